Background: an optimization exercise with open tools, aiming at small area, a short achievable clock period and few clock cycles per item. Do not read the settings as production practice. In this exercise RTL edits were held to simulation tests only and were not proved equivalent to the original. Runs are listed by start time; runs that overlapped did not see each other's results, and the first one shown may already differ from the original design. Not every run is shown, and edits may drop behaviour that the tests do not exercise. Power is estimated from default activity; no workload was simulated.

===== flow/design.v =====
package lru_tc_pkg;
    localparam int ENTRIES  = 16;
    localparam int TAG_BITS = 64;
    localparam int MODE_W  = 2;
    localparam int KEY_W   = 64;
    localparam int LOC_W   = 8;
    localparam int STAMP_W = 32;
    localparam int IDX_W   = $clog2(ENTRIES);
    localparam int CNT_W   = $clog2(ENTRIES + 1);
    typedef enum logic [MODE_W-1:0] {
        MODE_LOOKUP = 2'd0,
        MODE_INSERT = 2'd1,
        MODE_REMOVE = 2'd2
    } mode_t;
    typedef enum logic [2:0] {
        ST_IDLE,
        ST_SCAN,
        ST_ACT,
        ST_SHIFT,
        ST_FINISH
    } state_t;
    typedef struct packed {
        logic load;
        logic scan;
        logic act;
        logic shift_init;
        logic shift;
        logic cnt_dec;
        logic finish;
    } dp_cmd_t;
    typedef struct packed {
        logic walk_done;
        logic remove_hit;
        logic out_free;
    } dp_status_t;
endpackage
module lru_tc_ctrl (
    input  logic       clk,
    input  logic       rst_n,
    input  logic       req_valid,
    output logic       req_ready,
    output lru_tc_pkg::dp_cmd_t    cmd,
    input  lru_tc_pkg::dp_status_t status
);
    lru_tc_pkg::state_t state_reg;
    lru_tc_pkg::state_t state_next;
    always_ff @(posedge clk or negedge rst_n)
    begin
        if (!rst_n)
        begin
            state_reg <= lru_tc_pkg::ST_IDLE;
        end
        else
        begin
            state_reg <= state_next;
        end
    end
    always_comb
    begin
        state_next = state_reg;
        cmd        = '0;
        req_ready  = 1'b0;
        unique case (state_reg)
            lru_tc_pkg::ST_IDLE:
            begin
                req_ready = 1'b1;
                if (req_valid)
                begin
                    cmd.load   = 1'b1;
                    state_next = lru_tc_pkg::ST_SCAN;
                end
            end
            lru_tc_pkg::ST_SCAN:
            begin
                cmd.scan = 1'b1;
                if (status.walk_done)
                begin
                    state_next = lru_tc_pkg::ST_ACT;
                end
            end
            lru_tc_pkg::ST_ACT:
            begin
                cmd.act = 1'b1;
                if (status.remove_hit)
                begin
                    cmd.shift_init = 1'b1;
                    state_next     = lru_tc_pkg::ST_SHIFT;
                end
                else
                begin
                    state_next = lru_tc_pkg::ST_FINISH;
                end
            end
            lru_tc_pkg::ST_SHIFT:
            begin
                cmd.shift = 1'b1;
                if (status.walk_done)
                begin
                    cmd.cnt_dec = 1'b1;
                    state_next  = lru_tc_pkg::ST_FINISH;
                end
            end
            lru_tc_pkg::ST_FINISH:
            begin
                if (status.out_free)
                begin
                    cmd.finish = 1'b1;
                    state_next = lru_tc_pkg::ST_IDLE;
                end
            end
            default:
            begin
                state_next = lru_tc_pkg::ST_IDLE;
            end
        endcase
    end
endmodule
module lru_tc_dpath (
    input  logic               clk,
    input  logic               rst_n,
    input  lru_tc_pkg::dp_cmd_t            cmd,
    output lru_tc_pkg::dp_status_t         status,
    input  logic [lru_tc_pkg::MODE_W-1:0]  mode,
    input  logic [lru_tc_pkg::KEY_W-1:0]   key_tag,
    input  logic [lru_tc_pkg::LOC_W-1:0]   location,
    input  logic [lru_tc_pkg::STAMP_W-1:0] now,
    input  logic               rsp_ready,
    output logic               rsp_valid,
    output logic               hit,
    output logic [lru_tc_pkg::LOC_W-1:0]   found_location,
    output logic [lru_tc_pkg::CNT_W-1:0]   occupancy
);
    logic [lru_tc_pkg::TAG_BITS-1:0] tag_mem   [lru_tc_pkg::ENTRIES];
    logic [lru_tc_pkg::LOC_W-1:0]    loc_mem   [lru_tc_pkg::ENTRIES];
    logic [lru_tc_pkg::STAMP_W-1:0]  stamp_mem [lru_tc_pkg::ENTRIES];
    logic [lru_tc_pkg::MODE_W-1:0]   mode_reg;
    logic [lru_tc_pkg::TAG_BITS-1:0] tag_reg;
    logic [lru_tc_pkg::LOC_W-1:0]    loc_reg;
    logic [lru_tc_pkg::STAMP_W-1:0]  now_reg;
    logic [lru_tc_pkg::CNT_W-1:0]    count_reg, count_next;
    logic [lru_tc_pkg::CNT_W-1:0]    ptr_reg, ptr_next;
    logic                pend_reg, pend_next;
    logic [lru_tc_pkg::IDX_W-1:0]    pidx_reg;
    logic [lru_tc_pkg::TAG_BITS-1:0] rd_tag_reg;
    logic [lru_tc_pkg::LOC_W-1:0]    rd_loc_reg;
    logic [lru_tc_pkg::STAMP_W-1:0]  rd_stamp_reg;
    logic                found_reg, found_next;
    logic [lru_tc_pkg::IDX_W-1:0]    match_idx_reg, match_idx_next;
    logic [lru_tc_pkg::LOC_W-1:0]    found_loc_reg, found_loc_next;
    logic [lru_tc_pkg::IDX_W-1:0]    min_idx_reg, min_idx_next;
    logic [lru_tc_pkg::STAMP_W-1:0]  min_stamp_reg, min_stamp_next;
    logic                out_valid_reg, out_valid_next;
    logic                hit_reg;
    logic [lru_tc_pkg::LOC_W-1:0]    out_loc_reg;
    logic [lru_tc_pkg::CNT_W-1:0]    occ_reg;
    logic                tag_we, loc_we, stamp_we;
    logic [lru_tc_pkg::IDX_W-1:0]    wr_addr;
    logic [lru_tc_pkg::TAG_BITS-1:0] wr_tag;
    logic [lru_tc_pkg::LOC_W-1:0]    wr_loc;
    logic [lru_tc_pkg::STAMP_W-1:0]  wr_stamp;
    logic                rd_go;
    logic [lru_tc_pkg::IDX_W-1:0]    rd_addr;
    logic                not_full;
    logic                mode_ok;
    assign rd_addr  = ptr_reg[lru_tc_pkg::IDX_W-1:0];
    assign rd_go    = (cmd.scan || cmd.shift) && (ptr_reg < count_reg);
    assign not_full = count_reg < lru_tc_pkg::CNT_W'(lru_tc_pkg::ENTRIES);
    assign mode_ok  = (mode_reg == lru_tc_pkg::MODE_LOOKUP) || (mode_reg == lru_tc_pkg::MODE_INSERT)
                      || (mode_reg == lru_tc_pkg::MODE_REMOVE);
    assign status.walk_done  = (ptr_reg >= count_reg) && !pend_reg;
    assign status.remove_hit = (mode_reg == lru_tc_pkg::MODE_REMOVE) && found_reg;
    assign status.out_free   = !out_valid_reg || rsp_ready;
    always_comb
    begin
        ptr_next       = ptr_reg;
        pend_next      = pend_reg;
        found_next     = found_reg;
        match_idx_next = match_idx_reg;
        found_loc_next = found_loc_reg;
        min_idx_next   = min_idx_reg;
        min_stamp_next = min_stamp_reg;
        count_next     = count_reg;
        tag_we         = 1'b0;
        loc_we         = 1'b0;
        stamp_we       = 1'b0;
        wr_addr        = match_idx_reg;
        wr_tag         = tag_reg;
        wr_loc         = loc_reg;
        wr_stamp       = now_reg;
        if (cmd.load)
        begin
            ptr_next   = '0;
            pend_next  = 1'b0;
            found_next = 1'b0;
        end
        else if (cmd.shift_init)
        begin
            ptr_next  = lru_tc_pkg::CNT_W'(match_idx_reg) + lru_tc_pkg::CNT_W'(1);
            pend_next = 1'b0;
        end
        else if (cmd.scan || cmd.shift)
        begin
            pend_next = rd_go;
            if (rd_go)
            begin
                ptr_next = ptr_reg + lru_tc_pkg::CNT_W'(1);
            end
        end
        if (cmd.scan && pend_reg)
        begin
            if ((rd_tag_reg == tag_reg) && !found_reg)
            begin
                found_next     = 1'b1;
                match_idx_next = pidx_reg;
                found_loc_next = rd_loc_reg;
            end
            if ((pidx_reg == '0) || (rd_stamp_reg < min_stamp_reg))
            begin
                min_idx_next   = pidx_reg;
                min_stamp_next = rd_stamp_reg;
            end
        end
        if (cmd.shift && pend_reg)
        begin
            tag_we   = 1'b1;
            loc_we   = 1'b1;
            stamp_we = 1'b1;
            wr_addr  = pidx_reg - lru_tc_pkg::IDX_W'(1);
            wr_tag   = rd_tag_reg;
            wr_loc   = rd_loc_reg;
            wr_stamp = rd_stamp_reg;
        end
        if (cmd.act)
        begin
            if ((mode_reg == lru_tc_pkg::MODE_LOOKUP) && found_reg)
            begin
                stamp_we = 1'b1;
            end
            else if (mode_reg == lru_tc_pkg::MODE_INSERT)
            begin
                loc_we   = 1'b1;
                stamp_we = 1'b1;
                if (!found_reg)
                begin
                    tag_we = 1'b1;
                    if (not_full)
                    begin
                        wr_addr    = count_reg[lru_tc_pkg::IDX_W-1:0];
                        count_next = count_reg + lru_tc_pkg::CNT_W'(1);
                    end
                    else
                    begin
                        wr_addr = min_idx_reg;
                    end
                end
            end
        end
        if (cmd.cnt_dec)
        begin
            count_next = count_reg - lru_tc_pkg::CNT_W'(1);
        end
    end
    always_comb
    begin
        out_valid_next = out_valid_reg;
        if (cmd.finish)
        begin
            out_valid_next = 1'b1;
        end
        else if (rsp_ready)
        begin
            out_valid_next = 1'b0;
        end
    end
    always_ff @(posedge clk or negedge rst_n)
    begin
        if (!rst_n)
        begin
            count_reg     <= '0;
            ptr_reg       <= '0;
            pend_reg      <= 1'b0;
            found_reg     <= 1'b0;
            out_valid_reg <= 1'b0;
        end
        else
        begin
            count_reg     <= count_next;
            ptr_reg       <= ptr_next;
            pend_reg      <= pend_next;
            found_reg     <= found_next;
            out_valid_reg <= out_valid_next;
        end
    end
    always_ff @(posedge clk)
    begin
        if (cmd.load)
        begin
            mode_reg <= mode;
            tag_reg  <= key_tag[lru_tc_pkg::TAG_BITS-1:0];
            loc_reg  <= location;
            now_reg  <= now;
        end
        if (rd_go)
        begin
            pidx_reg <= rd_addr;
        end
        match_idx_reg <= match_idx_next;
        found_loc_reg <= found_loc_next;
        min_idx_reg   <= min_idx_next;
        min_stamp_reg <= min_stamp_next;
        if (cmd.finish)
        begin
            hit_reg     <= found_reg && mode_ok;
            out_loc_reg <= ((mode_reg == lru_tc_pkg::MODE_LOOKUP) && found_reg) ? found_loc_reg : '0;
            occ_reg     <= count_reg;
        end
    end
    always_ff @(posedge clk)
    begin
        if (tag_we)
        begin
            tag_mem[wr_addr] <= wr_tag;
        end
        if (loc_we)
        begin
            loc_mem[wr_addr] <= wr_loc;
        end
        if (stamp_we)
        begin
            stamp_mem[wr_addr] <= wr_stamp;
        end
        if (rd_go)
        begin
            rd_tag_reg   <= tag_mem[rd_addr];
            rd_loc_reg   <= loc_mem[rd_addr];
            rd_stamp_reg <= stamp_mem[rd_addr];
        end
    end
    assign rsp_valid      = out_valid_reg;
    assign hit            = hit_reg;
    assign found_location = out_loc_reg;
    assign occupancy      = occ_reg;
endmodule
module lru_tag_cache_top (
    input  logic               clk,
    input  logic               rst_n,
    input  logic               req_valid,
    output logic               req_ready,
    input  logic [lru_tc_pkg::MODE_W-1:0]  req_mode,
    input  logic [lru_tc_pkg::KEY_W-1:0]   req_key_tag,
    input  logic [lru_tc_pkg::LOC_W-1:0]   req_location,
    input  logic [lru_tc_pkg::STAMP_W-1:0] req_now,
    input  logic               rsp_ready,
    output logic               rsp_valid,
    output logic               rsp_hit,
    output logic [lru_tc_pkg::LOC_W-1:0]   rsp_found_location,
    output logic [lru_tc_pkg::CNT_W-1:0]   rsp_occupancy
);
    lru_tc_pkg::dp_cmd_t    cmd;
    lru_tc_pkg::dp_status_t status;
    lru_tc_ctrl u_ctrl (
        .clk       (clk),
        .rst_n     (rst_n),
        .req_valid (req_valid),
        .req_ready (req_ready),
        .cmd       (cmd),
        .status    (status)
    );
    lru_tc_dpath u_dpath (
        .clk            (clk),
        .rst_n          (rst_n),
        .cmd            (cmd),
        .status         (status),
        .mode           (req_mode),
        .key_tag        (req_key_tag),
        .location       (req_location),
        .now            (req_now),
        .rsp_ready      (rsp_ready),
        .rsp_valid      (rsp_valid),
        .hit            (rsp_hit),
        .found_location (rsp_found_location),
        .occupancy      (rsp_occupancy)
    );
endmodule

===== flow/run.sh =====
#!/bin/bash
# synth_recipe.tcl (not shown) runs the flow's synth.tcl, then flattens the netlist and writes it again
# the make line also repeats each setting of config.mk as NAME=value (left out here)
make -C /OpenROAD-flow-scripts/flow DESIGN_CONFIG=/design/flow/config.mk WORK_HOME=/design/flow/orfs CLKGATE_MAP_FILE= SYNTH_SCRIPT=/design/flow/synth_recipe.tcl finish

===== flow/config.mk =====
export PLATFORM = sky130hd
export DESIGN_NAME = lru_tag_cache_top
export DESIGN_NICKNAME = lru_tag_cache_top
export VERILOG_FILES = /design/flow/design.v
export SDC_FILE = /design/flow/constraint.sdc
export NUM_CORES = 4
export LEC_CHECK = 0
export CAP_MARGIN = 20
export CORE_MARGIN = 2
export CORE_UTILIZATION = 40
export SLEW_MARGIN = 20

===== flow/constraint.sdc =====
create_clock -name core_clock -period 5.0 [get_ports {clk}]
set_input_delay 1.0000 -clock core_clock [delete_from_list [all_inputs] [get_ports {clk}]]
set_output_delay 1.0000 -clock core_clock [all_outputs]
set_load 0.01 [all_outputs]

==> impl_metrics.yaml, run 1 <==
pwr:
  power_mw: 44.29
  p_per_area_nw_per_um2: 511.6
  p_leak_nw: 26.51
  max-vdd-ir-drop_mv: 0.3551
clock_tree:
  h-tree-depth: 4
  cts_resized: 0
  cts_tree: "built"
  holdBufCountCts: 0
  cts_made_buffers: 199
  clock_sinks: 1956
  clk_latency_ns: 0.85
  cts.clk_slew.worst_paths_ns: 0.06
  cts_buffer_depth: 3
  clock-root-buffer: "clkbuf_16"
  cts_setup_buffers: 0
yosys:
  netlist_instances: 3154
  synth.avg_cell_area_sq_um: 23.85
  postSynthNetCount: 3307
  ys_ff_latch: 1956
  async_flop_share_pct: 0.8180
  yosysWarningCount: 2
  netlist_area_sq_um: 75220
  seq_area_frac_synth_pct: 77.98
  synth_edf_count: 1940
  synth_cell_types: 57
  synthFlopType: "edfxtp_1"
cells_and_area:
  fin_nets: 3573
  regMostFlops: "u_dpath.tag_mem"
  reg_top3: "u_dpath.tag_mem: 1024 flops, u_dpath.stamp_mem: 512 flops, u_dpath.loc_mem: 128 flops"
  area.growth.synth_to_final_pct: 15.09
  largest_register_ff_count: 1024
  instances_no_fill: 6087
  design_area_sq_um: 86570
  finish.utilization_pct: 46.19
  layout-drive-gt1-share_pct: 29.12
timing:
  hold_viol: 0
  maxSlewViolCount: 0
  report.final.setup_viol: 0
  fin_skew_ns: 0.07497
  maxSlewHeadroom_pct: 28.32
  holdWs_ns: 0.4442
  finalCritPeriodShare_pct: 75.48
  setup_tns_ns: 0
  max_slew.worst_pin.slew_ns: 1.073
  period_needed_ns: 3.774
  fin_ws_ns: 1.226
  grt_setup_unrepaired: "no"
  timing.fmax_ghz: 0.2650
critical_path:
  path_class: "register to register"
  crit_path_end_kind: "register"
  cp-start-kind: "register"
  arrival_ns: 4.24
  path_delay_family: "simple AND/OR/NAND/NOR gates"
  slowest_stage: "nand2_1"
  crit_path_start: "u_ctrl.state_reg[0]"
  worstPathRequired_ns: 5.46
  timing.rr.start: "u_ctrl.state_reg[0]"
  crit_chain: "nand4b_1 > nor2b_1 > o31ai_1 > nand2_1 > nor2_4 > buf_4"
  critical-path-max-stage-delay_ns: 0.69
  critPathMaxFanout: 39
  path_buf_inv: 1
floorplanning:
  die-area_sq_um: 191500
  rows: 159
  start_util_pct: 40.14
  ioPinCount: 126
  coreArea_sq_um: 187400
  dieHeight_um: 437.6
  die_w_um: 437.6
placement:
  place_area_sq_um: 79880
  port_buffers: 125
  place_congestion: 0.7772
  dp_hpwl_mm: 99.91
  place_ws_ns: 0.9456
  place_inst: 5713
routing:
  drt_first_pass_iters: 7
  vias: 33328
  viasPerCell: 5.475
  wirelength_mm: 172.0
  ant_nets: 0
  post_drt_wl_per_cell_um: 28.26
  drtIter0Drc: 3313
  drc_errors: 0
hold_path:
  hold_start: "u_dpath.rd_loc_reg[4]"
  worstHoldPathType: "register to register"
grt:
  antenna_found_initial: 6
  grt_first_pass_wirelength_mm: 248.8
  grt_usage_pct: 17.97
  grt_pass1_vias: 34059
  grt_max_degree: 122
  grt_overflow_total: 0
outcome:
  status: "finished clean"
run:
  drv_cap: 0
==> placed cells by master, fill, tap and decap left out, types with 6 or more instances in the layout <==
cell and count:
buf_12 19, nand2_1 42, nand3_1 7, dfrtp_1 12, inv_1 58, clkbuf_16 199
xnor2_1 42, o21ai_0 14, bufinv_16 23, nor4_1 6, clkinv_1 53, mux2i_1 11
nor2b_1 6, a21oi_1 22, clkdlybuf4s50_1 125, clkinv_2 34, clkinvlp_4 12, ha_1 42
edfxtp_1 1940, nor2_4 32, and2_1 9, mux4_2 520, mux2_2 104, clkinv_16 8
clkbuf_1 28, nor2_1 27, nor3_1 6, nand4_1 22, xor2_1 22, buf_4 61
==> synthesized netlist by cell type, types with 2 or more instances <==
master	instances	area, sq um
buf_1	7	26.28
o21ai_0	18	90.09
mux2_2	104	1171
o22ai_1	3	18.77
xnor2_1	42	367.9
a2111oi_0	2	17.52
edfxtp_1	1940	58260
dfrtp_1	16	400.4
inv_1	60	225.2
and2_1	9	56.30
o31ai_1	3	22.52
a211oi_1	3	22.52
nor4_1	6	37.54
a31oi_1	3	18.77
and4_1	2	17.52
nor3_1	7	35.03
nand3_1	7	35.03
o31ai_2	2	25.02
o31a_1	2	17.52
mux4_2	520	11710
o221ai_1	2	17.52
nor2b_1	6	37.54
mux2_1	2	22.52
nor2_1	59	221.5
a221oi_1	4	35.03
a21oi_1	24	120.1
nand4_1	22	137.6
buf_2	25	125.1
mux2i_1	11	110.1
buf_6	25	281.5
xor2_1	22	192.7
ha_1	42	525.5
clkbuf_1	61	229.0
nand2_1	42	157.7
buf_4	23	172.7
a22oi_1	2	15.01
a21o_1	4	30.03
and3_1	3	18.77
==> power breakdown <==
group	switching, mW	internal (mW)	total, mW
logic	4.82	3.40	8.22
registers	0.832	20.2	21.1
clock network	6.45	8.56	15.0
total	12.1	32.2	44.3
==> path summary, 6_finish.rpt <==
path / slack, ns / cells past startpoint / to
max: 1.23 / 6 / u_dpath.tag_mem[15][15]
min: 0.44 / 0 / u_dpath.found_loc_reg[4]
max reg2reg: 1.23 / 6 / u_dpath.tag_mem[15][15]
min reg2reg: 0.44 / 0 / u_dpath.found_loc_reg[4]
max in group asynchronous: 3.58 / 1 / u_dpath.ptr_reg[2]
min in group asynchronous: 0.68 / 1 / u_dpath.count_reg[0]
==> worst register-to-register path, delay by kind of cell (launching register included) <==
kind	cells	cell delay (ns)
AND/OR/NAND/NOR	4	1.93
flip-flops	1	0.54
AO/OA/AOI/OAI	1	0.32
buffers and inverters	1	0.54
==> logic make-up after synthesis <==
family	after synthesis	synth area share, %
DFF	1956	77.98
muxes	637	17.30
xor gates and xnor gates	64	0.7452
and+or+nand+nor	172	1.119
buffers and inverters	201	1.409
adders and majority gates	43	0.7252
AOI/OAI and AO/OA	81	0.7186
==> layout make-up <==
class,count,area (sq um)
Clock buffer,227,5085
Fill cell,15312,100800
Tap cell,2495,3122
Inverter,60,235.2
Clock inverter,143,1573
Antenna cell,3,7.507
Multi-Input combinational cell,997,15770
Timing Repair Buffer,206,2105
Sequential cell,1956,58670
==> routing by layer <==
| metal | routed length, um | vias to the layer above | GRT usage (%) |
|---|---|---|---|
| li1 | - | 13970 | - |
| met1 | 73790 | 18160 | 25.09 |
| met2 | 86050 | 988 | 29.57 |
| met3 | 8395 | 210 | 2.705 |
| met4 | 3781 | 0 | 4.905 |
| met5 | 0 | - | 0 |
Testbench counts, summed over its fixed seeds: cycles 407,542, items 20,000.
==> inputs of run 2 (changes only) <==
==> flow/design.v (replaced) <==
package lru_tc_pkg;
    localparam int ENTRIES  = 16;
    localparam int TAG_BITS = 64;
    localparam int MODE_W  = 2;
    localparam int KEY_W   = 64;
    localparam int LOC_W   = 8;
    localparam int STAMP_W = 32;
    localparam int IDX_W   = $clog2(ENTRIES);
    localparam int CNT_W   = $clog2(ENTRIES + 1);
    typedef enum logic [MODE_W-1:0] {
        MODE_LOOKUP = 2'd0,
        MODE_INSERT = 2'd1,
        MODE_REMOVE = 2'd2
    } mode_t;
    typedef enum logic [2:0] {
        ST_IDLE,
        ST_SCAN,
        ST_ACT,
        ST_SHIFT,
        ST_FINISH
    } state_t;
    typedef struct packed {
        logic load;
        logic scan;
        logic act;
        logic shift_init;
        logic shift;
        logic cnt_dec;
        logic finish;
    } dp_cmd_t;
    typedef struct packed {
        logic walk_done;
        logic remove_hit;
        logic out_free;
    } dp_status_t;
endpackage
module lru_tag_cache_top (
    input  logic               clk,
    input  logic               rst_n,
    input  logic               req_valid,
    output logic               req_ready,
    input  logic [lru_tc_pkg::MODE_W-1:0]  req_mode,
    input  logic [lru_tc_pkg::KEY_W-1:0]   req_key_tag,
    input  logic [lru_tc_pkg::LOC_W-1:0]   req_location,
    input  logic [lru_tc_pkg::STAMP_W-1:0] req_now,
    input  logic               rsp_ready,
    output logic               rsp_valid,
    output logic               rsp_hit,
    output logic [lru_tc_pkg::LOC_W-1:0]   rsp_found_location,
    output logic [lru_tc_pkg::CNT_W-1:0]   rsp_occupancy
);
    localparam int N  = lru_tc_pkg::ENTRIES;
    localparam int TW = lru_tc_pkg::TAG_BITS;
    localparam int LW = lru_tc_pkg::LOC_W;
    localparam int SW = lru_tc_pkg::STAMP_W;
    localparam int CW = lru_tc_pkg::CNT_W;
    logic [N-1:0]  v_q;
    logic [CW-1:0] cnt_q;
    logic [TW-1:0] tag_q [N];
    logic [LW-1:0] loc_q [N];
    logic [SW-1:0] stp_q [N];
    logic [N-1:0]  bef_q [N];
    logic [N-1:0]  bt_q  [N];
    logic          r_v_q;
    logic          rdy_q;
    logic [1:0]    r_mode_q;
    logic [TW-1:0] r_tag_q;
    logic [LW-1:0] r_loc_q;
    logic [SW-1:0] r_now_q;
    logic [N-1:0]  r_m_q;
    logic          h_v_q, s_v_q;
    logic          h_hit_q, s_hit_q;
    logic [LW-1:0] h_loc_q, s_loc_q;
    logic [CW-1:0] h_occ_q, s_occ_q;
    logic          fire, hit, full;
    logic          is_l, is_i, is_r;
    logic [N-1:0]  free_oh, min_oh, tgt;
    logic [N-1:0]  w_new, w_stp, w_loc, w_app, rm;
    logic [N-1:0]  v_next;
    logic [CW-1:0] cnt_next;
    logic [N-1:0]  lt, eq;
    logic          res_hit;
    logic [LW-1:0] res_loc;
    assign fire = r_v_q && !s_v_q;
    assign hit  = |r_m_q;
    assign full = cnt_q[CW-1];
    assign is_l = (r_mode_q == 2'd0);
    assign is_i = (r_mode_q == 2'd1);
    assign is_r = (r_mode_q == 2'd2);
    always_comb
    begin
        free_oh = '0;
        for (int i = N - 1; i >= 0; i--)
        begin
            if (!v_q[i])
            begin
                free_oh    = '0;
                free_oh[i] = 1'b1;
            end
        end
    end
    always_comb
    begin
        for (int i = 0; i < N; i++)
        begin
            min_oh[i] = 1'b1;
            for (int j = 0; j < N; j++)
            begin
                if (j > i)
                    min_oh[i] = min_oh[i] & bt_q[i][j];
                else if (j < i)
                    min_oh[i] = min_oh[i] & !bt_q[j][i];
            end
        end
    end
    assign tgt = full ? min_oh : free_oh;
    always_comb
    begin
        for (int i = 0; i < N; i++)
        begin
            w_new[i] = fire && is_i && !hit && tgt[i];
            w_app[i] = w_new[i] && !full;
            w_stp[i] = w_new[i] || (fire && (is_l || is_i) && r_m_q[i]);
            w_loc[i] = fire && is_i && (hit ? r_m_q[i] : tgt[i]);
            rm[i]    = fire && is_r && r_m_q[i];
            lt[i]    = r_now_q < stp_q[i];
            eq[i]    = r_now_q == stp_q[i];
        end
    end
    assign v_next = (v_q | w_app) & ~rm;
    always_comb
    begin
        cnt_next = cnt_q;
        if (fire && is_i && !hit && !full)
            cnt_next = cnt_q + CW'(1);
        else if (fire && is_r && hit)
            cnt_next = cnt_q - CW'(1);
    end
    assign res_hit = hit && (is_l || is_i || is_r);
    always_comb
    begin
        res_loc = '0;
        for (int i = 0; i < N; i++)
            res_loc = res_loc | (r_m_q[i] ? loc_q[i] : '0);
        if (!is_l)
            res_loc = '0;
    end
    always_ff @(posedge clk or negedge rst_n)
    begin
        if (!rst_n)
        begin
            v_q   <= '0;
            cnt_q <= '0;
        end
        else
        begin
            v_q   <= v_next;
            cnt_q <= cnt_next;
        end
    end
    for (genvar i = 0; i < N; i++)
    begin : g_ent
        always_ff @(posedge clk)
        begin
            if (w_new[i])
                tag_q[i] <= r_tag_q;
            if (w_loc[i])
                loc_q[i] <= r_loc_q;
            if (w_stp[i])
                stp_q[i] <= r_now_q;
        end
        for (genvar j = i + 1; j < N; j++)
        begin : g_pair
            always_ff @(posedge clk)
            begin
                if (w_app[i])
                    bef_q[i][j] <= 1'b0;
                else if (w_app[j])
                    bef_q[i][j] <= 1'b1;
                if (w_stp[i])
                    bt_q[i][j] <= lt[j] || (eq[j] && !w_app[i] && bef_q[i][j]);
                else if (w_stp[j])
                    bt_q[i][j] <= !(lt[i] || (eq[i] && !w_app[j] && !bef_q[i][j]));
            end
        end
    end
    logic          acc;
    logic          same;
    logic [N-1:0]  m_in;
    logic          r_v_next, s_v_next, h_keep;
    assign acc  = req_valid && rdy_q;
    assign same = (req_key_tag == r_tag_q);
    always_comb
    begin
        for (int i = 0; i < N; i++)
        begin
            if (w_new[i])
                m_in[i] = same;
            else if (rm[i])
                m_in[i] = 1'b0;
            else
                m_in[i] = v_q[i] && (req_key_tag == tag_q[i]);
        end
    end
    assign r_v_next = acc || (r_v_q && !fire);
    always_ff @(posedge clk)
    begin
        if (rdy_q)
        begin
            r_mode_q <= req_mode;
            r_tag_q  <= req_key_tag;
            r_loc_q  <= req_location;
            r_now_q  <= req_now;
            r_m_q    <= m_in;
        end
    end
    assign h_keep   = h_v_q && !rsp_ready;
    assign s_v_next = h_keep && (s_v_q || fire);
    always_ff @(posedge clk or negedge rst_n)
    begin
        if (!rst_n)
        begin
            r_v_q <= 1'b0;
            rdy_q <= 1'b1;
            h_v_q <= 1'b0;
            s_v_q <= 1'b0;
        end
        else
        begin
            r_v_q <= r_v_next;
            rdy_q <= !(r_v_next && s_v_next);
            h_v_q <= h_keep || s_v_q || fire;
            s_v_q <= s_v_next;
        end
    end
    always_ff @(posedge clk)
    begin
        if (!h_keep)
        begin
            if (s_v_q)
            begin
                h_hit_q <= s_hit_q;
                h_loc_q <= s_loc_q;
                h_occ_q <= s_occ_q;
            end
            else
            begin
                h_hit_q <= res_hit;
                h_loc_q <= res_loc;
                h_occ_q <= cnt_next;
            end
        end
        if (!s_v_q)
        begin
            s_hit_q <= res_hit;
            s_loc_q <= res_loc;
            s_occ_q <= cnt_next;
        end
    end
    assign req_ready          = rdy_q;
    assign rsp_valid          = h_v_q;
    assign rsp_hit            = h_hit_q;
    assign rsp_found_location = h_loc_q;
    assign rsp_occupancy      = h_occ_q;
endmodule
==> impl_metrics.yaml, run 2 <==
outcome:
  status: "finished clean"
clock_tree:
  cts_buffer_depth: 3
  holdBufCountCts: 0
  clock-root-buffer: "clkbuf_16"
  clk_latency_ns: 0.93
  h-tree-depth: 4
  cts_setup_buffers: 0
  cts_made_buffers: 220
  cts_resized: 0
  cts.clk_slew.worst_paths_ns: 0.06
  clock_sinks: 2079
  cts_tree: "built"
floorplanning:
  dieHeight_um: 487.6
  ioPinCount: 126
  die-area_sq_um: 237700
  coreArea_sq_um: 232500
  rows: 177
  start_util_pct: 40.23
  die_w_um: 487.6
timing:
  setup_tns_ns: 0
  holdWs_ns: 0.4515
  fin_skew_ns: 0.08380
  maxSlewHeadroom_pct: 19.46
  period_needed_ns: 4.252
  grt_setup_unrepaired: "no"
  finalCritPeriodShare_pct: 85.04
  maxSlewViolCount: 0
  max_slew.worst_pin.slew_ns: 1.202
  timing.fmax_ghz: 0.2352
  report.final.setup_viol: 0
  hold_viol: 0
pwr:
  power_mw: 41.76
  p_leak_nw: 41.10
  p_per_area_nw_per_um2: 381.1
  max-vdd-ir-drop_mv: 0.3969
grt:
  grt_usage_pct: 31.00
  grt_first_pass_wirelength_mm: 507.1
  antenna_found_initial: 35
  grt_pass1_vias: 62021
  grt_overflow_total: 0
  grt_max_degree: 69
critical_path:
  cp-start-kind: "register"
  arrival_ns: 4.94
  reg2regPathDepth: 11
  worstPathRequired_ns: 5.69
  worstSetupEndpoint: "bt_q[2][5]"
  critPathMaxFanout: 10
  r2r_end: "bt_q[2][5]"
  crit_path_start: "r_now_q[28]"
  r2r_slack_ns: 0.75
  crit_path_end_kind: "register"
  timing.rr.start: "r_now_q[28]"
  path_class: "register to register"
cells_and_area:
  layout_common_cells: "1920 x edfxtp_1, 653 x inv_1, 514 x ha_1, 510 x xnor2_1, 451 x buf_4"
  final_common_cell: "edfxtp_1"
  fin_nets: 8143
  seqCellArea_sq_um: 60970
  multi_input_area_sq_um: 29320
  design_area_sq_um: 109600
  num-fill-cells: 20474
  area.growth.synth_to_final_pct: 17.16
  layout-drive-gt1-share_pct: 12.11
  reg_top3: "tag_q: 1024 flops, stp_q: 512 flops, loc_q: 128 flops"
  largest_register_ff_count: 1024
  regMostFlops: "tag_q"
routing:
  drc_errors: 0
  drtIter0Drc: 9605
  post_drt_wl_per_cell_um: 34.81
  ant_nets: 0
  viasPerCell: 6.051
  vias: 65158
  drt_first_pass_iters: 8
  wirelength_mm: 374.8
hold_path:
  worstHoldPathType: "register to register"
  hold_start: "r_tag_q[6]"
yosys:
  netlist_instances: 6937
  synth_top_area_share_pct: 61.63
  synth_area_leader_cell: "edfxtp_1"
  yosysMostFrequentCell: "edfxtp_1"
  postSynthNetCount: 7561
  synthFlopType: "edfxtp_1"
  yosysWarningCount: 6
  synth_area_leaders: "edfxtp_1 62%, ha_1 6.9%, xnor2_1 4.8%"
  synth_cell_types: 89
  synth.avg_cell_area_sq_um: 13.49
  netlist_area_sq_um: 93550
  seq_area_frac_synth_pct: 65.17
  async_flop_share_pct: 1.203
  synth_common_cells: "1920 x edfxtp_1, 658 x inv_1, 514 x ha_1"
  synth_edf_count: 1920
  ys_ff_latch: 2079
placement:
  port_buffers: 125
  place_congestion: 1.073
  place_area_sq_um: 102000
  dp_hpwl_mm: 257.8
run:
  drv_cap: 0
[run 2: cells by family (layout without fill, tap and decap cells)]
kind of cell    after synthesis  after routing  synth area share [%]
buf+inv                     934           1710                 3.821
fa+ha+maj                   514            514                 6.875
compound gates             1097           1097                 8.075
simple gates               1458           1458                 8.010
mux                          24             24                0.2675
other cells                   0             13                     0
flops                      2079           2079                 65.17
xor+xnor                    831            831                 7.780
[run 2: critical path: stages (launching register included)]
cell	delay [ns]
edfxtp_1	0.76
buf_4	0.34
ha_1	0.29
nand4_1	0.17
nor4_1	0.59
buf_4	0.30
inv_1	0.08
nor3_1	0.84
buf_4	0.31
nand3_1	0.08
a21oi_1	0.17
o21bai_1	0.12
[run 2: power by group]
part	total (mW)	leakage (nW)	switching (mW)	internal, mW
combinational	4.56	18.5	3.16	1.40
clock	17.2	3.68	7.35	9.84
sequential	20.0	18.9	0.390	19.6
total	41.8	41.1	10.9	30.9
[run 2: worst min path at each step]
stage                  endpoint  slack [ns]  depth (start not counted)
floorplan               s_hit_q        0.42                          1
global placement    tag_q[1][6]        0.44                          0
detailed placement  tag_q[1][6]        0.44                          0
CTS                 tag_q[1][6]        0.46                          0
global route              r_v_q        0.49                          2
finish              tag_q[1][6]        0.45                          0
[run 2: layout make-up]
class	count	area share, %
clock inverter	132	1.340
antenna	13	0.02968
sequential	2079	55.63
inverter	676	2.319
timing repair buffer	618	4.939
clock buffer	284	5.511
tap	3043	3.474
multi-input combinational	3924	26.76
[run 2: per-stage QoR]
stage / std cells / setup WS (ns) / utilization (%)
after global routing: 10760 / 0.7262 / 47.12
after detailed placement: 10339 / 0.1494 / 43.88
final: 10769 / 0.7481 / 47.13
after floorplan: 6937 / -0.05151 / -
after CTS: 10755 / 0.7150 / 47.11
after global placement: 10330 / -0.1768 / 43.81
[run 2: routing by layer]
| layer | GRT usage, % | routed length, um | share of wire, % |
|---|---|---|---|
| met4 | 20.09 | 29690 | 7.9 |
| met3 | 7.124 | 39920 | 11 |
| met5 | 0 | 117 | 0.031 |
| met2 | 48.34 | 168000 | 45 |
| met1 | 38.76 | 137200 | 37 |
Testbench counts for the RTL of run 2, summed over its fixed seeds: cycles 20,016, items 20,000.
==> inputs of run 3 (changes only) <==
--- a/flow/design.v
+++ b/flow/design.v
@@ -68,6 +68,8 @@
     logic [LW-1:0] r_loc_q;
     logic [SW-1:0] r_now_q;
     logic [N-1:0]  r_m_q;
+    logic          r_hit_q;
+    logic [N-1:0]  r_lt_q, r_eq_q;
     logic          h_v_q, s_v_q;
     logic          h_hit_q, s_hit_q;
     logic [LW-1:0] h_loc_q, s_loc_q;
@@ -75,14 +77,13 @@
     logic          fire, hit, full;
     logic          is_l, is_i, is_r;
     logic [N-1:0]  free_oh, min_oh, tgt;
-    logic [N-1:0]  w_new, w_stp, w_loc, w_app, rm;
+    logic [N-1:0]  wn_pre, w_new, w_stp, w_loc, w_app, rm;
     logic [N-1:0]  v_next;
     logic [CW-1:0] cnt_next;
-    logic [N-1:0]  lt, eq;
     logic          res_hit;
     logic [LW-1:0] res_loc;
     assign fire = r_v_q && !s_v_q;
-    assign hit  = |r_m_q;
+    assign hit  = r_hit_q;
     assign full = cnt_q[CW-1];
     assign is_l = (r_mode_q == 2'd0);
     assign is_i = (r_mode_q == 2'd1);
@@ -118,13 +119,12 @@
     begin
         for (int i = 0; i < N; i++)
         begin
-            w_new[i] = fire && is_i && !hit && tgt[i];
+            wn_pre[i] = fire && is_i && tgt[i];
+            w_new[i] = wn_pre[i] && !hit;
             w_app[i] = w_new[i] && !full;
             w_stp[i] = w_new[i] || (fire && (is_l || is_i) && r_m_q[i]);
             w_loc[i] = fire && is_i && (hit ? r_m_q[i] : tgt[i]);
             rm[i]    = fire && is_r && r_m_q[i];
-            lt[i]    = r_now_q < stp_q[i];
-            eq[i]    = r_now_q == stp_q[i];
         end
     end
     assign v_next = (v_q | w_app) & ~rm;
@@ -178,30 +178,46 @@
                 else if (w_app[j])
                     bef_q[i][j] <= 1'b1;
                 if (w_stp[i])
-                    bt_q[i][j] <= lt[j] || (eq[j] && !w_app[i] && bef_q[i][j]);
+                    bt_q[i][j] <= r_lt_q[j] || (r_eq_q[j] && !w_app[i] && bef_q[i][j]);
                 else if (w_stp[j])
-                    bt_q[i][j] <= !(lt[i] || (eq[i] && !w_app[j] && !bef_q[i][j]));
+                    bt_q[i][j] <= !(r_lt_q[i] || (r_eq_q[i] && !w_app[j] && !bef_q[i][j]));
             end
         end
     end
     logic          acc;
     logic          same;
-    logic [N-1:0]  m_in;
+    logic [N-1:0]  m_in, cmp_in, lt_in, eq_in;
+    logic          hit_in, lt_same, eq_same;
     logic          r_v_next, s_v_next, h_keep;
     assign acc  = req_valid && rdy_q;
     assign same = (req_key_tag == r_tag_q);
-    always_comb
-    begin
-        for (int i = 0; i < N; i++)
-        begin
+    assign lt_same = req_now < r_now_q;
+    assign eq_same = req_now == r_now_q;
+    always_comb
+    begin
+        for (int i = 0; i < N; i++)
+        begin
+            cmp_in[i] = v_q[i] && (req_key_tag == tag_q[i]);
             if (w_new[i])
                 m_in[i] = same;
             else if (rm[i])
                 m_in[i] = 1'b0;
             else
-                m_in[i] = v_q[i] && (req_key_tag == tag_q[i]);
-        end
-    end
+                m_in[i] = cmp_in[i];
+            if (w_stp[i])
+            begin
+                lt_in[i] = lt_same;
+                eq_in[i] = eq_same;
+            end
+            else
+            begin
+                lt_in[i] = req_now < stp_q[i];
+                eq_in[i] = req_now == stp_q[i];
+            end
+        end
+    end
+    assign hit_in = hit ? |(cmp_in & ~rm)
+                        : (|(cmp_in & ~rm & ~wn_pre)) || ((|wn_pre) && same);
     assign r_v_next = acc || (r_v_q && !fire);
     always_ff @(posedge clk)
     begin
@@ -212,6 +228,9 @@
             r_loc_q  <= req_location;
             r_now_q  <= req_now;
             r_m_q    <= m_in;
+            r_hit_q  <= hit_in;
+            r_lt_q   <= lt_in;
+            r_eq_q   <= eq_in;
         end
     end
     assign h_keep   = h_v_q && !rsp_ready;
==> impl_metrics.yaml, run 3 <==
outcome:
  status: "finished clean"
critical_path:
  timing.rr.start: "tag_q[5][17]"
  worstPathRequired_ns: 5.75
  crit_path_end_kind: "register"
  r2r_end: "r_hit_q"
  path_class: "input port to register"
  arrival_ns: 5.09
  worstSetupEndpoint: "r_hit_q"
  r2r_slack_ns: 0.87
  cp-start-kind: "input port"
  critPathMaxFanout: 13
  crit_path_start: "req_key_tag[47]"
  reg2regPathDepth: 11
timing:
  report.final.setup_viol: 0
  hold_viol: 0
  max_slew.worst_pin.slew_ns: 1.307
  period_needed_ns: 4.338
  grt_setup_unrepaired: "no"
  maxSlewViolCount: 0
  maxSlewHeadroom_pct: 12.05
  finalCritPeriodShare_pct: 86.76
  fin_skew_ns: 0.06495
  timing.fmax_ghz: 0.2305
  setup_tns_ns: 0
yosys:
  yosysWarningCount: 6
  synth_cell_types: 77
  synth.avg_cell_area_sq_um: 13.41
  synth_top_area_share_pct: 61.19
  postSynthNetCount: 7806
  ys_ff_latch: 2112
  yosysMostFrequentCell: "edfxtp_1"
  synthFlopType: "edfxtp_1"
  synth_area_leaders: "edfxtp_1 61%, ha_1 7.1%, xnor2_1 5.3%"
  netlist_area_sq_um: 95850
  synth_area_leader_cell: "edfxtp_1"
  netlist_instances: 7150
  synth_common_cells: "1953 x edfxtp_1, 645 x inv_1, 584 x xnor2_1"
  seq_area_frac_synth_pct: 64.64
  async_flop_share_pct: 1.184
  synth_edf_count: 1953
routing:
  ant_nets: 0
  wirelength_mm: 364.8
  vias: 66605
  viasPerCell: 6.039
  drtIter0Drc: 10695
  post_drt_wl_per_cell_um: 33.07
  drc_errors: 0
  drt_first_pass_iters: 9
cells_and_area:
  area.growth.synth_to_final_pct: 15.66
  fin_nets: 8317
  num-fill-cells: 20825
  regMostFlops: "tag_q"
  instances_no_fill: 11030
  seqCellArea_sq_um: 61960
  layout-drive-gt1-share_pct: 10.65
  layout_common_cells: "1953 x edfxtp_1, 629 x inv_1, 584 x xnor2_1, 546 x ha_1, 408 x buf_4"
  design_area_sq_um: 110900
  reg_top3: "tag_q: 1024 flops, stp_q: 512 flops, loc_q: 128 flops"
  largest_register_ff_count: 1024
  multi_input_area_sq_um: 30560
  finish.utilization_pct: 46.56
  final_common_cell: "edfxtp_1"
grt:
  grt_overflow_total: 0
  grt_usage_pct: 29.33
  grt_first_pass_wirelength_mm: 498.6
  grt_max_degree: 68
  grt_pass1_vias: 62815
  antenna_found_initial: 39
clock_tree:
  clock_sinks: 2112
  cts.clk_slew.worst_paths_ns: 0.06
  clock-root-buffer: "clkbuf_16"
  cts_resized: 0
  cts_buffer_depth: 3
  cts_tree: "built"
  h-tree-depth: 4
  cts_setup_buffers: 0
  holdBufCountCts: 0
  clk_latency_ns: 0.91
  cts_made_buffers: 221
placement:
  place_area_sq_um: 103800
  place_inst: 10605
  port_buffers: 125
  dp_hpwl_mm: 241.3
  place_congestion: 0.9994
pwr:
  max-vdd-ir-drop_mv: 0.3228
  net-switching-power_mw: 10.59
  p_int_mw: 30.27
  switching_share_pct: 25.92
  p_leak_nw: 42.02
  pwr-share-seq_pct: 50.5
  power_mw: 40.86
  pwr-share-comb_pct: 10.0
  p_per_area_nw_per_um2: 368.6
  p_clk_share_pct: 39.6
floorplanning:
  die_w_um: 493.5
  dieHeight_um: 493.5
  rows: 179
  die-area_sq_um: 243500
  start_util_pct: 40.26
  ioPinCount: 126
  coreArea_sq_um: 238100
hold_path:
  worstHoldPathType: "register to register"
run:
  drv_cap: 0
==> run 3: cell types whose count changed after synthesis, sizes merged, moves of 46 or more <==
cell,previous run,this run
a31oi,16,95
a21o,107,217
nor2b,23,69
nor2,334,387
nor3,119,54
xnor2,510,584
==> run 3: power groups by stage <==
stage	Sequential (mW)	Combinational, mW	Clock [mW]
5_1_grt	20.6	4.23	16.9
2_1_floorplan	20.7	1.79	0
3_3_place_gp	21.0	3.83	0
6_report	20.6	4.07	16.2
3_5_place_dp	21.0	3.92	0
4_1_cts	20.6	3.94	16.3
==> run 3: per-layer routing <==
metal,track usage (%),part of all wire [%],vias up
met3,8.266,13,895
met4,12.73,5.0,16
met2,42.56,42,4757
met5,0,0.035,-
li1,-,-,27473
met1,40.94,39,33464
==> run 3: worst max-delay path, cell delays in order <==
cell and delay (ns):
clkdlybuf4s50_1 0.63, buf_4 0.63, xnor2_1 0.19, nand4_1 0.25
nor4_1 0.66, nand3_1 0.66, nor3_1 0.54, a22oi_1 0.11
o21ai_0 0.15, nor4b_2 0.08, o22ai_1 0.15
==> run 3: metrics by stage <==
step | hold WS [ns] | setup WS [ns]
2_1_floorplan | 0.4307 | -0.09311
5_1_grt | 0.5011 | 0.7685
3_5_place_dp | 0.4706 | 0.08712
6_report | 0.4833 | 0.6619
3_3_place_gp | 0.4582 | -0.3092
4_1_cts | 0.4614 | 1.010
==> run 3: logic make-up (layout without fill, tap and decap cells) <==
group	after synthesis	in the layout	share of synthesized area [%]
AOI/OAI and AO/OA	1197	1197	8.356
adders and majority gates	546	546	7.128
and+or+nand+nor	1465	1465	7.848
muxes	16	16	0.1867
DFF	2112	2112	64.64
xor gates and xnor gates	885	885	8.087
buffers and inverters	929	1629	3.754
other	0	13	0
==> run 3: cell type report <==
class | instances | area share [%]
antenna | 13 | 0.02935
clock inverter | 130 | 0.9944
inverter | 652 | 2.209
timing repair buffer | 565 | 4.428
tap | 3167 | 3.575
multi-input combinational | 4109 | 27.57
sequential | 2112 | 55.89
clock buffer | 282 | 5.306
==> run 3: how the worst min path moves through the flow <==
stage                  from           end  slack, ns  cells past startpoint
2_1_floorplan       s_hit_q       s_hit_q       0.43                      2
5_1_grt         bef_q[2][8]   bef_q[2][8]       0.50                      2
3_3_place_gp   bef_q[3][10]  bef_q[3][10]       0.46                      2
6_report         s_occ_q[4]    s_occ_q[4]       0.48                      1
4_1_cts               rst_n         r_v_q       0.46                      2
3_5_place_dp   bef_q[3][10]  bef_q[3][10]       0.47                      2
Testbench counts for the RTL of run 3, summed over its fixed seeds: cycles 20,016, items 20,000.
==> inputs of run 4 (changes only) <==
==> flow/design.v (replaced) <==
package lru_tc_pkg;
    localparam int ENTRIES  = 16;
    localparam int TAG_BITS = 64;
    localparam int MODE_W  = 2;
    localparam int KEY_W   = 64;
    localparam int LOC_W   = 8;
    localparam int STAMP_W = 32;
    localparam int IDX_W   = $clog2(ENTRIES);
    localparam int CNT_W   = $clog2(ENTRIES + 1);
    typedef enum logic [MODE_W-1:0] {
        MODE_LOOKUP = 2'd0,
        MODE_INSERT = 2'd1,
        MODE_REMOVE = 2'd2
    } mode_t;
    typedef enum logic [2:0] {
        ST_IDLE,
        ST_SCAN,
        ST_ACT,
        ST_SHIFT,
        ST_FINISH
    } state_t;
    typedef struct packed {
        logic load;
        logic scan;
        logic act;
        logic shift_init;
        logic shift;
        logic cnt_dec;
        logic finish;
    } dp_cmd_t;
    typedef struct packed {
        logic walk_done;
        logic remove_hit;
        logic out_free;
    } dp_status_t;
endpackage
module lru_tag_cache_top (
    input  logic               clk,
    input  logic               rst_n,
    input  logic               req_valid,
    output logic               req_ready,
    input  logic [lru_tc_pkg::MODE_W-1:0]  req_mode,
    input  logic [lru_tc_pkg::KEY_W-1:0]   req_key_tag,
    input  logic [lru_tc_pkg::LOC_W-1:0]   req_location,
    input  logic [lru_tc_pkg::STAMP_W-1:0] req_now,
    input  logic               rsp_ready,
    output logic               rsp_valid,
    output logic               rsp_hit,
    output logic [lru_tc_pkg::LOC_W-1:0]   rsp_found_location,
    output logic [lru_tc_pkg::CNT_W-1:0]   rsp_occupancy
);
    localparam int N  = lru_tc_pkg::ENTRIES;
    localparam int TW = lru_tc_pkg::TAG_BITS;
    localparam int LW = lru_tc_pkg::LOC_W;
    localparam int SW = lru_tc_pkg::STAMP_W;
    localparam int CW = lru_tc_pkg::CNT_W;
    logic [N-1:0]  v_q;
    logic [CW-1:0] cnt_q;
    logic [TW-1:0] tag_q [N];
    logic [LW-1:0] loc_q [N];
    logic [SW-1:0] stp_q [N];
    logic [N-1:0]  bef_q [N];
    logic [N-1:0]  bt_q  [N];
    logic          r_v_q;
    logic          rdy_q;
    logic [1:0]    r_mode_q;
    logic [TW-1:0] r_tag_q;
    logic [LW-1:0] r_loc_q;
    logic [SW-1:0] r_now_q;
    logic [N-1:0]  r_m_q;
    logic [N-1:0]  r_lt_q, r_eq_q;
    logic          r_same_e_q, r_lt_e_q, r_eq_e_q;
    logic          r_same_w_q, r_lt_w_q, r_eq_w_q;
    logic [N-1:0]  r_wtag_q, r_wstp_q;
    logic [N-1:0]  w_tag_oh_q, w_loc_oh_q, w_stp_oh_q, w_rm_q;
    logic [TW-1:0] w_tag_q;
    logic [LW-1:0] w_loc_q;
    logic [SW-1:0] w_now_q;
    localparam int RW = 1 + LW + CW;
    logic [1:0]    f_cnt_q;
    logic          f_v_q;
    logic [RW-1:0] f_q [3];
    function automatic logic [1:0] lt_eq(input logic [SW-1:0] a, input logic [SW-1:0] b);
        logic [SW-1:0] l, e;
        l = ~a & b;
        e = ~(a ^ b);
        for (int w = 1; w < SW; w = w * 2)
        begin
            for (int k = 0; k < SW; k = k + 2 * w)
            begin
                l[k] = l[k + w] | (e[k + w] & l[k]);
                e[k] = e[k + w] & e[k];
            end
        end
        lt_eq = {l[0], e[0]};
    endfunction
    logic [N-1:0]  m_eff, lt_eff, eq_eff;
    logic          fire, hit, full;
    logic          is_l, is_i, is_r;
    logic [N-1:0]  free_oh, min_oh, tgt;
    logic [N-1:0]  w_new, w_stp, w_loc, w_app, rm;
    logic [N-1:0]  v_next;
    logic [CW-1:0] cnt_next;
    logic          res_hit;
    logic [LW-1:0] res_loc;
    always_comb
    begin
        for (int i = 0; i < N; i++)
        begin
            if (w_tag_oh_q[i])
                m_eff[i] = r_same_e_q;
            else if (w_rm_q[i])
                m_eff[i] = 1'b0;
            else if (r_wtag_q[i])
                m_eff[i] = r_same_w_q;
            else
                m_eff[i] = r_m_q[i];
            if (w_stp_oh_q[i])
            begin
                lt_eff[i] = r_lt_e_q;
                eq_eff[i] = r_eq_e_q;
            end
            else if (r_wstp_q[i])
            begin
                lt_eff[i] = r_lt_w_q;
                eq_eff[i] = r_eq_w_q;
            end
            else
            begin
                lt_eff[i] = r_lt_q[i];
                eq_eff[i] = r_eq_q[i];
            end
        end
    end
    assign fire = r_v_q;
    assign hit  = |m_eff;
    assign full = cnt_q[CW-1];
    assign is_l = (r_mode_q == 2'd0);
    assign is_i = (r_mode_q == 2'd1);
    assign is_r = (r_mode_q == 2'd2);
    always_comb
    begin
        free_oh = '0;
        for (int i = N - 1; i >= 0; i--)
        begin
            if (!v_q[i])
            begin
                free_oh    = '0;
                free_oh[i] = 1'b1;
            end
        end
    end
    always_comb
    begin
        for (int i = 0; i < N; i++)
        begin
            min_oh[i] = 1'b1;
            for (int j = 0; j < N; j++)
            begin
                if (j > i)
                    min_oh[i] = min_oh[i] & bt_q[i][j];
                else if (j < i)
                    min_oh[i] = min_oh[i] & !bt_q[j][i];
            end
        end
    end
    assign tgt = full ? min_oh : free_oh;
    always_comb
    begin
        for (int i = 0; i < N; i++)
        begin
            w_new[i] = fire && is_i && !hit && tgt[i];
            w_app[i] = w_new[i] && !full;
            w_stp[i] = w_new[i] || (fire && (is_l || is_i) && m_eff[i]);
            w_loc[i] = fire && is_i && (hit ? m_eff[i] : tgt[i]);
            rm[i]    = fire && is_r && m_eff[i];
        end
    end
    assign v_next = (v_q | w_app) & ~rm;
    always_comb
    begin
        cnt_next = cnt_q;
        if (fire && is_i && !hit && !full)
            cnt_next = cnt_q + CW'(1);
        else if (fire && is_r && hit)
            cnt_next = cnt_q - CW'(1);
    end
    assign res_hit = hit && (is_l || is_i || is_r);
    always_comb
    begin
        res_loc = '0;
        for (int i = 0; i < N; i++)
            res_loc = res_loc | (m_eff[i] ? (w_loc_oh_q[i] ? w_loc_q : loc_q[i]) : '0);
        if (!is_l)
            res_loc = '0;
    end
    always_ff @(posedge clk or negedge rst_n)
    begin
        if (!rst_n)
        begin
            v_q   <= '0;
            cnt_q <= '0;
        end
        else
        begin
            v_q   <= v_next;
            cnt_q <= cnt_next;
        end
    end
    for (genvar i = 0; i < N; i++)
    begin : g_ord
        for (genvar j = i + 1; j < N; j++)
        begin : g_pair
            always_ff @(posedge clk)
            begin
                if (w_app[i])
                    bef_q[i][j] <= 1'b0;
                else if (w_app[j])
                    bef_q[i][j] <= 1'b1;
                if (w_stp[i])
                    bt_q[i][j] <= lt_eff[j] || (eq_eff[j] && !w_app[i] && bef_q[i][j]);
                else if (w_stp[j])
                    bt_q[i][j] <= !(lt_eff[i] || (eq_eff[i] && !w_app[j] && !bef_q[i][j]));
            end
        end
    end
    always_ff @(posedge clk)
    begin
        w_tag_oh_q <= w_new;
        w_loc_oh_q <= w_loc;
        w_stp_oh_q <= w_stp;
        w_rm_q     <= rm;
        w_tag_q    <= r_tag_q;
        w_loc_q    <= r_loc_q;
        w_now_q    <= r_now_q;
    end
    for (genvar i = 0; i < N; i++)
    begin : g_ent
        always_ff @(posedge clk)
        begin
            if (w_tag_oh_q[i])
                tag_q[i] <= w_tag_q;
            if (w_loc_oh_q[i])
                loc_q[i] <= w_loc_q;
            if (w_stp_oh_q[i])
                stp_q[i] <= w_now_q;
        end
    end
    logic          acc;
    logic          same_e, same_w, lt_e, eq_e, lt_w, eq_w;
    logic [1:0]    le_e, le_w;
    logic [1:0]    le_q [N];
    logic [N-1:0]  m_in, lt_in, eq_in;
    assign acc    = req_valid && rdy_q;
    assign same_e = (req_key_tag == r_tag_q);
    assign same_w = (req_key_tag == w_tag_q);
    assign le_e   = lt_eq(req_now, r_now_q);
    assign le_w   = lt_eq(req_now, w_now_q);
    assign {lt_e, eq_e} = le_e;
    assign {lt_w, eq_w} = le_w;
    always_comb
    begin
        for (int i = 0; i < N; i++)
        begin
            m_in[i]  = v_q[i] && (req_key_tag == tag_q[i]);
            le_q[i]  = lt_eq(req_now, stp_q[i]);
            lt_in[i] = le_q[i][1];
            eq_in[i] = le_q[i][0];
        end
    end
    always_ff @(posedge clk)
    begin
        r_mode_q   <= req_mode;
        r_tag_q    <= req_key_tag;
        r_loc_q    <= req_location;
        r_now_q    <= req_now;
        r_m_q      <= m_in;
        r_lt_q     <= lt_in;
        r_eq_q     <= eq_in;
        r_same_e_q <= same_e;
        r_lt_e_q   <= lt_e;
        r_eq_e_q   <= eq_e;
        r_same_w_q <= same_w;
        r_lt_w_q   <= lt_w;
        r_eq_w_q   <= eq_w;
        r_wtag_q   <= w_tag_oh_q;
        r_wstp_q   <= w_stp_oh_q;
    end
    logic          pop;
    logic [1:0]    f_cnt_next;
    logic [RW-1:0] res;
    assign pop        = f_v_q && rsp_ready;
    assign f_cnt_next = f_cnt_q - 2'(pop) + 2'(fire);
    assign res        = {res_hit, res_loc, cnt_next};
    always_ff @(posedge clk or negedge rst_n)
    begin
        if (!rst_n)
        begin
            r_v_q   <= 1'b0;
            rdy_q   <= 1'b1;
            f_cnt_q <= '0;
            f_v_q   <= 1'b0;
        end
        else
        begin
            r_v_q   <= acc;
            rdy_q   <= (3'(f_cnt_next) + 3'(acc)) <= 3'd2;
            f_cnt_q <= f_cnt_next;
            f_v_q   <= f_cnt_next != 2'd0;
        end
    end
    always_ff @(posedge clk)
    begin
        for (int k = 0; k < 3; k++)
        begin
            if (pop)
                f_q[k] <= (k < 2 && 2'(k + 1) < f_cnt_q) ? f_q[(k < 2) ? k + 1 : k] : res;
            else
                f_q[k] <= (2'(k) < f_cnt_q) ? f_q[k] : res;
        end
    end
    assign req_ready          = rdy_q;
    assign rsp_valid          = f_v_q;
    assign {rsp_hit, rsp_found_location, rsp_occupancy} = f_q[0];
endmodule
--- a/flow/config.mk
+++ b/flow/config.mk
@@ -8,4 +8,8 @@
 export CAP_MARGIN = 20
 export CORE_MARGIN = 2
 export CORE_UTILIZATION = 40
+export CTS_CLUSTER_DIAMETER = 100
+export CTS_CLUSTER_SIZE = 20
+export SETUP_SLACK_MARGIN = 2.5
 export SLEW_MARGIN = 20
+export TNS_END_PERCENT = 5
==> impl_metrics.yaml, run 4 <==
cells_and_area:
  area.growth.synth_to_final_pct: 16.52
  seqCellArea_sq_um: 63690
  regMostFlops: "tag_q"
  num-fill-cells: 21907
  multi_input_area_sq_um: 36040
  final_common_cell: "edfxtp_1"
  largest_register_ff_count: 1024
  layout_common_cells: "1670 x edfxtp_1, 575 x ha_1, 565 x dfxtp_1, 553 x xor2_1, 551 x buf_4"
  fin_nets: 8774
  layout-drive-gt1-share_pct: 17.22
  reg_top3: "tag_q: 1024 flops, stp_q: 512 flops, loc_q: 128 flops"
timing:
  grt_setup_unrepaired: "yes"
  maxSlewViolCount: 0
  fin_skew_ns: 0.05705
  holdWs_ns: 0.3182
  hold_viol: 0
  report.final.setup_viol: 0
  max_slew.worst_pin.slew_ns: 1.156
  fin_ws_ns: 2.121
  finalCritPeriodShare_pct: 57.57
  timing.fmax_ghz: 0.3474
  maxSlewHeadroom_pct: 22.93
  period_needed_ns: 2.879
placement:
  place_ws_ns: 0.1686
  port_buffers: 125
  place_congestion: 1.006
  dp_hpwl_mm: 242.2
yosys:
  postSynthNetCount: 8125
  synth_area_leader_cell: "edfxtp_1"
  netlist_area_sq_um: 99950
  ys_ff_latch: 2332
  yosysWarningCount: 8
  seq_area_frac_synth_pct: 63.56
  synth_edf_count: 1670
  synth_top_area_share_pct: 50.17
  yosysMostFrequentCell: "edfxtp_1"
  synth_common_cells: "1670 x edfxtp_1, 636 x dfxtp_1, 583 x ha_1"
  netlist_instances: 7432
  synth.avg_cell_area_sq_um: 13.45
  synthFlopType: "edfxtp_1"
  synth_cell_types: 89
  async_flop_share_pct: 1.115
  synth_area_leaders: "edfxtp_1 50%, dfxtp_1 13%, ha_1 7.3%"
routing:
  vias: 70360
  drt_first_pass_iters: 8
  drc_errors: 0
  ant_nets: 0
  post_drt_wl_per_cell_um: 32.97
  wirelength_mm: 380.4
  drtIter0Drc: 11098
  viasPerCell: 6.099
grt:
  grt_max_degree: 68
  grt_usage_pct: 28.82
  grt_pass1_vias: 65943
  grt_overflow_total: 0
  grt_first_pass_wirelength_mm: 518.6
  antenna_found_initial: 37
floorplanning:
  coreArea_sq_um: 248700
  die-area_sq_um: 253900
  die_w_um: 503.9
  ioPinCount: 126
  start_util_pct: 40.20
  dieHeight_um: 503.9
  rows: 183
clock_tree:
  cts_tree: "built"
  cts_made_buffers: 136
  clk_latency_ns: 0.86
  cts.clk_slew.worst_paths_ns: 0.09
  h-tree-depth: 4
  clock_sinks: 2332
  clock-root-buffer: "clkbuf_16"
  cts_buffer_depth: 3
critical_path:
  reg2regPathDepth: 6
  r2r_slack_ns: 2.12
  path_buf_inv: 0
  crit_path_end_kind: "register"
  path_delay_family: "simple AND/OR/NAND/NOR gates"
  critical-path-max-stage-delay_ns: 0.81
  cp-start-kind: "register"
  worstPathRequired_ns: 5.59
  slowest_stage: "o32ai_2"
  critPathMaxFanout: 6
  cp.depth: 6
  path_class: "register to register"
  crit_chain: "nor4b_1 > nand2_1 > o32ai_2 > and3_4 > o21ai_0 > mux2_2"
  arrival_ns: 3.47
pwr:
  power_mw: 37.31
  p_per_area_nw_per_um2: 320.4
  max-vdd-ir-drop_mv: 0.3279
  p_leak_nw: 43.20
run:
  drv_cap: 0
hold_path:
  worstHoldPathType: "input port to register"
  min_path_cells: 1
outcome:
  status: "finished clean"
==> run 4: cell type report <==
cell class / instances / share of cell area (%)
diodes: 18 / 0.03867
clock buffers: 227 / 3.215
inverters: 232 / 0.8702
well taps: 3330 / 3.577
multi-input cells: 4578 / 30.95
clock inverters: 18 / 0.2331
flip-flops and latches: 2332 / 54.68
repair buffers: 801 / 6.433
==> run 4: path summary, 6_finish.rpt <==
check	startpoint	end
min reg2reg	r_loc_q[7]	w_loc_q[7]
max reg2reg	bt_q[2][8]	bt_q[8][11]
max	bt_q[2][8]	bt_q[8][11]
max in group asynchronous	rst_n	cnt_q[4]
min	req_now[1]	r_now_q[1]
min in group asynchronous	rst_n	f_cnt_q[0]
==> run 4: metrics by stage <==
step | setup TNS (ns) | cell area, sq um | util, % | std cells
final | 0 | 116500 | 46.84 | 11536
after global routing | 0 | 116400 | 46.82 | 11519
after CTS | 0 | 114700 | 46.12 | 11419
after detailed placement | 0 | 107600 | 43.27 | 10972
after global placement | -0.1422 | 107600 | 43.26 | 10972
after floorplan | 0 | 100400 | - | 7432
==> run 4: layer usage <==
layer / track usage (%) / share of wire [%] / vias up
li1: - / - / 29288
met1: 38.30 / 39 / 35400
met2: 44.17 / 44 / 4694
met3: 6.708 / 12 / 958
met4: 14.41 / 5.9 / 20
met5: 0 / 0.033 / -
==> run 4: cell families (layout without fill, tap and decap cells) <==
kind of cell	count (synthesis)	in the layout	share of synthesized area (%)
compound gates	1239	1243	8.546
xor+xnor	921	921	8.070
mux	215	215	2.358
simple gates	1605	1616	8.068
buf+inv	537	1278	2.098
fa+ha+maj	583	583	7.298
other cells	0	18	0
flops	2332	2332	63.56
==> run 4: repair_timing <==
item | 4_1_cts | 5_1_grt
gates resized for setup | 413 | 228
pin swaps | 65 | 72
cloned | 14 | 10
setup endpoints to repair | 542 | 482
hold buffers | 0 | 0
setup buffers | 188 | 88
==> run 4: report_power, final <==
group          switching, mW  leakage [nW]  internal, mW
Sequential             0.391          20.6          21.1
Clock                   6.69          1.90          5.25
Combinational           2.50          20.7          1.39
Testbench counts for the RTL of run 4, summed over its fixed seeds: cycles 20,016, items 20,000.
==> inputs of run 5 (changes only) <==
==> flow/flow/run.sh (new file) <==
#!/bin/bash
# The standard layout (standard.sh, unchanged synthesis, floorplan, power grid and
# routing), with two placement/repair settings changed:
#  - the port buffers are buf_4 cells instead of the delay buffers buffer_ports picks;
#  - timing repair may swap a cell for one of another footprint.
# make's full output goes to make_finish.log; each ORFS step keeps its own log under orfs/logs.
set -euo pipefail
bash standard.sh MATCH_CELL_FOOTPRINT=0 "BUFFER_PORTS_ARGS=-buffer_cell sky130_fd_sc_hd__buf_4" finish > make_finish.log 2>&1
==> flow/standard.sh (new file) <==
#!/bin/bash
# synth_recipe.tcl (not shown) runs the flow's synth.tcl, then flattens the netlist and writes it again
# the make line also repeats each setting of config.mk as NAME=value (left out here)
make -C /OpenROAD-flow-scripts/flow DESIGN_CONFIG=/design/flow/config.mk WORK_HOME=/design/flow/orfs CLKGATE_MAP_FILE= SYNTH_SCRIPT=/design/flow/synth_recipe.tcl "${@:-finish}"
removed: flow/run.sh
==> impl_metrics.yaml, run 5 <==
routing:
  viasPerCell: 6.089
  wirelength_mm: 363.8
  ant_nets: 0
  post_drt_wl_per_cell_um: 32.24
  drc_errors: 0
  vias: 68708
  drtIter0Drc: 10653
  drt_first_pass_iters: 8
critical_path:
  arrival_ns: 3.68
  cp.depth: 7
  critical-path-max-stage-delay_ns: 0.93
  critPathMaxFanout: 14
  reg2regPathDepth: 8
  crit_chain: "buf_4 > buf_4 > xnor2_1 > nand4_1 > nor4_1 > nand3_1 > and4b_1"
  cp-start-kind: "input port"
  path_class: "input port to register"
  slowest_stage: "nor4_1"
  cp_common_cell: "buf_4"
  path_buf_inv: 2
  crit_path_end_kind: "register"
  worstPathRequired_ns: 5.77
  path_delay_family: "simple AND/OR/NAND/NOR gates"
grt:
  antenna_found_initial: 34
  grt_pass1_vias: 65528
  grt_overflow_total: 0
  grt_usage_pct: 27.63
  grt_max_degree: 67
  grt_first_pass_wirelength_mm: 501.0
cells_and_area:
  area.growth.synth_to_final_pct: 14.00
  instances_no_fill: 11284
  regMostFlops: "tag_q"
  largest_register_ff_count: 1024
  reg_top3: "tag_q: 1024 flops, stp_q: 512 flops, loc_q: 128 flops"
  layout_common_cells: "1670 x edfxtp_1, 580 x ha_1, 575 x dfxtp_1, 553 x xor2_1, 452 x buf_4"
  final_common_cell: "edfxtp_1"
  fin_nets: 8528
  layout-drive-gt1-share_pct: 15.01
hold_path:
  worstHoldPathType: "input port to asynchronous set/reset pin"
placement:
  place_ws_ns: 0.4434
  port_buffers: 125
  dp_hpwl_mm: 226.6
  place_inst: 10832
  place_congestion: 0.9762
yosys:
  synth_area_leaders: "edfxtp_1 50%, dfxtp_1 13%, ha_1 7.3%"
  yosysWarningCount: 8
  netlist_area_sq_um: 99950
  async_flop_share_pct: 1.115
  seq_area_frac_synth_pct: 63.56
  synth_edf_count: 1670
  postSynthNetCount: 8125
  synthFlopType: "edfxtp_1"
  yosysMostFrequentCell: "edfxtp_1"
  synth_cell_types: 89
  synth_common_cells: "1670 x edfxtp_1, 636 x dfxtp_1, 583 x ha_1"
  synth.avg_cell_area_sq_um: 13.45
  ys_ff_latch: 2332
  synth_top_area_share_pct: 50.17
  netlist_instances: 7432
  synth_area_leader_cell: "edfxtp_1"
floorplanning:
  dieHeight_um: 503.9
  coreArea_sq_um: 248700
  die_w_um: 503.9
  start_util_pct: 40.20
  die-area_sq_um: 253900
  rows: 183
  ioPinCount: 126
clock_tree:
  clk_latency_ns: 0.87
  cts.clk_slew.worst_paths_ns: 0.09
  cts_tree: "built"
  h-tree-depth: 4
  clock_sinks: 2332
  cts_made_buffers: 135
  cts_buffer_depth: 3
  clock-root-buffer: "clkbuf_16"
timing:
  finalCritPeriodShare_pct: 58.17
  setup_tns_ns: 0
  hold_viol: 0
  maxSlewHeadroom_pct: 18.32
  period_needed_ns: 2.909
  max_slew.worst_pin.slew_ns: 1.224
  timing.fmax_ghz: 0.3438
  grt_setup_unrepaired: "yes"
  fin_ws_ns: 2.091
  maxSlewViolCount: 0
  report.final.setup_viol: 0
  fin_skew_ns: 0.07056
pwr:
  net-switching-power_mw: 9.579
  max-vdd-ir-drop_mv: 0.2754
  p_clk_share_pct: 32.5
  pwr-share-seq_pct: 57.9
  p_per_area_nw_per_um2: 326.7
  p_leak_nw: 41.75
  power_mw: 37.23
  p_int_mw: 27.65
  pwr-share-comb_pct: 9.6
  switching_share_pct: 25.73
run:
  drv_cap: 0
outcome:
  status: "finished clean"
-- run 5: cell types whose count changed in the layout (fill, tap and decap cells not counted), sizes merged, moves of 7 or more --
cell / change
clkdlybuf4s50: -33
clkinvlp: -7
clkbuf: -7
clkdlybuf4s15: -7
buf: -140
dlymetal6s2s: -26
dlygate4sd2: -29
-- run 5: cell type report --
cell class / count / area [sq um]
timing repair buffer: 558 / 5117
antenna: 14 / 35.03
inverter: 232 / 979.7
multi-input combinational: 4574 / 35810
clock inverter: 17 / 397.9
tap: 3330 / 4167
timing repair inverter: 2 / 15.01
clock buffer: 225 / 3747
sequential: 2332 / 63670
fill: 22191 / 134700
-- run 5: worst paths after layout --
kind / from / endpoint / slack (ns)
hold / removal: rst_n / f_v_q / 0.07
min in group core_clock: req_location[0] / r_loc_q[0] / 0.26
setup / recovery: req_key_tag[4] / r_m_q[12] / 2.09
max in group asynchronous: rst_n / v_q[0] / 4.60
hold reg to reg: r_loc_q[2] / w_loc_q[2] / 0.34
setup reg to reg: r_same_w_q / f_q[2][2] / 2.15
-- run 5: cells by family after synthesis --
kind of cell,share of synthesized area (%)
simple gates,8.068
buf+inv,2.098
compound gates,8.546
fa+ha+maj,7.298
flops,63.56
mux,2.358
xor+xnor,8.070
-- run 5: metal layers --
| metal | GRT usage (%) | vias up | wire length (um) |
|---|---|---|---|
| met2 | 44.12 | 4409 | 166100 |
| met4 | 12.30 | 12 | 18990 |
| li1 | - | 28757 | - |
| met3 | 5.503 | 884 | 40660 |
| met5 | 0 | - | 65 |
| met1 | 36.37 | 34646 | 137900 |
-- run 5: power groups by stage --
stage | Clock (mW) | Sequential [mW] | Combinational (mW)
floorplan | 0 | 21.8 | 1.83
global placement | 0 | 22.0 | 3.25
detailed placement | 0 | 22.0 | 3.33
CTS | 12.2 | 21.5 | 3.46
global route | 12.9 | 21.6 | 3.80
finish | 12.1 | 21.6 | 3.59
-- run 5: stage by stage --
step	cell area, sq um	hold WS (ns)	utilization, %
2_1_floorplan	100400	0.3096	-
3_3_place_gp	106200	0.3156	42.70
3_5_place_dp	106200	0.3147	42.71
4_1_cts	112800	0.02490	45.36
5_1_grt	113900	0.05284	45.81
6_report	113900	0.06916	45.82
-- run 5: worst reg2reg max path, stage by stage, from the launching register on --
cell	delay (ns)
dfxtp_4	0.41
buf_12	0.17
mux2_4	0.27
a22oi_2	0.19
nand3_2	0.15
or4_4	0.64
and3_4	0.25
a2111oi_0	0.55
a211o_1	0.17
-- run 5: repair_timing --
action | CTS | global route
hold buffers | 0 | 0
resized for setup | 293 | 87
setup buffers | 117 | 56
cloned | 15 | 8
setup endpoints to repair | 507 | 440
endpoints found under the hold margin | 0 | 0
pin swaps | 50 | 38
==> inputs of run 6 (changes only) <==
==> flow/run.sh (new file) <==
#!/bin/bash
# synth_recipe.tcl (not shown) runs the flow's synth.tcl, then flattens the netlist and writes it again
# the make line also repeats each setting of config.mk as NAME=value (left out here)
make -C /OpenROAD-flow-scripts/flow DESIGN_CONFIG=/design/flow/config.mk WORK_HOME=/design/flow/orfs CLKGATE_MAP_FILE= SYNTH_SCRIPT=/design/flow/synth_recipe.tcl finish
--- a/flow/config.mk
+++ b/flow/config.mk
@@ -7,9 +7,9 @@
 export LEC_CHECK = 0
 export CAP_MARGIN = 20
 export CORE_MARGIN = 2
-export CORE_UTILIZATION = 40
+export CORE_UTILIZATION = 55
 export CTS_CLUSTER_DIAMETER = 100
 export CTS_CLUSTER_SIZE = 20
-export SETUP_SLACK_MARGIN = 2.5
+export SETUP_SLACK_MARGIN = 2.4
 export SLEW_MARGIN = 20
-export TNS_END_PERCENT = 5
+export TNS_END_PERCENT = 100
removed: flow/flow/run.sh
removed: flow/standard.sh
==> impl_metrics.yaml, run 6 <==
floorplanning:
  die_w_um: 430.3
  coreArea_sq_um: 180700
  ioPinCount: 126
  start_util_pct: 55.30
  rows: 156
  die-area_sq_um: 185200
  dieHeight_um: 430.3
timing:
  grt_setup_unrepaired: "yes"
  maxSlewHeadroom_pct: 18.74
  timing.fmax_ghz: 0.3441
  hold_viol: 0
  maxSlewViolCount: 0
  period_needed_ns: 2.906
  max_slew.worst_pin.slew_ns: 1.219
  fin_skew_ns: 0.02756
  report.final.setup_viol: 0
  finalCritPeriodShare_pct: 58.12
outcome:
  status: "finished clean"
routing:
  wirelength_mm: 395.6
  drtIter0Drc: 12443
  drc_errors: 0
  ant_nets: 0
  vias: 72302
  post_drt_wl_per_cell_um: 36.96
  drt_first_pass_iters: 7
  viasPerCell: 6.757
yosys:
  synthFlopType: "edfxtp_1"
  async_flop_share_pct: 1.115
  seq_area_frac_synth_pct: 63.56
  synth_cell_types: 89
  synth_area_leader_cell: "edfxtp_1"
  synth.avg_cell_area_sq_um: 13.45
  netlist_instances: 7432
  netlist_area_sq_um: 99950
  yosysWarningCount: 8
  postSynthNetCount: 8125
  synth_common_cells: "1670 x edfxtp_1, 636 x dfxtp_1, 583 x ha_1"
  yosysMostFrequentCell: "edfxtp_1"
  synth_edf_count: 1670
  ys_ff_latch: 2332
  synth_top_area_share_pct: 50.17
  synth_area_leaders: "edfxtp_1 50%, dfxtp_1 13%, ha_1 7.3%"
critical_path:
  r2r_end: "bt_q[1][10]"
  r2r_slack_ns: 2.09
  critPathMaxFanout: 8
  crit_path_end_kind: "register"
  path_class: "register to register"
  worstPathRequired_ns: 5.58
  timing.rr.start: "r_same_w_q"
  arrival_ns: 3.48
  cp-start-kind: "register"
  reg2regPathDepth: 11
cells_and_area:
  reg_top3: "tag_q: 1024 flops, stp_q: 512 flops, loc_q: 128 flops"
  design_area_sq_um: 118500
  finish.utilization_pct: 65.57
  final_common_cell: "edfxtp_1"
  layout-drive-gt1-share_pct: 21.02
  regMostFlops: "tag_q"
  num-fill-cells: 13292
  area.growth.synth_to_final_pct: 18.56
  fin_nets: 8897
  layout_common_cells: "1670 x edfxtp_1, 569 x dfxtp_1, 567 x buf_4, 555 x ha_1, 552 x xor2_1"
  largest_register_ff_count: 1024
pwr:
  p_per_area_nw_per_um2: 316.3
  p_leak_nw: 44.30
  max-vdd-ir-drop_mv: 0.4399
placement:
  port_buffers: 125
  dp_hpwl_mm: 249.8
  place_area_sq_um: 106500
  place_congestion: 1.042
clock_tree:
  cts.clk_slew.worst_paths_ns: 0.09
  cts_buffer_depth: 3
  clock_sinks: 2332
  clk_latency_ns: 0.84
  clock-root-buffer: "clkbuf_16"
  cts_tree: "built"
  cts_made_buffers: 134
  h-tree-depth: 4
grt:
  grt_max_degree: 67
  grt_pass1_vias: 65877
  grt_overflow_total: 0
  grt_usage_pct: 41.11
  grt_first_pass_wirelength_mm: 526.4
  antenna_found_initial: 39
hold_path:
  min_path_cells: 1
  hold_start: "req_now[17]"
  min_to: "r_now_q[17]"
  worstHoldPathType: "input port to register"
run:
  drv_cap: 0
[run 6: cell type report]
type                    instances  area (sq um)  area share, %
diodes                         19         47.55        0.04012
clock buffers                 234          3836          3.237
clock inverters                10         117.6        0.09925
inverters                     232          1049         0.8848
multi-input cells            4583         37660          31.78
flip-flops and latches       2332         63670          53.73
well taps                    2370          2965          2.502
repair buffers                921          9161          7.731
[run 6: kinds of logic (layout without fill, tap and decap cells)]
| group | count (synthesis) | count (layout) | synth area share (%) |
|---|---|---|---|
| DFF | 2332 | 2332 | 63.56 |
| muxes | 215 | 215 | 2.358 |
| AOI/OAI and AO/OA | 1239 | 1245 | 8.546 |
| and+or+nand+nor | 1605 | 1619 | 8.068 |
| xor gates and xnor gates | 921 | 921 | 8.070 |
| buffers and inverters | 537 | 1397 | 2.098 |
| adders and majority gates | 583 | 583 | 7.298 |
| other | 0 | 19 | 0 |
[run 6: layer usage]
| layer | up-vias | share of wire, % | GRT usage (%) |
|---|---|---|---|
| met3 | 1204 | 14 | 12.09 |
| met5 | - | 0.031 | 0 |
| met2 | 5534 | 41 | 58.65 |
| met4 | 18 | 6.2 | 18.07 |
| li1 | 29530 | - | - |
| met1 | 36016 | 38 | 58.33 |
[run 6: how the worst max path moves through the flow]
| stage | slack [ns] | startpoint | depth (start not counted) | to |
|---|---|---|---|---|
| 6_report | 2.09 | r_same_w_q | 11 | bt_q[1][10] |
| 5_1_grt | 2.10 | r_same_w_q | 11 | bt_q[1][5] |
| 3_3_place_gp | -0.52 | req_now[25] | 9 | r_eq_q[15] |
| 3_5_place_dp | -0.55 | req_now[25] | 9 | r_eq_q[15] |
| 2_1_floorplan | 2.21 | req_now[17] | 9 | r_lt_q[12] |
| 4_1_cts | 2.24 | req_key_tag[7] | 8 | r_m_q[9] |
[run 6: repair_timing]
action,4_1_cts,5_1_grt
gates cloned,23,23
pin swaps,77,161
gates resized for setup,552,531
hold buffers,0,0
endpoints found under the setup margin,534,336
setup buffers,234,151
[run 6: where the power goes]
group | internal, mW | switching [mW]
sequential | 21.1 | 0.451
clock | 5.29 | 6.60
combinational | 1.50 | 2.56
total | 27.9 | 9.61
[run 6: through the flow]
step	TNS, ns	power, mW	std cells	hold slack (ns)	worst slack [ns]
floorplan	0	23.73	7432	0.3096	2.207
global placement	-0.5616	25.44	10003	0.3098	-0.5217
detailed placement	-0.5487	25.51	10004	0.3143	-0.5487
CTS	0	37.14	10505	0.2775	2.244
global route	0	38.33	10686	0.2650	2.097
finish	0	37.49	10701	0.2894	2.094
[run 6: critical path, cell delays in order, from the launching register on]
cell	delay [ns]
dfxtp_4	0.37
buf_8	0.15
mux2_4	0.28
a22oi_2	0.30
nand3_2	0.17
nor3_4	0.32
buf_6	0.21
a31oi_4	0.10
buf_12	0.17
o211ai_1	0.21
buf_6	0.29
o2bb2ai_2	0.08
==> inputs of run 7 (changes only) <==
--- a/flow/design.v
+++ b/flow/design.v
@@ -70,12 +70,7 @@
     logic [N-1:0]  r_m_q;
     logic [N-1:0]  r_lt_q, r_eq_q;
     logic          r_same_e_q, r_lt_e_q, r_eq_e_q;
-    logic          r_same_w_q, r_lt_w_q, r_eq_w_q;
-    logic [N-1:0]  r_wtag_q, r_wstp_q;
-    logic [N-1:0]  w_tag_oh_q, w_loc_oh_q, w_stp_oh_q, w_rm_q;
-    logic [TW-1:0] w_tag_q;
-    logic [LW-1:0] w_loc_q;
-    logic [SW-1:0] w_now_q;
+    logic [N-1:0]  w_tag_oh_q, w_stp_oh_q, w_rm_q;
     localparam int RW = 1 + LW + CW;
     logic [1:0]    f_cnt_q;
     logic          f_v_q;
@@ -111,8 +106,6 @@
                 m_eff[i] = r_same_e_q;
             else if (w_rm_q[i])
                 m_eff[i] = 1'b0;
-            else if (r_wtag_q[i])
-                m_eff[i] = r_same_w_q;
             else
                 m_eff[i] = r_m_q[i];
             if (w_stp_oh_q[i])
@@ -120,11 +113,6 @@
                 lt_eff[i] = r_lt_e_q;
                 eq_eff[i] = r_eq_e_q;
             end
-            else if (r_wstp_q[i])
-            begin
-                lt_eff[i] = r_lt_w_q;
-                eq_eff[i] = r_eq_w_q;
-            end
             else
             begin
                 lt_eff[i] = r_lt_q[i];
@@ -190,7 +178,7 @@
     begin
         res_loc = '0;
         for (int i = 0; i < N; i++)
-            res_loc = res_loc | (m_eff[i] ? (w_loc_oh_q[i] ? w_loc_q : loc_q[i]) : '0);
+            res_loc = res_loc | (m_eff[i] ? loc_q[i] : '0);
         if (!is_l)
             res_loc = '0;
     end
@@ -227,37 +215,30 @@
     always_ff @(posedge clk)
     begin
         w_tag_oh_q <= w_new;
-        w_loc_oh_q <= w_loc;
         w_stp_oh_q <= w_stp;
         w_rm_q     <= rm;
-        w_tag_q    <= r_tag_q;
-        w_loc_q    <= r_loc_q;
-        w_now_q    <= r_now_q;
     end
     for (genvar i = 0; i < N; i++)
     begin : g_ent
         always_ff @(posedge clk)
         begin
-            if (w_tag_oh_q[i])
-                tag_q[i] <= w_tag_q;
-            if (w_loc_oh_q[i])
-                loc_q[i] <= w_loc_q;
-            if (w_stp_oh_q[i])
-                stp_q[i] <= w_now_q;
+            if (w_new[i])
+                tag_q[i] <= r_tag_q;
+            if (w_loc[i])
+                loc_q[i] <= r_loc_q;
+            if (w_stp[i])
+                stp_q[i] <= r_now_q;
         end
     end
     logic          acc;
-    logic          same_e, same_w, lt_e, eq_e, lt_w, eq_w;
-    logic [1:0]    le_e, le_w;
+    logic          same_e, lt_e, eq_e;
+    logic [1:0]    le_e;
     logic [1:0]    le_q [N];
     logic [N-1:0]  m_in, lt_in, eq_in;
     assign acc    = req_valid && rdy_q;
     assign same_e = (req_key_tag == r_tag_q);
-    assign same_w = (req_key_tag == w_tag_q);
     assign le_e   = lt_eq(req_now, r_now_q);
-    assign le_w   = lt_eq(req_now, w_now_q);
     assign {lt_e, eq_e} = le_e;
-    assign {lt_w, eq_w} = le_w;
     always_comb
     begin
         for (int i = 0; i < N; i++)
@@ -280,11 +261,6 @@
         r_same_e_q <= same_e;
         r_lt_e_q   <= lt_e;
         r_eq_e_q   <= eq_e;
-        r_same_w_q <= same_w;
-        r_lt_w_q   <= lt_w;
-        r_eq_w_q   <= eq_w;
-        r_wtag_q   <= w_tag_oh_q;
-        r_wstp_q   <= w_stp_oh_q;
     end
     logic          pop;
     logic [1:0]    f_cnt_next;
--- a/flow/config.mk
+++ b/flow/config.mk
@@ -7,9 +7,9 @@
 export LEC_CHECK = 0
 export CAP_MARGIN = 20
 export CORE_MARGIN = 2
-export CORE_UTILIZATION = 55
+export CORE_UTILIZATION = 40
 export CTS_CLUSTER_DIAMETER = 100
 export CTS_CLUSTER_SIZE = 20
-export SETUP_SLACK_MARGIN = 2.4
+export SETUP_SLACK_MARGIN = 2.5
 export SLEW_MARGIN = 20
-export TNS_END_PERCENT = 100
+export TNS_END_PERCENT = 5
==> impl_metrics.yaml, run 7 <==
routing:
  drt_first_pass_iters: 6
  post_drt_wl_per_cell_um: 35.01
  ant_nets: 0
  drtIter0Drc: 10912
  vias: 67156
  viasPerCell: 6.209
  drc_errors: 0
  wirelength_mm: 378.6
placement:
  place_congestion: 0.9850
  port_buffers: 125
  dp_hpwl_mm: 240.8
yosys:
  synth_top_area_share_pct: 57.32
  synth.avg_cell_area_sq_um: 13.85
  yosysWarningCount: 8
  seq_area_frac_synth_pct: 65.52
  postSynthNetCount: 7461
  netlist_area_sq_um: 94190
  synth_cell_types: 88
  synth_area_leader_cell: "edfxtp_1"
  netlist_instances: 6800
  ys_ff_latch: 2177
  synth_common_cells: "1798 x edfxtp_1, 551 x ha_1, 437 x xnor2_1"
  synth_area_leaders: "edfxtp_1 57%, dfxtp_1 7.5%, ha_1 7.3%"
  synthFlopType: "edfxtp_1"
  async_flop_share_pct: 1.194
  yosysMostFrequentCell: "edfxtp_1"
  synth_edf_count: 1798
timing:
  grt_setup_unrepaired: "yes"
  fin_skew_ns: 0.04735
  finalCritPeriodShare_pct: 56.92
  holdWs_ns: 0.2959
  report.final.setup_viol: 0
  setup_tns_ns: 0
  timing.fmax_ghz: 0.3514
  maxSlewHeadroom_pct: 6.679
  period_needed_ns: 2.846
  max_slew.worst_pin.slew_ns: 1.373
  maxSlewViolCount: 0
  hold_viol: 0
pwr:
  max-vdd-ir-drop_mv: 0.3300
  p_int_mw: 26.38
  pwr-share-comb_pct: 12.2
  p_leak_nw: 41.21
  pwr-share-seq_pct: 57.2
  net-switching-power_mw: 9.408
  p_clk_share_pct: 30.6
  p_per_area_nw_per_um2: 316.9
  switching_share_pct: 26.29
clock_tree:
  clock_sinks: 2177
  cts_buffer_depth: 3
  cts_tree: "built"
  clk_latency_ns: 0.84
  holdBufCountCts: 0
  cts_made_buffers: 121
  cts.clk_slew.worst_paths_ns: 0.09
  clock-root-buffer: "clkbuf_16"
  h-tree-depth: 3
floorplanning:
  coreArea_sq_um: 234700
  ioPinCount: 126
  die-area_sq_um: 239400
  dieHeight_um: 489.3
  start_util_pct: 40.13
  rows: 178
  die_w_um: 489.3
cells_and_area:
  area.growth.synth_to_final_pct: 19.89
  num-fill-cells: 20419
  largest_register_ff_count: 1024
  layout_common_cells: "1798 x edfxtp_1, 532 x ha_1, 532 x buf_4, 434 x xnor2_1, 369 x xor2_1"
  layout-drive-gt1-share_pct: 18.68
  final_common_cell: "edfxtp_1"
  fin_nets: 8209
  reg_top3: "tag_q: 1024 flops, stp_q: 512 flops, loc_q: 128 flops"
  regMostFlops: "tag_q"
grt:
  grt_usage_pct: 30.39
  grt_pass1_vias: 61881
  grt_overflow_total: 0
  antenna_found_initial: 38
  grt_util_met2_pct: 45.54
  grt_util_met3_pct: 6.588
  use_met1_pct: 41.63
  grt-busiest-layer: "met2"
  grt_first_pass_wirelength_mm: 503.9
  grt_max_degree: 66
critical_path:
  critPathMaxFanout: 8
  path_class: "register to register"
  worstPathRequired_ns: 5.58
  crit_path_start: "r_same_e_q"
  arrival_ns: 3.42
  r2r_slack_ns: 2.15
  crit_path_end_kind: "register"
  timing.rr.start: "r_same_e_q"
  r2r_end: "bt_q[0][1]"
  cp-start-kind: "register"
  worstSetupEndpoint: "bt_q[0][1]"
  reg2regPathDepth: 11
hold_path:
  worstHoldPathType: "input port to asynchronous set/reset pin"
run:
  drv_cap: 0
outcome:
  status: "finished clean"
## run 7: changes by cell type after synthesis, sizes merged, moves of 48 or more
| cell | change |
|---|---|
| xnor2 | +69 |
| xor2 | -183 |
| a22oi | +52 |
| o22ai | +101 |
| mux2 | -129 |
| o21ai | -92 |
| o2bb2ai | -48 |
| a31oi | +70 |
| edfxtp | +128 |
| dfxtp | -283 |
## run 7: how the worst min path moves through the flow
stage | from | to | slack, ns | cells past startpoint
floorplan | f_q[2][1] | f_q[2][1] | 0.43 | 2
global placement | f_q[2][6] | f_q[2][6] | 0.43 | 2
detailed placement | f_q[2][6] | f_q[2][6] | 0.44 | 2
CTS | rst_n | f_cnt_q[0] | 0.25 | 1
global route | req_now[9] | r_now_q[9] | 0.30 | 1
finish | rst_n | f_v_q | 0.30 | 1
## run 7: logic make-up (layout without fill, tap and decap cells)
family          after synthesis  after routing  synth area share, %
compound gates             1221           1221                8.867
mux                          50             50               0.5778
other cells                   0             10                    0
xor+xnor                    807            807                7.504
fa+ha+maj                   551            551                7.319
flops                      2177           2177                65.52
simple gates               1484           1494                8.048
buf+inv                     510           1356                2.168
## run 7: area by class of cell
type | count | area [sq um] | area share [%]
sequential | 2177 | 61780 | 54.71
multi-input combinational | 4123 | 33010 | 29.23
timing repair buffer | 890 | 9412 | 8.334
tap | 3150 | 3941 | 3.490
clock buffer | 220 | 3475 | 3.077
inverter | 230 | 1112 | 0.9850
clock inverter | 11 | 140.1 | 0.1241
timing repair inverter | 5 | 36.28 | 0.03213
antenna | 10 | 25.02 | 0.02216
## run 7: power groups by stage
stage          combinational (mW)  sequential, mW  clock [mW]
2_1_floorplan                1.85            20.8           0
3_3_place_gp                 3.65            20.8           0
3_5_place_dp                 3.71            20.9           0
4_1_cts                      4.01            20.5        11.0
5_1_grt                      4.54            20.5        11.6
6_report                     4.38            20.5        10.9
## run 7: worst max-delay path, cell delays in order, from the launching register on
cell	delay (ns)
dfxtp_4	0.39
buf_6	0.14
buf_6	0.11
a21o_4	0.24
nor4_4	0.32
buf_4	0.20
nand4_1	0.14
buf_4	0.20
buf_6	0.14
nor2_1	0.44
o31a_1	0.19
o22ai_1	0.09
## run 7: per-stage QoR
stage               setup WS [ns]  cell area (sq um)  power [mW]  util, %  instances
global route                2.104             112900       36.63    48.10      10808
floorplan                   1.468              94330       22.65        -       6800
CTS                         2.311             110200       35.47    46.94      10676
finish                      2.154             112900       35.79    48.11      10816
global placement           0.3345             102100       24.49    43.47      10225
detailed placement         0.5281             102100       24.57    43.49      10225
## run 7: metal layers
layer / vias to the layer above / routed length [um]
li1: 27516 / -
met1: 33944 / 145500
met2: 4744 / 163000
met3: 934 / 46290
met4: 18 / 23600
met5: - / 324
## run 7: timing repair
| item | CTS | global route |
|---|---|---|
| gates resized for setup | 588 | 385 |
| cloned | 30 | 17 |
| pin swaps | 76 | 109 |
| setup endpoints to repair | 2185 | 2067 |
| setup buffers | 190 | 113 |
Testbench counts for the RTL of run 7, summed over its fixed seeds: cycles 20,016, items 20,000.
==> inputs of run 8 (changes only) <==
--- a/flow/design.v
+++ b/flow/design.v
@@ -212,9 +212,15 @@
             end
         end
     end
+    always_ff @(posedge clk or negedge rst_n)
+    begin
+        if (!rst_n)
+            w_tag_oh_q <= '0;
+        else
+            w_tag_oh_q <= w_new;
+    end
     always_ff @(posedge clk)
     begin
-        w_tag_oh_q <= w_new;
         w_stp_oh_q <= w_stp;
         w_rm_q     <= rm;
     end
==> flow/flow/run.sh (new file) <==
#!/bin/bash
# The standard layout (standard.sh, unchanged synthesis, floorplan, power grid and
# routing), with two placement/repair settings changed:
#  - the port buffers are buf_4 cells instead of the delay buffers buffer_ports picks;
#  - timing repair may swap a cell for one of another footprint.
# make's full output goes to make_finish.log; each ORFS step keeps its own log under orfs/logs.
set -euo pipefail
bash standard.sh MATCH_CELL_FOOTPRINT=0 "BUFFER_PORTS_ARGS=-buffer_cell sky130_fd_sc_hd__buf_4" finish > make_finish.log 2>&1
==> flow/standard.sh (new file) <==
#!/bin/bash
# synth_recipe.tcl (not shown) runs the flow's synth.tcl, then flattens the netlist and writes it again
# the make line also repeats each setting of config.mk as NAME=value (left out here)
make -C /OpenROAD-flow-scripts/flow DESIGN_CONFIG=/design/flow/config.mk WORK_HOME=/design/flow/orfs CLKGATE_MAP_FILE= SYNTH_SCRIPT=/design/flow/synth_recipe.tcl "${@:-finish}"
removed: flow/run.sh
==> impl_metrics.yaml, run 8 <==
outcome:
  status: "finished clean"
yosys:
  synth_area_leaders: "edfxtp_1 57%, ha_1 7.3%, dfxtp_1 7.2%"
  async_flop_share_pct: 1.929
  ys_ff_latch: 2177
  synth_edf_count: 1798
  synthFlopType: "edfxtp_1"
  yosysWarningCount: 8
  synth_common_cells: "1798 x edfxtp_1, 551 x ha_1, 438 x xnor2_1"
  synth_area_leader_cell: "edfxtp_1"
  synth_cell_types: 88
  seq_area_frac_synth_pct: 65.59
  synth_top_area_share_pct: 57.31
  netlist_area_sq_um: 94210
  yosysMostFrequentCell: "edfxtp_1"
  synth.avg_cell_area_sq_um: 13.87
  netlist_instances: 6792
  postSynthNetCount: 7453
critical_path:
  worstPathRequired_ns: 5.78
  path_class: "input port to register"
  path_delay_family: "simple AND/OR/NAND/NOR gates"
  arrival_ns: 3.76
  crit_path_end_kind: "register"
  critical-path-max-stage-delay_ns: 0.62
  cp_common_cell: "buf_4"
  critPathMaxFanout: 12
  crit_chain: "buf_4 > buf_4 > xnor2_1 > nand4_1 > nor4_1 > nand4_1 > nor3_1 > buf_4"
  cp-start-kind: "input port"
  slowest_stage: "nor4_1"
  path_buf_inv: 3
timing:
  setup_tns_ns: 0
  fin_skew_ns: 0.04986
  period_needed_ns: 2.979
  hold_viol: 0
  timing.fmax_ghz: 0.3356
  max_slew.worst_pin.slew_ns: 1.113
  report.final.setup_viol: 0
  grt_setup_unrepaired: "yes"
  maxSlewViolCount: 0
  finalCritPeriodShare_pct: 59.59
  maxSlewHeadroom_pct: 25.01
floorplanning:
  die-area_sq_um: 239400
  start_util_pct: 40.13
  ioPinCount: 126
  dieHeight_um: 489.3
  die_w_um: 489.3
  rows: 178
  coreArea_sq_um: 234700
routing:
  drt_first_pass_iters: 6
  drtIter0Drc: 11200
  post_drt_wl_per_cell_um: 34.21
  viasPerCell: 6.209
  wirelength_mm: 362.1
  drc_errors: 0
  vias: 65722
  ant_nets: 0
cells_and_area:
  largest_register_ff_count: 1024
  regMostFlops: "tag_q"
  num-fill-cells: 20621
  reg_top3: "tag_q: 1024 flops, stp_q: 512 flops, loc_q: 128 flops"
  final_common_cell: "edfxtp_1"
  layout-drive-gt1-share_pct: 14.49
  instances_no_fill: 10585
  area.growth.synth_to_final_pct: 15.24
  layout_common_cells: "1798 x edfxtp_1, 550 x ha_1, 524 x buf_4, 438 x xnor2_1, 370 x nor2_1"
  fin_nets: 7972
hold_path:
  worstHoldPathType: "input port to asynchronous set/reset pin"
pwr:
  max-vdd-ir-drop_mv: 0.3053
  p_leak_nw: 39.18
  p_per_area_nw_per_um2: 317.5
placement:
  port_buffers: 125
  place_inst: 10125
  place_congestion: 0.9906
  dp_hpwl_mm: 225.2
grt:
  grt_first_pass_wirelength_mm: 487.2
  grt_max_degree: 66
  grt_usage_pct: 29.23
  grt_overflow_total: 0
  grt_pass1_vias: 60927
  antenna_found_initial: 43
clock_tree:
  cts_made_buffers: 120
  h-tree-depth: 3
  clock-root-buffer: "clkbuf_16"
  holdBufCountCts: 0
  cts_tree: "built"
  clk_latency_ns: 0.84
  cts_buffer_depth: 3
  cts.clk_slew.worst_paths_ns: 0.09
  clock_sinks: 2177
run:
  drv_cap: 0
## run 8: cell types whose count changed after synthesis, sizes merged, moves of 4 or more
cell / delta
buf: -10
clkbuf: +7
dfrtp: +16
dfxtp: -16
nor2: +7
o21a: -4
or2: -5
## run 8: area by class of cell
cell class / count / area, sq um / share of cell area (%)
clock inverter: 7 / 127.6 / 0.1175
clock buffer: 217 / 3495 / 3.219
timing repair inverter: 3 / 22.52 / 0.02074
antenna: 22 / 55.05 / 0.05071
sequential: 2177 / 61840 / 56.96
timing repair buffer: 663 / 6516 / 6.002
multi-input combinational: 4119 / 31530 / 29.04
tap: 3150 / 3941 / 3.630
inverter: 227 / 1046 / 0.9634
## run 8: what timing repair did
action	CTS	global route
gates resized for setup	193	139
setup endpoints to repair	2162	2131
gates cloned	20	21
pin swaps	28	35
setup buffers	80	93
## run 8: cells by family after synthesis
family	synth area share, %
AO/OA/AOI/OAI	8.886
adder cells (fa/ha/maj)	7.318
flip-flops	65.59
AND/OR/NAND/NOR	8.035
XOR/XNOR	7.493
multiplexers	0.5631
buffers and inverters	2.117
## run 8: where the power goes
group	internal [mW]	switching (mW)
Sequential	19.9	0.354
Clock	4.84	6.04
Combinational	1.09	2.24
Total	25.8	8.63
## run 8: metrics by stage
stage	power [mW]	hold slack, ns	setup slack, ns	cell area, sq um	utilization, %
floorplan	22.12	0.4259	1.881	94360	-
global placement	23.69	0.4118	0.7515	101000	43.04
detailed placement	23.74	0.4145	0.7659	101000	43.04
CTS	34.38	0.1889	2.135	106600	45.42
global route	35.34	0.2342	2.077	108500	46.23
finish	34.47	0.2134	2.021	108600	46.25
## run 8: final timing paths
| check | from | to | slack [ns] | depth (start not counted) |
|---|---|---|---|---|
| max reg2reg | r_tag_q[48] | r_same_e_q | 2.13 | 5 |
| max in group asynchronous | rst_n | v_q[3] | 4.25 | 1 |
| max | req_key_tag[4] | r_m_q[5] | 2.02 | 8 |
| min | rst_n | f_cnt_q[1] | 0.21 | 1 |
| min reg2reg | r_tag_q[20] | tag_q[13][20] | 0.43 | 0 |
| min in group core_clock | req_location[6] | r_loc_q[6] | 0.27 | 1 |
## run 8: routing by layer
layer	vias to the layer above	global-route usage, %	wire length [um]
met5	-	0	73
met1	33153	39.53	137100
met3	871	6.035	44810
met4	12	14.31	21480
met2	4649	44.76	158700
li1	27037	-	-
Testbench counts for the RTL of run 8, summed over its fixed seeds: cycles 20,016, items 20,000.
==> inputs of run 9 (changes only) <==
--- a/flow/design.v
+++ b/flow/design.v
@@ -70,7 +70,8 @@
     logic [N-1:0]  r_m_q;
     logic [N-1:0]  r_lt_q, r_eq_q;
     logic          r_same_e_q, r_lt_e_q, r_eq_e_q;
-    logic [N-1:0]  w_tag_oh_q, w_stp_oh_q, w_rm_q;
+    logic [N-1:0]  w_tag_oh_q, w_stp_oh_q;
+    logic          w_new_q;
     localparam int RW = 1 + LW + CW;
     logic [1:0]    f_cnt_q;
     logic          f_v_q;
@@ -102,12 +103,7 @@
     begin
         for (int i = 0; i < N; i++)
         begin
-            if (w_tag_oh_q[i])
-                m_eff[i] = r_same_e_q;
-            else if (w_rm_q[i])
-                m_eff[i] = 1'b0;
-            else
-                m_eff[i] = r_m_q[i];
+            m_eff[i] = w_tag_oh_q[i] ? r_same_e_q : r_m_q[i];
             if (w_stp_oh_q[i])
             begin
                 lt_eff[i] = r_lt_e_q;
@@ -121,7 +117,7 @@
         end
     end
     assign fire = r_v_q;
-    assign hit  = |m_eff;
+    assign hit  = (w_new_q && r_same_e_q) || (|r_m_q);
     assign full = cnt_q[CW-1];
     assign is_l = (r_mode_q == 2'd0);
     assign is_i = (r_mode_q == 2'd1);
@@ -215,14 +211,19 @@
     always_ff @(posedge clk or negedge rst_n)
     begin
         if (!rst_n)
+        begin
             w_tag_oh_q <= '0;
+            w_new_q    <= 1'b0;
+        end
         else
+        begin
             w_tag_oh_q <= w_new;
+            w_new_q    <= |w_new;
+        end
     end
     always_ff @(posedge clk)
     begin
         w_stp_oh_q <= w_stp;
-        w_rm_q     <= rm;
     end
     for (genvar i = 0; i < N; i++)
     begin : g_ent
@@ -261,7 +262,7 @@
         r_tag_q    <= req_key_tag;
         r_loc_q    <= req_location;
         r_now_q    <= req_now;
-        r_m_q      <= m_in;
+        r_m_q      <= m_in & ~w_new & ~rm;
         r_lt_q     <= lt_in;
         r_eq_q     <= eq_in;
         r_same_e_q <= same_e;
==> flow/run.sh (new file) <==
#!/bin/bash
# synth_recipe.tcl (not shown) runs the flow's synth.tcl, then flattens the netlist and writes it again
# the make line also repeats each setting of config.mk as NAME=value (left out here)
make -C /OpenROAD-flow-scripts/flow DESIGN_CONFIG=/design/flow/config.mk WORK_HOME=/design/flow/orfs CLKGATE_MAP_FILE= SYNTH_SCRIPT=/design/flow/synth_recipe.tcl finish
removed: flow/flow/run.sh
removed: flow/standard.sh
==> impl_metrics.yaml, run 9 <==
pwr:
  p_int_mw: 26.09
  p_clk_share_pct: 30.5
  power_mw: 35.24
  max-vdd-ir-drop_mv: 0.3243
  switching_share_pct: 25.97
  p_leak_nw: 40.07
  pwr-share-seq_pct: 57.6
  pwr-share-comb_pct: 11.9
  net-switching-power_mw: 9.153
  p_per_area_nw_per_um2: 317.3
timing:
  maxSlewViolCount: 0
  grt_setup_unrepaired: "yes"
  report.final.setup_viol: 0
  setup_tns_ns: 0
  finalCritPeriodShare_pct: 57.24
  period_needed_ns: 2.862
  hold_viol: 0
  fin_skew_ns: 0.04676
  maxSlewHeadroom_pct: 14.84
  max_slew.worst_pin.slew_ns: 1.253
  timing.fmax_ghz: 0.3494
cells_and_area:
  final_common_cell: "edfxtp_1"
  layout-drive-gt1-share_pct: 18.11
  fin_nets: 8046
  num-fill-cells: 20227
  area.growth.synth_to_final_pct: 18.07
  largest_register_ff_count: 1024
  multi_input_area_sq_um: 32690
  regMostFlops: "tag_q"
  reg_top3: "tag_q: 1024 flops, stp_q: 512 flops, loc_q: 128 flops"
  seqCellArea_sq_um: 61560
  layout_common_cells: "1798 x edfxtp_1, 538 x buf_4, 522 x ha_1, 473 x xnor2_1, 400 x xor2_1"
yosys:
  ys_ff_latch: 2162
  synth_area_leader_cell: "edfxtp_1"
  synth_top_area_share_pct: 57.40
  synth_common_cells: "1798 x edfxtp_1, 551 x ha_1, 481 x xnor2_1"
  synth_cell_types: 90
  postSynthNetCount: 7362
  synth-compound-area-share_pct: 8.534
  synth-xor-area-share_pct: 8.203
  synth_area_leaders: "edfxtp_1 57%, ha_1 7.3%, dfxtp_1 6.8%"
  netlist_instances: 6701
  synth.avg_cell_area_sq_um: 14.04
  synth_comb_area_leader: "compound AO/OA/AOI/OAI gates"
  synth_fa_ha_area_share_pct: 7.329
  synth_edf_count: 1798
  seq_area_frac_synth_pct: 65.37
  yosys.area_share.simple_pct: 7.628
  async_flop_share_pct: 1.989
  synthFlopType: "edfxtp_1"
  yosysMostFrequentCell: "edfxtp_1"
  synth.area.mux_share_pct: 0.9231
  netlist_area_sq_um: 94070
  yosysWarningCount: 8
critical_path:
  path_delay_family: "simple AND/OR/NAND/NOR gates"
  r2r_slack_ns: 2.21
  slowest_stage: "clkdlybuf4s15_1"
  cp-start-kind: "input port"
  crit_chain: "clkdlybuf4s15_1 > buf_4 > xor2_1 > nor4_2 > nand4_1 > nor4_2 > buf_4 > nand4_1 > nor3_2"
  path_class: "input port to register"
  arrival_ns: 3.58
  critPathMaxFanout: 6
  worstPathRequired_ns: 5.72
  crit_path_end_kind: "register"
  critical-path-max-stage-delay_ns: 0.45
  path_buf_inv: 3
floorplanning:
  rows: 178
  die-area_sq_um: 239100
  die_w_um: 489.0
  start_util_pct: 40.11
  coreArea_sq_um: 234500
  ioPinCount: 126
  dieHeight_um: 489.0
clock_tree:
  clk_latency_ns: 0.83
  h-tree-depth: 3
  cts_tree: "built"
  clock-root-buffer: "clkbuf_16"
  cts_made_buffers: 120
  cts_buffer_depth: 3
  clock_sinks: 2162
  cts.clk_slew.worst_paths_ns: 0.09
placement:
  place_congestion: 1.020
  port_buffers: 125
  dp_hpwl_mm: 235.6
grt:
  grt_usage_pct: 29.83
  grt_pass1_vias: 61094
  grt_max_degree: 58
  grt_first_pass_wirelength_mm: 495.3
  grt_overflow_total: 0
  antenna_found_initial: 43
routing:
  vias: 65411
  drtIter0Drc: 10433
  wirelength_mm: 367.7
  drt_first_pass_iters: 9
  ant_nets: 0
  drc_errors: 0
  viasPerCell: 6.135
  post_drt_wl_per_cell_um: 34.49
outcome:
  status: "finished clean"
hold_path:
  worstHoldPathType: "input port to asynchronous set/reset pin"
run:
  drv_cap: 0
run 9: cell types whose count changed after synthesis, sizes merged, moves of 33 or more:
| cell | change |
|---|---|
| a21oi | +53 |
| a22oi | -51 |
| inv | -43 |
| nor2 | -33 |
| nor3 | -55 |
| o22ai | -83 |
| xnor2 | +43 |
run 9: repair_timing:
item                                    in CTS  in global routing
setup buffers                              147                149
gates cloned                                22                 10
endpoints found under the setup margin    2154               1643
hold buffers                                 0                  0
gates resized for setup                    561                310
pin swaps                                   58                 97
run 9: metal layers:
metal | vias up | routed length (um) | part of all wire [%] | track usage (%)
met5 | - | 115 | 0.031 | 0
met4 | 20 | 22550 | 6.1 | 14.81
met3 | 837 | 42860 | 12 | 6.154
met2 | 4382 | 162700 | 44 | 45.87
met1 | 33167 | 139500 | 38 | 40.13
li1 | 27005 | - | - | -
run 9: logic make-up (layout without fill, tap and decap cells):
group / count (synthesis) / in the layout
other cells: 0 / 26
mux: 80 / 80
simple gates: 1392 / 1395
xor+xnor: 881 / 881
flops: 2162 / 2162
buf+inv: 463 / 1245
compound gates: 1172 / 1172
fa+ha+maj: 551 / 551
run 9: layout make-up:
| type | count | area share (%) |
|---|---|---|
| antenna | 26 | 0.05858 |
| clock buffer | 213 | 3.065 |
| clock inverter | 10 | 0.09463 |
| inverter | 183 | 0.7998 |
| multi-input combinational | 4079 | 29.43 |
| sequential | 2162 | 55.42 |
| tap | 3150 | 3.549 |
| timing repair buffer | 832 | 7.531 |
| timing repair inverter | 7 | 0.04619 |
run 9: worst paths after layout:
kind / cells after the start / start / end
max in group asynchronous: 1 / rst_n / v_q[10]
max: 9 / req_key_tag[40] / r_m_q[4]
min reg2reg: 2 / f_q[2][0] / f_q[2][0]
min in group core_clock: 1 / req_now[30] / r_now_q[30]
max reg2reg: 7 / bt_q[0][1] / bt_q[1][14]
min: 1 / rst_n / w_tag_oh_q[0]
run 9: per-stage QoR:
step	instances	area (sq um)	setup WS, ns	hold WS, ns	utilization, %
5_1_grt	10644	111000	2.186	0.2236	47.34
4_1_cts	10476	108500	2.273	0.3771	46.26
2_1_floorplan	6701	94430	1.452	0.4259	-
3_5_place_dp	10084	101400	0.4109	0.4546	43.25
3_3_place_gp	10084	101400	0.3333	0.4363	43.25
6_report	10662	111100	2.138	0.2087	47.36
run 9: power by group through the flow:
stage                     registers (mW)  logic (mW)  clock network, mW
after floorplan                     20.7        1.90                  0
after global placement              20.7        3.61                  0
after detailed placement            20.7        3.66                  0
after CTS                           20.3        3.90               10.8
after global routing                20.4        4.39               11.4
final                               20.3        4.18               10.7
Testbench counts for the RTL of run 9, summed over its fixed seeds: cycles 20,016, items 20,000.
==> inputs of run 10 (changes only) <==
--- a/flow/design.v
+++ b/flow/design.v
@@ -93,7 +93,7 @@
     logic [N-1:0]  m_eff, lt_eff, eq_eff;
     logic          fire, hit, full;
     logic          is_l, is_i, is_r;
-    logic [N-1:0]  free_oh, min_oh, tgt;
+    logic [N-1:0]  free_q, free_2nd, free_next, min_oh, tgt;
     logic [N-1:0]  w_new, w_stp, w_loc, w_app, rm;
     logic [N-1:0]  v_next;
     logic [CW-1:0] cnt_next;
@@ -124,18 +124,34 @@
     assign is_r = (r_mode_q == 2'd2);
     always_comb
     begin
-        free_oh = '0;
+        free_2nd = '0;
         for (int i = N - 1; i >= 0; i--)
         begin
-            if (!v_q[i])
+            if (!v_q[i] && !free_q[i])
             begin
-                free_oh    = '0;
-                free_oh[i] = 1'b1;
+                free_2nd    = '0;
+                free_2nd[i] = 1'b1;
             end
         end
     end
     always_comb
     begin
+        if (fire && is_i && !hit && !full)
+            free_next = free_2nd;
+        else if (full && fire && is_r && hit)
+            free_next = rm;
+        else
+            free_next = free_q;
+    end
+    always_ff @(posedge clk or negedge rst_n)
+    begin
+        if (!rst_n)
+            free_q <= N'(1);
+        else
+            free_q <= free_next;
+    end
+    always_comb
+    begin
         for (int i = 0; i < N; i++)
         begin
             min_oh[i] = 1'b1;
@@ -148,7 +164,7 @@
             end
         end
     end
-    assign tgt = full ? min_oh : free_oh;
+    assign tgt = full ? min_oh : free_q;
     always_comb
     begin
         for (int i = 0; i < N; i++)
==> impl_metrics.yaml, run 10 <==
yosys:
  synth_common_cells: "1798 x edfxtp_1, 551 x ha_1, 485 x xnor2_1"
  ys_ff_latch: 2178
  netlist_area_sq_um: 94910
  synth_area_leaders: "edfxtp_1 57%, ha_1 7.3%, dfxtp_1 6.8%"
  async_flop_share_pct: 2.709
  yosysMostFrequentCell: "edfxtp_1"
  yosysWarningCount: 8
  seq_area_frac_synth_pct: 65.22
  synth_top_area_share_pct: 56.89
  synthFlopType: "edfxtp_1"
  postSynthNetCount: 7550
  synth_cell_types: 84
  synth_edf_count: 1798
  synth.avg_cell_area_sq_um: 13.78
  synth_area_leader_cell: "edfxtp_1"
  netlist_instances: 6889
pwr:
  p_leak_nw: 40.17
  pwr-share-seq_pct: 56.1
  net-switching-power_mw: 11.82
  power_mw: 40.50
  p_per_area_nw_per_um2: 362.4
  p_clk_share_pct: 26.5
  pwr-share-comb_pct: 17.4
  switching_share_pct: 29.19
  p_int_mw: 28.68
  max-vdd-ir-drop_mv: 0.3754
grt:
  antenna_found_initial: 38
  grt_max_degree: 67
  grt_usage_pct: 28.96
  grt_pass1_vias: 61603
  grt_first_pass_wirelength_mm: 491.6
  grt_overflow_total: 0
placement:
  place_ws_ns: 0.5588
  place_inst: 10234
  place_congestion: 0.9989
  port_buffers: 125
  dp_hpwl_mm: 233.2
  place_area_sq_um: 102200
clock_tree:
  h-tree-depth: 3
  holdBufCountCts: 0
  clock_sinks: 2178
  cts_tree: "built"
  cts.clk_slew.worst_paths_ns: 0.09
  cts_made_buffers: 119
  clock-root-buffer: "clkbuf_16"
  cts_buffer_depth: 3
  clk_latency_ns: 0.86
timing:
  timing.fmax_ghz: 0.3504
  maxSlewHeadroom_pct: 6.502
  period_needed_ns: 2.854
  fin_ws_ns: 2.146
  report.final.setup_viol: 0
  setup_tns_ns: 0
  max_slew.worst_pin.slew_ns: 1.363
  grt_setup_unrepaired: "yes"
  finalCritPeriodShare_pct: 57.09
  holdWs_ns: 0.04276
  fin_skew_ns: 0.07023
  maxSlewViolCount: 0
  hold_viol: 0
floorplanning:
  die-area_sq_um: 241200
  die_w_um: 491.1
  dieHeight_um: 491.1
  coreArea_sq_um: 235600
  rows: 178
  ioPinCount: 126
  start_util_pct: 40.28
cells_and_area:
  instances_no_fill: 10738
  num-fill-cells: 20445
  layout-drive-gt1-share_pct: 16.27
  area.growth.synth_to_final_pct: 17.74
  fin_nets: 8137
  layout_common_cells: "1798 x edfxtp_1, 542 x ha_1, 482 x xnor2_1, 432 x buf_4, 409 x xor2_1"
  largest_register_ff_count: 1024
  reg_top3: "tag_q: 1024 flops, stp_q: 512 flops, loc_q: 128 flops"
  design_area_sq_um: 111800
  final_common_cell: "edfxtp_1"
  finish.utilization_pct: 47.43
  regMostFlops: "tag_q"
routing:
  viasPerCell: 6.206
  wirelength_mm: 365.3
  drc_errors: 0
  ant_nets: 0
  post_drt_wl_per_cell_um: 34.02
  drt_first_pass_iters: 8
  vias: 66639
  drtIter0Drc: 10773
hold_path:
  worstHoldPathType: "input port to asynchronous set/reset pin"
critical_path:
  path_class: "input port to register"
  crit_path_end_kind: "register"
  crit_chain: "clkdlybuf4s50_1 > buf_4 > clkinvlp_4 > a22o_1 > nor4_1 > nand4_1 > or4_1 > nor3_2"
  critical-path-max-stage-delay_ns: 0.55
  arrival_ns: 3.62
  timing.rr.start: "r_m_q[0]"
  critPathMaxFanout: 7
  cp-start-kind: "input port"
  path_buf_inv: 3
  worstPathRequired_ns: 5.77
  path_delay_family: "simple AND/OR/NAND/NOR gates"
  crit_path_start: "req_key_tag[21]"
  slowest_stage: "or4_1"
run:
  drv_cap: 0
outcome:
  status: "finished clean"
run 10: cell types whose count changed in the layout (fill, tap and decap cells not counted), sizes merged, moves of 15 or more:
cell,delta
a211oi,+26
nor2,+27
buf,-102
dfrtp,+15
a221oi,-20
a22oi,+36
nand2,+135
diode,-17
a311oi,-24
a21oi,-25
o311ai,-18
a31oi,-21
o21ai,+74
a21o,-43
run 10: worst paths after layout:
kind	end	slack [ns]	depth (start not counted)
worst max-delay path	r_m_q[11]	2.15	8
worst min-delay path	cnt_q[2]	0.04	1
worst max register to register	bt_q[9][10]	2.19	9
worst min register to register	f_q[2][12]	0.46	2
max in group asynchronous	free_q[2]	4.00	2
min in group core_clock	r_now_q[1]	0.27	1
run 10: per-layer routing:
layer | track usage (%) | up-vias | part of all wire (%) | routed length, um
met4 | 15.03 | 18 | 6.7 | 24540
met2 | 43.28 | 4779 | 43 | 156200
li1 | - | 27305 | - | -
met3 | 6.171 | 978 | 12 | 44420
met1 | 39.65 | 33559 | 38 | 140000
met5 | 0 | - | 0.031 | 114
run 10: cells by family after synthesis:
logic type	share of synthesized area (%)
AO/OA/AOI/OAI	8.080
buffers and inverters	1.908
flip-flops	65.22
AND/OR/NAND/NOR	8.372
multiplexers	0.9017
XOR/XNOR	8.259
adder cells (fa/ha/maj)	7.264
run 10: area by class of cell:
| type | instances | area [sq um] | area share, % |
|---|---|---|---|
| well taps | 3150 | 3941 | 3.527 |
| multi-input cells | 4251 | 33140 | 29.66 |
| clock inverters | 10 | 151.4 | 0.1355 |
| repair buffers | 752 | 8254 | 7.386 |
| diodes | 9 | 22.52 | 0.02015 |
| flip-flops and latches | 2178 | 61960 | 55.44 |
| clock buffers | 214 | 3366 | 3.012 |
| repair inverters | 4 | 35.03 | 0.03135 |
| inverters | 170 | 880.8 | 0.7882 |
run 10: repair_timing:
| action | CTS | global route |
|---|---|---|
| endpoints found under the setup margin | 2184 | 1718 |
| gates cloned | 36 | 15 |
| resized for setup | 516 | 349 |
| pin swaps | 56 | 103 |
| setup buffers | 112 | 108 |
run 10: power by group through the flow:
stage	Combinational (mW)	Sequential, mW	Clock, mW
6_report	7.04	22.7	10.7
4_1_cts	6.51	22.7	10.8
2_1_floorplan	3.43	22.7	0
3_3_place_gp	5.78	23.0	0
5_1_grt	7.41	22.9	11.4
3_5_place_dp	5.93	23.1	0
Testbench counts for the RTL of run 10, summed over its fixed seeds: cycles 20,016, items 20,000.
==> inputs of run 11 (changes only) <==
==> flow/flow/run.sh (new file) <==
#!/bin/bash
# The standard layout (standard.sh, unchanged synthesis, floorplan, power grid and
# routing), with two placement/repair settings changed:
#  - the port buffers are buf_4 cells instead of the delay buffers buffer_ports picks;
#  - timing repair may swap a cell for one of another footprint.
# make's full output goes to make_finish.log; each ORFS step keeps its own log under orfs/logs.
set -euo pipefail
bash standard.sh MATCH_CELL_FOOTPRINT=0 "BUFFER_PORTS_ARGS=-buffer_cell sky130_fd_sc_hd__buf_4" finish > make_finish.log 2>&1
==> flow/standard.sh (new file) <==
#!/bin/bash
# synth_recipe.tcl (not shown) runs the flow's synth.tcl, then flattens the netlist and writes it again
# the make line also repeats each setting of config.mk as NAME=value (left out here)
make -C /OpenROAD-flow-scripts/flow DESIGN_CONFIG=/design/flow/config.mk WORK_HOME=/design/flow/orfs CLKGATE_MAP_FILE= SYNTH_SCRIPT=/design/flow/synth_recipe.tcl "${@:-finish}"
removed: flow/run.sh
==> impl_metrics.yaml, run 11 <==
critical_path:
  crit_path_end_kind: "register"
  critical-path-max-stage-delay_ns: 0.52
  timing.rr.start: "bt_q[0][1]"
  path_delay_family: "buffers and inverters"
  cp-start-kind: "input port"
  r2r_slack_ns: 2.24
  worstSetupEndpoint: "r_m_q[8]"
  critPathMaxFanout: 10
  worstPathRequired_ns: 5.74
  crit_path_start: "req_key_tag[23]"
  reg2regPathDepth: 7
  cp_common_cell: "buf_4"
  slowest_stage: "nor4_2"
  path_class: "input port to register"
  crit_chain: "buf_4 > buf_4 > inv_1 > a22o_1 > a221oi_1 > nand4_1 > nor4_2 > buf_4"
  arrival_ns: 3.54
  path_buf_inv: 4
  r2r_end: "loc_q[1][0]"
  cp.depth: 8
yosys:
  postSynthNetCount: 7550
  yosys.area_share.simple_pct: 8.372
  synth_cell_types: 84
  synth.area.mux_share_pct: 0.9017
  netlist_area_sq_um: 94910
  synth-compound-area-share_pct: 8.080
  synth_edf_count: 1798
  synth_fa_ha_area_share_pct: 7.264
  yosysWarningCount: 8
  synth-xor-area-share_pct: 8.259
  synth_common_cells: "1798 x edfxtp_1, 551 x ha_1, 485 x xnor2_1"
  yosysMostFrequentCell: "edfxtp_1"
  synth_top_area_share_pct: 56.89
  synth.avg_cell_area_sq_um: 13.78
  synth_area_leaders: "edfxtp_1 57%, ha_1 7.3%, dfxtp_1 6.8%"
  seq_area_frac_synth_pct: 65.22
  ys_ff_latch: 2178
  synth_comb_area_leader: "simple AND/OR/NAND/NOR gates"
  async_flop_share_pct: 2.709
  synthFlopType: "edfxtp_1"
  netlist_instances: 6889
  synth_area_leader_cell: "edfxtp_1"
cells_and_area:
  instances_no_fill: 10617
  fin_nets: 8000
  reg_top3: "tag_q: 1024 flops, stp_q: 512 flops, loc_q: 128 flops"
  regMostFlops: "tag_q"
  layout-drive-gt1-share_pct: 14.72
  area.growth.synth_to_final_pct: 15.42
  largest_register_ff_count: 1024
  seqCellArea_sq_um: 61950
  final_common_cell: "edfxtp_1"
  layout_common_cells: "1798 x edfxtp_1, 551 x ha_1, 482 x xnor2_1, 448 x buf_4, 409 x xor2_1"
  num-fill-cells: 20730
  multi_input_area_sq_um: 32700
outcome:
  status: "finished clean"
timing:
  max_slew.worst_pin.slew_ns: 1.237
  report.final.setup_viol: 0
  setup_tns_ns: 0
  grt_setup_unrepaired: "yes"
  fin_ws_ns: 2.202
  period_needed_ns: 2.798
  finalCritPeriodShare_pct: 55.97
  maxSlewViolCount: 0
  hold_viol: 0
  maxSlewHeadroom_pct: 16.69
  fin_skew_ns: 0.1200
  timing.fmax_ghz: 0.3574
floorplanning:
  start_util_pct: 40.28
  rows: 178
  ioPinCount: 126
  dieHeight_um: 491.1
  coreArea_sq_um: 235600
  die_w_um: 491.1
  die-area_sq_um: 241200
grt:
  grt_util_met3_pct: 6.367
  antenna_found_initial: 41
  grt_max_degree: 67
  grt_overflow_total: 0
  grt_first_pass_wirelength_mm: 494.1
  grt_usage_pct: 29.28
  use_met1_pct: 41.40
  grt_pass1_vias: 60829
  grt_util_met2_pct: 42.80
  grt-busiest-layer: "met2"
clock_tree:
  clk_latency_ns: 0.90
  clock-root-buffer: "clkbuf_16"
  cts_tree: "built"
  cts_made_buffers: 120
  clock_sinks: 2178
  cts_buffer_depth: 3
  holdBufCountCts: 0
  cts.clk_slew.worst_paths_ns: 0.09
  h-tree-depth: 3
pwr:
  p_clk_share_pct: 27.0
  p_per_area_nw_per_um2: 368.6
  pwr-share-seq_pct: 56.1
  p_int_mw: 28.60
  net-switching-power_mw: 11.78
  max-vdd-ir-drop_mv: 0.3906
  pwr-share-comb_pct: 16.9
  switching_share_pct: 29.18
  power_mw: 40.38
  p_leak_nw: 38.96
routing:
  viasPerCell: 6.247
  vias: 66321
  drt_first_pass_iters: 8
  drc_errors: 0
  wirelength_mm: 368.1
  drtIter0Drc: 10617
  ant_nets: 0
  post_drt_wl_per_cell_um: 34.67
placement:
  place_inst: 10139
  place_ws_ns: 0.8548
  dp_hpwl_mm: 225.3
  place_congestion: 0.9922
  port_buffers: 125
hold_path:
  worstHoldPathType: "input port to register"
run:
  drv_cap: 0
run 11: layout make-up:
| class | count | area share [%] |
|---|---|---|
| antenna | 20 | 0.04569 |
| clock buffer | 220 | 3.132 |
| timing repair buffer | 608 | 5.725 |
| tap | 3150 | 3.598 |
| timing repair inverter | 9 | 0.07310 |
| inverter | 170 | 0.8224 |
| clock inverter | 10 | 0.1976 |
| sequential | 2178 | 56.56 |
| multi-input combinational | 4252 | 29.85 |
run 11: metal layers:
metal  routed length [um]  up-vias
met3                48500      931
met2               155300     4953
li1                     -    26982
met4                21460        6
met1               142800    33449
met5                   36        -
run 11: cells by family (layout without fill, tap and decap cells):
family	after synthesis	after routing
adder cells (fa/ha/maj)	551	551
buffers and inverters	460	1017
multiplexers	79	79
AO/OA/AOI/OAI	1147	1147
flip-flops	2178	2178
XOR/XNOR	895	895
AND/OR/NAND/NOR	1579	1580
other	0	20
run 11: worst min path at each step:
stage                           from         end  cells after the start
after floorplan           f_q[2][10]  f_q[2][10]                      2
after global placement    f_q[2][12]  f_q[2][12]                      2
after detailed placement  f_q[2][10]  f_q[2][10]                      2
after CTS                 req_now[6]  r_now_q[6]                      1
after global routing      req_now[5]  r_now_q[5]                      1
final                     req_now[0]  r_now_q[0]                      1
run 11: power by group through the flow:
| stage | registers (mW) | logic (mW) | clock network [mW] |
|---|---|---|---|
| 5_1_grt | 22.8 | 7.20 | 11.5 |
| 3_5_place_dp | 23.0 | 5.84 | 0 |
| 4_1_cts | 22.6 | 6.41 | 11.0 |
| 6_report | 22.7 | 6.83 | 10.9 |
| 3_3_place_gp | 22.9 | 5.70 | 0 |
| 2_1_floorplan | 22.7 | 3.43 | 0 |
run 11: worst reg2reg max path, stage by stage (launching register included):
cell      delay [ns]
edfxtp_1        0.41
nand4b_1        0.39
o41ai_2         0.39
buf_4           0.20
nand4_1         0.14
buf_4           0.18
clkinv_2        0.24
a21o_1          0.47
run 11: through the flow:
step | area, sq um | hold WS, ns | utilization (%)
after floorplan | 95060 | 0.4259 | -
after CTS | 107700 | 0.1771 | 45.69
after global routing | 109500 | 0.2121 | 46.47
after detailed placement | 101100 | 0.4437 | 42.91
after global placement | 101000 | 0.4340 | 42.87
final | 109500 | 0.2420 | 46.49
run 11: timing repair:
item / 4_1_cts / 5_1_grt
gates cloned: 30 / 12
endpoints found under the hold margin: 0 / 0
setup endpoints to repair: 2034 / 1574
pin swaps: 40 / 43
setup buffers: 110 / 76
resized for setup: 351 / 192
==> inputs of run 12 (changes only) <==
==> flow/run.sh (new file) <==
#!/bin/bash
# synth_recipe.tcl (not shown) runs the flow's synth.tcl, then flattens the netlist and writes it again
# the make line also repeats each setting of config.mk as NAME=value (left out here)
make -C /OpenROAD-flow-scripts/flow DESIGN_CONFIG=/design/flow/config.mk WORK_HOME=/design/flow/orfs CLKGATE_MAP_FILE= SYNTH_SCRIPT=/design/flow/synth_recipe.tcl finish
--- a/flow/config.mk
+++ b/flow/config.mk
@@ -10,6 +10,6 @@
 export CORE_UTILIZATION = 40
 export CTS_CLUSTER_DIAMETER = 100
 export CTS_CLUSTER_SIZE = 20
-export SETUP_SLACK_MARGIN = 2.5
+export SETUP_SLACK_MARGIN = 2.3
 export SLEW_MARGIN = 20
 export TNS_END_PERCENT = 5
removed: flow/flow/run.sh
removed: flow/standard.sh
==> impl_metrics.yaml, run 12 <==
outcome:
  status: "finished clean"
timing:
  max_slew.worst_pin.slew_ns: 1.185
  period_needed_ns: 2.860
  maxSlewHeadroom_pct: 20.88
  fin_skew_ns: 0.06934
  finalCritPeriodShare_pct: 57.20
  fin_ws_ns: 2.140
  hold_viol: 0
  timing.fmax_ghz: 0.3496
  grt_setup_unrepaired: "yes"
  maxSlewViolCount: 0
  setup_tns_ns: 0
  report.final.setup_viol: 0
grt:
  antenna_found_initial: 34
  grt_first_pass_wirelength_mm: 479.9
  grt_max_degree: 67
  grt_overflow_total: 0
  grt_usage_pct: 28.20
  grt_pass1_vias: 60427
clock_tree:
  cts_tree: "built"
  cts_made_buffers: 119
  h-tree-depth: 3
  cts_buffer_depth: 3
  clock-root-buffer: "clkbuf_16"
  cts.clk_slew.worst_paths_ns: 0.09
  holdBufCountCts: 0
  clock_sinks: 2178
  clk_latency_ns: 0.86
routing:
  drc_errors: 0
  vias: 65395
  drtIter0Drc: 10136
  ant_nets: 0
  wirelength_mm: 354.0
  post_drt_wl_per_cell_um: 33.30
  viasPerCell: 6.150
  drt_first_pass_iters: 7
floorplanning:
  ioPinCount: 126
  die_w_um: 491.1
  start_util_pct: 40.28
  die-area_sq_um: 241200
  dieHeight_um: 491.1
  rows: 178
  coreArea_sq_um: 235600
critical_path:
  arrival_ns: 3.42
  cp-start-kind: "register"
  slowest_stage: "or4_4"
  critPathMaxFanout: 23
  path_delay_family: "simple AND/OR/NAND/NOR gates"
  crit_path_end_kind: "register"
  crit_chain: "nor4_4 > nand2_2 > buf_6 > or4_4 > clkinv_2 > buf_12 > bufbuf_16"
  worstPathRequired_ns: 5.56
  path_buf_inv: 4
  critical-path-max-stage-delay_ns: 0.64
  path_class: "register to register"
yosys:
  netlist_area_sq_um: 94910
  synthFlopType: "edfxtp_1"
  seq_area_frac_synth_pct: 65.22
  ys_ff_latch: 2178
  yosysMostFrequentCell: "edfxtp_1"
  synth_area_leaders: "edfxtp_1 57%, ha_1 7.3%, dfxtp_1 6.8%"
  synth_top_area_share_pct: 56.89
  netlist_instances: 6889
  synth_area_leader_cell: "edfxtp_1"
  async_flop_share_pct: 2.709
  synth_edf_count: 1798
  synth.avg_cell_area_sq_um: 13.78
  synth_common_cells: "1798 x edfxtp_1, 551 x ha_1, 485 x xnor2_1"
  postSynthNetCount: 7550
  yosysWarningCount: 8
  synth_cell_types: 84
pwr:
  max-vdd-ir-drop_mv: 0.3685
  pwr-share-comb_pct: 16.4
  net-switching-power_mw: 11.55
  pwr-share-seq_pct: 56.8
  p_per_area_nw_per_um2: 366.5
  power_mw: 39.97
  switching_share_pct: 28.88
  p_int_mw: 28.43
  p_leak_nw: 38.94
  p_clk_share_pct: 26.8
cells_and_area:
  reg_top3: "tag_q: 1024 flops, stp_q: 512 flops, loc_q: 128 flops"
  largest_register_ff_count: 1024
  layout-drive-gt1-share_pct: 13.48
  layout_common_cells: "1798 x edfxtp_1, 547 x ha_1, 484 x xnor2_1, 416 x buf_4, 410 x xor2_1"
  area.growth.synth_to_final_pct: 14.92
  fin_nets: 8030
  regMostFlops: "tag_q"
  final_common_cell: "edfxtp_1"
placement:
  port_buffers: 125
  place_ws_ns: 0.5588
  dp_hpwl_mm: 233.2
  place_congestion: 0.9989
hold_path:
  worstHoldPathType: "input port to asynchronous set/reset pin"
run:
  drv_cap: 0
run 12: cell counts after synthesis:
Identical to the previous run, type by type.
run 12: final timing paths:
check	endpoint	cells after the start	from	slack (ns)
min	cnt_q[2]	1	rst_n	0.04
min in group core_clock	r_now_q[1]	1	req_now[1]	0.29
max in group asynchronous	v_q[6]	2	rst_n	3.99
max reg2reg	tag_q[8][51]	7	r_m_q[10]	2.14
max	tag_q[8][51]	7	r_m_q[10]	2.14
min reg2reg	f_q[2][5]	2	f_q[2][5]	0.46
run 12: power groups by stage:
stage / sequential [mW] / clock (mW) / combinational, mW
6_report: 22.7 / 10.7 / 6.56
5_1_grt: 22.9 / 11.4 / 6.96
4_1_cts: 22.7 / 10.8 / 6.14
3_5_place_dp: 23.1 / 0 / 5.93
3_3_place_gp: 23.0 / 0 / 5.78
2_1_floorplan: 22.7 / 0 / 3.43
run 12: final cells by class:
class / count / area (sq um)
Antenna cell: 11 / 27.53
Clock buffer: 214 / 3366
Clock inverter: 10 / 151.4
Fill cell: 20776 / 126600
Inverter: 170 / 873.3
Multi-Input combinational cell: 4251 / 32470
Sequential cell: 2178 / 61930
Tap cell: 3150 / 3941
Timing Repair Buffer: 645 / 6282
Timing Repair inverter: 4 / 27.53
run 12: worst reg2reg max path: stages (launching register included):
cell	delay, ns
dfxtp_1	0.41
nor4_4	0.42
nand2_2	0.09
buf_6	0.23
or4_4	0.65
clkinv_2	0.12
buf_12	0.23
bufbuf_16	0.42
run 12: layer usage:
layer	global-route usage [%]	share of wire, %	wire (um)	vias up
met3	5.677	11	40680	900
li1	-	-	-	27063
met5	0	0.025	89	-
met4	14.42	6.4	22790	14
met1	39.03	39	138500	33090
met2	41.99	43	152000	4328
run 12: cell families after synthesis:
family	count (synthesis)	share of synthesized area, %
buffers and inverters	460	1.908
adders and majority gates	551	7.264
DFF	2178	65.22
and+or+nand+nor	1579	8.372
xor gates and xnor gates	895	8.259
AOI/OAI and AO/OA	1147	8.080
muxes	79	0.9017
run 12: metrics by stage:
step / std cells / hold WS [ns] / util, % / instance area (sq um)
2_1_floorplan: 6889 / 0.4259 / - / 95070
3_3_place_gp: 10232 / 0.4341 / 43.35 / 102100
3_5_place_dp: 10234 / 0.4452 / 43.37 / 102200
4_1_cts: 10508 / 0.004144 / 45.41 / 107000
5_1_grt: 10625 / 0.02353 / 46.28 / 109100
6_report: 10633 / 0.03954 / 46.29 / 109100
run 12: timing repair:
action,in CTS,in global routing
gates resized for setup,208,291
endpoints found under the setup margin,2094,1530
cloned,7,10
setup buffers,43,104
pin swaps,14,35
endpoints found under the hold margin,0,0
==> inputs of run 13 (changes only) <==
--- a/flow/design.v
+++ b/flow/design.v
@@ -93,7 +93,7 @@
     logic [N-1:0]  m_eff, lt_eff, eq_eff;
     logic          fire, hit, full;
     logic          is_l, is_i, is_r;
-    logic [N-1:0]  free_q, free_2nd, free_next, min_oh, tgt;
+    logic [N-1:0]  free_oh, min_oh, tgt;
     logic [N-1:0]  w_new, w_stp, w_loc, w_app, rm;
     logic [N-1:0]  v_next;
     logic [CW-1:0] cnt_next;
@@ -124,34 +124,18 @@
     assign is_r = (r_mode_q == 2'd2);
     always_comb
     begin
-        free_2nd = '0;
+        free_oh = '0;
         for (int i = N - 1; i >= 0; i--)
         begin
-            if (!v_q[i] && !free_q[i])
+            if (!v_q[i])
             begin
-                free_2nd    = '0;
-                free_2nd[i] = 1'b1;
+                free_oh    = '0;
+                free_oh[i] = 1'b1;
             end
         end
     end
     always_comb
     begin
-        if (fire && is_i && !hit && !full)
-            free_next = free_2nd;
-        else if (full && fire && is_r && hit)
-            free_next = rm;
-        else
-            free_next = free_q;
-    end
-    always_ff @(posedge clk or negedge rst_n)
-    begin
-        if (!rst_n)
-            free_q <= N'(1);
-        else
-            free_q <= free_next;
-    end
-    always_comb
-    begin
         for (int i = 0; i < N; i++)
         begin
             min_oh[i] = 1'b1;
@@ -164,7 +148,7 @@
             end
         end
     end
-    assign tgt = full ? min_oh : free_q;
+    assign tgt = full ? min_oh : free_oh;
     always_comb
     begin
         for (int i = 0; i < N; i++)
==> flow/flow/run.sh (new file) <==
#!/bin/bash
# The standard layout (standard.sh, unchanged synthesis, floorplan, power grid and
# routing), with two placement/repair settings changed:
#  - the port buffers are buf_4 cells instead of the delay buffers buffer_ports picks;
#  - timing repair may swap a cell for one of another footprint.
# make's full output goes to make_finish.log; each ORFS step keeps its own log under orfs/logs.
set -euo pipefail
bash standard.sh MATCH_CELL_FOOTPRINT=0 "BUFFER_PORTS_ARGS=-buffer_cell sky130_fd_sc_hd__buf_4" finish > make_finish.log 2>&1
==> flow/standard.sh (new file) <==
#!/bin/bash
# synth_recipe.tcl (not shown) runs the flow's synth.tcl, then flattens the netlist and writes it again
# the make line also repeats each setting of config.mk as NAME=value (left out here)
make -C /OpenROAD-flow-scripts/flow DESIGN_CONFIG=/design/flow/config.mk WORK_HOME=/design/flow/orfs CLKGATE_MAP_FILE= SYNTH_SCRIPT=/design/flow/synth_recipe.tcl "${@:-finish}"
--- a/flow/config.mk
+++ b/flow/config.mk
@@ -10,6 +10,6 @@
 export CORE_UTILIZATION = 40
 export CTS_CLUSTER_DIAMETER = 100
 export CTS_CLUSTER_SIZE = 20
-export SETUP_SLACK_MARGIN = 2.3
+export SETUP_SLACK_MARGIN = 2.5
 export SLEW_MARGIN = 20
 export TNS_END_PERCENT = 5
removed: flow/run.sh
==> impl_metrics.yaml, run 13 <==
outcome:
  status: "finished clean"
yosys:
  synth_top_area_share_pct: 57.40
  yosysWarningCount: 8
  netlist_instances: 6701
  ys_ff_latch: 2162
  synthFlopType: "edfxtp_1"
  netlist_area_sq_um: 94070
  synth_edf_count: 1798
  synth_area_leader_cell: "edfxtp_1"
  yosysMostFrequentCell: "edfxtp_1"
  synth_area_leaders: "edfxtp_1 57%, ha_1 7.3%, dfxtp_1 6.8%"
  synth_common_cells: "1798 x edfxtp_1, 551 x ha_1, 481 x xnor2_1"
  async_flop_share_pct: 1.989
  synth_cell_types: 90
  seq_area_frac_synth_pct: 65.37
  postSynthNetCount: 7362
  synth.avg_cell_area_sq_um: 14.04
routing:
  post_drt_wl_per_cell_um: 34.79
  drt_first_pass_iters: 7
  wirelength_mm: 362.5
  viasPerCell: 6.160
  vias: 64182
  drc_errors: 0
  drtIter0Drc: 10175
  ant_nets: 0
timing:
  period_needed_ns: 3.020
  maxSlewViolCount: 0
  maxSlewHeadroom_pct: 18.47
  hold_viol: 0
  timing.fmax_ghz: 0.3311
  max_slew.worst_pin.slew_ns: 1.213
  fin_skew_ns: 0.07559
  grt_setup_unrepaired: "yes"
  finalCritPeriodShare_pct: 60.41
  report.final.setup_viol: 0
  fin_ws_ns: 1.980
critical_path:
  path_class: "input port to register"
  worstPathRequired_ns: 5.66
  cp.depth: 6
  cp-start-kind: "input port"
  path_buf_inv: 1
  critPathMaxFanout: 12
  arrival_ns: 3.68
  critical-path-max-stage-delay_ns: 0.89
  slowest_stage: "nor4_1"
  path_delay_family: "simple AND/OR/NAND/NOR gates"
  reg2regPathDepth: 6
  crit_path_end_kind: "register"
  crit_chain: "buf_4 > xnor2_1 > nand4_1 > nor4_1 > nand4_1 > nor4_1"
floorplanning:
  dieHeight_um: 489.0
  start_util_pct: 40.11
  die_w_um: 489.0
  coreArea_sq_um: 234500
  die-area_sq_um: 239100
  ioPinCount: 126
  rows: 178
pwr:
  pwr-share-seq_pct: 57.9
  p_per_area_nw_per_um2: 325.7
  net-switching-power_mw: 9.062
  switching_share_pct: 25.85
  max-vdd-ir-drop_mv: 0.4040
  p_clk_share_pct: 30.9
  pwr-share-comb_pct: 11.2
  p_int_mw: 26.00
  p_leak_nw: 38.38
cells_and_area:
  fin_nets: 7809
  instances_no_fill: 10419
  layout_common_cells: "1798 x edfxtp_1, 550 x ha_1, 479 x xnor2_1, 465 x buf_4, 400 x xor2_1"
  regMostFlops: "tag_q"
  area.growth.synth_to_final_pct: 14.45
  layout-drive-gt1-share_pct: 14.98
  reg_top3: "tag_q: 1024 flops, stp_q: 512 flops, loc_q: 128 flops"
  num-fill-cells: 20563
  final_common_cell: "edfxtp_1"
  design_area_sq_um: 107700
  largest_register_ff_count: 1024
clock_tree:
  holdBufCountCts: 0
  clock-root-buffer: "clkbuf_16"
  h-tree-depth: 3
  cts_tree: "built"
  cts_buffer_depth: 3
  cts_made_buffers: 120
  clk_latency_ns: 0.84
  cts.clk_slew.worst_paths_ns: 0.09
  clock_sinks: 2162
placement:
  dp_hpwl_mm: 225.4
  place_area_sq_um: 100200
  place_ws_ns: 0.03699
  place_congestion: 1.001
  port_buffers: 125
  place_inst: 9968
hold_path:
  worstHoldPathType: "input port to asynchronous set/reset pin"
run:
  drv_cap: 0
grt:
  grt_pass1_vias: 59554
  antenna_found_initial: 37
  grt_overflow_total: 0
  grt_usage_pct: 29.39
  grt_first_pass_wirelength_mm: 487.5
  grt_max_degree: 65
-- run 13: changes by cell type in the layout (fill, tap and decap cells not counted), sizes merged, moves of 26 or more --
cell           before  now
o21ai             222  148
nor2              384  357
buf               517  577
clkdlybuf4s50      67    0
a22oi              77   41
nand2             397  262
a21o              124  167
a211oi             38   12
-- run 13: area by class of cell --
type                    instances  area (sq um)  share of cell area, %
clock inverters                12         172.7                 0.1604
inverters                     183         899.6                 0.8356
diodes                         19         47.55                0.04416
well taps                    3150          3941                  3.661
multi-input cells            4078         31940                  29.67
flip-flops and latches       2162         61550                  57.17
repair inverters               10         78.83                0.07322
repair buffers                593          5622                  5.222
clock buffers                 212          3413                  3.170
-- run 13: cell families (layout without fill, tap and decap cells) --
group / Yosys count / in the layout / synth area share, %
DFF: 2162 / 2162 / 65.37
and+or+nand+nor: 1392 / 1394 / 7.628
buffers and inverters: 463 / 1010 / 2.012
muxes: 80 / 80 / 0.9231
other: 0 / 19 / 0
adders and majority gates: 551 / 551 / 7.329
AOI/OAI and AO/OA: 1172 / 1172 / 8.534
xor gates and xnor gates: 881 / 881 / 8.203
-- run 13: metrics by stage --
step	total power [mW]	hold WS [ns]	util [%]	setup TNS, ns
after floorplan	22.57	0.4259	-	0
final	35.06	0.1876	45.91	0
after CTS	34.92	0.1623	45.07	0
after global placement	24.24	0.4363	42.72	-0.07051
after detailed placement	24.31	0.4449	42.73	0
after global routing	36.00	0.2144	45.90	0
-- run 13: power groups by stage --
stage	Sequential, mW	Combinational, mW	Clock [mW]
after floorplan	20.7	1.90	0
after global placement	20.7	3.54	0
after detailed placement	20.7	3.59	0
after CTS	20.3	3.72	10.9
after global routing	20.4	4.12	11.5
final	20.3	3.92	10.8
-- run 13: path summary, 6_finish.rpt --
check	startpoint	end	slack, ns
max in group asynchronous	rst_n	v_q[6]	4.32
worst max register to register	bt_q[4][8]	tag_q[8][14]	2.08
worst max-delay path	req_key_tag[62]	r_m_q[3]	1.98
min in group core_clock	req_location[5]	r_loc_q[5]	0.28
worst min-delay path	rst_n	w_tag_oh_q[1]	0.19
worst min register to register	f_q[2][13]	f_q[2][13]	0.46
-- run 13: what timing repair did --
action                                  4_1_cts  5_1_grt
gates cloned                                 15       11
pin swaps                                    22       22
endpoints found under the setup margin     2071     1803
setup buffers                                88       93
resized for setup                           237      191
-- run 13: routing by layer --
metal | wire [um] | GRT usage (%) | vias to the layer above
li1 | - | - | 26474
met1 | 138700 | 39.29 | 32702
met2 | 161500 | 45.21 | 4192
met3 | 39760 | 5.660 | 794
met4 | 22400 | 15.77 | 20
met5 | 153 | 0 | -
Testbench counts for the RTL of run 13, summed over its fixed seeds: cycles 20,016, items 20,000.
==> inputs of run 14 (changes only) <==
--- a/flow/design.v
+++ b/flow/design.v
@@ -93,7 +93,7 @@
     logic [N-1:0]  m_eff, lt_eff, eq_eff;
     logic          fire, hit, full;
     logic          is_l, is_i, is_r;
-    logic [N-1:0]  free_oh, min_oh, tgt;
+    logic [N-1:0]  free_q, free_2nd, free_next, min_oh, tgt;
     logic [N-1:0]  w_new, w_stp, w_loc, w_app, rm;
     logic [N-1:0]  v_next;
     logic [CW-1:0] cnt_next;
@@ -124,18 +124,34 @@
     assign is_r = (r_mode_q == 2'd2);
     always_comb
     begin
-        free_oh = '0;
+        free_2nd = '0;
         for (int i = N - 1; i >= 0; i--)
         begin
-            if (!v_q[i])
+            if (!v_q[i] && !free_q[i])
             begin
-                free_oh    = '0;
-                free_oh[i] = 1'b1;
+                free_2nd    = '0;
+                free_2nd[i] = 1'b1;
             end
         end
     end
     always_comb
     begin
+        if (fire && is_i && !hit && !full)
+            free_next = free_2nd;
+        else if (full && fire && is_r && hit)
+            free_next = rm;
+        else
+            free_next = free_q;
+    end
+    always_ff @(posedge clk or negedge rst_n)
+    begin
+        if (!rst_n)
+            free_q <= N'(1);
+        else
+            free_q <= free_next;
+    end
+    always_comb
+    begin
         for (int i = 0; i < N; i++)
         begin
             min_oh[i] = 1'b1;
@@ -148,7 +164,7 @@
             end
         end
     end
-    assign tgt = full ? min_oh : free_oh;
+    assign tgt = full ? min_oh : free_q;
     always_comb
     begin
         for (int i = 0; i < N; i++)
==> flow/run.sh (new file) <==
#!/bin/bash
# synth_recipe.tcl (not shown) runs the flow's synth.tcl, then flattens the netlist and writes it again
# the make line also repeats each setting of config.mk as NAME=value (left out here)
make -C /OpenROAD-flow-scripts/flow DESIGN_CONFIG=/design/flow/config.mk WORK_HOME=/design/flow/orfs CLKGATE_MAP_FILE= SYNTH_SCRIPT=/design/flow/synth_recipe.tcl finish
--- a/flow/config.mk
+++ b/flow/config.mk
@@ -10,6 +10,6 @@
 export CORE_UTILIZATION = 40
 export CTS_CLUSTER_DIAMETER = 100
 export CTS_CLUSTER_SIZE = 20
-export SETUP_SLACK_MARGIN = 2.5
+export SETUP_SLACK_MARGIN = 2.0
 export SLEW_MARGIN = 20
 export TNS_END_PERCENT = 5
removed: flow/flow/run.sh
removed: flow/standard.sh
==> impl_metrics.yaml, run 14 <==
cells_and_area:
  fin_nets: 7895
  final_common_cell: "edfxtp_1"
  instances_no_fill: 10503
  layout_common_cells: "1798 x edfxtp_1, 551 x ha_1, 485 x xnor2_1, 410 x xor2_1, 386 x nand2_1"
  reg_top3: "tag_q: 1024 flops, stp_q: 512 flops, loc_q: 128 flops"
  layout-drive-gt1-share_pct: 9.990
  regMostFlops: "tag_q"
  largest_register_ff_count: 1024
  area.growth.synth_to_final_pct: 12.10
  finish.utilization_pct: 45.15
  design_area_sq_um: 106400
yosys:
  synth_cell_types: 84
  seq_area_frac_synth_pct: 65.22
  yosysMostFrequentCell: "edfxtp_1"
  synth.avg_cell_area_sq_um: 13.78
  synth_area_leaders: "edfxtp_1 57%, ha_1 7.3%, dfxtp_1 6.8%"
  async_flop_share_pct: 2.709
  synth_edf_count: 1798
  synth_top_area_share_pct: 56.89
  netlist_area_sq_um: 94910
  synth_common_cells: "1798 x edfxtp_1, 551 x ha_1, 485 x xnor2_1"
  synthFlopType: "edfxtp_1"
  postSynthNetCount: 7550
  yosysWarningCount: 8
  netlist_instances: 6889
  synth_area_leader_cell: "edfxtp_1"
  ys_ff_latch: 2178
grt:
  antenna_found_initial: 34
  grt_overflow_total: 0
  grt_usage_pct: 27.93
  grt_max_degree: 68
  grt_first_pass_wirelength_mm: 475.8
  grt_pass1_vias: 60093
routing:
  post_drt_wl_per_cell_um: 33.05
  wirelength_mm: 347.2
  drtIter0Drc: 9862
  vias: 64465
  drc_errors: 0
  ant_nets: 0
  viasPerCell: 6.138
  drt_first_pass_iters: 6
clock_tree:
  clock_sinks: 2178
  cts.clk_slew.worst_paths_ns: 0.08
  h-tree-depth: 3
  cts_buffer_depth: 3
  clock-root-buffer: "clkbuf_16"
  clk_latency_ns: 0.86
  cts_tree: "built"
  cts_made_buffers: 119
placement:
  place_inst: 10234
  dp_hpwl_mm: 233.2
  place_congestion: 0.9989
  place_ws_ns: 0.5588
  place_area_sq_um: 102200
  port_buffers: 125
floorplanning:
  die_w_um: 491.1
  dieHeight_um: 491.1
  die-area_sq_um: 241200
  coreArea_sq_um: 235600
  start_util_pct: 40.28
  ioPinCount: 126
  rows: 178
pwr:
  p_clk_share_pct: 27.0
  max-vdd-ir-drop_mv: 0.3682
  p_leak_nw: 37.71
  net-switching-power_mw: 11.36
  pwr-share-comb_pct: 15.6
  switching_share_pct: 28.71
  p_per_area_nw_per_um2: 371.8
  p_int_mw: 28.20
  pwr-share-seq_pct: 57.4
  power_mw: 39.56
critical_path:
  timing.rr.start: "cnt_q[4]"
  r2r_end: "stp_q[2][9]"
  critPathMaxFanout: 8
  reg2regPathDepth: 8
  crit_path_end_kind: "register"
  arrival_ns: 4.12
  cp-start-kind: "input port"
  path_class: "input port to register"
  r2r_slack_ns: 1.76
  worstPathRequired_ns: 5.69
timing:
  period_needed_ns: 3.437
  grt_setup_unrepaired: "yes"
  max_slew.worst_pin.slew_ns: 1.200
  fin_skew_ns: 0.07231
  maxSlewViolCount: 0
  timing.fmax_ghz: 0.2910
  report.final.setup_viol: 0
  setup_tns_ns: 0
  hold_viol: 0
  maxSlewHeadroom_pct: 19.87
  fin_ws_ns: 1.563
  holdWs_ns: 0.04332
  finalCritPeriodShare_pct: 68.74
hold_path:
  worstHoldPathType: "input port to asynchronous set/reset pin"
run:
  drv_cap: 0
outcome:
  status: "finished clean"
run 14: layer usage:
metal	routed length, um	vias to the layer above	GRT usage [%]	part of all wire, %
met1	137700	32620	38.70	40
met3	38490	831	5.476	11
li1	-	26778	-	-
met2	149200	4224	41.78	43
met5	79	-	0	0.023
met4	21680	12	14.00	6.2
run 14: worst max-delay path, cell delays in order:
cell	delay (ns)
clkdlybuf4s50_1	0.79
inv_1	0.64
o22ai_1	0.14
a221oi_1	0.40
nand4_1	0.22
or4_1	0.55
nor3_1	0.36
run 14: layout make-up:
type,instances,area (sq um)
Multi-Input combinational cell,4251,31740
Timing Repair Buffer,514,4532
Tap cell,3150,3941
Clock inverter,10,151.4
Antenna cell,16,40.04
Fill cell,21040,129200
Sequential cell,2178,61930
Inverter,170,693.2
Clock buffer,214,3366
run 14: kinds of logic after synthesis:
| kind of cell | count (synthesis) | share of synthesized area, % |
|---|---|---|
| AO/OA/AOI/OAI | 1147 | 8.080 |
| AND/OR/NAND/NOR | 1579 | 8.372 |
| XOR/XNOR | 895 | 8.259 |
| multiplexers | 79 | 0.9017 |
| buffers and inverters | 460 | 1.908 |
| flip-flops | 2178 | 65.22 |
| adder cells (fa/ha/maj) | 551 | 7.264 |
run 14: power by group through the flow:
| stage | combinational (mW) | clock [mW] | sequential (mW) |
|---|---|---|---|
| floorplan | 3.43 | 0 | 22.7 |
| global placement | 5.78 | 0 | 23.0 |
| detailed placement | 5.93 | 0 | 23.1 |
| CTS | 5.99 | 10.8 | 22.7 |
| global route | 6.57 | 11.4 | 22.9 |
| finish | 6.17 | 10.7 | 22.7 |
run 14: worst max-delay path by stage:
stage	from	end	slack, ns	cells after the start
2_1_floorplan	cnt_q[4]	stp_q[14][0]	0.28	8
3_3_place_gp	req_now[2]	r_lt_q[11]	0.55	10
3_5_place_dp	req_now[2]	r_lt_q[11]	0.56	10
4_1_cts	r_m_q[0]	bt_q[4][11]	1.67	9
5_1_grt	req_key_tag[39]	r_same_e_q	1.74	7
6_report	req_key_tag[5]	r_m_q[14]	1.56	7
run 14: timing repair:
item / in CTS / in global routing
endpoints found under the setup margin: 1635 / 1214
cloned: 1 / 0
hold buffers: 0 / 0
pin swaps: 1 / 4
resized for setup: 48 / 62
setup buffers: 3 / 25
Testbench counts for the RTL of run 14, summed over its fixed seeds: cycles 20,016, items 20,000.
==> inputs of run 15 (changes only) <==
==> flow/flow/run.sh (new file) <==
#!/bin/bash
# The standard layout (standard.sh, unchanged synthesis, floorplan, power grid and
# routing), with two placement/repair settings changed:
#  - the port buffers are buf_4 cells instead of the delay buffers buffer_ports picks;
#  - timing repair may swap a cell for one of another footprint.
# make's full output goes to make_finish.log; each ORFS step keeps its own log under orfs/logs.
set -euo pipefail
bash standard.sh MATCH_CELL_FOOTPRINT=0 "BUFFER_PORTS_ARGS=-buffer_cell sky130_fd_sc_hd__buf_4" finish > make_finish.log 2>&1
==> flow/standard.sh (new file) <==
#!/bin/bash
# synth_recipe.tcl (not shown) runs the flow's synth.tcl, then flattens the netlist and writes it again
# the make line also repeats each setting of config.mk as NAME=value (left out here)
make -C /OpenROAD-flow-scripts/flow DESIGN_CONFIG=/design/flow/config.mk WORK_HOME=/design/flow/orfs CLKGATE_MAP_FILE= SYNTH_SCRIPT=/design/flow/synth_recipe.tcl "${@:-finish}"
--- a/flow/config.mk
+++ b/flow/config.mk
@@ -10,6 +10,6 @@
 export CORE_UTILIZATION = 40
 export CTS_CLUSTER_DIAMETER = 100
 export CTS_CLUSTER_SIZE = 20
-export SETUP_SLACK_MARGIN = 2.0
+export SETUP_SLACK_MARGIN = 2.3
 export SLEW_MARGIN = 20
 export TNS_END_PERCENT = 5
removed: flow/run.sh
==> impl_metrics.yaml, run 15 <==
timing:
  maxSlewViolCount: 0
  timing.fmax_ghz: 0.3409
  maxSlewHeadroom_pct: 11.54
  fin_ws_ns: 2.067
  setup_tns_ns: 0
  max_slew.worst_pin.slew_ns: 1.325
  finalCritPeriodShare_pct: 58.67
  period_needed_ns: 2.933
  report.final.setup_viol: 0
  hold_viol: 0
  grt_setup_unrepaired: "yes"
  fin_skew_ns: 0.1306
clock_tree:
  cts_made_buffers: 120
  clock_sinks: 2178
  cts_tree: "built"
  clk_latency_ns: 0.91
  clock-root-buffer: "clkbuf_16"
  cts_buffer_depth: 3
  cts.clk_slew.worst_paths_ns: 0.09
  h-tree-depth: 3
yosys:
  synthFlopType: "edfxtp_1"
  yosysWarningCount: 8
  synth_cell_types: 84
  synth.avg_cell_area_sq_um: 13.78
  synth_top_area_share_pct: 56.89
  synth_area_leader_cell: "edfxtp_1"
  postSynthNetCount: 7550
  synth_common_cells: "1798 x edfxtp_1, 551 x ha_1, 485 x xnor2_1"
  synth_area_leaders: "edfxtp_1 57%, ha_1 7.3%, dfxtp_1 6.8%"
  yosysMostFrequentCell: "edfxtp_1"
  async_flop_share_pct: 2.709
  seq_area_frac_synth_pct: 65.22
  netlist_instances: 6889
  ys_ff_latch: 2178
  netlist_area_sq_um: 94910
  synth_edf_count: 1798
grt:
  grt_pass1_vias: 60215
  antenna_found_initial: 43
  grt_first_pass_wirelength_mm: 483.9
  grt_overflow_total: 0
  grt_usage_pct: 28.61
  grt_max_degree: 67
routing:
  wirelength_mm: 357.7
  drt_first_pass_iters: 8
  drc_errors: 0
  viasPerCell: 6.178
  vias: 64938
  drtIter0Drc: 10352
  ant_nets: 0
  post_drt_wl_per_cell_um: 34.03
hold_path:
  worstHoldPathType: "input port to register"
  min_path_cells: 1
  hold_start: "req_now[7]"
  min_to: "r_now_q[7]"
critical_path:
  r2r_slack_ns: 2.08
  reg2regPathDepth: 4
  path_class: "input port to register"
  crit_path_end_kind: "register"
  critPathMaxFanout: 9
  timing.rr.start: "r_tag_q[62]"
  r2r_end: "r_same_e_q"
  cp-start-kind: "input port"
  worstPathRequired_ns: 5.76
  arrival_ns: 3.69
run:
  drv_cap: 0
cells_and_area:
  area.growth.synth_to_final_pct: 12.86
  layout-drive-gt1-share_pct: 12.31
  regMostFlops: "tag_q"
  largest_register_ff_count: 1024
  reg_top3: "tag_q: 1024 flops, stp_q: 512 flops, loc_q: 128 flops"
  layout_common_cells: "1798 x edfxtp_1, 551 x ha_1, 484 x xnor2_1, 432 x buf_4, 409 x xor2_1"
  num-fill-cells: 20967
  fin_nets: 7895
  instances_no_fill: 10511
  final_common_cell: "edfxtp_1"
pwr:
  max-vdd-ir-drop_mv: 0.3800
  p_per_area_nw_per_um2: 372.9
  p_leak_nw: 38.07
outcome:
  status: "finished clean"
placement:
  place_ws_ns: 0.8548
  place_congestion: 0.9922
  dp_hpwl_mm: 225.3
  port_buffers: 125
  place_inst: 10139
floorplanning:
  die-area_sq_um: 241200
  start_util_pct: 40.28
  die_w_um: 491.1
  rows: 178
  ioPinCount: 126
  coreArea_sq_um: 235600
  dieHeight_um: 491.1
-- run 15: timing repair --
action	4_1_cts	5_1_grt
endpoints found under the setup margin	1898	1217
pin swaps	14	11
resized for setup	189	71
hold buffers	0	0
cloned	10	9
setup buffers	46	58
-- run 15: worst max path at each step --
stage / cells past startpoint / from / endpoint
after floorplan: 8 / cnt_q[4] / stp_q[14][0]
after global placement: 7 / req_key_tag[9] / r_m_q[5]
after detailed placement: 9 / req_key_tag[41] / r_m_q[11]
after CTS: 5 / bt_q[6][12] / stp_q[12][17]
after global routing: 9 / cnt_q[4] / bt_q[0][5]
final: 8 / req_key_tag[63] / r_m_q[8]
-- run 15: metal layers --
layer  up-vias  wire, um  track usage, %
li1      26778         -               -
met1     32894    142400           40.31
met2      4419    152200           41.86
met3       835     43270           6.481
met4        12     19750           13.27
met5         -        83               0
-- run 15: cell families after synthesis --
logic type | after synthesis | synth area share, %
fa+ha+maj | 551 | 7.264
mux | 79 | 0.9017
flops | 2178 | 65.22
buf+inv | 460 | 1.908
xor+xnor | 895 | 8.259
compound gates | 1147 | 8.080
simple gates | 1579 | 8.372
-- run 15: area by class of cell --
cell class / instances / area [sq um] / area share, %
Clock buffer: 220 / 3431 / 3.203
Tap cell: 3150 / 3941 / 3.679
Timing Repair inverter: 6 / 37.54 / 0.03504
Inverter: 170 / 788.3 / 0.7359
Multi-Input combinational cell: 4252 / 32180 / 30.04
Timing Repair Buffer: 506 / 4536 / 4.234
Sequential cell: 2178 / 61940 / 57.82
Antenna cell: 19 / 47.55 / 0.04439
Clock inverter: 10 / 216.5 / 0.2021
-- run 15: worst max-delay path, cell delays in order --
cell and delay (ns):
buf_4 0.27, buf_4 0.34, xnor2_1 0.15, nand4_1 0.14, nor4_1 0.69, nand3_1 0.18
nor4_2 0.64, buf_4 0.23
-- run 15: through the flow --
step	cell area [sq um]	hold WS (ns)	power (mW)	utilization, %
3_5_place_dp	101100	0.4437	28.85	42.91
5_1_grt	107100	0.1946	41.13	45.44
6_report	107100	0.2259	39.95	45.46
2_1_floorplan	95060	0.4259	26.09	-
3_3_place_gp	101000	0.4340	28.65	42.87
4_1_cts	106100	0.1756	39.67	45.01
-- run 15: power breakdown --
group,internal (mW),switching (mW)
registers,21.5,1.17
logic,2.19,4.21
clock network,4.70,6.21
total,28.4,11.6
==> inputs of run 16 (changes only) <==
==> flow/run.sh (new file) <==
#!/bin/bash
# synth_recipe.tcl (not shown) runs the flow's synth.tcl, then flattens the netlist and writes it again
# the make line also repeats each setting of config.mk as NAME=value (left out here)
make -C /OpenROAD-flow-scripts/flow DESIGN_CONFIG=/design/flow/config.mk WORK_HOME=/design/flow/orfs CLKGATE_MAP_FILE= SYNTH_SCRIPT=/design/flow/synth_recipe.tcl finish
--- a/flow/config.mk
+++ b/flow/config.mk
@@ -10,6 +10,6 @@
 export CORE_UTILIZATION = 40
 export CTS_CLUSTER_DIAMETER = 100
 export CTS_CLUSTER_SIZE = 20
-export SETUP_SLACK_MARGIN = 2.3
+export SETUP_SLACK_MARGIN = 2.4
 export SLEW_MARGIN = 20
 export TNS_END_PERCENT = 5
removed: flow/flow/run.sh
removed: flow/standard.sh
==> impl_metrics.yaml, run 16 <==
run:
  drv_cap: 0
yosys:
  synth_edf_count: 1798
  yosysWarningCount: 8
  ys_ff_latch: 2178
  synth_area_leaders: "edfxtp_1 57%, ha_1 7.3%, dfxtp_1 6.8%"
  synth_common_cells: "1798 x edfxtp_1, 551 x ha_1, 485 x xnor2_1"
  synth.avg_cell_area_sq_um: 13.78
  netlist_instances: 6889
  synth_cell_types: 84
  synth_top_area_share_pct: 56.89
  yosysMostFrequentCell: "edfxtp_1"
  netlist_area_sq_um: 94910
  seq_area_frac_synth_pct: 65.22
  postSynthNetCount: 7550
  async_flop_share_pct: 2.709
  synth_area_leader_cell: "edfxtp_1"
  synthFlopType: "edfxtp_1"
routing:
  wirelength_mm: 357.5
  viasPerCell: 6.171
  post_drt_wl_per_cell_um: 33.49
  drtIter0Drc: 10501
  drt_first_pass_iters: 12
  vias: 65873
  drc_errors: 0
  ant_nets: 0
grt:
  grt_pass1_vias: 60817
  antenna_found_initial: 34
  grt_max_degree: 67
  grt_first_pass_wirelength_mm: 483.7
  grt_usage_pct: 28.42
  grt_overflow_total: 0
cells_and_area:
  layout-drive-gt1-share_pct: 14.51
  final_common_cell: "edfxtp_1"
  regMostFlops: "tag_q"
  fin_nets: 8071
  largest_register_ff_count: 1024
  num-fill-cells: 20696
  reg_top3: "tag_q: 1024 flops, stp_q: 512 flops, loc_q: 128 flops"
  area.growth.synth_to_final_pct: 15.97
  layout_common_cells: "1798 x edfxtp_1, 545 x ha_1, 483 x xnor2_1, 423 x buf_4, 410 x xor2_1"
  instances_no_fill: 10675
critical_path:
  path_delay_family: "buffers and inverters"
  path_class: "input port to register"
  crit_path_end_kind: "register"
  cp_common_cell: "buf_4"
  crit_chain: "clkdlybuf4s50_1 > buf_4 > inv_1 > buf_4 > a22o_1 > nor4_1 > nand4_1 > nor3_1"
  worstPathRequired_ns: 5.70
  critPathMaxFanout: 5
  arrival_ns: 3.71
  critical-path-max-stage-delay_ns: 0.63
  cp-start-kind: "input port"
  path_buf_inv: 4
  slowest_stage: "clkdlybuf4s50_1"
clock_tree:
  cts_tree: "built"
  cts_buffer_depth: 3
  clock_sinks: 2178
  clk_latency_ns: 0.86
  clock-root-buffer: "clkbuf_16"
  h-tree-depth: 3
  holdBufCountCts: 0
  cts.clk_slew.worst_paths_ns: 0.09
  cts_made_buffers: 119
timing:
  fin_ws_ns: 1.983
  maxSlewHeadroom_pct: 17.11
  timing.fmax_ghz: 0.3314
  grt_setup_unrepaired: "yes"
  period_needed_ns: 3.017
  finalCritPeriodShare_pct: 60.35
  setup_tns_ns: 0
  hold_viol: 0
  max_slew.worst_pin.slew_ns: 1.242
  maxSlewViolCount: 0
  report.final.setup_viol: 0
  fin_skew_ns: 0.07097
floorplanning:
  rows: 178
  start_util_pct: 40.28
  die-area_sq_um: 241200
  coreArea_sq_um: 235600
  ioPinCount: 126
  die_w_um: 491.1
  dieHeight_um: 491.1
hold_path:
  worstHoldPathType: "input port to asynchronous set/reset pin"
placement:
  port_buffers: 125
  place_inst: 10234
  place_congestion: 0.9989
  dp_hpwl_mm: 233.2
  place_ws_ns: 0.5588
pwr:
  max-vdd-ir-drop_mv: 0.3694
  p_per_area_nw_per_um2: 364.7
  p_leak_nw: 39.40
outcome:
  status: "finished clean"
[run 16: cell counts after synthesis]
No cell type changed its count.
[run 16: what timing repair did]
action | 4_1_cts | 5_1_grt
pin swaps | 24 | 69
endpoints found under the setup margin | 2167 | 1608
setup buffers | 74 | 104
cloned | 13 | 14
gates resized for setup | 297 | 325
[run 16: where the power goes]
part           total [mW]  leakage [nW]  switching [mW]  internal, mW
combinational        6.73          18.1            4.28          2.45
sequential           22.7          19.6            1.23          21.5
clock                10.7          1.67            6.10          4.60
[run 16: final timing paths]
kind                                 start            end  slack, ns  depth (start not counted)
setup reg to reg               bt_q[9][13]  stp_q[13][10]       2.11                          7
hold reg to reg                 f_q[2][12]     f_q[2][12]       0.46                          2
setup / recovery           req_key_tag[31]      r_m_q[14]       1.98                          8
min in group core_clock         req_now[3]     r_now_q[3]       0.31                          1
hold / removal                       rst_n       cnt_q[0]       0.03                          1
max in group asynchronous            rst_n      free_q[2]       4.00                          2
[run 16: logic make-up after synthesis]
logic type	Yosys count	share of synthesized area, %
AOI/OAI and AO/OA	1147	8.080
xor gates and xnor gates	895	8.259
adders and majority gates	551	7.264
buffers and inverters	460	1.908
DFF	2178	65.22
muxes	79	0.9017
and+or+nand+nor	1579	8.372
[run 16: routing by layer]
| metal | routed length, um | up-vias | global-route usage (%) | share of wire [%] |
|---|---|---|---|---|
| met5 | 184 | - | 0 | 0.051 |
| met1 | 138500 | 33313 | 39.38 | 39 |
| met4 | 22990 | 20 | 14.18 | 6.4 |
| li1 | - | 27153 | - | - |
| met2 | 153700 | 4484 | 42.47 | 43 |
| met3 | 42140 | 903 | 5.688 | 12 |
[run 16: cell type report]
type	count	area [sq um]	area share, %
Timing Repair inverter	3	22.52	0.02046
Clock buffer	214	3366	3.058
Sequential cell	2178	61940	56.28
Multi-Input combinational cell	4251	32750	29.75
Tap cell	3150	3941	3.581
Antenna cell	12	30.03	0.02728
Timing Repair Buffer	687	6972	6.334
Inverter	170	892.1	0.8105
Clock inverter	10	151.4	0.1375
[run 16: metrics by stage]
step / cell area, sq um / util (%) / hold WS (ns) / power, mW
2_1_floorplan: 95070 / - / 0.4259 / 26.10
3_3_place_gp: 102100 / 43.35 / 0.4341 / 28.80
3_5_place_dp: 102200 / 43.37 / 0.4452 / 29.01
4_1_cts: 107800 / 45.74 / 0.004144 / 39.73
5_1_grt: 110000 / 46.70 / 0.02356 / 41.35
6_report: 110100 / 46.71 / 0.03480 / 40.14

==> port drivers added, routing unchanged <==
No port has a modelled driver above. Below, the same layouts with a new extraction and two added sets of constraints.
Step 1: set_driving_cell puts a clkbuf_16 on clk and a buf_2 on each other input, an assumption about the parent block.
Step 2 times the ports against the registers' clock, not the clock port: input delays grow and output delays shrink by t, the midpoint of the rising clock arrivals with the driver on.
Slacks: ideal / step 1 / step 2; pairs: ideal / step 1.
run	t (ns)	setup WS [ns]	worst slew at a driven data input, ns
run 1	0.887	1.226 / 1.226 / 1.226	0.09
run 2	0.982	0.748 / 0.748 / -0.011	0.08
run 3	0.970	0.662 / 0.677 / -0.292	0.22
run 4	0.926	2.121 / 2.121 / 1.278	0.06
run 5	0.932	2.091 / 2.151 / 1.230	0.07
run 6	0.921	2.094 / 2.094 / 1.395	0.12
run 7	0.903	2.154 / 2.154 / 1.321	0.18
run 8	0.903	2.021 / 2.027 / 1.124	0.20
run 9	0.895	2.138 / 2.202 / 1.307	0.18
run 10	0.924	2.146 / 2.186 / 1.297	0.12
run 11	0.923	2.202 / 2.203 / 1.279	0.17
run 12	0.938	2.140 / 2.079 / 1.325	0.11
run 13	0.897	1.980 / 2.056 / 1.159	0.21
run 14	0.934	1.563 / 1.593 / 0.659	0.11
run 15	0.934	2.067 / 2.077 / 1.143	0.16
run 16	0.936	1.983 / 2.070 / 1.134	0.12
With both steps, setup timing fails in run 2 and run 3, where it was met with ideal ports. For run 3, which loses most, drivers alone change the setup slack by +0.015 ns; drivers and shift together by -0.954 ns.
